From an optimization exercise on the open Yosys and OpenROAD flow, aimed at a short achievable clock period and few clock cycles per item; shortcuts taken in it are not production practice.
Function was checked by simulation only, so behaviour that the tests miss may differ from the original.
Order is by start time. A run may have started before the one above it ended, and the first run may already hold edits.
Not every run is shown, and edits may drop behaviour that the tests do not exercise.

===== flow/design.v =====
package ica_pkg;
  localparam logic [3:0] OP_ADD  = 4'd0;
  localparam logic [3:0] OP_SUB  = 4'd1;
  localparam logic [3:0] OP_MUL  = 4'd2;
  localparam logic [3:0] OP_DIV  = 4'd3;
  localparam logic [3:0] OP_MOD  = 4'd4;
  localparam logic [3:0] OP_POW  = 4'd5;
  localparam logic [3:0] OP_FACT = 4'd6;
  localparam logic [3:0] OP_GCD  = 4'd7;
  localparam logic [3:0] OP_LCM  = 4'd8;
  localparam logic [2:0] ST_OK       = 3'd0;
  localparam logic [2:0] ST_UNKNOWN  = 3'd1;
  localparam logic [2:0] ST_DIVZERO  = 3'd2;
  localparam logic [2:0] ST_DOMAIN   = 3'd3;
  localparam logic [2:0] ST_OVERFLOW = 3'd4;
endpackage
module ica_mul32 (
  input  logic        clk_i,
  input  logic        rst_ni,
  input  logic        en_i,
  input  logic [31:0] x_i,
  input  logic [31:0] y_i,
  output logic [31:0] p_o
);
  logic [1:0] en_q;
  always_ff @(posedge clk_i or negedge rst_ni) begin
    if (!rst_ni) en_q <= '0;
    else         en_q <= {en_q, en_i};
  end
  wire w0 = (x_i[0] & y_i[0]);
  wire w1 = (x_i[0] & y_i[1]);
  wire w2 = (x_i[1] & y_i[0]);
  wire w3 = (x_i[0] & y_i[2]);
  wire w4 = (x_i[1] & y_i[1]);
  wire w5 = (x_i[2] & y_i[0]);
  wire w6 = (x_i[0] & y_i[3]);
  wire w7 = (x_i[1] & y_i[2]);
  wire w8 = (x_i[2] & y_i[1]);
  wire w9 = (x_i[3] & y_i[0]);
  wire w10 = (x_i[0] & y_i[4]);
  wire w11 = (x_i[1] & y_i[3]);
  wire w12 = (x_i[2] & y_i[2]);
  wire w13 = (x_i[3] & y_i[1]);
  wire w14 = (x_i[4] & y_i[0]);
  wire w15 = (x_i[0] & y_i[5]);
  wire w16 = (x_i[1] & y_i[4]);
  wire w17 = (x_i[2] & y_i[3]);
  wire w18 = (x_i[3] & y_i[2]);
  wire w19 = (x_i[4] & y_i[1]);
  wire w20 = (x_i[5] & y_i[0]);
  wire w21 = (x_i[0] & y_i[6]);
  wire w22 = (x_i[1] & y_i[5]);
  wire w23 = (x_i[2] & y_i[4]);
  wire w24 = (x_i[3] & y_i[3]);
  wire w25 = (x_i[4] & y_i[2]);
  wire w26 = (x_i[5] & y_i[1]);
  wire w27 = (x_i[6] & y_i[0]);
  wire w28 = (x_i[0] & y_i[7]);
  wire w29 = (x_i[1] & y_i[6]);
  wire w30 = (x_i[2] & y_i[5]);
  wire w31 = (x_i[3] & y_i[4]);
  wire w32 = (x_i[4] & y_i[3]);
  wire w33 = (x_i[5] & y_i[2]);
  wire w34 = (x_i[6] & y_i[1]);
  wire w35 = (x_i[7] & y_i[0]);
  wire w36 = (x_i[0] & y_i[8]);
  wire w37 = (x_i[1] & y_i[7]);
  wire w38 = (x_i[2] & y_i[6]);
  wire w39 = (x_i[3] & y_i[5]);
  wire w40 = (x_i[4] & y_i[4]);
  wire w41 = (x_i[5] & y_i[3]);
  wire w42 = (x_i[6] & y_i[2]);
  wire w43 = (x_i[7] & y_i[1]);
  wire w44 = (x_i[8] & y_i[0]);
  wire w45 = (x_i[0] & y_i[9]);
  wire w46 = (x_i[1] & y_i[8]);
  wire w47 = (x_i[2] & y_i[7]);
  wire w48 = (x_i[3] & y_i[6]);
  wire w49 = (x_i[4] & y_i[5]);
  wire w50 = (x_i[5] & y_i[4]);
  wire w51 = (x_i[6] & y_i[3]);
  wire w52 = (x_i[7] & y_i[2]);
  wire w53 = (x_i[8] & y_i[1]);
  wire w54 = (x_i[9] & y_i[0]);
  wire w55 = (x_i[0] & y_i[10]);
  wire w56 = (x_i[1] & y_i[9]);
  wire w57 = (x_i[2] & y_i[8]);
  wire w58 = (x_i[3] & y_i[7]);
  wire w59 = (x_i[4] & y_i[6]);
  wire w60 = (x_i[5] & y_i[5]);
  wire w61 = (x_i[6] & y_i[4]);
  wire w62 = (x_i[7] & y_i[3]);
  wire w63 = (x_i[8] & y_i[2]);
  wire w64 = (x_i[9] & y_i[1]);
  wire w65 = (x_i[10] & y_i[0]);
  wire w66 = (x_i[0] & y_i[11]);
  wire w67 = (x_i[1] & y_i[10]);
  wire w68 = (x_i[2] & y_i[9]);
  wire w69 = (x_i[3] & y_i[8]);
  wire w70 = (x_i[4] & y_i[7]);
  wire w71 = (x_i[5] & y_i[6]);
  wire w72 = (x_i[6] & y_i[5]);
  wire w73 = (x_i[7] & y_i[4]);
  wire w74 = (x_i[8] & y_i[3]);
  wire w75 = (x_i[9] & y_i[2]);
  wire w76 = (x_i[10] & y_i[1]);
  wire w77 = (x_i[11] & y_i[0]);
  wire w78 = (x_i[0] & y_i[12]);
  wire w79 = (x_i[1] & y_i[11]);
  wire w80 = (x_i[2] & y_i[10]);
  wire w81 = (x_i[3] & y_i[9]);
  wire w82 = (x_i[4] & y_i[8]);
  wire w83 = (x_i[5] & y_i[7]);
  wire w84 = (x_i[6] & y_i[6]);
  wire w85 = (x_i[7] & y_i[5]);
  wire w86 = (x_i[8] & y_i[4]);
  wire w87 = (x_i[9] & y_i[3]);
  wire w88 = (x_i[10] & y_i[2]);
  wire w89 = (x_i[11] & y_i[1]);
  wire w90 = (x_i[12] & y_i[0]);
  wire w91 = (x_i[0] & y_i[13]);
  wire w92 = (x_i[1] & y_i[12]);
  wire w93 = (x_i[2] & y_i[11]);
  wire w94 = (x_i[3] & y_i[10]);
  wire w95 = (x_i[4] & y_i[9]);
  wire w96 = (x_i[5] & y_i[8]);
  wire w97 = (x_i[6] & y_i[7]);
  wire w98 = (x_i[7] & y_i[6]);
  wire w99 = (x_i[8] & y_i[5]);
  wire w100 = (x_i[9] & y_i[4]);
  wire w101 = (x_i[10] & y_i[3]);
  wire w102 = (x_i[11] & y_i[2]);
  wire w103 = (x_i[12] & y_i[1]);
  wire w104 = (x_i[13] & y_i[0]);
  wire w105 = (x_i[0] & y_i[14]);
  wire w106 = (x_i[1] & y_i[13]);
  wire w107 = (x_i[2] & y_i[12]);
  wire w108 = (x_i[3] & y_i[11]);
  wire w109 = (x_i[4] & y_i[10]);
  wire w110 = (x_i[5] & y_i[9]);
  wire w111 = (x_i[6] & y_i[8]);
  wire w112 = (x_i[7] & y_i[7]);
  wire w113 = (x_i[8] & y_i[6]);
  wire w114 = (x_i[9] & y_i[5]);
  wire w115 = (x_i[10] & y_i[4]);
  wire w116 = (x_i[11] & y_i[3]);
  wire w117 = (x_i[12] & y_i[2]);
  wire w118 = (x_i[13] & y_i[1]);
  wire w119 = (x_i[14] & y_i[0]);
  wire w120 = (x_i[0] & y_i[15]);
  wire w121 = (x_i[1] & y_i[14]);
  wire w122 = (x_i[2] & y_i[13]);
  wire w123 = (x_i[3] & y_i[12]);
  wire w124 = (x_i[4] & y_i[11]);
  wire w125 = (x_i[5] & y_i[10]);
  wire w126 = (x_i[6] & y_i[9]);
  wire w127 = (x_i[7] & y_i[8]);
  wire w128 = (x_i[8] & y_i[7]);
  wire w129 = (x_i[9] & y_i[6]);
  wire w130 = (x_i[10] & y_i[5]);
  wire w131 = (x_i[11] & y_i[4]);
  wire w132 = (x_i[12] & y_i[3]);
  wire w133 = (x_i[13] & y_i[2]);
  wire w134 = (x_i[14] & y_i[1]);
  wire w135 = (x_i[15] & y_i[0]);
  wire w136 = (x_i[0] & y_i[16]);
  wire w137 = (x_i[1] & y_i[15]);
  wire w138 = (x_i[2] & y_i[14]);
  wire w139 = (x_i[3] & y_i[13]);
  wire w140 = (x_i[4] & y_i[12]);
  wire w141 = (x_i[5] & y_i[11]);
  wire w142 = (x_i[6] & y_i[10]);
  wire w143 = (x_i[7] & y_i[9]);
  wire w144 = (x_i[8] & y_i[8]);
  wire w145 = (x_i[9] & y_i[7]);
  wire w146 = (x_i[10] & y_i[6]);
  wire w147 = (x_i[11] & y_i[5]);
  wire w148 = (x_i[12] & y_i[4]);
  wire w149 = (x_i[13] & y_i[3]);
  wire w150 = (x_i[14] & y_i[2]);
  wire w151 = (x_i[15] & y_i[1]);
  wire w152 = (x_i[16] & y_i[0]);
  wire w153 = (x_i[0] & y_i[17]);
  wire w154 = (x_i[1] & y_i[16]);
  wire w155 = (x_i[2] & y_i[15]);
  wire w156 = (x_i[3] & y_i[14]);
  wire w157 = (x_i[4] & y_i[13]);
  wire w158 = (x_i[5] & y_i[12]);
  wire w159 = (x_i[6] & y_i[11]);
  wire w160 = (x_i[7] & y_i[10]);
  wire w161 = (x_i[8] & y_i[9]);
  wire w162 = (x_i[9] & y_i[8]);
  wire w163 = (x_i[10] & y_i[7]);
  wire w164 = (x_i[11] & y_i[6]);
  wire w165 = (x_i[12] & y_i[5]);
  wire w166 = (x_i[13] & y_i[4]);
  wire w167 = (x_i[14] & y_i[3]);
  wire w168 = (x_i[15] & y_i[2]);
  wire w169 = (x_i[16] & y_i[1]);
  wire w170 = (x_i[17] & y_i[0]);
  wire w171 = (x_i[0] & y_i[18]);
  wire w172 = (x_i[1] & y_i[17]);
  wire w173 = (x_i[2] & y_i[16]);
  wire w174 = (x_i[3] & y_i[15]);
  wire w175 = (x_i[4] & y_i[14]);
  wire w176 = (x_i[5] & y_i[13]);
  wire w177 = (x_i[6] & y_i[12]);
  wire w178 = (x_i[7] & y_i[11]);
  wire w179 = (x_i[8] & y_i[10]);
  wire w180 = (x_i[9] & y_i[9]);
  wire w181 = (x_i[10] & y_i[8]);
  wire w182 = (x_i[11] & y_i[7]);
  wire w183 = (x_i[12] & y_i[6]);
  wire w184 = (x_i[13] & y_i[5]);
  wire w185 = (x_i[14] & y_i[4]);
  wire w186 = (x_i[15] & y_i[3]);
  wire w187 = (x_i[16] & y_i[2]);
  wire w188 = (x_i[17] & y_i[1]);
  wire w189 = (x_i[18] & y_i[0]);
  wire w190 = (x_i[0] & y_i[19]);
  wire w191 = (x_i[1] & y_i[18]);
  wire w192 = (x_i[2] & y_i[17]);
  wire w193 = (x_i[3] & y_i[16]);
  wire w194 = (x_i[4] & y_i[15]);
  wire w195 = (x_i[5] & y_i[14]);
  wire w196 = (x_i[6] & y_i[13]);
  wire w197 = (x_i[7] & y_i[12]);
  wire w198 = (x_i[8] & y_i[11]);
  wire w199 = (x_i[9] & y_i[10]);
  wire w200 = (x_i[10] & y_i[9]);
  wire w201 = (x_i[11] & y_i[8]);
  wire w202 = (x_i[12] & y_i[7]);
  wire w203 = (x_i[13] & y_i[6]);
  wire w204 = (x_i[14] & y_i[5]);
  wire w205 = (x_i[15] & y_i[4]);
  wire w206 = (x_i[16] & y_i[3]);
  wire w207 = (x_i[17] & y_i[2]);
  wire w208 = (x_i[18] & y_i[1]);
  wire w209 = (x_i[19] & y_i[0]);
  wire w210 = (x_i[0] & y_i[20]);
  wire w211 = (x_i[1] & y_i[19]);
  wire w212 = (x_i[2] & y_i[18]);
  wire w213 = (x_i[3] & y_i[17]);
  wire w214 = (x_i[4] & y_i[16]);
  wire w215 = (x_i[5] & y_i[15]);
  wire w216 = (x_i[6] & y_i[14]);
  wire w217 = (x_i[7] & y_i[13]);
  wire w218 = (x_i[8] & y_i[12]);
  wire w219 = (x_i[9] & y_i[11]);
  wire w220 = (x_i[10] & y_i[10]);
  wire w221 = (x_i[11] & y_i[9]);
  wire w222 = (x_i[12] & y_i[8]);
  wire w223 = (x_i[13] & y_i[7]);
  wire w224 = (x_i[14] & y_i[6]);
  wire w225 = (x_i[15] & y_i[5]);
  wire w226 = (x_i[16] & y_i[4]);
  wire w227 = (x_i[17] & y_i[3]);
  wire w228 = (x_i[18] & y_i[2]);
  wire w229 = (x_i[19] & y_i[1]);
  wire w230 = (x_i[20] & y_i[0]);
  wire w231 = (x_i[0] & y_i[21]);
  wire w232 = (x_i[1] & y_i[20]);
  wire w233 = (x_i[2] & y_i[19]);
  wire w234 = (x_i[3] & y_i[18]);
  wire w235 = (x_i[4] & y_i[17]);
  wire w236 = (x_i[5] & y_i[16]);
  wire w237 = (x_i[6] & y_i[15]);
  wire w238 = (x_i[7] & y_i[14]);
  wire w239 = (x_i[8] & y_i[13]);
  wire w240 = (x_i[9] & y_i[12]);
  wire w241 = (x_i[10] & y_i[11]);
  wire w242 = (x_i[11] & y_i[10]);
  wire w243 = (x_i[12] & y_i[9]);
  wire w244 = (x_i[13] & y_i[8]);
  wire w245 = (x_i[14] & y_i[7]);
  wire w246 = (x_i[15] & y_i[6]);
  wire w247 = (x_i[16] & y_i[5]);
  wire w248 = (x_i[17] & y_i[4]);
  wire w249 = (x_i[18] & y_i[3]);
  wire w250 = (x_i[19] & y_i[2]);
  wire w251 = (x_i[20] & y_i[1]);
  wire w252 = (x_i[21] & y_i[0]);
  wire w253 = (x_i[0] & y_i[22]);
  wire w254 = (x_i[1] & y_i[21]);
  wire w255 = (x_i[2] & y_i[20]);
  wire w256 = (x_i[3] & y_i[19]);
  wire w257 = (x_i[4] & y_i[18]);
  wire w258 = (x_i[5] & y_i[17]);
  wire w259 = (x_i[6] & y_i[16]);
  wire w260 = (x_i[7] & y_i[15]);
  wire w261 = (x_i[8] & y_i[14]);
  wire w262 = (x_i[9] & y_i[13]);
  wire w263 = (x_i[10] & y_i[12]);
  wire w264 = (x_i[11] & y_i[11]);
  wire w265 = (x_i[12] & y_i[10]);
  wire w266 = (x_i[13] & y_i[9]);
  wire w267 = (x_i[14] & y_i[8]);
  wire w268 = (x_i[15] & y_i[7]);
  wire w269 = (x_i[16] & y_i[6]);
  wire w270 = (x_i[17] & y_i[5]);
  wire w271 = (x_i[18] & y_i[4]);
  wire w272 = (x_i[19] & y_i[3]);
  wire w273 = (x_i[20] & y_i[2]);
  wire w274 = (x_i[21] & y_i[1]);
  wire w275 = (x_i[22] & y_i[0]);
  wire w276 = (x_i[0] & y_i[23]);
  wire w277 = (x_i[1] & y_i[22]);
  wire w278 = (x_i[2] & y_i[21]);
  wire w279 = (x_i[3] & y_i[20]);
  wire w280 = (x_i[4] & y_i[19]);
  wire w281 = (x_i[5] & y_i[18]);
  wire w282 = (x_i[6] & y_i[17]);
  wire w283 = (x_i[7] & y_i[16]);
  wire w284 = (x_i[8] & y_i[15]);
  wire w285 = (x_i[9] & y_i[14]);
  wire w286 = (x_i[10] & y_i[13]);
  wire w287 = (x_i[11] & y_i[12]);
  wire w288 = (x_i[12] & y_i[11]);
  wire w289 = (x_i[13] & y_i[10]);
  wire w290 = (x_i[14] & y_i[9]);
  wire w291 = (x_i[15] & y_i[8]);
  wire w292 = (x_i[16] & y_i[7]);
  wire w293 = (x_i[17] & y_i[6]);
  wire w294 = (x_i[18] & y_i[5]);
  wire w295 = (x_i[19] & y_i[4]);
  wire w296 = (x_i[20] & y_i[3]);
  wire w297 = (x_i[21] & y_i[2]);
  wire w298 = (x_i[22] & y_i[1]);
  wire w299 = (x_i[23] & y_i[0]);
  wire w300 = (x_i[0] & y_i[24]);
  wire w301 = (x_i[1] & y_i[23]);
  wire w302 = (x_i[2] & y_i[22]);
  wire w303 = (x_i[3] & y_i[21]);
  wire w304 = (x_i[4] & y_i[20]);
  wire w305 = (x_i[5] & y_i[19]);
  wire w306 = (x_i[6] & y_i[18]);
  wire w307 = (x_i[7] & y_i[17]);
  wire w308 = (x_i[8] & y_i[16]);
  wire w309 = (x_i[9] & y_i[15]);
  wire w310 = (x_i[10] & y_i[14]);
  wire w311 = (x_i[11] & y_i[13]);
  wire w312 = (x_i[12] & y_i[12]);
  wire w313 = (x_i[13] & y_i[11]);
  wire w314 = (x_i[14] & y_i[10]);
  wire w315 = (x_i[15] & y_i[9]);
  wire w316 = (x_i[16] & y_i[8]);
  wire w317 = (x_i[17] & y_i[7]);
  wire w318 = (x_i[18] & y_i[6]);
  wire w319 = (x_i[19] & y_i[5]);
  wire w320 = (x_i[20] & y_i[4]);
  wire w321 = (x_i[21] & y_i[3]);
  wire w322 = (x_i[22] & y_i[2]);
  wire w323 = (x_i[23] & y_i[1]);
  wire w324 = (x_i[24] & y_i[0]);
  wire w325 = (x_i[0] & y_i[25]);
  wire w326 = (x_i[1] & y_i[24]);
  wire w327 = (x_i[2] & y_i[23]);
  wire w328 = (x_i[3] & y_i[22]);
  wire w329 = (x_i[4] & y_i[21]);
  wire w330 = (x_i[5] & y_i[20]);
  wire w331 = (x_i[6] & y_i[19]);
  wire w332 = (x_i[7] & y_i[18]);
  wire w333 = (x_i[8] & y_i[17]);
  wire w334 = (x_i[9] & y_i[16]);
  wire w335 = (x_i[10] & y_i[15]);
  wire w336 = (x_i[11] & y_i[14]);
  wire w337 = (x_i[12] & y_i[13]);
  wire w338 = (x_i[13] & y_i[12]);
  wire w339 = (x_i[14] & y_i[11]);
  wire w340 = (x_i[15] & y_i[10]);
  wire w341 = (x_i[16] & y_i[9]);
  wire w342 = (x_i[17] & y_i[8]);
  wire w343 = (x_i[18] & y_i[7]);
  wire w344 = (x_i[19] & y_i[6]);
  wire w345 = (x_i[20] & y_i[5]);
  wire w346 = (x_i[21] & y_i[4]);
  wire w347 = (x_i[22] & y_i[3]);
  wire w348 = (x_i[23] & y_i[2]);
  wire w349 = (x_i[24] & y_i[1]);
  wire w350 = (x_i[25] & y_i[0]);
  wire w351 = (x_i[0] & y_i[26]);
  wire w352 = (x_i[1] & y_i[25]);
  wire w353 = (x_i[2] & y_i[24]);
  wire w354 = (x_i[3] & y_i[23]);
  wire w355 = (x_i[4] & y_i[22]);
  wire w356 = (x_i[5] & y_i[21]);
  wire w357 = (x_i[6] & y_i[20]);
  wire w358 = (x_i[7] & y_i[19]);
  wire w359 = (x_i[8] & y_i[18]);
  wire w360 = (x_i[9] & y_i[17]);
  wire w361 = (x_i[10] & y_i[16]);
  wire w362 = (x_i[11] & y_i[15]);
  wire w363 = (x_i[12] & y_i[14]);
  wire w364 = (x_i[13] & y_i[13]);
  wire w365 = (x_i[14] & y_i[12]);
  wire w366 = (x_i[15] & y_i[11]);
  wire w367 = (x_i[16] & y_i[10]);
  wire w368 = (x_i[17] & y_i[9]);
  wire w369 = (x_i[18] & y_i[8]);
  wire w370 = (x_i[19] & y_i[7]);
  wire w371 = (x_i[20] & y_i[6]);
  wire w372 = (x_i[21] & y_i[5]);
  wire w373 = (x_i[22] & y_i[4]);
  wire w374 = (x_i[23] & y_i[3]);
  wire w375 = (x_i[24] & y_i[2]);
  wire w376 = (x_i[25] & y_i[1]);
  wire w377 = (x_i[26] & y_i[0]);
  wire w378 = (x_i[0] & y_i[27]);
  wire w379 = (x_i[1] & y_i[26]);
  wire w380 = (x_i[2] & y_i[25]);
  wire w381 = (x_i[3] & y_i[24]);
  wire w382 = (x_i[4] & y_i[23]);
  wire w383 = (x_i[5] & y_i[22]);
  wire w384 = (x_i[6] & y_i[21]);
  wire w385 = (x_i[7] & y_i[20]);
  wire w386 = (x_i[8] & y_i[19]);
  wire w387 = (x_i[9] & y_i[18]);
  wire w388 = (x_i[10] & y_i[17]);
  wire w389 = (x_i[11] & y_i[16]);
  wire w390 = (x_i[12] & y_i[15]);
  wire w391 = (x_i[13] & y_i[14]);
  wire w392 = (x_i[14] & y_i[13]);
  wire w393 = (x_i[15] & y_i[12]);
  wire w394 = (x_i[16] & y_i[11]);
  wire w395 = (x_i[17] & y_i[10]);
  wire w396 = (x_i[18] & y_i[9]);
  wire w397 = (x_i[19] & y_i[8]);
  wire w398 = (x_i[20] & y_i[7]);
  wire w399 = (x_i[21] & y_i[6]);
  wire w400 = (x_i[22] & y_i[5]);
  wire w401 = (x_i[23] & y_i[4]);
  wire w402 = (x_i[24] & y_i[3]);
  wire w403 = (x_i[25] & y_i[2]);
  wire w404 = (x_i[26] & y_i[1]);
  wire w405 = (x_i[27] & y_i[0]);
  wire w406 = (x_i[0] & y_i[28]);
  wire w407 = (x_i[1] & y_i[27]);
  wire w408 = (x_i[2] & y_i[26]);
  wire w409 = (x_i[3] & y_i[25]);
  wire w410 = (x_i[4] & y_i[24]);
  wire w411 = (x_i[5] & y_i[23]);
  wire w412 = (x_i[6] & y_i[22]);
  wire w413 = (x_i[7] & y_i[21]);
  wire w414 = (x_i[8] & y_i[20]);
  wire w415 = (x_i[9] & y_i[19]);
  wire w416 = (x_i[10] & y_i[18]);
  wire w417 = (x_i[11] & y_i[17]);
  wire w418 = (x_i[12] & y_i[16]);
  wire w419 = (x_i[13] & y_i[15]);
  wire w420 = (x_i[14] & y_i[14]);
  wire w421 = (x_i[15] & y_i[13]);
  wire w422 = (x_i[16] & y_i[12]);
  wire w423 = (x_i[17] & y_i[11]);
  wire w424 = (x_i[18] & y_i[10]);
  wire w425 = (x_i[19] & y_i[9]);
  wire w426 = (x_i[20] & y_i[8]);
  wire w427 = (x_i[21] & y_i[7]);
  wire w428 = (x_i[22] & y_i[6]);
  wire w429 = (x_i[23] & y_i[5]);
  wire w430 = (x_i[24] & y_i[4]);
  wire w431 = (x_i[25] & y_i[3]);
  wire w432 = (x_i[26] & y_i[2]);
  wire w433 = (x_i[27] & y_i[1]);
  wire w434 = (x_i[28] & y_i[0]);
  wire w435 = (x_i[0] & y_i[29]);
  wire w436 = (x_i[1] & y_i[28]);
  wire w437 = (x_i[2] & y_i[27]);
  wire w438 = (x_i[3] & y_i[26]);
  wire w439 = (x_i[4] & y_i[25]);
  wire w440 = (x_i[5] & y_i[24]);
  wire w441 = (x_i[6] & y_i[23]);
  wire w442 = (x_i[7] & y_i[22]);
  wire w443 = (x_i[8] & y_i[21]);
  wire w444 = (x_i[9] & y_i[20]);
  wire w445 = (x_i[10] & y_i[19]);
  wire w446 = (x_i[11] & y_i[18]);
  wire w447 = (x_i[12] & y_i[17]);
  wire w448 = (x_i[13] & y_i[16]);
  wire w449 = (x_i[14] & y_i[15]);
  wire w450 = (x_i[15] & y_i[14]);
  wire w451 = (x_i[16] & y_i[13]);
  wire w452 = (x_i[17] & y_i[12]);
  wire w453 = (x_i[18] & y_i[11]);
  wire w454 = (x_i[19] & y_i[10]);
  wire w455 = (x_i[20] & y_i[9]);
  wire w456 = (x_i[21] & y_i[8]);
  wire w457 = (x_i[22] & y_i[7]);
  wire w458 = (x_i[23] & y_i[6]);
  wire w459 = (x_i[24] & y_i[5]);
  wire w460 = (x_i[25] & y_i[4]);
  wire w461 = (x_i[26] & y_i[3]);
  wire w462 = (x_i[27] & y_i[2]);
  wire w463 = (x_i[28] & y_i[1]);
  wire w464 = (x_i[29] & y_i[0]);
  wire w465 = (x_i[0] & y_i[30]);
  wire w466 = (x_i[1] & y_i[29]);
  wire w467 = (x_i[2] & y_i[28]);
  wire w468 = (x_i[3] & y_i[27]);
  wire w469 = (x_i[4] & y_i[26]);
  wire w470 = (x_i[5] & y_i[25]);
  wire w471 = (x_i[6] & y_i[24]);
  wire w472 = (x_i[7] & y_i[23]);
  wire w473 = (x_i[8] & y_i[22]);
  wire w474 = (x_i[9] & y_i[21]);
  wire w475 = (x_i[10] & y_i[20]);
  wire w476 = (x_i[11] & y_i[19]);
  wire w477 = (x_i[12] & y_i[18]);
  wire w478 = (x_i[13] & y_i[17]);
  wire w479 = (x_i[14] & y_i[16]);
  wire w480 = (x_i[15] & y_i[15]);
  wire w481 = (x_i[16] & y_i[14]);
  wire w482 = (x_i[17] & y_i[13]);
  wire w483 = (x_i[18] & y_i[12]);
  wire w484 = (x_i[19] & y_i[11]);
  wire w485 = (x_i[20] & y_i[10]);
  wire w486 = (x_i[21] & y_i[9]);
  wire w487 = (x_i[22] & y_i[8]);
  wire w488 = (x_i[23] & y_i[7]);
  wire w489 = (x_i[24] & y_i[6]);
  wire w490 = (x_i[25] & y_i[5]);
  wire w491 = (x_i[26] & y_i[4]);
  wire w492 = (x_i[27] & y_i[3]);
  wire w493 = (x_i[28] & y_i[2]);
  wire w494 = (x_i[29] & y_i[1]);
  wire w495 = (x_i[30] & y_i[0]);
  wire w496 = (x_i[0] & y_i[31]);
  wire w497 = (x_i[1] & y_i[30]);
  wire w498 = (x_i[2] & y_i[29]);
  wire w499 = (x_i[3] & y_i[28]);
  wire w500 = (x_i[4] & y_i[27]);
  wire w501 = (x_i[5] & y_i[26]);
  wire w502 = (x_i[6] & y_i[25]);
  wire w503 = (x_i[7] & y_i[24]);
  wire w504 = (x_i[8] & y_i[23]);
  wire w505 = (x_i[9] & y_i[22]);
  wire w506 = (x_i[10] & y_i[21]);
  wire w507 = (x_i[11] & y_i[20]);
  wire w508 = (x_i[12] & y_i[19]);
  wire w509 = (x_i[13] & y_i[18]);
  wire w510 = (x_i[14] & y_i[17]);
  wire w511 = (x_i[15] & y_i[16]);
  wire w512 = (x_i[16] & y_i[15]);
  wire w513 = (x_i[17] & y_i[14]);
  wire w514 = (x_i[18] & y_i[13]);
  wire w515 = (x_i[19] & y_i[12]);
  wire w516 = (x_i[20] & y_i[11]);
  wire w517 = (x_i[21] & y_i[10]);
  wire w518 = (x_i[22] & y_i[9]);
  wire w519 = (x_i[23] & y_i[8]);
  wire w520 = (x_i[24] & y_i[7]);
  wire w521 = (x_i[25] & y_i[6]);
  wire w522 = (x_i[26] & y_i[5]);
  wire w523 = (x_i[27] & y_i[4]);
  wire w524 = (x_i[28] & y_i[3]);
  wire w525 = (x_i[29] & y_i[2]);
  wire w526 = (x_i[30] & y_i[1]);
  wire w527 = (x_i[31] & y_i[0]);
  wire w528 = w434 ^ w433;
  wire w529 = w434 & w433;
  wire w530 = w464 ^ w463 ^ w462;
  wire w531 = (w464 & w463) | (w464 & w462) | (w463 & w462);
  wire w532 = w495 ^ w494 ^ w493;
  wire w533 = (w495 & w494) | (w495 & w493) | (w494 & w493);
  wire w534 = w492 ^ w491;
  wire w535 = w492 & w491;
  wire w536 = w527 ^ w526 ^ w525;
  wire w537 = (w527 & w526) | (w527 & w525) | (w526 & w525);
  wire w538 = w524 ^ w523 ^ w522;
  wire w539 = (w524 & w523) | (w524 & w522) | (w523 & w522);
  wire w540 = w529 ^ w461;
  wire w541 = w529 & w461;
  wire w542 = w531 ^ w490 ^ w489;
  wire w543 = (w531 & w490) | (w531 & w489) | (w490 & w489);
  wire w544 = w535 ^ w533 ^ w521;
  wire w545 = (w535 & w533) | (w535 & w521) | (w533 & w521);
  wire w546 = w543 ^ w520;
  wire w547 = w543 & w520;
  wire w548 = w209 ^ w208;
  wire w549 = w209 & w208;
  wire w550 = w230 ^ w229 ^ w228;
  wire w551 = (w230 & w229) | (w230 & w228) | (w229 & w228);
  wire w552 = w252 ^ w251 ^ w250;
  wire w553 = (w252 & w251) | (w252 & w250) | (w251 & w250);
  wire w554 = w249 ^ w248;
  wire w555 = w249 & w248;
  wire w556 = w275 ^ w274 ^ w273;
  wire w557 = (w275 & w274) | (w275 & w273) | (w274 & w273);
  wire w558 = w272 ^ w271 ^ w270;
  wire w559 = (w272 & w271) | (w272 & w270) | (w271 & w270);
  wire w560 = w299 ^ w298 ^ w297;
  wire w561 = (w299 & w298) | (w299 & w297) | (w298 & w297);
  wire w562 = w296 ^ w295 ^ w294;
  wire w563 = (w296 & w295) | (w296 & w294) | (w295 & w294);
  wire w564 = w293 ^ w292;
  wire w565 = w293 & w292;
  wire w566 = w324 ^ w323 ^ w322;
  wire w567 = (w324 & w323) | (w324 & w322) | (w323 & w322);
  wire w568 = w321 ^ w320 ^ w319;
  wire w569 = (w321 & w320) | (w321 & w319) | (w320 & w319);
  wire w570 = w318 ^ w317 ^ w316;
  wire w571 = (w318 & w317) | (w318 & w316) | (w317 & w316);
  wire w572 = w350 ^ w349 ^ w348;
  wire w573 = (w350 & w349) | (w350 & w348) | (w349 & w348);
  wire w574 = w347 ^ w346 ^ w345;
  wire w575 = (w347 & w346) | (w347 & w345) | (w346 & w345);
  wire w576 = w344 ^ w343 ^ w342;
  wire w577 = (w344 & w343) | (w344 & w342) | (w343 & w342);
  wire w578 = w341 ^ w340;
  wire w579 = w341 & w340;
  wire w580 = w377 ^ w376 ^ w375;
  wire w581 = (w377 & w376) | (w377 & w375) | (w376 & w375);
  wire w582 = w374 ^ w373 ^ w372;
  wire w583 = (w374 & w373) | (w374 & w372) | (w373 & w372);
  wire w584 = w371 ^ w370 ^ w369;
  wire w585 = (w371 & w370) | (w371 & w369) | (w370 & w369);
  wire w586 = w368 ^ w367 ^ w366;
  wire w587 = (w368 & w367) | (w368 & w366) | (w367 & w366);
  wire w588 = w405 ^ w404 ^ w403;
  wire w589 = (w405 & w404) | (w405 & w403) | (w404 & w403);
  wire w590 = w402 ^ w401 ^ w400;
  wire w591 = (w402 & w401) | (w402 & w400) | (w401 & w400);
  wire w592 = w399 ^ w398 ^ w397;
  wire w593 = (w399 & w398) | (w399 & w397) | (w398 & w397);
  wire w594 = w396 ^ w395 ^ w394;
  wire w595 = (w396 & w395) | (w396 & w394) | (w395 & w394);
  wire w596 = w393 ^ w392;
  wire w597 = w393 & w392;
  wire w598 = w432 ^ w431 ^ w430;
  wire w599 = (w432 & w431) | (w432 & w430) | (w431 & w430);
  wire w600 = w429 ^ w428 ^ w427;
  wire w601 = (w429 & w428) | (w429 & w427) | (w428 & w427);
  wire w602 = w426 ^ w425 ^ w424;
  wire w603 = (w426 & w425) | (w426 & w424) | (w425 & w424);
  wire w604 = w423 ^ w422 ^ w421;
  wire w605 = (w423 & w422) | (w423 & w421) | (w422 & w421);
  wire w606 = w420 ^ w419 ^ w418;
  wire w607 = (w420 & w419) | (w420 & w418) | (w419 & w418);
  wire w608 = w460 ^ w459 ^ w458;
  wire w609 = (w460 & w459) | (w460 & w458) | (w459 & w458);
  wire w610 = w457 ^ w456 ^ w455;
  wire w611 = (w457 & w456) | (w457 & w455) | (w456 & w455);
  wire w612 = w454 ^ w453 ^ w452;
  wire w613 = (w454 & w453) | (w454 & w452) | (w453 & w452);
  wire w614 = w451 ^ w450 ^ w449;
  wire w615 = (w451 & w450) | (w451 & w449) | (w450 & w449);
  wire w616 = w448 ^ w447 ^ w446;
  wire w617 = (w448 & w447) | (w448 & w446) | (w447 & w446);
  wire w618 = w541 ^ w488 ^ w487;
  wire w619 = (w541 & w488) | (w541 & w487) | (w488 & w487);
  wire w620 = w486 ^ w485 ^ w484;
  wire w621 = (w486 & w485) | (w486 & w484) | (w485 & w484);
  wire w622 = w483 ^ w482 ^ w481;
  wire w623 = (w483 & w482) | (w483 & w481) | (w482 & w481);
  wire w624 = w480 ^ w479 ^ w478;
  wire w625 = (w480 & w479) | (w480 & w478) | (w479 & w478);
  wire w626 = w477 ^ w476 ^ w475;
  wire w627 = (w477 & w476) | (w477 & w475) | (w476 & w475);
  wire w628 = w519 ^ w518 ^ w517;
  wire w629 = (w519 & w518) | (w519 & w517) | (w518 & w517);
  wire w630 = w516 ^ w515 ^ w514;
  wire w631 = (w516 & w515) | (w516 & w514) | (w515 & w514);
  wire w632 = w513 ^ w512 ^ w511;
  wire w633 = (w513 & w512) | (w513 & w511) | (w512 & w511);
  wire w634 = w510 ^ w509 ^ w508;
  wire w635 = (w510 & w509) | (w510 & w508) | (w509 & w508);
  wire w636 = w507 ^ w506 ^ w505;
  wire w637 = (w507 & w506) | (w507 & w505) | (w506 & w505);
  wire w638 = w549 ^ w227;
  wire w639 = w549 & w227;
  wire w640 = w551 ^ w247 ^ w246;
  wire w641 = (w551 & w247) | (w551 & w246) | (w247 & w246);
  wire w642 = w555 ^ w553 ^ w269;
  wire w643 = (w555 & w553) | (w555 & w269) | (w553 & w269);
  wire w644 = w559 ^ w557 ^ w291;
  wire w645 = (w559 & w557) | (w559 & w291) | (w557 & w291);
  wire w646 = w565 ^ w563 ^ w561;
  wire w647 = (w565 & w563) | (w565 & w561) | (w563 & w561);
  wire w648 = w315 ^ w314;
  wire w649 = w315 & w314;
  wire w650 = w571 ^ w569 ^ w567;
  wire w651 = (w571 & w569) | (w571 & w567) | (w569 & w567);
  wire w652 = w339 ^ w338 ^ w337;
  wire w653 = (w339 & w338) | (w339 & w337) | (w338 & w337);
  wire w654 = w579 ^ w577 ^ w575;
  wire w655 = (w579 & w577) | (w579 & w575) | (w577 & w575);
  wire w656 = w573 ^ w365 ^ w364;
  wire w657 = (w573 & w365) | (w573 & w364) | (w365 & w364);
  wire w658 = w587 ^ w585 ^ w583;
  wire w659 = (w587 & w585) | (w587 & w583) | (w585 & w583);
  wire w660 = w581 ^ w391 ^ w390;
  wire w661 = (w581 & w391) | (w581 & w390) | (w391 & w390);
  wire w662 = w597 ^ w595 ^ w593;
  wire w663 = (w597 & w595) | (w597 & w593) | (w595 & w593);
  wire w664 = w591 ^ w589 ^ w417;
  wire w665 = (w591 & w589) | (w591 & w417) | (w589 & w417);
  wire w666 = w607 ^ w605 ^ w603;
  wire w667 = (w607 & w605) | (w607 & w603) | (w605 & w603);
  wire w668 = w601 ^ w599 ^ w445;
  wire w669 = (w601 & w599) | (w601 & w445) | (w599 & w445);
  wire w670 = w617 ^ w615 ^ w613;
  wire w671 = (w617 & w615) | (w617 & w613) | (w615 & w613);
  wire w672 = w611 ^ w609 ^ w474;
  wire w673 = (w611 & w609) | (w611 & w474) | (w609 & w474);
  wire w674 = w627 ^ w625 ^ w623;
  wire w675 = (w627 & w625) | (w627 & w623) | (w625 & w623);
  wire w676 = w621 ^ w619 ^ w504;
  wire w677 = (w621 & w619) | (w621 & w504) | (w619 & w504);
  wire w678 = w641 ^ w268;
  wire w679 = w641 & w268;
  wire w680 = w643 ^ w290 ^ w289;
  wire w681 = (w643 & w290) | (w643 & w289) | (w290 & w289);
  wire w682 = w645 ^ w313 ^ w312;
  wire w683 = (w645 & w313) | (w645 & w312) | (w313 & w312);
  wire w684 = w649 ^ w647 ^ w336;
  wire w685 = (w649 & w647) | (w649 & w336) | (w647 & w336);
  wire w686 = w653 ^ w651 ^ w363;
  wire w687 = (w653 & w651) | (w653 & w363) | (w651 & w363);
  wire w688 = w657 ^ w655 ^ w389;
  wire w689 = (w657 & w655) | (w657 & w389) | (w655 & w389);
  wire w690 = w661 ^ w659 ^ w416;
  wire w691 = (w661 & w659) | (w661 & w416) | (w659 & w416);
  wire w692 = w665 ^ w663 ^ w444;
  wire w693 = (w665 & w663) | (w665 & w444) | (w663 & w444);
  wire w694 = w669 ^ w667 ^ w473;
  wire w695 = (w669 & w667) | (w669 & w473) | (w667 & w473);
  wire w696 = w673 ^ w671 ^ w503;
  wire w697 = (w673 & w671) | (w673 & w503) | (w671 & w503);
  wire w698 = w685 ^ w362;
  wire w699 = w685 & w362;
  wire w700 = w687 ^ w388 ^ w387;
  wire w701 = (w687 & w388) | (w687 & w387) | (w388 & w387);
  wire w702 = w689 ^ w415 ^ w414;
  wire w703 = (w689 & w415) | (w689 & w414) | (w415 & w414);
  wire w704 = w691 ^ w443 ^ w442;
  wire w705 = (w691 & w443) | (w691 & w442) | (w443 & w442);
  wire w706 = w693 ^ w472 ^ w471;
  wire w707 = (w693 & w472) | (w693 & w471) | (w472 & w471);
  wire w708 = w695 ^ w502 ^ w501;
  wire w709 = (w695 & w502) | (w695 & w501) | (w502 & w501);
  wire w710 = w104 ^ w103;
  wire w711 = w104 & w103;
  wire w712 = w119 ^ w118 ^ w117;
  wire w713 = (w119 & w118) | (w119 & w117) | (w118 & w117);
  wire w714 = w135 ^ w134 ^ w133;
  wire w715 = (w135 & w134) | (w135 & w133) | (w134 & w133);
  wire w716 = w132 ^ w131;
  wire w717 = w132 & w131;
  wire w718 = w152 ^ w151 ^ w150;
  wire w719 = (w152 & w151) | (w152 & w150) | (w151 & w150);
  wire w720 = w149 ^ w148 ^ w147;
  wire w721 = (w149 & w148) | (w149 & w147) | (w148 & w147);
  wire w722 = w170 ^ w169 ^ w168;
  wire w723 = (w170 & w169) | (w170 & w168) | (w169 & w168);
  wire w724 = w167 ^ w166 ^ w165;
  wire w725 = (w167 & w166) | (w167 & w165) | (w166 & w165);
  wire w726 = w164 ^ w163;
  wire w727 = w164 & w163;
  wire w728 = w189 ^ w188 ^ w187;
  wire w729 = (w189 & w188) | (w189 & w187) | (w188 & w187);
  wire w730 = w186 ^ w185 ^ w184;
  wire w731 = (w186 & w185) | (w186 & w184) | (w185 & w184);
  wire w732 = w183 ^ w182 ^ w181;
  wire w733 = (w183 & w182) | (w183 & w181) | (w182 & w181);
  wire w734 = w207 ^ w206 ^ w205;
  wire w735 = (w207 & w206) | (w207 & w205) | (w206 & w205);
  wire w736 = w204 ^ w203 ^ w202;
  wire w737 = (w204 & w203) | (w204 & w202) | (w203 & w202);
  wire w738 = w201 ^ w200 ^ w199;
  wire w739 = (w201 & w200) | (w201 & w199) | (w200 & w199);
  wire w740 = w226 ^ w225 ^ w224;
  wire w741 = (w226 & w225) | (w226 & w224) | (w225 & w224);
  wire w742 = w223 ^ w222 ^ w221;
  wire w743 = (w223 & w222) | (w223 & w221) | (w222 & w221);
  wire w744 = w220 ^ w219 ^ w218;
  wire w745 = (w220 & w219) | (w220 & w218) | (w219 & w218);
  wire w746 = w639 ^ w245 ^ w244;
  wire w747 = (w639 & w245) | (w639 & w244) | (w245 & w244);
  wire w748 = w243 ^ w242 ^ w241;
  wire w749 = (w243 & w242) | (w243 & w241) | (w242 & w241);
  wire w750 = w240 ^ w239 ^ w238;
  wire w751 = (w240 & w239) | (w240 & w238) | (w239 & w238);
  wire w752 = w267 ^ w266 ^ w265;
  wire w753 = (w267 & w266) | (w267 & w265) | (w266 & w265);
  wire w754 = w264 ^ w263 ^ w262;
  wire w755 = (w264 & w263) | (w264 & w262) | (w263 & w262);
  wire w756 = w261 ^ w260 ^ w259;
  wire w757 = (w261 & w260) | (w261 & w259) | (w260 & w259);
  wire w758 = w679 ^ w288 ^ w287;
  wire w759 = (w679 & w288) | (w679 & w287) | (w288 & w287);
  wire w760 = w286 ^ w285 ^ w284;
  wire w761 = (w286 & w285) | (w286 & w284) | (w285 & w284);
  wire w762 = w283 ^ w282 ^ w281;
  wire w763 = (w283 & w282) | (w283 & w281) | (w282 & w281);
  wire w764 = w681 ^ w311 ^ w310;
  wire w765 = (w681 & w311) | (w681 & w310) | (w311 & w310);
  wire w766 = w309 ^ w308 ^ w307;
  wire w767 = (w309 & w308) | (w309 & w307) | (w308 & w307);
  wire w768 = w306 ^ w305 ^ w304;
  wire w769 = (w306 & w305) | (w306 & w304) | (w305 & w304);
  wire w770 = w683 ^ w335 ^ w334;
  wire w771 = (w683 & w335) | (w683 & w334) | (w335 & w334);
  wire w772 = w333 ^ w332 ^ w331;
  wire w773 = (w333 & w332) | (w333 & w331) | (w332 & w331);
  wire w774 = w330 ^ w329 ^ w328;
  wire w775 = (w330 & w329) | (w330 & w328) | (w329 & w328);
  wire w776 = w361 ^ w360 ^ w359;
  wire w777 = (w361 & w360) | (w361 & w359) | (w360 & w359);
  wire w778 = w358 ^ w357 ^ w356;
  wire w779 = (w358 & w357) | (w358 & w356) | (w357 & w356);
  wire w780 = w355 ^ w354 ^ w353;
  wire w781 = (w355 & w354) | (w355 & w353) | (w354 & w353);
  wire w782 = w699 ^ w386 ^ w385;
  wire w783 = (w699 & w386) | (w699 & w385) | (w386 & w385);
  wire w784 = w384 ^ w383 ^ w382;
  wire w785 = (w384 & w383) | (w384 & w382) | (w383 & w382);
  wire w786 = w381 ^ w380 ^ w379;
  wire w787 = (w381 & w380) | (w381 & w379) | (w380 & w379);
  wire w788 = w701 ^ w413 ^ w412;
  wire w789 = (w701 & w413) | (w701 & w412) | (w413 & w412);
  wire w790 = w411 ^ w410 ^ w409;
  wire w791 = (w411 & w410) | (w411 & w409) | (w410 & w409);
  wire w792 = w408 ^ w407 ^ w406;
  wire w793 = (w408 & w407) | (w408 & w406) | (w407 & w406);
  wire w794 = w703 ^ w441 ^ w440;
  wire w795 = (w703 & w441) | (w703 & w440) | (w441 & w440);
  wire w796 = w439 ^ w438 ^ w437;
  wire w797 = (w439 & w438) | (w439 & w437) | (w438 & w437);
  wire w798 = w436 ^ w435 ^ w530;
  wire w799 = (w436 & w435) | (w436 & w530) | (w435 & w530);
  wire w800 = w705 ^ w470 ^ w469;
  wire w801 = (w705 & w470) | (w705 & w469) | (w470 & w469);
  wire w802 = w468 ^ w467 ^ w466;
  wire w803 = (w468 & w467) | (w468 & w466) | (w467 & w466);
  wire w804 = w465 ^ w534 ^ w532;
  wire w805 = (w465 & w534) | (w465 & w532) | (w534 & w532);
  wire w806 = w707 ^ w500 ^ w499;
  wire w807 = (w707 & w500) | (w707 & w499) | (w500 & w499);
  wire w808 = w498 ^ w497 ^ w496;
  wire w809 = (w498 & w497) | (w498 & w496) | (w497 & w496);
  wire w810 = w538 ^ w536 ^ w544;
  wire w811 = (w538 & w536) | (w538 & w544) | (w536 & w544);
  wire w812 = w711 ^ w116;
  wire w813 = w711 & w116;
  wire w814 = w713 ^ w130 ^ w129;
  wire w815 = (w713 & w130) | (w713 & w129) | (w130 & w129);
  wire w816 = w717 ^ w715 ^ w146;
  wire w817 = (w717 & w715) | (w717 & w146) | (w715 & w146);
  wire w818 = w721 ^ w719 ^ w162;
  wire w819 = (w721 & w719) | (w721 & w162) | (w719 & w162);
  wire w820 = w727 ^ w725 ^ w723;
  wire w821 = (w727 & w725) | (w727 & w723) | (w725 & w723);
  wire w822 = w180 ^ w179;
  wire w823 = w180 & w179;
  wire w824 = w733 ^ w731 ^ w729;
  wire w825 = (w733 & w731) | (w733 & w729) | (w731 & w729);
  wire w826 = w198 ^ w197 ^ w196;
  wire w827 = (w198 & w197) | (w198 & w196) | (w197 & w196);
  wire w828 = w739 ^ w737 ^ w735;
  wire w829 = (w739 & w737) | (w739 & w735) | (w737 & w735);
  wire w830 = w217 ^ w216 ^ w215;
  wire w831 = (w217 & w216) | (w217 & w215) | (w216 & w215);
  wire w832 = w745 ^ w743 ^ w741;
  wire w833 = (w745 & w743) | (w745 & w741) | (w743 & w741);
  wire w834 = w237 ^ w236 ^ w235;
  wire w835 = (w237 & w236) | (w237 & w235) | (w236 & w235);
  wire w836 = w751 ^ w749 ^ w747;
  wire w837 = (w751 & w749) | (w751 & w747) | (w749 & w747);
  wire w838 = w258 ^ w257 ^ w256;
  wire w839 = (w258 & w257) | (w258 & w256) | (w257 & w256);
  wire w840 = w757 ^ w755 ^ w753;
  wire w841 = (w757 & w755) | (w757 & w753) | (w755 & w753);
  wire w842 = w280 ^ w279 ^ w278;
  wire w843 = (w280 & w279) | (w280 & w278) | (w279 & w278);
  wire w844 = w763 ^ w761 ^ w759;
  wire w845 = (w763 & w761) | (w763 & w759) | (w761 & w759);
  wire w846 = w303 ^ w302 ^ w301;
  wire w847 = (w303 & w302) | (w303 & w301) | (w302 & w301);
  wire w848 = w769 ^ w767 ^ w765;
  wire w849 = (w769 & w767) | (w769 & w765) | (w767 & w765);
  wire w850 = w327 ^ w326 ^ w325;
  wire w851 = (w327 & w326) | (w327 & w325) | (w326 & w325);
  wire w852 = w775 ^ w773 ^ w771;
  wire w853 = (w775 & w773) | (w775 & w771) | (w773 & w771);
  wire w854 = w352 ^ w351 ^ w586;
  wire w855 = (w352 & w351) | (w352 & w586) | (w351 & w586);
  wire w856 = w781 ^ w779 ^ w777;
  wire w857 = (w781 & w779) | (w781 & w777) | (w779 & w777);
  wire w858 = w378 ^ w596 ^ w594;
  wire w859 = (w378 & w596) | (w378 & w594) | (w596 & w594);
  wire w860 = w787 ^ w785 ^ w783;
  wire w861 = (w787 & w785) | (w787 & w783) | (w785 & w783);
  wire w862 = w528 ^ w606 ^ w604;
  wire w863 = (w528 & w606) | (w528 & w604) | (w606 & w604);
  wire w864 = w793 ^ w791 ^ w789;
  wire w865 = (w793 & w791) | (w793 & w789) | (w791 & w789);
  wire w866 = w540 ^ w616 ^ w614;
  wire w867 = (w540 & w616) | (w540 & w614) | (w616 & w614);
  wire w868 = w799 ^ w797 ^ w795;
  wire w869 = (w799 & w797) | (w799 & w795) | (w797 & w795);
  wire w870 = w542 ^ w626 ^ w624;
  wire w871 = (w542 & w626) | (w542 & w624) | (w626 & w624);
  wire w872 = w805 ^ w803 ^ w801;
  wire w873 = (w805 & w803) | (w805 & w801) | (w803 & w801);
  wire w874 = w546 ^ w636 ^ w634;
  wire w875 = (w546 & w636) | (w546 & w634) | (w636 & w634);
  wire w876 = w815 ^ w145;
  wire w877 = w815 & w145;
  wire w878 = w817 ^ w161 ^ w160;
  wire w879 = (w817 & w161) | (w817 & w160) | (w161 & w160);
  wire w880 = w819 ^ w178 ^ w177;
  wire w881 = (w819 & w178) | (w819 & w177) | (w178 & w177);
  wire w882 = w823 ^ w821 ^ w195;
  wire w883 = (w823 & w821) | (w823 & w195) | (w821 & w195);
  wire w884 = w827 ^ w825 ^ w214;
  wire w885 = (w827 & w825) | (w827 & w214) | (w825 & w214);
  wire w886 = w831 ^ w829 ^ w234;
  wire w887 = (w831 & w829) | (w831 & w234) | (w829 & w234);
  wire w888 = w835 ^ w833 ^ w255;
  wire w889 = (w835 & w833) | (w835 & w255) | (w833 & w255);
  wire w890 = w839 ^ w837 ^ w277;
  wire w891 = (w839 & w837) | (w839 & w277) | (w837 & w277);
  wire w892 = w843 ^ w841 ^ w300;
  wire w893 = (w843 & w841) | (w843 & w300) | (w841 & w300);
  wire w894 = w847 ^ w845 ^ w578;
  wire w895 = (w847 & w845) | (w847 & w578) | (w845 & w578);
  wire w896 = w851 ^ w849 ^ w584;
  wire w897 = (w851 & w849) | (w851 & w584) | (w849 & w584);
  wire w898 = w855 ^ w853 ^ w592;
  wire w899 = (w855 & w853) | (w855 & w592) | (w853 & w592);
  wire w900 = w859 ^ w857 ^ w602;
  wire w901 = (w859 & w857) | (w859 & w602) | (w857 & w602);
  wire w902 = w863 ^ w861 ^ w612;
  wire w903 = (w863 & w861) | (w863 & w612) | (w861 & w612);
  wire w904 = w867 ^ w865 ^ w622;
  wire w905 = (w867 & w865) | (w867 & w622) | (w865 & w622);
  wire w906 = w871 ^ w869 ^ w632;
  wire w907 = (w871 & w869) | (w871 & w632) | (w869 & w632);
  logic [337:0] st0_q;
  always_ff @(posedge clk_i) begin
    if (en_i) st0_q <= {w905, w630, w628, w676, w674, w696, w708, w810, w808, w806, w874, w872, w906, w903, w620, w618, w672, w670, w694, w706, w804, w802, w800, w870, w868, w904, w901, w610, w608, w668, w666, w692, w704, w798, w796, w794, w866, w864, w902, w899, w600, w598, w664, w662, w690, w702, w792, w790, w788, w862, w860, w900, w897, w590, w588, w660, w658, w688, w700, w786, w784, w782, w858, w856, w898, w895, w582, w580, w656, w654, w686, w698, w780, w778, w776, w854, w852, w896, w893, w576, w574, w572, w652, w650, w684, w774, w772, w770, w850, w848, w894, w891, w570, w568, w566, w648, w646, w682, w768, w766, w764, w846, w844, w892, w889, w276, w564, w562, w560, w644, w680, w762, w760, w758, w842, w840, w890, w887, w254, w253, w558, w556, w642, w678, w756, w754, w752, w838, w836, w888, w885, w233, w232, w231, w554, w552, w640, w750, w748, w746, w834, w832, w886, w883, w213, w212, w211, w210, w550, w638, w744, w742, w740, w830, w828, w884, w881, w194, w193, w192, w191, w190, w548, w738, w736, w734, w826, w824, w882, w879, w176, w175, w174, w173, w172, w171, w732, w730, w728, w822, w820, w880, w877, w159, w158, w157, w156, w155, w154, w153, w726, w724, w722, w818, w878, w144, w143, w142, w141, w140, w139, w138, w137, w136, w720, w718, w816, w876, w813, w128, w127, w126, w125, w124, w123, w122, w121, w120, w716, w714, w814, w115, w114, w113, w112, w111, w110, w109, w108, w107, w106, w105, w712, w812, w102, w101, w100, w99, w98, w97, w96, w95, w94, w93, w92, w91, w710, w90, w89, w88, w87, w86, w85, w84, w83, w82, w81, w80, w79, w78, w77, w76, w75, w74, w73, w72, w71, w70, w69, w68, w67, w66, w65, w64, w63, w62, w61, w60, w59, w58, w57, w56, w55, w54, w53, w52, w51, w50, w49, w48, w47, w46, w45, w44, w43, w42, w41, w40, w39, w38, w37, w36, w35, w34, w33, w32, w31, w30, w29, w28, w27, w26, w25, w24, w23, w22, w21, w20, w19, w18, w17, w16, w15, w14, w13, w12, w11, w10, w9, w8, w7, w6, w5, w4, w3, w2, w1, w0};
  end
  wire w908 = st0_q[54] ^ st0_q[53];
  wire w909 = st0_q[54] & st0_q[53];
  wire w910 = st0_q[65] ^ st0_q[64] ^ st0_q[63];
  wire w911 = (st0_q[65] & st0_q[64]) | (st0_q[65] & st0_q[63]) | (st0_q[64] & st0_q[63]);
  wire w912 = st0_q[77] ^ st0_q[76] ^ st0_q[75];
  wire w913 = (st0_q[77] & st0_q[76]) | (st0_q[77] & st0_q[75]) | (st0_q[76] & st0_q[75]);
  wire w914 = st0_q[74] ^ st0_q[73];
  wire w915 = st0_q[74] & st0_q[73];
  wire w916 = st0_q[90] ^ st0_q[89] ^ st0_q[88];
  wire w917 = (st0_q[90] & st0_q[89]) | (st0_q[90] & st0_q[88]) | (st0_q[89] & st0_q[88]);
  wire w918 = st0_q[87] ^ st0_q[86] ^ st0_q[85];
  wire w919 = (st0_q[87] & st0_q[86]) | (st0_q[87] & st0_q[85]) | (st0_q[86] & st0_q[85]);
  wire w920 = st0_q[103] ^ st0_q[102] ^ st0_q[101];
  wire w921 = (st0_q[103] & st0_q[102]) | (st0_q[103] & st0_q[101]) | (st0_q[102] & st0_q[101]);
  wire w922 = st0_q[100] ^ st0_q[99] ^ st0_q[98];
  wire w923 = (st0_q[100] & st0_q[99]) | (st0_q[100] & st0_q[98]) | (st0_q[99] & st0_q[98]);
  wire w924 = st0_q[116] ^ st0_q[115] ^ st0_q[114];
  wire w925 = (st0_q[116] & st0_q[115]) | (st0_q[116] & st0_q[114]) | (st0_q[115] & st0_q[114]);
  wire w926 = st0_q[113] ^ st0_q[112] ^ st0_q[111];
  wire w927 = (st0_q[113] & st0_q[112]) | (st0_q[113] & st0_q[111]) | (st0_q[112] & st0_q[111]);
  wire w928 = st0_q[129] ^ st0_q[128] ^ st0_q[127];
  wire w929 = (st0_q[129] & st0_q[128]) | (st0_q[129] & st0_q[127]) | (st0_q[128] & st0_q[127]);
  wire w930 = st0_q[126] ^ st0_q[125] ^ st0_q[124];
  wire w931 = (st0_q[126] & st0_q[125]) | (st0_q[126] & st0_q[124]) | (st0_q[125] & st0_q[124]);
  wire w932 = st0_q[142] ^ st0_q[141] ^ st0_q[140];
  wire w933 = (st0_q[142] & st0_q[141]) | (st0_q[142] & st0_q[140]) | (st0_q[141] & st0_q[140]);
  wire w934 = st0_q[139] ^ st0_q[138] ^ st0_q[137];
  wire w935 = (st0_q[139] & st0_q[138]) | (st0_q[139] & st0_q[137]) | (st0_q[138] & st0_q[137]);
  wire w936 = st0_q[155] ^ st0_q[154] ^ st0_q[153];
  wire w937 = (st0_q[155] & st0_q[154]) | (st0_q[155] & st0_q[153]) | (st0_q[154] & st0_q[153]);
  wire w938 = st0_q[152] ^ st0_q[151] ^ st0_q[150];
  wire w939 = (st0_q[152] & st0_q[151]) | (st0_q[152] & st0_q[150]) | (st0_q[151] & st0_q[150]);
  wire w940 = st0_q[168] ^ st0_q[167] ^ st0_q[166];
  wire w941 = (st0_q[168] & st0_q[167]) | (st0_q[168] & st0_q[166]) | (st0_q[167] & st0_q[166]);
  wire w942 = st0_q[165] ^ st0_q[164] ^ st0_q[163];
  wire w943 = (st0_q[165] & st0_q[164]) | (st0_q[165] & st0_q[163]) | (st0_q[164] & st0_q[163]);
  wire w944 = st0_q[181] ^ st0_q[180] ^ st0_q[179];
  wire w945 = (st0_q[181] & st0_q[180]) | (st0_q[181] & st0_q[179]) | (st0_q[180] & st0_q[179]);
  wire w946 = st0_q[178] ^ st0_q[177] ^ st0_q[176];
  wire w947 = (st0_q[178] & st0_q[177]) | (st0_q[178] & st0_q[176]) | (st0_q[177] & st0_q[176]);
  wire w948 = st0_q[194] ^ st0_q[193] ^ st0_q[192];
  wire w949 = (st0_q[194] & st0_q[193]) | (st0_q[194] & st0_q[192]) | (st0_q[193] & st0_q[192]);
  wire w950 = st0_q[191] ^ st0_q[190] ^ st0_q[189];
  wire w951 = (st0_q[191] & st0_q[190]) | (st0_q[191] & st0_q[189]) | (st0_q[190] & st0_q[189]);
  wire w952 = st0_q[207] ^ st0_q[206] ^ st0_q[205];
  wire w953 = (st0_q[207] & st0_q[206]) | (st0_q[207] & st0_q[205]) | (st0_q[206] & st0_q[205]);
  wire w954 = st0_q[204] ^ st0_q[203] ^ st0_q[202];
  wire w955 = (st0_q[204] & st0_q[203]) | (st0_q[204] & st0_q[202]) | (st0_q[203] & st0_q[202]);
  wire w956 = st0_q[220] ^ st0_q[219] ^ st0_q[218];
  wire w957 = (st0_q[220] & st0_q[219]) | (st0_q[220] & st0_q[218]) | (st0_q[219] & st0_q[218]);
  wire w958 = st0_q[217] ^ st0_q[216] ^ st0_q[215];
  wire w959 = (st0_q[217] & st0_q[216]) | (st0_q[217] & st0_q[215]) | (st0_q[216] & st0_q[215]);
  wire w960 = st0_q[233] ^ st0_q[232] ^ st0_q[231];
  wire w961 = (st0_q[233] & st0_q[232]) | (st0_q[233] & st0_q[231]) | (st0_q[232] & st0_q[231]);
  wire w962 = st0_q[230] ^ st0_q[229] ^ st0_q[228];
  wire w963 = (st0_q[230] & st0_q[229]) | (st0_q[230] & st0_q[228]) | (st0_q[229] & st0_q[228]);
  wire w964 = st0_q[246] ^ st0_q[245] ^ st0_q[244];
  wire w965 = (st0_q[246] & st0_q[245]) | (st0_q[246] & st0_q[244]) | (st0_q[245] & st0_q[244]);
  wire w966 = st0_q[243] ^ st0_q[242] ^ st0_q[241];
  wire w967 = (st0_q[243] & st0_q[242]) | (st0_q[243] & st0_q[241]) | (st0_q[242] & st0_q[241]);
  wire w968 = st0_q[259] ^ st0_q[258] ^ st0_q[257];
  wire w969 = (st0_q[259] & st0_q[258]) | (st0_q[259] & st0_q[257]) | (st0_q[258] & st0_q[257]);
  wire w970 = st0_q[256] ^ st0_q[255] ^ st0_q[254];
  wire w971 = (st0_q[256] & st0_q[255]) | (st0_q[256] & st0_q[254]) | (st0_q[255] & st0_q[254]);
  wire w972 = st0_q[272] ^ st0_q[271] ^ st0_q[270];
  wire w973 = (st0_q[272] & st0_q[271]) | (st0_q[272] & st0_q[270]) | (st0_q[271] & st0_q[270]);
  wire w974 = st0_q[269] ^ st0_q[268] ^ st0_q[267];
  wire w975 = (st0_q[269] & st0_q[268]) | (st0_q[269] & st0_q[267]) | (st0_q[268] & st0_q[267]);
  wire w976 = st0_q[285] ^ st0_q[284] ^ st0_q[283];
  wire w977 = (st0_q[285] & st0_q[284]) | (st0_q[285] & st0_q[283]) | (st0_q[284] & st0_q[283]);
  wire w978 = st0_q[282] ^ st0_q[281] ^ st0_q[280];
  wire w979 = (st0_q[282] & st0_q[281]) | (st0_q[282] & st0_q[280]) | (st0_q[281] & st0_q[280]);
  wire w980 = st0_q[298] ^ st0_q[297] ^ st0_q[296];
  wire w981 = (st0_q[298] & st0_q[297]) | (st0_q[298] & st0_q[296]) | (st0_q[297] & st0_q[296]);
  wire w982 = st0_q[295] ^ st0_q[294] ^ st0_q[293];
  wire w983 = (st0_q[295] & st0_q[294]) | (st0_q[295] & st0_q[293]) | (st0_q[294] & st0_q[293]);
  wire w984 = st0_q[311] ^ st0_q[310] ^ st0_q[309];
  wire w985 = (st0_q[311] & st0_q[310]) | (st0_q[311] & st0_q[309]) | (st0_q[310] & st0_q[309]);
  wire w986 = st0_q[308] ^ st0_q[307] ^ st0_q[306];
  wire w987 = (st0_q[308] & st0_q[307]) | (st0_q[308] & st0_q[306]) | (st0_q[307] & st0_q[306]);
  wire w988 = st0_q[324] ^ st0_q[323] ^ st0_q[322];
  wire w989 = (st0_q[324] & st0_q[323]) | (st0_q[324] & st0_q[322]) | (st0_q[323] & st0_q[322]);
  wire w990 = st0_q[321] ^ st0_q[320] ^ st0_q[319];
  wire w991 = (st0_q[321] & st0_q[320]) | (st0_q[321] & st0_q[319]) | (st0_q[320] & st0_q[319]);
  wire w992 = st0_q[337] ^ st0_q[336] ^ st0_q[335];
  wire w993 = (st0_q[337] & st0_q[336]) | (st0_q[337] & st0_q[335]) | (st0_q[336] & st0_q[335]);
  wire w994 = st0_q[334] ^ st0_q[333] ^ st0_q[332];
  wire w995 = (st0_q[334] & st0_q[333]) | (st0_q[334] & st0_q[332]) | (st0_q[333] & st0_q[332]);
  wire w996 = w909 ^ st0_q[62];
  wire w997 = w909 & st0_q[62];
  wire w998 = w911 ^ st0_q[72] ^ st0_q[71];
  wire w999 = (w911 & st0_q[72]) | (w911 & st0_q[71]) | (st0_q[72] & st0_q[71]);
  wire w1000 = w915 ^ w913 ^ st0_q[84];
  wire w1001 = (w915 & w913) | (w915 & st0_q[84]) | (w913 & st0_q[84]);
  wire w1002 = w919 ^ w917 ^ st0_q[97];
  wire w1003 = (w919 & w917) | (w919 & st0_q[97]) | (w917 & st0_q[97]);
  wire w1004 = w923 ^ w921 ^ st0_q[110];
  wire w1005 = (w923 & w921) | (w923 & st0_q[110]) | (w921 & st0_q[110]);
  wire w1006 = w927 ^ w925 ^ st0_q[123];
  wire w1007 = (w927 & w925) | (w927 & st0_q[123]) | (w925 & st0_q[123]);
  wire w1008 = w931 ^ w929 ^ st0_q[136];
  wire w1009 = (w931 & w929) | (w931 & st0_q[136]) | (w929 & st0_q[136]);
  wire w1010 = w935 ^ w933 ^ st0_q[149];
  wire w1011 = (w935 & w933) | (w935 & st0_q[149]) | (w933 & st0_q[149]);
  wire w1012 = w939 ^ w937 ^ st0_q[162];
  wire w1013 = (w939 & w937) | (w939 & st0_q[162]) | (w937 & st0_q[162]);
  wire w1014 = w943 ^ w941 ^ st0_q[175];
  wire w1015 = (w943 & w941) | (w943 & st0_q[175]) | (w941 & st0_q[175]);
  wire w1016 = w947 ^ w945 ^ st0_q[188];
  wire w1017 = (w947 & w945) | (w947 & st0_q[188]) | (w945 & st0_q[188]);
  wire w1018 = w951 ^ w949 ^ st0_q[201];
  wire w1019 = (w951 & w949) | (w951 & st0_q[201]) | (w949 & st0_q[201]);
  wire w1020 = w955 ^ w953 ^ st0_q[214];
  wire w1021 = (w955 & w953) | (w955 & st0_q[214]) | (w953 & st0_q[214]);
  wire w1022 = w959 ^ w957 ^ st0_q[227];
  wire w1023 = (w959 & w957) | (w959 & st0_q[227]) | (w957 & st0_q[227]);
  wire w1024 = w963 ^ w961 ^ st0_q[240];
  wire w1025 = (w963 & w961) | (w963 & st0_q[240]) | (w961 & st0_q[240]);
  wire w1026 = w967 ^ w965 ^ st0_q[253];
  wire w1027 = (w967 & w965) | (w967 & st0_q[253]) | (w965 & st0_q[253]);
  wire w1028 = w971 ^ w969 ^ st0_q[266];
  wire w1029 = (w971 & w969) | (w971 & st0_q[266]) | (w969 & st0_q[266]);
  wire w1030 = w975 ^ w973 ^ st0_q[279];
  wire w1031 = (w975 & w973) | (w975 & st0_q[279]) | (w973 & st0_q[279]);
  wire w1032 = w979 ^ w977 ^ st0_q[292];
  wire w1033 = (w979 & w977) | (w979 & st0_q[292]) | (w977 & st0_q[292]);
  wire w1034 = w983 ^ w981 ^ st0_q[305];
  wire w1035 = (w983 & w981) | (w983 & st0_q[305]) | (w981 & st0_q[305]);
  wire w1036 = w987 ^ w985 ^ st0_q[318];
  wire w1037 = (w987 & w985) | (w987 & st0_q[318]) | (w985 & st0_q[318]);
  wire w1038 = w991 ^ w989 ^ st0_q[331];
  wire w1039 = (w991 & w989) | (w991 & st0_q[331]) | (w989 & st0_q[331]);
  wire w1040 = w999 ^ st0_q[83];
  wire w1041 = w999 & st0_q[83];
  wire w1042 = w1001 ^ st0_q[96] ^ st0_q[95];
  wire w1043 = (w1001 & st0_q[96]) | (w1001 & st0_q[95]) | (st0_q[96] & st0_q[95]);
  wire w1044 = w1003 ^ st0_q[109] ^ st0_q[108];
  wire w1045 = (w1003 & st0_q[109]) | (w1003 & st0_q[108]) | (st0_q[109] & st0_q[108]);
  wire w1046 = w1005 ^ st0_q[122] ^ st0_q[121];
  wire w1047 = (w1005 & st0_q[122]) | (w1005 & st0_q[121]) | (st0_q[122] & st0_q[121]);
  wire w1048 = w1007 ^ st0_q[135] ^ st0_q[134];
  wire w1049 = (w1007 & st0_q[135]) | (w1007 & st0_q[134]) | (st0_q[135] & st0_q[134]);
  wire w1050 = w1009 ^ st0_q[148] ^ st0_q[147];
  wire w1051 = (w1009 & st0_q[148]) | (w1009 & st0_q[147]) | (st0_q[148] & st0_q[147]);
  wire w1052 = w1011 ^ st0_q[161] ^ st0_q[160];
  wire w1053 = (w1011 & st0_q[161]) | (w1011 & st0_q[160]) | (st0_q[161] & st0_q[160]);
  wire w1054 = w1013 ^ st0_q[174] ^ st0_q[173];
  wire w1055 = (w1013 & st0_q[174]) | (w1013 & st0_q[173]) | (st0_q[174] & st0_q[173]);
  wire w1056 = w1015 ^ st0_q[187] ^ st0_q[186];
  wire w1057 = (w1015 & st0_q[187]) | (w1015 & st0_q[186]) | (st0_q[187] & st0_q[186]);
  wire w1058 = w1017 ^ st0_q[200] ^ st0_q[199];
  wire w1059 = (w1017 & st0_q[200]) | (w1017 & st0_q[199]) | (st0_q[200] & st0_q[199]);
  wire w1060 = w1019 ^ st0_q[213] ^ st0_q[212];
  wire w1061 = (w1019 & st0_q[213]) | (w1019 & st0_q[212]) | (st0_q[213] & st0_q[212]);
  wire w1062 = w1021 ^ st0_q[226] ^ st0_q[225];
  wire w1063 = (w1021 & st0_q[226]) | (w1021 & st0_q[225]) | (st0_q[226] & st0_q[225]);
  wire w1064 = w1023 ^ st0_q[239] ^ st0_q[238];
  wire w1065 = (w1023 & st0_q[239]) | (w1023 & st0_q[238]) | (st0_q[239] & st0_q[238]);
  wire w1066 = w1025 ^ st0_q[252] ^ st0_q[251];
  wire w1067 = (w1025 & st0_q[252]) | (w1025 & st0_q[251]) | (st0_q[252] & st0_q[251]);
  wire w1068 = w1027 ^ st0_q[265] ^ st0_q[264];
  wire w1069 = (w1027 & st0_q[265]) | (w1027 & st0_q[264]) | (st0_q[265] & st0_q[264]);
  wire w1070 = w1029 ^ st0_q[278] ^ st0_q[277];
  wire w1071 = (w1029 & st0_q[278]) | (w1029 & st0_q[277]) | (st0_q[278] & st0_q[277]);
  wire w1072 = w1031 ^ st0_q[291] ^ st0_q[290];
  wire w1073 = (w1031 & st0_q[291]) | (w1031 & st0_q[290]) | (st0_q[291] & st0_q[290]);
  wire w1074 = w1033 ^ st0_q[304] ^ st0_q[303];
  wire w1075 = (w1033 & st0_q[304]) | (w1033 & st0_q[303]) | (st0_q[304] & st0_q[303]);
  wire w1076 = w1035 ^ st0_q[317] ^ st0_q[316];
  wire w1077 = (w1035 & st0_q[317]) | (w1035 & st0_q[316]) | (st0_q[317] & st0_q[316]);
  wire w1078 = w1037 ^ st0_q[330] ^ st0_q[329];
  wire w1079 = (w1037 & st0_q[330]) | (w1037 & st0_q[329]) | (st0_q[330] & st0_q[329]);
  wire w1080 = st0_q[27] ^ st0_q[26];
  wire w1081 = st0_q[27] & st0_q[26];
  wire w1082 = st0_q[35] ^ st0_q[34] ^ st0_q[33];
  wire w1083 = (st0_q[35] & st0_q[34]) | (st0_q[35] & st0_q[33]) | (st0_q[34] & st0_q[33]);
  wire w1084 = st0_q[44] ^ st0_q[43] ^ st0_q[42];
  wire w1085 = (st0_q[44] & st0_q[43]) | (st0_q[44] & st0_q[42]) | (st0_q[43] & st0_q[42]);
  wire w1086 = st0_q[41] ^ st0_q[40];
  wire w1087 = st0_q[41] & st0_q[40];
  wire w1088 = st0_q[52] ^ st0_q[51] ^ st0_q[50];
  wire w1089 = (st0_q[52] & st0_q[51]) | (st0_q[52] & st0_q[50]) | (st0_q[51] & st0_q[50]);
  wire w1090 = st0_q[49] ^ st0_q[48] ^ st0_q[47];
  wire w1091 = (st0_q[49] & st0_q[48]) | (st0_q[49] & st0_q[47]) | (st0_q[48] & st0_q[47]);
  wire w1092 = st0_q[61] ^ st0_q[60] ^ st0_q[59];
  wire w1093 = (st0_q[61] & st0_q[60]) | (st0_q[61] & st0_q[59]) | (st0_q[60] & st0_q[59]);
  wire w1094 = st0_q[58] ^ st0_q[57] ^ st0_q[56];
  wire w1095 = (st0_q[58] & st0_q[57]) | (st0_q[58] & st0_q[56]) | (st0_q[57] & st0_q[56]);
  wire w1096 = w997 ^ st0_q[70] ^ st0_q[69];
  wire w1097 = (w997 & st0_q[70]) | (w997 & st0_q[69]) | (st0_q[70] & st0_q[69]);
  wire w1098 = st0_q[68] ^ st0_q[67] ^ st0_q[66];
  wire w1099 = (st0_q[68] & st0_q[67]) | (st0_q[68] & st0_q[66]) | (st0_q[67] & st0_q[66]);
  wire w1100 = st0_q[82] ^ st0_q[81] ^ st0_q[80];
  wire w1101 = (st0_q[82] & st0_q[81]) | (st0_q[82] & st0_q[80]) | (st0_q[81] & st0_q[80]);
  wire w1102 = st0_q[79] ^ st0_q[78] ^ w918;
  wire w1103 = (st0_q[79] & st0_q[78]) | (st0_q[79] & w918) | (st0_q[78] & w918);
  wire w1104 = w1041 ^ st0_q[94] ^ st0_q[93];
  wire w1105 = (w1041 & st0_q[94]) | (w1041 & st0_q[93]) | (st0_q[94] & st0_q[93]);
  wire w1106 = st0_q[92] ^ st0_q[91] ^ w922;
  wire w1107 = (st0_q[92] & st0_q[91]) | (st0_q[92] & w922) | (st0_q[91] & w922);
  wire w1108 = w1043 ^ st0_q[107] ^ st0_q[106];
  wire w1109 = (w1043 & st0_q[107]) | (w1043 & st0_q[106]) | (st0_q[107] & st0_q[106]);
  wire w1110 = st0_q[105] ^ st0_q[104] ^ w926;
  wire w1111 = (st0_q[105] & st0_q[104]) | (st0_q[105] & w926) | (st0_q[104] & w926);
  wire w1112 = w1045 ^ st0_q[120] ^ st0_q[119];
  wire w1113 = (w1045 & st0_q[120]) | (w1045 & st0_q[119]) | (st0_q[120] & st0_q[119]);
  wire w1114 = st0_q[118] ^ st0_q[117] ^ w930;
  wire w1115 = (st0_q[118] & st0_q[117]) | (st0_q[118] & w930) | (st0_q[117] & w930);
  wire w1116 = w1047 ^ st0_q[133] ^ st0_q[132];
  wire w1117 = (w1047 & st0_q[133]) | (w1047 & st0_q[132]) | (st0_q[133] & st0_q[132]);
  wire w1118 = st0_q[131] ^ st0_q[130] ^ w934;
  wire w1119 = (st0_q[131] & st0_q[130]) | (st0_q[131] & w934) | (st0_q[130] & w934);
  wire w1120 = w1049 ^ st0_q[146] ^ st0_q[145];
  wire w1121 = (w1049 & st0_q[146]) | (w1049 & st0_q[145]) | (st0_q[146] & st0_q[145]);
  wire w1122 = st0_q[144] ^ st0_q[143] ^ w938;
  wire w1123 = (st0_q[144] & st0_q[143]) | (st0_q[144] & w938) | (st0_q[143] & w938);
  wire w1124 = w1051 ^ st0_q[159] ^ st0_q[158];
  wire w1125 = (w1051 & st0_q[159]) | (w1051 & st0_q[158]) | (st0_q[159] & st0_q[158]);
  wire w1126 = st0_q[157] ^ st0_q[156] ^ w942;
  wire w1127 = (st0_q[157] & st0_q[156]) | (st0_q[157] & w942) | (st0_q[156] & w942);
  wire w1128 = w1053 ^ st0_q[172] ^ st0_q[171];
  wire w1129 = (w1053 & st0_q[172]) | (w1053 & st0_q[171]) | (st0_q[172] & st0_q[171]);
  wire w1130 = st0_q[170] ^ st0_q[169] ^ w946;
  wire w1131 = (st0_q[170] & st0_q[169]) | (st0_q[170] & w946) | (st0_q[169] & w946);
  wire w1132 = w1055 ^ st0_q[185] ^ st0_q[184];
  wire w1133 = (w1055 & st0_q[185]) | (w1055 & st0_q[184]) | (st0_q[185] & st0_q[184]);
  wire w1134 = st0_q[183] ^ st0_q[182] ^ w950;
  wire w1135 = (st0_q[183] & st0_q[182]) | (st0_q[183] & w950) | (st0_q[182] & w950);
  wire w1136 = w1057 ^ st0_q[198] ^ st0_q[197];
  wire w1137 = (w1057 & st0_q[198]) | (w1057 & st0_q[197]) | (st0_q[198] & st0_q[197]);
  wire w1138 = st0_q[196] ^ st0_q[195] ^ w954;
  wire w1139 = (st0_q[196] & st0_q[195]) | (st0_q[196] & w954) | (st0_q[195] & w954);
  wire w1140 = w1059 ^ st0_q[211] ^ st0_q[210];
  wire w1141 = (w1059 & st0_q[211]) | (w1059 & st0_q[210]) | (st0_q[211] & st0_q[210]);
  wire w1142 = st0_q[209] ^ st0_q[208] ^ w958;
  wire w1143 = (st0_q[209] & st0_q[208]) | (st0_q[209] & w958) | (st0_q[208] & w958);
  wire w1144 = w1061 ^ st0_q[224] ^ st0_q[223];
  wire w1145 = (w1061 & st0_q[224]) | (w1061 & st0_q[223]) | (st0_q[224] & st0_q[223]);
  wire w1146 = st0_q[222] ^ st0_q[221] ^ w962;
  wire w1147 = (st0_q[222] & st0_q[221]) | (st0_q[222] & w962) | (st0_q[221] & w962);
  wire w1148 = w1063 ^ st0_q[237] ^ st0_q[236];
  wire w1149 = (w1063 & st0_q[237]) | (w1063 & st0_q[236]) | (st0_q[237] & st0_q[236]);
  wire w1150 = st0_q[235] ^ st0_q[234] ^ w966;
  wire w1151 = (st0_q[235] & st0_q[234]) | (st0_q[235] & w966) | (st0_q[234] & w966);
  wire w1152 = w1065 ^ st0_q[250] ^ st0_q[249];
  wire w1153 = (w1065 & st0_q[250]) | (w1065 & st0_q[249]) | (st0_q[250] & st0_q[249]);
  wire w1154 = st0_q[248] ^ st0_q[247] ^ w970;
  wire w1155 = (st0_q[248] & st0_q[247]) | (st0_q[248] & w970) | (st0_q[247] & w970);
  wire w1156 = w1067 ^ st0_q[263] ^ st0_q[262];
  wire w1157 = (w1067 & st0_q[263]) | (w1067 & st0_q[262]) | (st0_q[263] & st0_q[262]);
  wire w1158 = st0_q[261] ^ st0_q[260] ^ w974;
  wire w1159 = (st0_q[261] & st0_q[260]) | (st0_q[261] & w974) | (st0_q[260] & w974);
  wire w1160 = w1069 ^ st0_q[276] ^ st0_q[275];
  wire w1161 = (w1069 & st0_q[276]) | (w1069 & st0_q[275]) | (st0_q[276] & st0_q[275]);
  wire w1162 = st0_q[274] ^ st0_q[273] ^ w978;
  wire w1163 = (st0_q[274] & st0_q[273]) | (st0_q[274] & w978) | (st0_q[273] & w978);
  wire w1164 = w1071 ^ st0_q[289] ^ st0_q[288];
  wire w1165 = (w1071 & st0_q[289]) | (w1071 & st0_q[288]) | (st0_q[289] & st0_q[288]);
  wire w1166 = st0_q[287] ^ st0_q[286] ^ w982;
  wire w1167 = (st0_q[287] & st0_q[286]) | (st0_q[287] & w982) | (st0_q[286] & w982);
  wire w1168 = w1073 ^ st0_q[302] ^ st0_q[301];
  wire w1169 = (w1073 & st0_q[302]) | (w1073 & st0_q[301]) | (st0_q[302] & st0_q[301]);
  wire w1170 = st0_q[300] ^ st0_q[299] ^ w986;
  wire w1171 = (st0_q[300] & st0_q[299]) | (st0_q[300] & w986) | (st0_q[299] & w986);
  wire w1172 = w1075 ^ st0_q[315] ^ st0_q[314];
  wire w1173 = (w1075 & st0_q[315]) | (w1075 & st0_q[314]) | (st0_q[315] & st0_q[314]);
  wire w1174 = st0_q[313] ^ st0_q[312] ^ w990;
  wire w1175 = (st0_q[313] & st0_q[312]) | (st0_q[313] & w990) | (st0_q[312] & w990);
  wire w1176 = w1077 ^ st0_q[328] ^ st0_q[327];
  wire w1177 = (w1077 & st0_q[328]) | (w1077 & st0_q[327]) | (st0_q[328] & st0_q[327]);
  wire w1178 = st0_q[326] ^ st0_q[325] ^ w994;
  wire w1179 = (st0_q[326] & st0_q[325]) | (st0_q[326] & w994) | (st0_q[325] & w994);
  wire w1180 = w1081 ^ st0_q[32];
  wire w1181 = w1081 & st0_q[32];
  wire w1182 = w1083 ^ st0_q[39] ^ st0_q[38];
  wire w1183 = (w1083 & st0_q[39]) | (w1083 & st0_q[38]) | (st0_q[39] & st0_q[38]);
  wire w1184 = w1087 ^ w1085 ^ st0_q[46];
  wire w1185 = (w1087 & w1085) | (w1087 & st0_q[46]) | (w1085 & st0_q[46]);
  wire w1186 = w1091 ^ w1089 ^ st0_q[55];
  wire w1187 = (w1091 & w1089) | (w1091 & st0_q[55]) | (w1089 & st0_q[55]);
  wire w1188 = w1095 ^ w1093 ^ w914;
  wire w1189 = (w1095 & w1093) | (w1095 & w914) | (w1093 & w914);
  wire w1190 = w1099 ^ w1097 ^ w916;
  wire w1191 = (w1099 & w1097) | (w1099 & w916) | (w1097 & w916);
  wire w1192 = w1103 ^ w1101 ^ w920;
  wire w1193 = (w1103 & w1101) | (w1103 & w920) | (w1101 & w920);
  wire w1194 = w1107 ^ w1105 ^ w924;
  wire w1195 = (w1107 & w1105) | (w1107 & w924) | (w1105 & w924);
  wire w1196 = w1111 ^ w1109 ^ w928;
  wire w1197 = (w1111 & w1109) | (w1111 & w928) | (w1109 & w928);
  wire w1198 = w1115 ^ w1113 ^ w932;
  wire w1199 = (w1115 & w1113) | (w1115 & w932) | (w1113 & w932);
  wire w1200 = w1119 ^ w1117 ^ w936;
  wire w1201 = (w1119 & w1117) | (w1119 & w936) | (w1117 & w936);
  wire w1202 = w1123 ^ w1121 ^ w940;
  wire w1203 = (w1123 & w1121) | (w1123 & w940) | (w1121 & w940);
  wire w1204 = w1127 ^ w1125 ^ w944;
  wire w1205 = (w1127 & w1125) | (w1127 & w944) | (w1125 & w944);
  wire w1206 = w1131 ^ w1129 ^ w948;
  wire w1207 = (w1131 & w1129) | (w1131 & w948) | (w1129 & w948);
  wire w1208 = w1135 ^ w1133 ^ w952;
  wire w1209 = (w1135 & w1133) | (w1135 & w952) | (w1133 & w952);
  wire w1210 = w1139 ^ w1137 ^ w956;
  wire w1211 = (w1139 & w1137) | (w1139 & w956) | (w1137 & w956);
  wire w1212 = w1143 ^ w1141 ^ w960;
  wire w1213 = (w1143 & w1141) | (w1143 & w960) | (w1141 & w960);
  wire w1214 = w1147 ^ w1145 ^ w964;
  wire w1215 = (w1147 & w1145) | (w1147 & w964) | (w1145 & w964);
  wire w1216 = w1151 ^ w1149 ^ w968;
  wire w1217 = (w1151 & w1149) | (w1151 & w968) | (w1149 & w968);
  wire w1218 = w1155 ^ w1153 ^ w972;
  wire w1219 = (w1155 & w1153) | (w1155 & w972) | (w1153 & w972);
  wire w1220 = w1159 ^ w1157 ^ w976;
  wire w1221 = (w1159 & w1157) | (w1159 & w976) | (w1157 & w976);
  wire w1222 = w1163 ^ w1161 ^ w980;
  wire w1223 = (w1163 & w1161) | (w1163 & w980) | (w1161 & w980);
  wire w1224 = w1167 ^ w1165 ^ w984;
  wire w1225 = (w1167 & w1165) | (w1167 & w984) | (w1165 & w984);
  wire w1226 = w1171 ^ w1169 ^ w988;
  wire w1227 = (w1171 & w1169) | (w1171 & w988) | (w1169 & w988);
  wire w1228 = w1175 ^ w1173 ^ w992;
  wire w1229 = (w1175 & w1173) | (w1175 & w992) | (w1173 & w992);
  wire w1230 = st0_q[14] ^ st0_q[13];
  wire w1231 = st0_q[14] & st0_q[13];
  wire w1232 = st0_q[20] ^ st0_q[19] ^ st0_q[18];
  wire w1233 = (st0_q[20] & st0_q[19]) | (st0_q[20] & st0_q[18]) | (st0_q[19] & st0_q[18]);
  wire w1234 = st0_q[25] ^ st0_q[24] ^ st0_q[23];
  wire w1235 = (st0_q[25] & st0_q[24]) | (st0_q[25] & st0_q[23]) | (st0_q[24] & st0_q[23]);
  wire w1236 = st0_q[31] ^ st0_q[30] ^ st0_q[29];
  wire w1237 = (st0_q[31] & st0_q[30]) | (st0_q[31] & st0_q[29]) | (st0_q[30] & st0_q[29]);
  wire w1238 = w1181 ^ st0_q[37] ^ st0_q[36];
  wire w1239 = (w1181 & st0_q[37]) | (w1181 & st0_q[36]) | (st0_q[37] & st0_q[36]);
  wire w1240 = w1183 ^ st0_q[45] ^ w908;
  wire w1241 = (w1183 & st0_q[45]) | (w1183 & w908) | (st0_q[45] & w908);
  wire w1242 = w1185 ^ w910 ^ w996;
  wire w1243 = (w1185 & w910) | (w1185 & w996) | (w910 & w996);
  wire w1244 = w1187 ^ w912 ^ w998;
  wire w1245 = (w1187 & w912) | (w1187 & w998) | (w912 & w998);
  wire w1246 = w1189 ^ w1000 ^ w1040;
  wire w1247 = (w1189 & w1000) | (w1189 & w1040) | (w1000 & w1040);
  wire w1248 = w1191 ^ w1002 ^ w1042;
  wire w1249 = (w1191 & w1002) | (w1191 & w1042) | (w1002 & w1042);
  wire w1250 = w1193 ^ w1004 ^ w1044;
  wire w1251 = (w1193 & w1004) | (w1193 & w1044) | (w1004 & w1044);
  wire w1252 = w1195 ^ w1006 ^ w1046;
  wire w1253 = (w1195 & w1006) | (w1195 & w1046) | (w1006 & w1046);
  wire w1254 = w1197 ^ w1008 ^ w1048;
  wire w1255 = (w1197 & w1008) | (w1197 & w1048) | (w1008 & w1048);
  wire w1256 = w1199 ^ w1010 ^ w1050;
  wire w1257 = (w1199 & w1010) | (w1199 & w1050) | (w1010 & w1050);
  wire w1258 = w1201 ^ w1012 ^ w1052;
  wire w1259 = (w1201 & w1012) | (w1201 & w1052) | (w1012 & w1052);
  wire w1260 = w1203 ^ w1014 ^ w1054;
  wire w1261 = (w1203 & w1014) | (w1203 & w1054) | (w1014 & w1054);
  wire w1262 = w1205 ^ w1016 ^ w1056;
  wire w1263 = (w1205 & w1016) | (w1205 & w1056) | (w1016 & w1056);
  wire w1264 = w1207 ^ w1018 ^ w1058;
  wire w1265 = (w1207 & w1018) | (w1207 & w1058) | (w1018 & w1058);
  wire w1266 = w1209 ^ w1020 ^ w1060;
  wire w1267 = (w1209 & w1020) | (w1209 & w1060) | (w1020 & w1060);
  wire w1268 = w1211 ^ w1022 ^ w1062;
  wire w1269 = (w1211 & w1022) | (w1211 & w1062) | (w1022 & w1062);
  wire w1270 = w1213 ^ w1024 ^ w1064;
  wire w1271 = (w1213 & w1024) | (w1213 & w1064) | (w1024 & w1064);
  wire w1272 = w1215 ^ w1026 ^ w1066;
  wire w1273 = (w1215 & w1026) | (w1215 & w1066) | (w1026 & w1066);
  wire w1274 = w1217 ^ w1028 ^ w1068;
  wire w1275 = (w1217 & w1028) | (w1217 & w1068) | (w1028 & w1068);
  wire w1276 = w1219 ^ w1030 ^ w1070;
  wire w1277 = (w1219 & w1030) | (w1219 & w1070) | (w1030 & w1070);
  wire w1278 = w1221 ^ w1032 ^ w1072;
  wire w1279 = (w1221 & w1032) | (w1221 & w1072) | (w1032 & w1072);
  wire w1280 = w1223 ^ w1034 ^ w1074;
  wire w1281 = (w1223 & w1034) | (w1223 & w1074) | (w1034 & w1074);
  wire w1282 = w1225 ^ w1036 ^ w1076;
  wire w1283 = (w1225 & w1036) | (w1225 & w1076) | (w1036 & w1076);
  wire w1284 = w1227 ^ w1038 ^ w1078;
  wire w1285 = (w1227 & w1038) | (w1227 & w1078) | (w1038 & w1078);
  wire w1286 = w1231 ^ st0_q[17];
  wire w1287 = w1231 & st0_q[17];
  wire w1288 = w1233 ^ st0_q[22] ^ st0_q[21];
  wire w1289 = (w1233 & st0_q[22]) | (w1233 & st0_q[21]) | (st0_q[22] & st0_q[21]);
  wire w1290 = w1235 ^ st0_q[28] ^ w1082;
  wire w1291 = (w1235 & st0_q[28]) | (w1235 & w1082) | (st0_q[28] & w1082);
  wire w1292 = w1237 ^ w1086 ^ w1084;
  wire w1293 = (w1237 & w1086) | (w1237 & w1084) | (w1086 & w1084);
  wire w1294 = w1239 ^ w1090 ^ w1088;
  wire w1295 = (w1239 & w1090) | (w1239 & w1088) | (w1090 & w1088);
  wire w1296 = w1241 ^ w1094 ^ w1092;
  wire w1297 = (w1241 & w1094) | (w1241 & w1092) | (w1094 & w1092);
  wire w1298 = w1243 ^ w1098 ^ w1096;
  wire w1299 = (w1243 & w1098) | (w1243 & w1096) | (w1098 & w1096);
  wire w1300 = w1245 ^ w1102 ^ w1100;
  wire w1301 = (w1245 & w1102) | (w1245 & w1100) | (w1102 & w1100);
  wire w1302 = w1247 ^ w1106 ^ w1104;
  wire w1303 = (w1247 & w1106) | (w1247 & w1104) | (w1106 & w1104);
  wire w1304 = w1249 ^ w1110 ^ w1108;
  wire w1305 = (w1249 & w1110) | (w1249 & w1108) | (w1110 & w1108);
  wire w1306 = w1251 ^ w1114 ^ w1112;
  wire w1307 = (w1251 & w1114) | (w1251 & w1112) | (w1114 & w1112);
  wire w1308 = w1253 ^ w1118 ^ w1116;
  wire w1309 = (w1253 & w1118) | (w1253 & w1116) | (w1118 & w1116);
  wire w1310 = w1255 ^ w1122 ^ w1120;
  wire w1311 = (w1255 & w1122) | (w1255 & w1120) | (w1122 & w1120);
  wire w1312 = w1257 ^ w1126 ^ w1124;
  wire w1313 = (w1257 & w1126) | (w1257 & w1124) | (w1126 & w1124);
  wire w1314 = w1259 ^ w1130 ^ w1128;
  wire w1315 = (w1259 & w1130) | (w1259 & w1128) | (w1130 & w1128);
  wire w1316 = w1261 ^ w1134 ^ w1132;
  wire w1317 = (w1261 & w1134) | (w1261 & w1132) | (w1134 & w1132);
  wire w1318 = w1263 ^ w1138 ^ w1136;
  wire w1319 = (w1263 & w1138) | (w1263 & w1136) | (w1138 & w1136);
  wire w1320 = w1265 ^ w1142 ^ w1140;
  wire w1321 = (w1265 & w1142) | (w1265 & w1140) | (w1142 & w1140);
  wire w1322 = w1267 ^ w1146 ^ w1144;
  wire w1323 = (w1267 & w1146) | (w1267 & w1144) | (w1146 & w1144);
  wire w1324 = w1269 ^ w1150 ^ w1148;
  wire w1325 = (w1269 & w1150) | (w1269 & w1148) | (w1150 & w1148);
  wire w1326 = w1271 ^ w1154 ^ w1152;
  wire w1327 = (w1271 & w1154) | (w1271 & w1152) | (w1154 & w1152);
  wire w1328 = w1273 ^ w1158 ^ w1156;
  wire w1329 = (w1273 & w1158) | (w1273 & w1156) | (w1158 & w1156);
  wire w1330 = w1275 ^ w1162 ^ w1160;
  wire w1331 = (w1275 & w1162) | (w1275 & w1160) | (w1162 & w1160);
  wire w1332 = w1277 ^ w1166 ^ w1164;
  wire w1333 = (w1277 & w1166) | (w1277 & w1164) | (w1166 & w1164);
  wire w1334 = w1279 ^ w1170 ^ w1168;
  wire w1335 = (w1279 & w1170) | (w1279 & w1168) | (w1170 & w1168);
  wire w1336 = w1281 ^ w1174 ^ w1172;
  wire w1337 = (w1281 & w1174) | (w1281 & w1172) | (w1174 & w1172);
  wire w1338 = w1283 ^ w1178 ^ w1176;
  wire w1339 = (w1283 & w1178) | (w1283 & w1176) | (w1178 & w1176);
  wire w1340 = st0_q[9] ^ st0_q[8];
  wire w1341 = st0_q[9] & st0_q[8];
  wire w1342 = st0_q[12] ^ st0_q[11] ^ st0_q[10];
  wire w1343 = (st0_q[12] & st0_q[11]) | (st0_q[12] & st0_q[10]) | (st0_q[11] & st0_q[10]);
  wire w1344 = st0_q[16] ^ st0_q[15] ^ w1232;
  wire w1345 = (st0_q[16] & st0_q[15]) | (st0_q[16] & w1232) | (st0_q[15] & w1232);
  wire w1346 = w1287 ^ w1080 ^ w1234;
  wire w1347 = (w1287 & w1080) | (w1287 & w1234) | (w1080 & w1234);
  wire w1348 = w1289 ^ w1180 ^ w1236;
  wire w1349 = (w1289 & w1180) | (w1289 & w1236) | (w1180 & w1236);
  wire w1350 = w1291 ^ w1182 ^ w1238;
  wire w1351 = (w1291 & w1182) | (w1291 & w1238) | (w1182 & w1238);
  wire w1352 = w1293 ^ w1184 ^ w1240;
  wire w1353 = (w1293 & w1184) | (w1293 & w1240) | (w1184 & w1240);
  wire w1354 = w1295 ^ w1186 ^ w1242;
  wire w1355 = (w1295 & w1186) | (w1295 & w1242) | (w1186 & w1242);
  wire w1356 = w1297 ^ w1188 ^ w1244;
  wire w1357 = (w1297 & w1188) | (w1297 & w1244) | (w1188 & w1244);
  wire w1358 = w1299 ^ w1190 ^ w1246;
  wire w1359 = (w1299 & w1190) | (w1299 & w1246) | (w1190 & w1246);
  wire w1360 = w1301 ^ w1192 ^ w1248;
  wire w1361 = (w1301 & w1192) | (w1301 & w1248) | (w1192 & w1248);
  wire w1362 = w1303 ^ w1194 ^ w1250;
  wire w1363 = (w1303 & w1194) | (w1303 & w1250) | (w1194 & w1250);
  wire w1364 = w1305 ^ w1196 ^ w1252;
  wire w1365 = (w1305 & w1196) | (w1305 & w1252) | (w1196 & w1252);
  wire w1366 = w1307 ^ w1198 ^ w1254;
  wire w1367 = (w1307 & w1198) | (w1307 & w1254) | (w1198 & w1254);
  wire w1368 = w1309 ^ w1200 ^ w1256;
  wire w1369 = (w1309 & w1200) | (w1309 & w1256) | (w1200 & w1256);
  wire w1370 = w1311 ^ w1202 ^ w1258;
  wire w1371 = (w1311 & w1202) | (w1311 & w1258) | (w1202 & w1258);
  wire w1372 = w1313 ^ w1204 ^ w1260;
  wire w1373 = (w1313 & w1204) | (w1313 & w1260) | (w1204 & w1260);
  wire w1374 = w1315 ^ w1206 ^ w1262;
  wire w1375 = (w1315 & w1206) | (w1315 & w1262) | (w1206 & w1262);
  wire w1376 = w1317 ^ w1208 ^ w1264;
  wire w1377 = (w1317 & w1208) | (w1317 & w1264) | (w1208 & w1264);
  wire w1378 = w1319 ^ w1210 ^ w1266;
  wire w1379 = (w1319 & w1210) | (w1319 & w1266) | (w1210 & w1266);
  wire w1380 = w1321 ^ w1212 ^ w1268;
  wire w1381 = (w1321 & w1212) | (w1321 & w1268) | (w1212 & w1268);
  wire w1382 = w1323 ^ w1214 ^ w1270;
  wire w1383 = (w1323 & w1214) | (w1323 & w1270) | (w1214 & w1270);
  wire w1384 = w1325 ^ w1216 ^ w1272;
  wire w1385 = (w1325 & w1216) | (w1325 & w1272) | (w1216 & w1272);
  wire w1386 = w1327 ^ w1218 ^ w1274;
  wire w1387 = (w1327 & w1218) | (w1327 & w1274) | (w1218 & w1274);
  wire w1388 = w1329 ^ w1220 ^ w1276;
  wire w1389 = (w1329 & w1220) | (w1329 & w1276) | (w1220 & w1276);
  wire w1390 = w1331 ^ w1222 ^ w1278;
  wire w1391 = (w1331 & w1222) | (w1331 & w1278) | (w1222 & w1278);
  wire w1392 = w1333 ^ w1224 ^ w1280;
  wire w1393 = (w1333 & w1224) | (w1333 & w1280) | (w1224 & w1280);
  wire w1394 = w1335 ^ w1226 ^ w1282;
  wire w1395 = (w1335 & w1226) | (w1335 & w1282) | (w1226 & w1282);
  wire w1396 = w1337 ^ w1228 ^ w1284;
  wire w1397 = (w1337 & w1228) | (w1337 & w1284) | (w1228 & w1284);
  logic [92:0] st1_q;
  always_ff @(posedge clk_i) begin
    if (en_q[0]) st1_q <= {w1395, w1338, w1396, w1393, w1336, w1394, w1391, w1334, w1392, w1389, w1332, w1390, w1387, w1330, w1388, w1385, w1328, w1386, w1383, w1326, w1384, w1381, w1324, w1382, w1379, w1322, w1380, w1377, w1320, w1378, w1375, w1318, w1376, w1373, w1316, w1374, w1371, w1314, w1372, w1369, w1312, w1370, w1367, w1310, w1368, w1365, w1308, w1366, w1363, w1306, w1364, w1361, w1304, w1362, w1359, w1302, w1360, w1357, w1300, w1358, w1355, w1298, w1356, w1353, w1296, w1354, w1351, w1294, w1352, w1349, w1292, w1350, w1347, w1290, w1348, w1345, w1288, w1346, w1343, w1286, w1344, w1341, w1230, w1342, st0_q[7], st0_q[6], w1340, st0_q[5], st0_q[4], st0_q[3], st0_q[2], st0_q[1], st0_q[0]};
  end
  wire w1398 = st1_q[5] ^ st1_q[4];
  wire w1399 = st1_q[5] & st1_q[4];
  wire w1400 = st1_q[8] ^ st1_q[7] ^ st1_q[6];
  wire w1401 = (st1_q[8] & st1_q[7]) | (st1_q[8] & st1_q[6]) | (st1_q[7] & st1_q[6]);
  wire w1402 = st1_q[11] ^ st1_q[10] ^ st1_q[9];
  wire w1403 = (st1_q[11] & st1_q[10]) | (st1_q[11] & st1_q[9]) | (st1_q[10] & st1_q[9]);
  wire w1404 = st1_q[14] ^ st1_q[13] ^ st1_q[12];
  wire w1405 = (st1_q[14] & st1_q[13]) | (st1_q[14] & st1_q[12]) | (st1_q[13] & st1_q[12]);
  wire w1406 = st1_q[17] ^ st1_q[16] ^ st1_q[15];
  wire w1407 = (st1_q[17] & st1_q[16]) | (st1_q[17] & st1_q[15]) | (st1_q[16] & st1_q[15]);
  wire w1408 = st1_q[20] ^ st1_q[19] ^ st1_q[18];
  wire w1409 = (st1_q[20] & st1_q[19]) | (st1_q[20] & st1_q[18]) | (st1_q[19] & st1_q[18]);
  wire w1410 = st1_q[23] ^ st1_q[22] ^ st1_q[21];
  wire w1411 = (st1_q[23] & st1_q[22]) | (st1_q[23] & st1_q[21]) | (st1_q[22] & st1_q[21]);
  wire w1412 = st1_q[26] ^ st1_q[25] ^ st1_q[24];
  wire w1413 = (st1_q[26] & st1_q[25]) | (st1_q[26] & st1_q[24]) | (st1_q[25] & st1_q[24]);
  wire w1414 = st1_q[29] ^ st1_q[28] ^ st1_q[27];
  wire w1415 = (st1_q[29] & st1_q[28]) | (st1_q[29] & st1_q[27]) | (st1_q[28] & st1_q[27]);
  wire w1416 = st1_q[32] ^ st1_q[31] ^ st1_q[30];
  wire w1417 = (st1_q[32] & st1_q[31]) | (st1_q[32] & st1_q[30]) | (st1_q[31] & st1_q[30]);
  wire w1418 = st1_q[35] ^ st1_q[34] ^ st1_q[33];
  wire w1419 = (st1_q[35] & st1_q[34]) | (st1_q[35] & st1_q[33]) | (st1_q[34] & st1_q[33]);
  wire w1420 = st1_q[38] ^ st1_q[37] ^ st1_q[36];
  wire w1421 = (st1_q[38] & st1_q[37]) | (st1_q[38] & st1_q[36]) | (st1_q[37] & st1_q[36]);
  wire w1422 = st1_q[41] ^ st1_q[40] ^ st1_q[39];
  wire w1423 = (st1_q[41] & st1_q[40]) | (st1_q[41] & st1_q[39]) | (st1_q[40] & st1_q[39]);
  wire w1424 = st1_q[44] ^ st1_q[43] ^ st1_q[42];
  wire w1425 = (st1_q[44] & st1_q[43]) | (st1_q[44] & st1_q[42]) | (st1_q[43] & st1_q[42]);
  wire w1426 = st1_q[47] ^ st1_q[46] ^ st1_q[45];
  wire w1427 = (st1_q[47] & st1_q[46]) | (st1_q[47] & st1_q[45]) | (st1_q[46] & st1_q[45]);
  wire w1428 = st1_q[50] ^ st1_q[49] ^ st1_q[48];
  wire w1429 = (st1_q[50] & st1_q[49]) | (st1_q[50] & st1_q[48]) | (st1_q[49] & st1_q[48]);
  wire w1430 = st1_q[53] ^ st1_q[52] ^ st1_q[51];
  wire w1431 = (st1_q[53] & st1_q[52]) | (st1_q[53] & st1_q[51]) | (st1_q[52] & st1_q[51]);
  wire w1432 = st1_q[56] ^ st1_q[55] ^ st1_q[54];
  wire w1433 = (st1_q[56] & st1_q[55]) | (st1_q[56] & st1_q[54]) | (st1_q[55] & st1_q[54]);
  wire w1434 = st1_q[59] ^ st1_q[58] ^ st1_q[57];
  wire w1435 = (st1_q[59] & st1_q[58]) | (st1_q[59] & st1_q[57]) | (st1_q[58] & st1_q[57]);
  wire w1436 = st1_q[62] ^ st1_q[61] ^ st1_q[60];
  wire w1437 = (st1_q[62] & st1_q[61]) | (st1_q[62] & st1_q[60]) | (st1_q[61] & st1_q[60]);
  wire w1438 = st1_q[65] ^ st1_q[64] ^ st1_q[63];
  wire w1439 = (st1_q[65] & st1_q[64]) | (st1_q[65] & st1_q[63]) | (st1_q[64] & st1_q[63]);
  wire w1440 = st1_q[68] ^ st1_q[67] ^ st1_q[66];
  wire w1441 = (st1_q[68] & st1_q[67]) | (st1_q[68] & st1_q[66]) | (st1_q[67] & st1_q[66]);
  wire w1442 = st1_q[71] ^ st1_q[70] ^ st1_q[69];
  wire w1443 = (st1_q[71] & st1_q[70]) | (st1_q[71] & st1_q[69]) | (st1_q[70] & st1_q[69]);
  wire w1444 = st1_q[74] ^ st1_q[73] ^ st1_q[72];
  wire w1445 = (st1_q[74] & st1_q[73]) | (st1_q[74] & st1_q[72]) | (st1_q[73] & st1_q[72]);
  wire w1446 = st1_q[77] ^ st1_q[76] ^ st1_q[75];
  wire w1447 = (st1_q[77] & st1_q[76]) | (st1_q[77] & st1_q[75]) | (st1_q[76] & st1_q[75]);
  wire w1448 = st1_q[80] ^ st1_q[79] ^ st1_q[78];
  wire w1449 = (st1_q[80] & st1_q[79]) | (st1_q[80] & st1_q[78]) | (st1_q[79] & st1_q[78]);
  wire w1450 = st1_q[83] ^ st1_q[82] ^ st1_q[81];
  wire w1451 = (st1_q[83] & st1_q[82]) | (st1_q[83] & st1_q[81]) | (st1_q[82] & st1_q[81]);
  wire w1452 = st1_q[86] ^ st1_q[85] ^ st1_q[84];
  wire w1453 = (st1_q[86] & st1_q[85]) | (st1_q[86] & st1_q[84]) | (st1_q[85] & st1_q[84]);
  wire w1454 = st1_q[89] ^ st1_q[88] ^ st1_q[87];
  wire w1455 = (st1_q[89] & st1_q[88]) | (st1_q[89] & st1_q[87]) | (st1_q[88] & st1_q[87]);
  wire w1456 = st1_q[92] ^ st1_q[91] ^ st1_q[90];
  wire w1457 = (st1_q[92] & st1_q[91]) | (st1_q[92] & st1_q[90]) | (st1_q[91] & st1_q[90]);
  wire [31:0] r0 = {w1456, w1454, w1452, w1450, w1448, w1446, w1444, w1442, w1440, w1438, w1436, w1434, w1432, w1430, w1428, w1426, w1424, w1422, w1420, w1418, w1416, w1414, w1412, w1410, w1408, w1406, w1404, w1402, w1400, w1398, st1_q[1], st1_q[0]};
  wire [31:0] r1 = {w1455, w1453, w1451, w1449, w1447, w1445, w1443, w1441, w1439, w1437, w1435, w1433, w1431, w1429, w1427, w1425, w1423, w1421, w1419, w1417, w1415, w1413, w1411, w1409, w1407, w1405, w1403, w1401, w1399, st1_q[3], st1_q[2], 1'b0};
  assign p_o = r0 + r1;
endmodule
module ica_sq32 (
  input  logic        clk_i,
  input  logic        rst_ni,
  input  logic        en_i,
  input  logic [31:0] x_i,
  output logic [31:0] p_o
);
  logic [1:0] en_q;
  always_ff @(posedge clk_i or negedge rst_ni) begin
    if (!rst_ni) en_q <= '0;
    else         en_q <= {en_q, en_i};
  end
  wire w0 = x_i[0];
  wire w1 = (x_i[0] & x_i[1]);
  wire w2 = x_i[1];
  wire w3 = (x_i[0] & x_i[2]);
  wire w4 = (x_i[0] & x_i[3]);
  wire w5 = (x_i[1] & x_i[2]);
  wire w6 = x_i[2];
  wire w7 = (x_i[0] & x_i[4]);
  wire w8 = (x_i[1] & x_i[3]);
  wire w9 = (x_i[0] & x_i[5]);
  wire w10 = (x_i[1] & x_i[4]);
  wire w11 = (x_i[2] & x_i[3]);
  wire w12 = x_i[3];
  wire w13 = (x_i[0] & x_i[6]);
  wire w14 = (x_i[1] & x_i[5]);
  wire w15 = (x_i[2] & x_i[4]);
  wire w16 = (x_i[0] & x_i[7]);
  wire w17 = (x_i[1] & x_i[6]);
  wire w18 = (x_i[2] & x_i[5]);
  wire w19 = (x_i[3] & x_i[4]);
  wire w20 = x_i[4];
  wire w21 = (x_i[0] & x_i[8]);
  wire w22 = (x_i[1] & x_i[7]);
  wire w23 = (x_i[2] & x_i[6]);
  wire w24 = (x_i[3] & x_i[5]);
  wire w25 = (x_i[0] & x_i[9]);
  wire w26 = (x_i[1] & x_i[8]);
  wire w27 = (x_i[2] & x_i[7]);
  wire w28 = (x_i[3] & x_i[6]);
  wire w29 = (x_i[4] & x_i[5]);
  wire w30 = x_i[5];
  wire w31 = (x_i[0] & x_i[10]);
  wire w32 = (x_i[1] & x_i[9]);
  wire w33 = (x_i[2] & x_i[8]);
  wire w34 = (x_i[3] & x_i[7]);
  wire w35 = (x_i[4] & x_i[6]);
  wire w36 = (x_i[0] & x_i[11]);
  wire w37 = (x_i[1] & x_i[10]);
  wire w38 = (x_i[2] & x_i[9]);
  wire w39 = (x_i[3] & x_i[8]);
  wire w40 = (x_i[4] & x_i[7]);
  wire w41 = (x_i[5] & x_i[6]);
  wire w42 = x_i[6];
  wire w43 = (x_i[0] & x_i[12]);
  wire w44 = (x_i[1] & x_i[11]);
  wire w45 = (x_i[2] & x_i[10]);
  wire w46 = (x_i[3] & x_i[9]);
  wire w47 = (x_i[4] & x_i[8]);
  wire w48 = (x_i[5] & x_i[7]);
  wire w49 = (x_i[0] & x_i[13]);
  wire w50 = (x_i[1] & x_i[12]);
  wire w51 = (x_i[2] & x_i[11]);
  wire w52 = (x_i[3] & x_i[10]);
  wire w53 = (x_i[4] & x_i[9]);
  wire w54 = (x_i[5] & x_i[8]);
  wire w55 = (x_i[6] & x_i[7]);
  wire w56 = x_i[7];
  wire w57 = (x_i[0] & x_i[14]);
  wire w58 = (x_i[1] & x_i[13]);
  wire w59 = (x_i[2] & x_i[12]);
  wire w60 = (x_i[3] & x_i[11]);
  wire w61 = (x_i[4] & x_i[10]);
  wire w62 = (x_i[5] & x_i[9]);
  wire w63 = (x_i[6] & x_i[8]);
  wire w64 = (x_i[0] & x_i[15]);
  wire w65 = (x_i[1] & x_i[14]);
  wire w66 = (x_i[2] & x_i[13]);
  wire w67 = (x_i[3] & x_i[12]);
  wire w68 = (x_i[4] & x_i[11]);
  wire w69 = (x_i[5] & x_i[10]);
  wire w70 = (x_i[6] & x_i[9]);
  wire w71 = (x_i[7] & x_i[8]);
  wire w72 = x_i[8];
  wire w73 = (x_i[0] & x_i[16]);
  wire w74 = (x_i[1] & x_i[15]);
  wire w75 = (x_i[2] & x_i[14]);
  wire w76 = (x_i[3] & x_i[13]);
  wire w77 = (x_i[4] & x_i[12]);
  wire w78 = (x_i[5] & x_i[11]);
  wire w79 = (x_i[6] & x_i[10]);
  wire w80 = (x_i[7] & x_i[9]);
  wire w81 = (x_i[0] & x_i[17]);
  wire w82 = (x_i[1] & x_i[16]);
  wire w83 = (x_i[2] & x_i[15]);
  wire w84 = (x_i[3] & x_i[14]);
  wire w85 = (x_i[4] & x_i[13]);
  wire w86 = (x_i[5] & x_i[12]);
  wire w87 = (x_i[6] & x_i[11]);
  wire w88 = (x_i[7] & x_i[10]);
  wire w89 = (x_i[8] & x_i[9]);
  wire w90 = x_i[9];
  wire w91 = (x_i[0] & x_i[18]);
  wire w92 = (x_i[1] & x_i[17]);
  wire w93 = (x_i[2] & x_i[16]);
  wire w94 = (x_i[3] & x_i[15]);
  wire w95 = (x_i[4] & x_i[14]);
  wire w96 = (x_i[5] & x_i[13]);
  wire w97 = (x_i[6] & x_i[12]);
  wire w98 = (x_i[7] & x_i[11]);
  wire w99 = (x_i[8] & x_i[10]);
  wire w100 = (x_i[0] & x_i[19]);
  wire w101 = (x_i[1] & x_i[18]);
  wire w102 = (x_i[2] & x_i[17]);
  wire w103 = (x_i[3] & x_i[16]);
  wire w104 = (x_i[4] & x_i[15]);
  wire w105 = (x_i[5] & x_i[14]);
  wire w106 = (x_i[6] & x_i[13]);
  wire w107 = (x_i[7] & x_i[12]);
  wire w108 = (x_i[8] & x_i[11]);
  wire w109 = (x_i[9] & x_i[10]);
  wire w110 = x_i[10];
  wire w111 = (x_i[0] & x_i[20]);
  wire w112 = (x_i[1] & x_i[19]);
  wire w113 = (x_i[2] & x_i[18]);
  wire w114 = (x_i[3] & x_i[17]);
  wire w115 = (x_i[4] & x_i[16]);
  wire w116 = (x_i[5] & x_i[15]);
  wire w117 = (x_i[6] & x_i[14]);
  wire w118 = (x_i[7] & x_i[13]);
  wire w119 = (x_i[8] & x_i[12]);
  wire w120 = (x_i[9] & x_i[11]);
  wire w121 = (x_i[0] & x_i[21]);
  wire w122 = (x_i[1] & x_i[20]);
  wire w123 = (x_i[2] & x_i[19]);
  wire w124 = (x_i[3] & x_i[18]);
  wire w125 = (x_i[4] & x_i[17]);
  wire w126 = (x_i[5] & x_i[16]);
  wire w127 = (x_i[6] & x_i[15]);
  wire w128 = (x_i[7] & x_i[14]);
  wire w129 = (x_i[8] & x_i[13]);
  wire w130 = (x_i[9] & x_i[12]);
  wire w131 = (x_i[10] & x_i[11]);
  wire w132 = x_i[11];
  wire w133 = (x_i[0] & x_i[22]);
  wire w134 = (x_i[1] & x_i[21]);
  wire w135 = (x_i[2] & x_i[20]);
  wire w136 = (x_i[3] & x_i[19]);
  wire w137 = (x_i[4] & x_i[18]);
  wire w138 = (x_i[5] & x_i[17]);
  wire w139 = (x_i[6] & x_i[16]);
  wire w140 = (x_i[7] & x_i[15]);
  wire w141 = (x_i[8] & x_i[14]);
  wire w142 = (x_i[9] & x_i[13]);
  wire w143 = (x_i[10] & x_i[12]);
  wire w144 = (x_i[0] & x_i[23]);
  wire w145 = (x_i[1] & x_i[22]);
  wire w146 = (x_i[2] & x_i[21]);
  wire w147 = (x_i[3] & x_i[20]);
  wire w148 = (x_i[4] & x_i[19]);
  wire w149 = (x_i[5] & x_i[18]);
  wire w150 = (x_i[6] & x_i[17]);
  wire w151 = (x_i[7] & x_i[16]);
  wire w152 = (x_i[8] & x_i[15]);
  wire w153 = (x_i[9] & x_i[14]);
  wire w154 = (x_i[10] & x_i[13]);
  wire w155 = (x_i[11] & x_i[12]);
  wire w156 = x_i[12];
  wire w157 = (x_i[0] & x_i[24]);
  wire w158 = (x_i[1] & x_i[23]);
  wire w159 = (x_i[2] & x_i[22]);
  wire w160 = (x_i[3] & x_i[21]);
  wire w161 = (x_i[4] & x_i[20]);
  wire w162 = (x_i[5] & x_i[19]);
  wire w163 = (x_i[6] & x_i[18]);
  wire w164 = (x_i[7] & x_i[17]);
  wire w165 = (x_i[8] & x_i[16]);
  wire w166 = (x_i[9] & x_i[15]);
  wire w167 = (x_i[10] & x_i[14]);
  wire w168 = (x_i[11] & x_i[13]);
  wire w169 = (x_i[0] & x_i[25]);
  wire w170 = (x_i[1] & x_i[24]);
  wire w171 = (x_i[2] & x_i[23]);
  wire w172 = (x_i[3] & x_i[22]);
  wire w173 = (x_i[4] & x_i[21]);
  wire w174 = (x_i[5] & x_i[20]);
  wire w175 = (x_i[6] & x_i[19]);
  wire w176 = (x_i[7] & x_i[18]);
  wire w177 = (x_i[8] & x_i[17]);
  wire w178 = (x_i[9] & x_i[16]);
  wire w179 = (x_i[10] & x_i[15]);
  wire w180 = (x_i[11] & x_i[14]);
  wire w181 = (x_i[12] & x_i[13]);
  wire w182 = x_i[13];
  wire w183 = (x_i[0] & x_i[26]);
  wire w184 = (x_i[1] & x_i[25]);
  wire w185 = (x_i[2] & x_i[24]);
  wire w186 = (x_i[3] & x_i[23]);
  wire w187 = (x_i[4] & x_i[22]);
  wire w188 = (x_i[5] & x_i[21]);
  wire w189 = (x_i[6] & x_i[20]);
  wire w190 = (x_i[7] & x_i[19]);
  wire w191 = (x_i[8] & x_i[18]);
  wire w192 = (x_i[9] & x_i[17]);
  wire w193 = (x_i[10] & x_i[16]);
  wire w194 = (x_i[11] & x_i[15]);
  wire w195 = (x_i[12] & x_i[14]);
  wire w196 = (x_i[0] & x_i[27]);
  wire w197 = (x_i[1] & x_i[26]);
  wire w198 = (x_i[2] & x_i[25]);
  wire w199 = (x_i[3] & x_i[24]);
  wire w200 = (x_i[4] & x_i[23]);
  wire w201 = (x_i[5] & x_i[22]);
  wire w202 = (x_i[6] & x_i[21]);
  wire w203 = (x_i[7] & x_i[20]);
  wire w204 = (x_i[8] & x_i[19]);
  wire w205 = (x_i[9] & x_i[18]);
  wire w206 = (x_i[10] & x_i[17]);
  wire w207 = (x_i[11] & x_i[16]);
  wire w208 = (x_i[12] & x_i[15]);
  wire w209 = (x_i[13] & x_i[14]);
  wire w210 = x_i[14];
  wire w211 = (x_i[0] & x_i[28]);
  wire w212 = (x_i[1] & x_i[27]);
  wire w213 = (x_i[2] & x_i[26]);
  wire w214 = (x_i[3] & x_i[25]);
  wire w215 = (x_i[4] & x_i[24]);
  wire w216 = (x_i[5] & x_i[23]);
  wire w217 = (x_i[6] & x_i[22]);
  wire w218 = (x_i[7] & x_i[21]);
  wire w219 = (x_i[8] & x_i[20]);
  wire w220 = (x_i[9] & x_i[19]);
  wire w221 = (x_i[10] & x_i[18]);
  wire w222 = (x_i[11] & x_i[17]);
  wire w223 = (x_i[12] & x_i[16]);
  wire w224 = (x_i[13] & x_i[15]);
  wire w225 = (x_i[0] & x_i[29]);
  wire w226 = (x_i[1] & x_i[28]);
  wire w227 = (x_i[2] & x_i[27]);
  wire w228 = (x_i[3] & x_i[26]);
  wire w229 = (x_i[4] & x_i[25]);
  wire w230 = (x_i[5] & x_i[24]);
  wire w231 = (x_i[6] & x_i[23]);
  wire w232 = (x_i[7] & x_i[22]);
  wire w233 = (x_i[8] & x_i[21]);
  wire w234 = (x_i[9] & x_i[20]);
  wire w235 = (x_i[10] & x_i[19]);
  wire w236 = (x_i[11] & x_i[18]);
  wire w237 = (x_i[12] & x_i[17]);
  wire w238 = (x_i[13] & x_i[16]);
  wire w239 = (x_i[14] & x_i[15]);
  wire w240 = x_i[15];
  wire w241 = (x_i[0] & x_i[30]);
  wire w242 = (x_i[1] & x_i[29]);
  wire w243 = (x_i[2] & x_i[28]);
  wire w244 = (x_i[3] & x_i[27]);
  wire w245 = (x_i[4] & x_i[26]);
  wire w246 = (x_i[5] & x_i[25]);
  wire w247 = (x_i[6] & x_i[24]);
  wire w248 = (x_i[7] & x_i[23]);
  wire w249 = (x_i[8] & x_i[22]);
  wire w250 = (x_i[9] & x_i[21]);
  wire w251 = (x_i[10] & x_i[20]);
  wire w252 = (x_i[11] & x_i[19]);
  wire w253 = (x_i[12] & x_i[18]);
  wire w254 = (x_i[13] & x_i[17]);
  wire w255 = (x_i[14] & x_i[16]);
  wire w256 = w182 ^ w181;
  wire w257 = w182 & w181;
  wire w258 = w195 ^ w194;
  wire w259 = w195 & w194;
  wire w260 = w210 ^ w209 ^ w208;
  wire w261 = (w210 & w209) | (w210 & w208) | (w209 & w208);
  wire w262 = w224 ^ w223 ^ w222;
  wire w263 = (w224 & w223) | (w224 & w222) | (w223 & w222);
  wire w264 = w240 ^ w239 ^ w238;
  wire w265 = (w240 & w239) | (w240 & w238) | (w239 & w238);
  wire w266 = w237 ^ w236;
  wire w267 = w237 & w236;
  wire w268 = w255 ^ w254 ^ w253;
  wire w269 = (w255 & w254) | (w255 & w253) | (w254 & w253);
  wire w270 = w252 ^ w251;
  wire w271 = w252 & w251;
  wire w272 = w259 ^ w207;
  wire w273 = w259 & w207;
  wire w274 = w261 ^ w221;
  wire w275 = w261 & w221;
  wire w276 = w263 ^ w235 ^ w234;
  wire w277 = (w263 & w235) | (w263 & w234) | (w235 & w234);
  wire w278 = w267 ^ w265 ^ w250;
  wire w279 = (w267 & w265) | (w267 & w250) | (w265 & w250);
  wire w280 = w90 ^ w89;
  wire w281 = w90 & w89;
  wire w282 = w99 ^ w98;
  wire w283 = w99 & w98;
  wire w284 = w110 ^ w109 ^ w108;
  wire w285 = (w110 & w109) | (w110 & w108) | (w109 & w108);
  wire w286 = w120 ^ w119 ^ w118;
  wire w287 = (w120 & w119) | (w120 & w118) | (w119 & w118);
  wire w288 = w132 ^ w131 ^ w130;
  wire w289 = (w132 & w131) | (w132 & w130) | (w131 & w130);
  wire w290 = w129 ^ w128;
  wire w291 = w129 & w128;
  wire w292 = w143 ^ w142 ^ w141;
  wire w293 = (w143 & w142) | (w143 & w141) | (w142 & w141);
  wire w294 = w140 ^ w139;
  wire w295 = w140 & w139;
  wire w296 = w156 ^ w155 ^ w154;
  wire w297 = (w156 & w155) | (w156 & w154) | (w155 & w154);
  wire w298 = w153 ^ w152 ^ w151;
  wire w299 = (w153 & w152) | (w153 & w151) | (w152 & w151);
  wire w300 = w168 ^ w167 ^ w166;
  wire w301 = (w168 & w167) | (w168 & w166) | (w167 & w166);
  wire w302 = w165 ^ w164 ^ w163;
  wire w303 = (w165 & w164) | (w165 & w163) | (w164 & w163);
  wire w304 = w180 ^ w179 ^ w178;
  wire w305 = (w180 & w179) | (w180 & w178) | (w179 & w178);
  wire w306 = w177 ^ w176 ^ w175;
  wire w307 = (w177 & w176) | (w177 & w175) | (w176 & w175);
  wire w308 = w257 ^ w193 ^ w192;
  wire w309 = (w257 & w193) | (w257 & w192) | (w193 & w192);
  wire w310 = w191 ^ w190 ^ w189;
  wire w311 = (w191 & w190) | (w191 & w189) | (w190 & w189);
  wire w312 = w206 ^ w205 ^ w204;
  wire w313 = (w206 & w205) | (w206 & w204) | (w205 & w204);
  wire w314 = w203 ^ w202 ^ w201;
  wire w315 = (w203 & w202) | (w203 & w201) | (w202 & w201);
  wire w316 = w273 ^ w220 ^ w219;
  wire w317 = (w273 & w220) | (w273 & w219) | (w220 & w219);
  wire w318 = w218 ^ w217 ^ w216;
  wire w319 = (w218 & w217) | (w218 & w216) | (w217 & w216);
  wire w320 = w275 ^ w233 ^ w232;
  wire w321 = (w275 & w233) | (w275 & w232) | (w233 & w232);
  wire w322 = w231 ^ w230 ^ w229;
  wire w323 = (w231 & w230) | (w231 & w229) | (w230 & w229);
  wire w324 = w277 ^ w249 ^ w248;
  wire w325 = (w277 & w249) | (w277 & w248) | (w249 & w248);
  wire w326 = w247 ^ w246 ^ w245;
  wire w327 = (w247 & w246) | (w247 & w245) | (w246 & w245);
  wire w328 = w283 ^ w107;
  wire w329 = w283 & w107;
  wire w330 = w285 ^ w117;
  wire w331 = w285 & w117;
  wire w332 = w287 ^ w127 ^ w126;
  wire w333 = (w287 & w127) | (w287 & w126) | (w127 & w126);
  wire w334 = w291 ^ w289 ^ w138;
  wire w335 = (w291 & w289) | (w291 & w138) | (w289 & w138);
  wire w336 = w295 ^ w293 ^ w150;
  wire w337 = (w295 & w293) | (w295 & w150) | (w293 & w150);
  wire w338 = w299 ^ w297 ^ w162;
  wire w339 = (w299 & w297) | (w299 & w162) | (w297 & w162);
  wire w340 = w303 ^ w301 ^ w174;
  wire w341 = (w303 & w301) | (w303 & w174) | (w301 & w174);
  wire w342 = w307 ^ w305 ^ w188;
  wire w343 = (w307 & w305) | (w307 & w188) | (w305 & w188);
  wire w344 = w311 ^ w309 ^ w200;
  wire w345 = (w311 & w309) | (w311 & w200) | (w309 & w200);
  wire w346 = w315 ^ w313 ^ w215;
  wire w347 = (w315 & w313) | (w315 & w215) | (w313 & w215);
  wire w348 = w319 ^ w317 ^ w228;
  wire w349 = (w319 & w317) | (w319 & w228) | (w317 & w228);
  wire w350 = w323 ^ w321 ^ w244;
  wire w351 = (w323 & w321) | (w323 & w244) | (w321 & w244);
  wire w352 = w335 ^ w149;
  wire w353 = w335 & w149;
  wire w354 = w337 ^ w161;
  wire w355 = w337 & w161;
  wire w356 = w339 ^ w173 ^ w172;
  wire w357 = (w339 & w173) | (w339 & w172) | (w173 & w172);
  wire w358 = w341 ^ w187 ^ w186;
  wire w359 = (w341 & w187) | (w341 & w186) | (w187 & w186);
  wire w360 = w343 ^ w199 ^ w198;
  wire w361 = (w343 & w199) | (w343 & w198) | (w199 & w198);
  wire w362 = w345 ^ w214 ^ w213;
  wire w363 = (w345 & w214) | (w345 & w213) | (w214 & w213);
  wire w364 = w347 ^ w227 ^ w226;
  wire w365 = (w347 & w227) | (w347 & w226) | (w227 & w226);
  wire w366 = w349 ^ w243 ^ w242;
  wire w367 = (w349 & w243) | (w349 & w242) | (w243 & w242);
  wire w368 = w42 ^ w41;
  wire w369 = w42 & w41;
  wire w370 = w48 ^ w47;
  wire w371 = w48 & w47;
  wire w372 = w56 ^ w55 ^ w54;
  wire w373 = (w56 & w55) | (w56 & w54) | (w55 & w54);
  wire w374 = w63 ^ w62 ^ w61;
  wire w375 = (w63 & w62) | (w63 & w61) | (w62 & w61);
  wire w376 = w72 ^ w71 ^ w70;
  wire w377 = (w72 & w71) | (w72 & w70) | (w71 & w70);
  wire w378 = w69 ^ w68;
  wire w379 = w69 & w68;
  wire w380 = w80 ^ w79 ^ w78;
  wire w381 = (w80 & w79) | (w80 & w78) | (w79 & w78);
  wire w382 = w77 ^ w76;
  wire w383 = w77 & w76;
  wire w384 = w88 ^ w87 ^ w86;
  wire w385 = (w88 & w87) | (w88 & w86) | (w87 & w86);
  wire w386 = w85 ^ w84 ^ w83;
  wire w387 = (w85 & w84) | (w85 & w83) | (w84 & w83);
  wire w388 = w281 ^ w97 ^ w96;
  wire w389 = (w281 & w97) | (w281 & w96) | (w97 & w96);
  wire w390 = w95 ^ w94 ^ w93;
  wire w391 = (w95 & w94) | (w95 & w93) | (w94 & w93);
  wire w392 = w106 ^ w105 ^ w104;
  wire w393 = (w106 & w105) | (w106 & w104) | (w105 & w104);
  wire w394 = w103 ^ w102 ^ w101;
  wire w395 = (w103 & w102) | (w103 & w101) | (w102 & w101);
  wire w396 = w329 ^ w116 ^ w115;
  wire w397 = (w329 & w116) | (w329 & w115) | (w116 & w115);
  wire w398 = w114 ^ w113 ^ w112;
  wire w399 = (w114 & w113) | (w114 & w112) | (w113 & w112);
  wire w400 = w331 ^ w125 ^ w124;
  wire w401 = (w331 & w125) | (w331 & w124) | (w125 & w124);
  wire w402 = w123 ^ w122 ^ w121;
  wire w403 = (w123 & w122) | (w123 & w121) | (w122 & w121);
  wire w404 = w333 ^ w137 ^ w136;
  wire w405 = (w333 & w137) | (w333 & w136) | (w137 & w136);
  wire w406 = w135 ^ w134 ^ w133;
  wire w407 = (w135 & w134) | (w135 & w133) | (w134 & w133);
  wire w408 = w148 ^ w147 ^ w146;
  wire w409 = (w148 & w147) | (w148 & w146) | (w147 & w146);
  wire w410 = w145 ^ w144 ^ w298;
  wire w411 = (w145 & w144) | (w145 & w298) | (w144 & w298);
  wire w412 = w353 ^ w160 ^ w159;
  wire w413 = (w353 & w160) | (w353 & w159) | (w160 & w159);
  wire w414 = w158 ^ w157 ^ w302;
  wire w415 = (w158 & w157) | (w158 & w302) | (w157 & w302);
  wire w416 = w355 ^ w171 ^ w170;
  wire w417 = (w355 & w171) | (w355 & w170) | (w171 & w170);
  wire w418 = w169 ^ w256 ^ w306;
  wire w419 = (w169 & w256) | (w169 & w306) | (w256 & w306);
  wire w420 = w357 ^ w185 ^ w184;
  wire w421 = (w357 & w185) | (w357 & w184) | (w185 & w184);
  wire w422 = w183 ^ w258 ^ w310;
  wire w423 = (w183 & w258) | (w183 & w310) | (w258 & w310);
  wire w424 = w359 ^ w197 ^ w196;
  wire w425 = (w359 & w197) | (w359 & w196) | (w197 & w196);
  wire w426 = w260 ^ w272 ^ w314;
  wire w427 = (w260 & w272) | (w260 & w314) | (w272 & w314);
  wire w428 = w361 ^ w212 ^ w211;
  wire w429 = (w361 & w212) | (w361 & w211) | (w212 & w211);
  wire w430 = w262 ^ w274 ^ w318;
  wire w431 = (w262 & w274) | (w262 & w318) | (w274 & w318);
  wire w432 = w363 ^ w225 ^ w266;
  wire w433 = (w363 & w225) | (w363 & w266) | (w225 & w266);
  wire w434 = w264 ^ w276 ^ w322;
  wire w435 = (w264 & w276) | (w264 & w322) | (w276 & w322);
  wire w436 = w365 ^ w241 ^ w270;
  wire w437 = (w365 & w241) | (w365 & w270) | (w241 & w270);
  wire w438 = w268 ^ w278 ^ w326;
  wire w439 = (w268 & w278) | (w268 & w326) | (w278 & w326);
  wire w440 = w371 ^ w53;
  wire w441 = w371 & w53;
  wire w442 = w373 ^ w60;
  wire w443 = w373 & w60;
  wire w444 = w375 ^ w67 ^ w66;
  wire w445 = (w375 & w67) | (w375 & w66) | (w67 & w66);
  wire w446 = w379 ^ w377 ^ w75;
  wire w447 = (w379 & w377) | (w379 & w75) | (w377 & w75);
  wire w448 = w383 ^ w381 ^ w82;
  wire w449 = (w383 & w381) | (w383 & w82) | (w381 & w82);
  wire w450 = w387 ^ w385 ^ w92;
  wire w451 = (w387 & w385) | (w387 & w92) | (w385 & w92);
  wire w452 = w391 ^ w389 ^ w100;
  wire w453 = (w391 & w389) | (w391 & w100) | (w389 & w100);
  wire w454 = w395 ^ w393 ^ w111;
  wire w455 = (w395 & w393) | (w395 & w111) | (w393 & w111);
  wire w456 = w399 ^ w397 ^ w290;
  wire w457 = (w399 & w397) | (w399 & w290) | (w397 & w290);
  wire w458 = w403 ^ w401 ^ w294;
  wire w459 = (w403 & w401) | (w403 & w294) | (w401 & w294);
  wire w460 = w407 ^ w405 ^ w296;
  wire w461 = (w407 & w405) | (w407 & w296) | (w405 & w296);
  wire w462 = w411 ^ w409 ^ w300;
  wire w463 = (w411 & w409) | (w411 & w300) | (w409 & w300);
  wire w464 = w415 ^ w413 ^ w304;
  wire w465 = (w415 & w413) | (w415 & w304) | (w413 & w304);
  wire w466 = w419 ^ w417 ^ w308;
  wire w467 = (w419 & w417) | (w419 & w308) | (w417 & w308);
  wire w468 = w423 ^ w421 ^ w312;
  wire w469 = (w423 & w421) | (w423 & w312) | (w421 & w312);
  wire w470 = w427 ^ w425 ^ w316;
  wire w471 = (w427 & w425) | (w427 & w316) | (w425 & w316);
  wire w472 = w431 ^ w429 ^ w320;
  wire w473 = (w431 & w429) | (w431 & w320) | (w429 & w320);
  wire w474 = w435 ^ w433 ^ w324;
  wire w475 = (w435 & w433) | (w435 & w324) | (w433 & w324);
  logic [155:0] st0_q;
  always_ff @(posedge clk_i) begin
    if (en_i) st0_q <= {w473, w350, w366, w438, w436, w474, w471, w348, w364, w434, w432, w472, w469, w346, w362, w430, w428, w470, w467, w344, w360, w426, w424, w468, w465, w342, w358, w422, w420, w466, w463, w340, w356, w418, w416, w464, w461, w338, w354, w414, w412, w462, w459, w336, w352, w410, w408, w460, w457, w292, w334, w406, w404, w458, w455, w288, w332, w402, w400, w456, w453, w286, w330, w398, w396, w454, w451, w284, w328, w394, w392, w452, w449, w91, w282, w390, w388, w450, w447, w81, w280, w386, w384, w448, w445, w74, w73, w382, w380, w446, w443, w65, w64, w378, w376, w444, w441, w59, w58, w57, w374, w442, w52, w51, w50, w49, w372, w440, w369, w46, w45, w44, w43, w370, w40, w39, w38, w37, w36, w368, w35, w34, w33, w32, w31, w30, w29, w28, w27, w26, w25, w24, w23, w22, w21, w20, w19, w18, w17, w16, w15, w14, w13, w12, w11, w10, w9, w8, w7, w6, w5, w4, w3, w2, w1, w0};
  end
  wire w476 = st0_q[20] ^ st0_q[19];
  wire w477 = st0_q[20] & st0_q[19];
  wire w478 = st0_q[24] ^ st0_q[23];
  wire w479 = st0_q[24] & st0_q[23];
  wire w480 = st0_q[30] ^ st0_q[29] ^ st0_q[28];
  wire w481 = (st0_q[30] & st0_q[29]) | (st0_q[30] & st0_q[28]) | (st0_q[29] & st0_q[28]);
  wire w482 = st0_q[35] ^ st0_q[34] ^ st0_q[33];
  wire w483 = (st0_q[35] & st0_q[34]) | (st0_q[35] & st0_q[33]) | (st0_q[34] & st0_q[33]);
  wire w484 = st0_q[41] ^ st0_q[40] ^ st0_q[39];
  wire w485 = (st0_q[41] & st0_q[40]) | (st0_q[41] & st0_q[39]) | (st0_q[40] & st0_q[39]);
  wire w486 = st0_q[47] ^ st0_q[46] ^ st0_q[45];
  wire w487 = (st0_q[47] & st0_q[46]) | (st0_q[47] & st0_q[45]) | (st0_q[46] & st0_q[45]);
  wire w488 = st0_q[53] ^ st0_q[52] ^ st0_q[51];
  wire w489 = (st0_q[53] & st0_q[52]) | (st0_q[53] & st0_q[51]) | (st0_q[52] & st0_q[51]);
  wire w490 = st0_q[59] ^ st0_q[58] ^ st0_q[57];
  wire w491 = (st0_q[59] & st0_q[58]) | (st0_q[59] & st0_q[57]) | (st0_q[58] & st0_q[57]);
  wire w492 = st0_q[65] ^ st0_q[64] ^ st0_q[63];
  wire w493 = (st0_q[65] & st0_q[64]) | (st0_q[65] & st0_q[63]) | (st0_q[64] & st0_q[63]);
  wire w494 = st0_q[71] ^ st0_q[70] ^ st0_q[69];
  wire w495 = (st0_q[71] & st0_q[70]) | (st0_q[71] & st0_q[69]) | (st0_q[70] & st0_q[69]);
  wire w496 = st0_q[77] ^ st0_q[76] ^ st0_q[75];
  wire w497 = (st0_q[77] & st0_q[76]) | (st0_q[77] & st0_q[75]) | (st0_q[76] & st0_q[75]);
  wire w498 = st0_q[83] ^ st0_q[82] ^ st0_q[81];
  wire w499 = (st0_q[83] & st0_q[82]) | (st0_q[83] & st0_q[81]) | (st0_q[82] & st0_q[81]);
  wire w500 = st0_q[89] ^ st0_q[88] ^ st0_q[87];
  wire w501 = (st0_q[89] & st0_q[88]) | (st0_q[89] & st0_q[87]) | (st0_q[88] & st0_q[87]);
  wire w502 = st0_q[95] ^ st0_q[94] ^ st0_q[93];
  wire w503 = (st0_q[95] & st0_q[94]) | (st0_q[95] & st0_q[93]) | (st0_q[94] & st0_q[93]);
  wire w504 = st0_q[101] ^ st0_q[100] ^ st0_q[99];
  wire w505 = (st0_q[101] & st0_q[100]) | (st0_q[101] & st0_q[99]) | (st0_q[100] & st0_q[99]);
  wire w506 = st0_q[107] ^ st0_q[106] ^ st0_q[105];
  wire w507 = (st0_q[107] & st0_q[106]) | (st0_q[107] & st0_q[105]) | (st0_q[106] & st0_q[105]);
  wire w508 = st0_q[113] ^ st0_q[112] ^ st0_q[111];
  wire w509 = (st0_q[113] & st0_q[112]) | (st0_q[113] & st0_q[111]) | (st0_q[112] & st0_q[111]);
  wire w510 = st0_q[119] ^ st0_q[118] ^ st0_q[117];
  wire w511 = (st0_q[119] & st0_q[118]) | (st0_q[119] & st0_q[117]) | (st0_q[118] & st0_q[117]);
  wire w512 = st0_q[125] ^ st0_q[124] ^ st0_q[123];
  wire w513 = (st0_q[125] & st0_q[124]) | (st0_q[125] & st0_q[123]) | (st0_q[124] & st0_q[123]);
  wire w514 = st0_q[131] ^ st0_q[130] ^ st0_q[129];
  wire w515 = (st0_q[131] & st0_q[130]) | (st0_q[131] & st0_q[129]) | (st0_q[130] & st0_q[129]);
  wire w516 = st0_q[137] ^ st0_q[136] ^ st0_q[135];
  wire w517 = (st0_q[137] & st0_q[136]) | (st0_q[137] & st0_q[135]) | (st0_q[136] & st0_q[135]);
  wire w518 = st0_q[143] ^ st0_q[142] ^ st0_q[141];
  wire w519 = (st0_q[143] & st0_q[142]) | (st0_q[143] & st0_q[141]) | (st0_q[142] & st0_q[141]);
  wire w520 = st0_q[149] ^ st0_q[148] ^ st0_q[147];
  wire w521 = (st0_q[149] & st0_q[148]) | (st0_q[149] & st0_q[147]) | (st0_q[148] & st0_q[147]);
  wire w522 = st0_q[155] ^ st0_q[154] ^ st0_q[153];
  wire w523 = (st0_q[155] & st0_q[154]) | (st0_q[155] & st0_q[153]) | (st0_q[154] & st0_q[153]);
  wire w524 = w479 ^ st0_q[27];
  wire w525 = w479 & st0_q[27];
  wire w526 = w481 ^ st0_q[32];
  wire w527 = w481 & st0_q[32];
  wire w528 = w483 ^ st0_q[38] ^ st0_q[37];
  wire w529 = (w483 & st0_q[38]) | (w483 & st0_q[37]) | (st0_q[38] & st0_q[37]);
  wire w530 = w485 ^ st0_q[44] ^ st0_q[43];
  wire w531 = (w485 & st0_q[44]) | (w485 & st0_q[43]) | (st0_q[44] & st0_q[43]);
  wire w532 = w487 ^ st0_q[50] ^ st0_q[49];
  wire w533 = (w487 & st0_q[50]) | (w487 & st0_q[49]) | (st0_q[50] & st0_q[49]);
  wire w534 = w489 ^ st0_q[56] ^ st0_q[55];
  wire w535 = (w489 & st0_q[56]) | (w489 & st0_q[55]) | (st0_q[56] & st0_q[55]);
  wire w536 = w491 ^ st0_q[62] ^ st0_q[61];
  wire w537 = (w491 & st0_q[62]) | (w491 & st0_q[61]) | (st0_q[62] & st0_q[61]);
  wire w538 = w493 ^ st0_q[68] ^ st0_q[67];
  wire w539 = (w493 & st0_q[68]) | (w493 & st0_q[67]) | (st0_q[68] & st0_q[67]);
  wire w540 = w495 ^ st0_q[74] ^ st0_q[73];
  wire w541 = (w495 & st0_q[74]) | (w495 & st0_q[73]) | (st0_q[74] & st0_q[73]);
  wire w542 = w497 ^ st0_q[80] ^ st0_q[79];
  wire w543 = (w497 & st0_q[80]) | (w497 & st0_q[79]) | (st0_q[80] & st0_q[79]);
  wire w544 = w499 ^ st0_q[86] ^ st0_q[85];
  wire w545 = (w499 & st0_q[86]) | (w499 & st0_q[85]) | (st0_q[86] & st0_q[85]);
  wire w546 = w501 ^ st0_q[92] ^ st0_q[91];
  wire w547 = (w501 & st0_q[92]) | (w501 & st0_q[91]) | (st0_q[92] & st0_q[91]);
  wire w548 = w503 ^ st0_q[98] ^ st0_q[97];
  wire w549 = (w503 & st0_q[98]) | (w503 & st0_q[97]) | (st0_q[98] & st0_q[97]);
  wire w550 = w505 ^ st0_q[104] ^ st0_q[103];
  wire w551 = (w505 & st0_q[104]) | (w505 & st0_q[103]) | (st0_q[104] & st0_q[103]);
  wire w552 = w507 ^ st0_q[110] ^ st0_q[109];
  wire w553 = (w507 & st0_q[110]) | (w507 & st0_q[109]) | (st0_q[110] & st0_q[109]);
  wire w554 = w509 ^ st0_q[116] ^ st0_q[115];
  wire w555 = (w509 & st0_q[116]) | (w509 & st0_q[115]) | (st0_q[116] & st0_q[115]);
  wire w556 = w511 ^ st0_q[122] ^ st0_q[121];
  wire w557 = (w511 & st0_q[122]) | (w511 & st0_q[121]) | (st0_q[122] & st0_q[121]);
  wire w558 = w513 ^ st0_q[128] ^ st0_q[127];
  wire w559 = (w513 & st0_q[128]) | (w513 & st0_q[127]) | (st0_q[128] & st0_q[127]);
  wire w560 = w515 ^ st0_q[134] ^ st0_q[133];
  wire w561 = (w515 & st0_q[134]) | (w515 & st0_q[133]) | (st0_q[134] & st0_q[133]);
  wire w562 = w517 ^ st0_q[140] ^ st0_q[139];
  wire w563 = (w517 & st0_q[140]) | (w517 & st0_q[139]) | (st0_q[140] & st0_q[139]);
  wire w564 = w519 ^ st0_q[146] ^ st0_q[145];
  wire w565 = (w519 & st0_q[146]) | (w519 & st0_q[145]) | (st0_q[146] & st0_q[145]);
  wire w566 = w521 ^ st0_q[152] ^ st0_q[151];
  wire w567 = (w521 & st0_q[152]) | (w521 & st0_q[151]) | (st0_q[152] & st0_q[151]);
  wire w568 = st0_q[12] ^ st0_q[11];
  wire w569 = st0_q[12] & st0_q[11];
  wire w570 = st0_q[15] ^ st0_q[14];
  wire w571 = st0_q[15] & st0_q[14];
  wire w572 = st0_q[18] ^ st0_q[17] ^ st0_q[16];
  wire w573 = (st0_q[18] & st0_q[17]) | (st0_q[18] & st0_q[16]) | (st0_q[17] & st0_q[16]);
  wire w574 = w477 ^ st0_q[22] ^ st0_q[21];
  wire w575 = (w477 & st0_q[22]) | (w477 & st0_q[21]) | (st0_q[22] & st0_q[21]);
  wire w576 = st0_q[26] ^ st0_q[25] ^ w480;
  wire w577 = (st0_q[26] & st0_q[25]) | (st0_q[26] & w480) | (st0_q[25] & w480);
  wire w578 = w525 ^ st0_q[31] ^ w482;
  wire w579 = (w525 & st0_q[31]) | (w525 & w482) | (st0_q[31] & w482);
  wire w580 = w527 ^ st0_q[36] ^ w484;
  wire w581 = (w527 & st0_q[36]) | (w527 & w484) | (st0_q[36] & w484);
  wire w582 = w529 ^ st0_q[42] ^ w486;
  wire w583 = (w529 & st0_q[42]) | (w529 & w486) | (st0_q[42] & w486);
  wire w584 = w531 ^ st0_q[48] ^ w488;
  wire w585 = (w531 & st0_q[48]) | (w531 & w488) | (st0_q[48] & w488);
  wire w586 = w533 ^ st0_q[54] ^ w490;
  wire w587 = (w533 & st0_q[54]) | (w533 & w490) | (st0_q[54] & w490);
  wire w588 = w535 ^ st0_q[60] ^ w492;
  wire w589 = (w535 & st0_q[60]) | (w535 & w492) | (st0_q[60] & w492);
  wire w590 = w537 ^ st0_q[66] ^ w494;
  wire w591 = (w537 & st0_q[66]) | (w537 & w494) | (st0_q[66] & w494);
  wire w592 = w539 ^ st0_q[72] ^ w496;
  wire w593 = (w539 & st0_q[72]) | (w539 & w496) | (st0_q[72] & w496);
  wire w594 = w541 ^ st0_q[78] ^ w498;
  wire w595 = (w541 & st0_q[78]) | (w541 & w498) | (st0_q[78] & w498);
  wire w596 = w543 ^ st0_q[84] ^ w500;
  wire w597 = (w543 & st0_q[84]) | (w543 & w500) | (st0_q[84] & w500);
  wire w598 = w545 ^ st0_q[90] ^ w502;
  wire w599 = (w545 & st0_q[90]) | (w545 & w502) | (st0_q[90] & w502);
  wire w600 = w547 ^ st0_q[96] ^ w504;
  wire w601 = (w547 & st0_q[96]) | (w547 & w504) | (st0_q[96] & w504);
  wire w602 = w549 ^ st0_q[102] ^ w506;
  wire w603 = (w549 & st0_q[102]) | (w549 & w506) | (st0_q[102] & w506);
  wire w604 = w551 ^ st0_q[108] ^ w508;
  wire w605 = (w551 & st0_q[108]) | (w551 & w508) | (st0_q[108] & w508);
  wire w606 = w553 ^ st0_q[114] ^ w510;
  wire w607 = (w553 & st0_q[114]) | (w553 & w510) | (st0_q[114] & w510);
  wire w608 = w555 ^ st0_q[120] ^ w512;
  wire w609 = (w555 & st0_q[120]) | (w555 & w512) | (st0_q[120] & w512);
  wire w610 = w557 ^ st0_q[126] ^ w514;
  wire w611 = (w557 & st0_q[126]) | (w557 & w514) | (st0_q[126] & w514);
  wire w612 = w559 ^ st0_q[132] ^ w516;
  wire w613 = (w559 & st0_q[132]) | (w559 & w516) | (st0_q[132] & w516);
  wire w614 = w561 ^ st0_q[138] ^ w518;
  wire w615 = (w561 & st0_q[138]) | (w561 & w518) | (st0_q[138] & w518);
  wire w616 = w563 ^ st0_q[144] ^ w520;
  wire w617 = (w563 & st0_q[144]) | (w563 & w520) | (st0_q[144] & w520);
  wire w618 = w565 ^ st0_q[150] ^ w522;
  wire w619 = (w565 & st0_q[150]) | (w565 & w522) | (st0_q[150] & w522);
  logic [86:0] st1_q;
  always_ff @(posedge clk_i) begin
    if (en_q[0]) st1_q <= {w617, w566, w618, w615, w564, w616, w613, w562, w614, w611, w560, w612, w609, w558, w610, w607, w556, w608, w605, w554, w606, w603, w552, w604, w601, w550, w602, w599, w548, w600, w597, w546, w598, w595, w544, w596, w593, w542, w594, w591, w540, w592, w589, w538, w590, w587, w536, w588, w585, w534, w586, w583, w532, w584, w581, w530, w582, w579, w528, w580, w577, w526, w578, w575, w524, w576, w573, w478, w574, w571, w476, w572, w569, st0_q[13], w570, st0_q[10], st0_q[9], w568, st0_q[8], st0_q[7], st0_q[6], st0_q[5], st0_q[4], st0_q[3], st0_q[2], st0_q[1], st0_q[0]};
  end
  wire w620 = st1_q[6] ^ st1_q[5];
  wire w621 = st1_q[6] & st1_q[5];
  wire w622 = st1_q[8] ^ st1_q[7];
  wire w623 = st1_q[8] & st1_q[7];
  wire w624 = st1_q[11] ^ st1_q[10] ^ st1_q[9];
  wire w625 = (st1_q[11] & st1_q[10]) | (st1_q[11] & st1_q[9]) | (st1_q[10] & st1_q[9]);
  wire w626 = st1_q[14] ^ st1_q[13] ^ st1_q[12];
  wire w627 = (st1_q[14] & st1_q[13]) | (st1_q[14] & st1_q[12]) | (st1_q[13] & st1_q[12]);
  wire w628 = st1_q[17] ^ st1_q[16] ^ st1_q[15];
  wire w629 = (st1_q[17] & st1_q[16]) | (st1_q[17] & st1_q[15]) | (st1_q[16] & st1_q[15]);
  wire w630 = st1_q[20] ^ st1_q[19] ^ st1_q[18];
  wire w631 = (st1_q[20] & st1_q[19]) | (st1_q[20] & st1_q[18]) | (st1_q[19] & st1_q[18]);
  wire w632 = st1_q[23] ^ st1_q[22] ^ st1_q[21];
  wire w633 = (st1_q[23] & st1_q[22]) | (st1_q[23] & st1_q[21]) | (st1_q[22] & st1_q[21]);
  wire w634 = st1_q[26] ^ st1_q[25] ^ st1_q[24];
  wire w635 = (st1_q[26] & st1_q[25]) | (st1_q[26] & st1_q[24]) | (st1_q[25] & st1_q[24]);
  wire w636 = st1_q[29] ^ st1_q[28] ^ st1_q[27];
  wire w637 = (st1_q[29] & st1_q[28]) | (st1_q[29] & st1_q[27]) | (st1_q[28] & st1_q[27]);
  wire w638 = st1_q[32] ^ st1_q[31] ^ st1_q[30];
  wire w639 = (st1_q[32] & st1_q[31]) | (st1_q[32] & st1_q[30]) | (st1_q[31] & st1_q[30]);
  wire w640 = st1_q[35] ^ st1_q[34] ^ st1_q[33];
  wire w641 = (st1_q[35] & st1_q[34]) | (st1_q[35] & st1_q[33]) | (st1_q[34] & st1_q[33]);
  wire w642 = st1_q[38] ^ st1_q[37] ^ st1_q[36];
  wire w643 = (st1_q[38] & st1_q[37]) | (st1_q[38] & st1_q[36]) | (st1_q[37] & st1_q[36]);
  wire w644 = st1_q[41] ^ st1_q[40] ^ st1_q[39];
  wire w645 = (st1_q[41] & st1_q[40]) | (st1_q[41] & st1_q[39]) | (st1_q[40] & st1_q[39]);
  wire w646 = st1_q[44] ^ st1_q[43] ^ st1_q[42];
  wire w647 = (st1_q[44] & st1_q[43]) | (st1_q[44] & st1_q[42]) | (st1_q[43] & st1_q[42]);
  wire w648 = st1_q[47] ^ st1_q[46] ^ st1_q[45];
  wire w649 = (st1_q[47] & st1_q[46]) | (st1_q[47] & st1_q[45]) | (st1_q[46] & st1_q[45]);
  wire w650 = st1_q[50] ^ st1_q[49] ^ st1_q[48];
  wire w651 = (st1_q[50] & st1_q[49]) | (st1_q[50] & st1_q[48]) | (st1_q[49] & st1_q[48]);
  wire w652 = st1_q[53] ^ st1_q[52] ^ st1_q[51];
  wire w653 = (st1_q[53] & st1_q[52]) | (st1_q[53] & st1_q[51]) | (st1_q[52] & st1_q[51]);
  wire w654 = st1_q[56] ^ st1_q[55] ^ st1_q[54];
  wire w655 = (st1_q[56] & st1_q[55]) | (st1_q[56] & st1_q[54]) | (st1_q[55] & st1_q[54]);
  wire w656 = st1_q[59] ^ st1_q[58] ^ st1_q[57];
  wire w657 = (st1_q[59] & st1_q[58]) | (st1_q[59] & st1_q[57]) | (st1_q[58] & st1_q[57]);
  wire w658 = st1_q[62] ^ st1_q[61] ^ st1_q[60];
  wire w659 = (st1_q[62] & st1_q[61]) | (st1_q[62] & st1_q[60]) | (st1_q[61] & st1_q[60]);
  wire w660 = st1_q[65] ^ st1_q[64] ^ st1_q[63];
  wire w661 = (st1_q[65] & st1_q[64]) | (st1_q[65] & st1_q[63]) | (st1_q[64] & st1_q[63]);
  wire w662 = st1_q[68] ^ st1_q[67] ^ st1_q[66];
  wire w663 = (st1_q[68] & st1_q[67]) | (st1_q[68] & st1_q[66]) | (st1_q[67] & st1_q[66]);
  wire w664 = st1_q[71] ^ st1_q[70] ^ st1_q[69];
  wire w665 = (st1_q[71] & st1_q[70]) | (st1_q[71] & st1_q[69]) | (st1_q[70] & st1_q[69]);
  wire w666 = st1_q[74] ^ st1_q[73] ^ st1_q[72];
  wire w667 = (st1_q[74] & st1_q[73]) | (st1_q[74] & st1_q[72]) | (st1_q[73] & st1_q[72]);
  wire w668 = st1_q[77] ^ st1_q[76] ^ st1_q[75];
  wire w669 = (st1_q[77] & st1_q[76]) | (st1_q[77] & st1_q[75]) | (st1_q[76] & st1_q[75]);
  wire w670 = st1_q[80] ^ st1_q[79] ^ st1_q[78];
  wire w671 = (st1_q[80] & st1_q[79]) | (st1_q[80] & st1_q[78]) | (st1_q[79] & st1_q[78]);
  wire w672 = st1_q[83] ^ st1_q[82] ^ st1_q[81];
  wire w673 = (st1_q[83] & st1_q[82]) | (st1_q[83] & st1_q[81]) | (st1_q[82] & st1_q[81]);
  wire w674 = st1_q[86] ^ st1_q[85] ^ st1_q[84];
  wire w675 = (st1_q[86] & st1_q[85]) | (st1_q[86] & st1_q[84]) | (st1_q[85] & st1_q[84]);
  wire [31:0] r0 = {w674, w672, w670, w668, w666, w664, w662, w660, w658, w656, w654, w652, w650, w648, w646, w644, w642, w640, w638, w636, w634, w632, w630, w628, w626, w624, w622, w620, st1_q[3], st1_q[1], 1'b0, st1_q[0]};
  wire [31:0] r1 = {w673, w671, w669, w667, w665, w663, w661, w659, w657, w655, w653, w651, w649, w647, w645, w643, w641, w639, w637, w635, w633, w631, w629, w627, w625, w623, w621, st1_q[4], 1'b0, st1_q[2], 1'b0, 1'b0};
  assign p_o = r0 + r1;
endmodule
module ica_fact_lut (
  input  logic [5:0]  n_i,
  output logic [31:0] f_o
);
  always_comb begin
    unique case (n_i)
      6'd0: f_o = 32'h00000001;
      6'd1: f_o = 32'h00000001;
      6'd2: f_o = 32'h00000002;
      6'd3: f_o = 32'h00000006;
      6'd4: f_o = 32'h00000018;
      6'd5: f_o = 32'h00000078;
      6'd6: f_o = 32'h000002d0;
      6'd7: f_o = 32'h000013b0;
      6'd8: f_o = 32'h00009d80;
      6'd9: f_o = 32'h00058980;
      6'd10: f_o = 32'h00375f00;
      6'd11: f_o = 32'h02611500;
      6'd12: f_o = 32'h1c8cfc00;
      6'd13: f_o = 32'h7328cc00;
      6'd14: f_o = 32'h4c3b2800;
      6'd15: f_o = 32'h77775800;
      6'd16: f_o = 32'h77758000;
      6'd17: f_o = 32'heecd8000;
      6'd18: f_o = 32'hca730000;
      6'd19: f_o = 32'h06890000;
      6'd20: f_o = 32'h82b40000;
      6'd21: f_o = 32'hb8c40000;
      6'd22: f_o = 32'he0d80000;
      6'd23: f_o = 32'h33680000;
      6'd24: f_o = 32'hd1c00000;
      6'd25: f_o = 32'h7bc00000;
      6'd26: f_o = 32'h91800000;
      6'd27: f_o = 32'h58800000;
      6'd28: f_o = 32'hae000000;
      6'd29: f_o = 32'hb6000000;
      6'd30: f_o = 32'h54000000;
      6'd31: f_o = 32'h2c000000;
      6'd32: f_o = 32'h80000000;
      6'd33: f_o = 32'h80000000;
      default: f_o = 32'h00000000;
    endcase
  end
endmodule
import ica_pkg::*;
module integer_calculator_alu #(
  parameter int DATA_WIDTH = 32
) (
  input  logic        clk_i,
  input  logic        rst_ni,
  input  logic        in_valid_i,
  output logic        in_ready_o,
  input  logic [3:0]  req_type_i,
  input  logic [31:0] operand_a_i,
  input  logic [31:0] operand_b_i,
  output logic        out_valid_o,
  input  logic        out_ready_i,
  output logic [31:0] result_value_o,
  output logic [2:0]  status_o
);
  function automatic logic [5:0] ctz32(input logic [31:0] v);
    logic [15:0] v16;
    logic [7:0]  v8;
    logic [3:0]  v4;
    logic [1:0]  v2;
    logic        z16, z8, z4, z2, z1;
    z16 = (v[15:0] == '0);
    v16 = z16 ? v[31:16] : v[15:0];
    z8  = (v16[7:0] == '0);
    v8  = z8 ? v16[15:8] : v16[7:0];
    z4  = (v8[3:0] == '0);
    v4  = z4 ? v8[7:4] : v8[3:0];
    z2  = (v4[1:0] == '0);
    v2  = z2 ? v4[3:2] : v4[1:0];
    z1  = ~v2[0];
    ctz32 = (v == '0) ? 6'd32 : {1'b0, z16, z8, z4, z2, z1};
  endfunction
  function automatic logic [5:0] clz32(input logic [31:0] v);
    logic [15:0] v16;
    logic [7:0]  v8;
    logic [3:0]  v4;
    logic [1:0]  v2;
    logic        z16, z8, z4, z2, z1;
    z16 = (v[31:16] == '0);
    v16 = z16 ? v[15:0] : v[31:16];
    z8  = (v16[15:8] == '0);
    v8  = z8 ? v16[7:0] : v16[15:8];
    z4  = (v8[7:4] == '0);
    v4  = z4 ? v8[3:0] : v8[7:4];
    z2  = (v4[3:2] == '0);
    v2  = z2 ? v4[1:0] : v4[3:2];
    z1  = ~v2[1];
    clz32 = (v == '0) ? 6'd32 : {1'b0, z16, z8, z4, z2, z1};
  endfunction
  logic        h_v, s_v;
  logic [3:0]  h_op, s_op;
  logic [31:0] h_a, h_b, s_a, s_b;
  logic        pop;
  logic        accept;
  assign in_ready_o = ~s_v;
  assign accept     = in_valid_i & ~s_v;
  always_ff @(posedge clk_i or negedge rst_ni) begin
    if (!rst_ni) begin
      h_v <= 1'b0;
      s_v <= 1'b0;
    end else if (!h_v || pop) begin
      h_v <= s_v | accept;
      s_v <= 1'b0;
    end else if (accept) begin
      s_v <= 1'b1;
    end
  end
  always_ff @(posedge clk_i) begin
    if (!h_v || pop) begin
      if (s_v) begin
        h_op <= s_op;
        h_a  <= s_a;
        h_b  <= s_b;
      end else begin
        h_op <= req_type_i;
        h_a  <= operand_a_i;
        h_b  <= operand_b_i;
      end
    end
    if (!s_v) begin
      s_op <= req_type_i;
      s_a  <= operand_a_i;
      s_b  <= operand_b_i;
    end
  end
  localparam int S_IDLE = 0;
  localparam int S_M1   = 1;
  localparam int S_M2   = 2;
  localparam int S_DSET = 3;
  localparam int S_DIT  = 4;
  localparam int S_PA   = 5;
  localparam int S_PB   = 6;
  localparam int S_PC   = 7;
  localparam int S_GCD  = 8;
  localparam int NS     = 9;
  logic [NS-1:0] st_q, st_d;
  logic        fin, fire;
  logic [31:0] res_val;
  logic [2:0]  res_st;
  logic        k_v;
  assign fire = fin & ~k_v;
  assign pop  = st_q[S_IDLE] & h_v & ~k_v;
  logic e_div, e_gcd, e_sa, e_sb;
  logic op_add, op_sub, op_mul, op_div, op_mod, op_pow, op_fact, op_gcd, op_lcm, op_unk;
  assign op_add  = (h_op == OP_ADD);
  assign op_sub  = (h_op == OP_SUB);
  assign op_mul  = (h_op == OP_MUL);
  assign op_div  = (h_op == OP_DIV);
  assign op_mod  = (h_op == OP_MOD);
  assign op_pow  = (h_op == OP_POW);
  assign op_fact = (h_op == OP_FACT);
  assign op_gcd  = (h_op == OP_GCD);
  assign op_lcm  = (h_op == OP_LCM);
  assign op_unk  = (h_op > OP_LCM);
  logic a_neg, b_neg, a_zero, b_zero, a_min, b_ones;
  assign a_neg  = h_a[31];
  assign b_neg  = h_b[31];
  assign a_zero = (h_a == '0);
  assign b_zero = (h_b == '0);
  assign a_min  = (h_a == 32'h8000_0000);
  assign b_ones = &h_b;
  logic [31:0] acc_q, base_q, e_pow_q;
  logic [31:0] mul_x, mul_y, sq_x, mul_p, sq_p;
  logic        mul_en;
  assign mul_en = st_q[S_IDLE] | st_q[S_PA];
  assign mul_x  = st_q[S_IDLE] ? h_a : acc_q;
  assign mul_y  = st_q[S_IDLE] ? (op_pow ? 32'd1 : h_b) : base_q;
  assign sq_x   = st_q[S_IDLE] ? h_a : base_q;
  ica_mul32 u_mul (.clk_i(clk_i), .rst_ni(rst_ni), .en_i(mul_en), .x_i(mul_x), .y_i(mul_y), .p_o(mul_p));
  ica_sq32  u_sq  (.clk_i(clk_i), .rst_ni(rst_ni), .en_i(mul_en), .x_i(sq_x), .p_o(sq_p));
  logic [31:0] pow_e0;
  logic        pow_e0_zero, pow_zero;
  assign pow_e0      = h_a[0] ? {2'b00, h_b[29:0]} : h_b;
  assign pow_e0_zero = (h_b[29:0] == '0) & (h_a[0] | (h_b[31:30] == 2'b00));
  assign pow_zero    = ~h_a[0] & (h_b[30:5] != '0);
  logic [31:0] pow_acc_n;
  logic        pow_last;
  assign pow_acc_n = e_pow_q[0] ? mul_p : acc_q;
  assign pow_last  = (e_pow_q[31:1] == '0);
  logic [31:0] fact_v;
  ica_fact_lut u_fact (.n_i(h_a[5:0]), .f_o(fact_v));
  logic [31:0] dq_q, dr_q, da_q;
  logic [6:0]  nq_q;
  logic [32:0] dd_q;
  logic [34:0] bm1_q, bm3_q, bm5_q, bm7_q;
  logic [3:0]  dcnt_q;
  logic [31:0] abs_a, na, nb;
  assign abs_a = a_neg ? (~h_a + 32'd1) : h_a;
  assign na    = h_a ^ {32{a_neg}};
  assign nb    = h_b ^ {32{b_neg}};
  logic [5:0]  lz_a, lz_b;
  logic [6:0]  nq;
  logic [3:0]  nstep;
  assign lz_a = clz32(na) - {5'd0, a_neg};
  assign lz_b = clz32(nb);
  assign nq   = {1'b0, lz_b} - {1'b0, lz_a} + 7'd1;
  always_comb begin
    nstep = 4'd11;
    for (int n = 10; n >= 1; n--) if (nq_q[5:0] <= 6'(3 * n)) nstep = 4'(n);
  end
  logic [31:0] xa_est, nb_sm;
  logic        div_small;
  assign xa_est = a_neg ? {na[30:0], 1'b1} : na;
  always_comb begin
    nb_sm = nb;
    nb_sm = nb_sm | (nb_sm >> 1);
    nb_sm = nb_sm | (nb_sm >> 2);
    nb_sm = nb_sm | (nb_sm >> 4);
    nb_sm = nb_sm | (nb_sm >> 8);
    nb_sm = nb_sm | (nb_sm >> 16);
  end
  assign div_small = ((xa_est & ~(nb_sm >> 1)) == '0);
  logic [31:0] dr_init;
  logic [32:0] dd_init;
  always_comb begin
    dr_init = '0;
    dd_init = '0;
    for (int n = 1; n <= 11; n++) begin
      if (nstep == 4'(n)) begin
        dr_init = dr_init | 32'({32'd0, da_q} >> (3 * n));
        dd_init = dd_init | 33'({da_q, 33'd0} >> (3 * n));
      end
    end
  end
  logic [34:0] nb35;
  logic [34:0] bm1_n, bm3_n, bm5_n, bm7_n;
  assign nb35  = {3'b000, nb};
  assign bm1_n = nb35 + {34'd0, b_neg};
  assign bm3_n = nb35 + (nb35 << 1) + (b_neg ? 35'd3 : 35'd0);
  assign bm5_n = nb35 + (nb35 << 2) + (b_neg ? 35'd5 : 35'd0);
  assign bm7_n = (nb35 << 3) + ~nb35 + (b_neg ? 35'd8 : 35'd1);
  logic [34:0] bm [8];
  assign bm[0] = '0;
  assign bm[1] = bm1_q;
  assign bm[2] = bm1_q << 1;
  assign bm[3] = bm3_q;
  assign bm[4] = bm1_q << 2;
  assign bm[5] = bm5_q;
  assign bm[6] = bm3_q << 1;
  assign bm[7] = bm7_q;
  logic [34:0] dt;
  logic [35:0] dc [8], dn [8];
  logic [7:0]  dok, dsel;
  logic [2:0]  dj;
  logic [31:0] drn, drneg, dqn, dqneg, dnq, div_res;
  assign dt = {1'b0, dr_q[30:0], dd_q[32:30]};
  always_comb begin
    for (int j = 0; j < 8; j++) begin
      dc[j]  = {1'b0, dt} - {1'b0, bm[j]};
      dn[j]  = {1'b0, bm[j]} - {1'b0, dt};
      dok[j] = ~dc[j][35];
    end
    for (int j = 0; j < 7; j++) dsel[j] = dok[j] & ~dok[j+1];
    dsel[7] = dok[7];
    drn   = '0;
    drneg = '0;
    for (int j = 0; j < 8; j++) begin
      drn   = drn   | ({32{dsel[j]}} & dc[j][31:0]);
      drneg = drneg | ({32{dsel[j]}} & dn[j][31:0]);
    end
    dj = {dsel[4] | dsel[5] | dsel[6] | dsel[7],
          dsel[2] | dsel[3] | dsel[6] | dsel[7],
          dsel[1] | dsel[3] | dsel[5] | dsel[7]};
  end
  assign dnq     = 32'd0 - dq_q;
  assign dqn     = {dq_q[28:0], dj};
  assign dqneg   = (dj != 3'd0) ? {~dq_q[28:0], 3'(~dj + 3'd1)} : {dnq[28:0], 3'd0};
  assign div_res = e_div ? ((e_sa ^ e_sb) ? dqneg : dqn)
                          : (e_sa ? drneg : drn);
  logic [30:0] gx_q, gy_q;
  logic [31:0] r1_q, r2_q;
  logic [4:0]  gk_q;
  logic        govf_q;
  logic [5:0]  ta, tb, lzb0;
  logic [5:0]  tsh;
  logic [31:0] r1_init;
  assign ta      = ctz32(h_a);
  assign tb      = ctz32(h_b);
  assign lzb0    = clz32(h_b);
  assign tsh     = (ta > tb) ? (ta - tb) : 6'd0;
  assign r1_init = h_b << tsh[4:0];
  logic        geq, gxge;
  logic [5:0]  gt;
  logic [31:0] gdxy, gdyx;
  logic [30:0] gd, gv;
  logic [32:0] gsum;
  logic [5:0]  lz1, lz2;
  logic        gsh_ovf;
  logic [31:0] gthis_sh;
  logic [31:0] ggcd;
  logic        govf_t;
  assign geq   = (gx_q == gy_q);
  assign gdxy  = {1'b0, gx_q} - {1'b0, gy_q};
  assign gdyx  = {1'b0, gy_q} - {1'b0, gx_q};
  assign gxge  = ~gdxy[31];
  assign gt    = ctz32({1'b0, gx_q ^ gy_q});
  assign gd    = gxge ? gdxy[30:0] : gdyx[30:0];
  assign gv    = gd >> gt[4:0];
  assign gsum  = {1'b0, r1_q} + {1'b0, r2_q};
  assign lz1   = clz32(r1_q);
  assign lz2   = clz32(r2_q);
  assign gsh_ovf  = gxge ? (gt >= lz1) : (gt >= lz2);
  assign gthis_sh = (gxge ? r1_q : r2_q) << gt[4:0];
  assign govf_t   = govf_q | (gsum[32:31] != 2'b00);
  assign ggcd     = {1'b0, gx_q} << gk_q;
  logic div_go, div_err, pow_go, gcd_go;
  assign div_err = b_zero | (op_div & a_min & b_ones);
  assign div_go  = (op_div | op_mod) & ~div_err & ~div_small;
  assign pow_go  = op_pow & ~b_neg & ~pow_e0_zero & ~pow_zero;
  assign gcd_go  = (op_gcd | op_lcm) & ~(a_neg | b_neg | a_zero | b_zero);
  always_comb begin
    st_d    = st_q;
    fin     = 1'b0;
    res_val = '0;
    res_st  = ST_OK;
    if (st_q[S_IDLE] && h_v && !k_v) begin
      fin = ~(op_mul | div_go | pow_go | gcd_go);
      if (op_mul) st_d = NS'(1) << S_M1;
      if (div_go) st_d = NS'(1) << S_DSET;
      if (pow_go) st_d = NS'(1) << S_PB;
      if (gcd_go) st_d = NS'(1) << S_GCD;
      if (op_add) res_val = h_a + h_b;
      if (op_sub) res_val = h_a - h_b;
      if (op_div | op_mod) begin
        if (b_zero) res_st = ST_DIVZERO;
        else if (op_div & a_min & b_ones) res_st = ST_OVERFLOW;
        else if (op_mod) res_val = h_a;
      end
      if (op_pow) begin
        if (b_neg) res_st = ST_DOMAIN;
        else if (pow_e0_zero) res_val = 32'd1;
      end
      if (op_fact) begin
        if (a_neg) res_st = ST_DOMAIN;
        else if (h_a[30:6] == '0) res_val = fact_v;
      end
      if (op_gcd | op_lcm) res_st = ST_DOMAIN;
      if (op_unk) res_st = ST_UNKNOWN;
    end
    if (st_q[S_M1]) st_d = NS'(1) << S_M2;
    if (st_q[S_M2]) begin
      fin = 1'b1; res_val = mul_p;
    end
    if (st_q[S_DSET]) st_d = NS'(1) << S_DIT;
    if (st_q[S_DIT] && dcnt_q == 4'd1) begin
      fin = 1'b1; res_val = div_res;
    end
    if (st_q[S_PA]) st_d = NS'(1) << S_PB;
    if (st_q[S_PB]) st_d = NS'(1) << S_PC;
    if (st_q[S_PC]) begin
      if (pow_last) begin
        fin = 1'b1; res_val = pow_acc_n;
      end else begin
        st_d = NS'(1) << S_PA;
      end
    end
    if (st_q[S_GCD] && geq) begin
      fin = 1'b1;
      if (e_gcd) res_val = ggcd;
      else if (govf_t) res_st = ST_OVERFLOW;
      else res_val = gsum[31:0];
    end
    if (fire) st_d = NS'(1) << S_IDLE;
  end
  always_ff @(posedge clk_i or negedge rst_ni) begin
    if (!rst_ni) st_q <= NS'(1) << S_IDLE;
    else         st_q <= st_d;
  end
  always_ff @(posedge clk_i) begin
    if (st_q[S_IDLE]) begin
      e_div   <= op_div;
      e_gcd   <= op_gcd;
      e_sa    <= a_neg;
      e_sb    <= b_neg;
      acc_q   <= 32'd1;
      e_pow_q <= pow_e0;
      da_q    <= abs_a;
      nq_q    <= nq;
      bm1_q   <= bm1_n;
      bm3_q  <= bm3_n;
      bm5_q  <= bm5_n;
      bm7_q  <= bm7_n;
      gx_q   <= 31'(h_a >> ta[4:0]);
      gy_q   <= 31'(h_b >> tb[4:0]);
      gk_q   <= (ta < tb) ? ta[4:0] : tb[4:0];
      r1_q   <= r1_init;
      r2_q   <= '0;
      govf_q <= (tsh >= lzb0);
    end
    if (st_q[S_DSET]) begin
      dr_q   <= dr_init;
      dd_q   <= dd_init;
      dq_q   <= '0;
      dcnt_q <= nstep;
    end
    if (st_q[S_DIT] && dcnt_q != 4'd1) begin
      dr_q   <= drn;
      dq_q   <= dqn;
      dd_q   <= {dd_q[29:0], 3'd0};
      dcnt_q <= dcnt_q - 4'd1;
    end
    if (st_q[S_PC] && !pow_last) begin
      acc_q   <= pow_acc_n;
      base_q  <= sq_p;
      e_pow_q <= e_pow_q >> 1;
    end
    if (st_q[S_GCD] && !geq) begin
      if (gxge) begin
        gx_q <= gv;
        r1_q <= gthis_sh;
        r2_q <= gsum[31:0];
      end else begin
        gy_q <= gv;
        r2_q <= gthis_sh;
        r1_q <= gsum[31:0];
      end
      govf_q <= govf_q | gsh_ovf | (gsum[32:31] != 2'b00);
    end
  end
  logic        o_v;
  logic [31:0] o_val, k_val;
  logic [2:0]  o_st, k_st;
  always_ff @(posedge clk_i or negedge rst_ni) begin
    if (!rst_ni) begin
      o_v <= 1'b0;
      k_v <= 1'b0;
    end else if (o_v && !out_ready_i) begin
      if (fire) k_v <= 1'b1;
    end else begin
      o_v <= k_v | fire;
      k_v <= 1'b0;
    end
  end
  always_ff @(posedge clk_i) begin
    if (!k_v) begin
      k_val <= res_val;
      k_st  <= res_st;
    end
    if (!o_v || out_ready_i) begin
      if (k_v) begin
        o_val <= k_val;
        o_st  <= k_st;
      end else begin
        o_val <= res_val;
        o_st  <= res_st;
      end
    end
  end
  assign out_valid_o    = o_v;
  assign result_value_o = o_val;
  assign status_o       = o_st;
endmodule

===== flow/run.sh =====
#!/bin/bash
# synth_recipe.tcl (not shown) runs the flow's synth.tcl, then flattens the netlist and writes it again
# the make line also repeats each setting of config.mk as NAME=value (left out here)
make -C /OpenROAD-flow-scripts/flow DESIGN_CONFIG=/design/flow/config.mk WORK_HOME=/design/flow/orfs CLKGATE_MAP_FILE= SYNTH_SCRIPT=/design/flow/synth_recipe.tcl finish

===== flow/config.mk =====
export PLATFORM = sky130hd
export DESIGN_NAME = integer_calculator_alu
export DESIGN_NICKNAME = integer_calculator_alu
export VERILOG_FILES = /design/flow/design.v
export SDC_FILE = /design/flow/constraint.sdc
export NUM_CORES = 4
export LEC_CHECK = 0
export ABC_CLOCK_PERIOD_IN_PS = 3000
export CAP_MARGIN = 20
export CORE_MARGIN = 2
export CORE_UTILIZATION = 40
export SETUP_SLACK_MARGIN = 3.5
export SLEW_MARGIN = 20
export TNS_END_PERCENT = 100

===== flow/constraint.sdc =====
create_clock -name core_clock -period 8.0 [get_ports {clk_i}]
set_input_delay 1.6000 -clock core_clock [delete_from_list [all_inputs] [get_ports {clk_i}]]
set_output_delay 1.6000 -clock core_clock [all_outputs]
set_load 0.01 [all_outputs]

==> impl_metrics.yaml, run 1 <==
run_status:
  outcome: "complete, no violations"
critical_path:
  arrival_ns: 7.06
  critPathCaptureType: "register"
  path_class: "register to register"
  crit_fanout: 10
  crit_path_start_kind: "register"
  required_ns: 8.59
yosys:
  synth_area_mm2: 0.130
  synth_enable_flop_cells: 1207
  synthTopCellsByCount: "1380 x nor2_1, 1207 x edfxtp_1, 1107 x nand2_1"
  ys_warn_count: 7
  synth_seq_area_share_pct: 31.3
  yosysTopAreaCell: "edfxtp_1"
  ys_types: 116
  syn_nets: 15900
  async_reset_ff_share_pct: 0.985
  yosysMostFrequentCell: "nor2_1"
  synth_cells: 14300
  synth_ff_type: "edfxtp_1"
  avgSynthCellArea_um2: 9.09
  synth.area.top_cells: "edfxtp_1 28%, ha_1 9.1%, fa_1 9.1%"
  synth_top_cell_area_share_pct: 27.9
  ys_seq_elements: 1422
finish:
  multiInputGateArea_mm2: 0.0911
  finalNonFillerCells: 19400
  syn_to_final_growth_pct: 23.4
  n_fill_cell: 30100
  ff_latch_area_mm2: 0.0407
  drive_gt1_share_pct: 21.5
  fin_nets: 16500
timing:
  post-route-min-period_ns: 6.47
  hold_viol: 0
  hold_ws_ns: 0.410
  fmax_mhz: 155
  rsz0062_at_grt: "yes"
  finalSetupTns_ns: 0
  slew_headroom_pct: 5.06
  skew_ns: 0.107
  post-route-period-util_pct: 80.8
  finalSetupViolCount: 0
  max_slew.worst_pin.slew_ns: 1.42
  drv_slew: 0
grt:
  grt_use_total_pct: 39.2
  grt_pass1_wl_um: 926000
  grt_overflow_total: 0
  antenna_found_initial: 56
  grt_pass1_vias: 121000
  grt_max_degree: 167
hold_path:
  min_path_type: "register to register"
routing:
  wl_per_cell_um: 34.9
  firstDrtPassIters: 14
  drt-total-wl_um: 678000
  route.detailed.drc: 0
  num_vias: 128000
  ant_nets: 0
  vias_per_cell: 6.56
  drt_iter0_drc: 19000
floorplan:
  dieArea_mm2: 0.329
  ios: 109
  placementRows: 209
  core_mm2: 0.323
  start_util_pct: 40.1
  die_h_um: 574
  die_x_um: 574
clock_network:
  cts_num_sinks: 1422
  root_buffer: "clkbuf_16"
  clkLatencyLatePin_ns: 0.95
  htree_levels: 4
  clockBufferDepth: 4
  clk_pin_slew_worst_paths_ns: 0.06
  ctsHoldBuffers: 0
  cts_made_buffers: 174
  cts_tree: "built"
placement:
  placed_cells: 18300
  io_buffer_count: 108
  dp_hpwl_um: 497000
  gp_congestion: 1.08
run:
  max-cap-violations: 0
-- logic make-up after synthesis --
group | count (synthesis) | synth area share (%)
AOI/OAI and AO/OA | 4003 | 20.5
xor gates and xnor gates | 843 | 5.69
adders and majority gates | 1531 | 18.2
buffers and inverters | 1862 | 5.47
DFF | 1422 | 31.3
muxes | 491 | 4.19
and+or+nand+nor | 4124 | 14.7
-- final cells by class --
cell class / instances / area share, %
well taps: 4325 / 3.38
repair inverters: 4 / 0.0258
clock inverters: 84 / 0.593
repair buffers: 1363 / 8.21
diodes: 35 / 0.0547
clock buffers: 237 / 3.06
inverters: 971 / 2.38
flip-flops and latches: 1422 / 25.4
multi-input cells: 11000 / 56.9
-- sequential cells by signal, summed over array words and instances, names as in the netlist, 33 cells and up --
name         cells
bm5_q           33
bm7_q           35
dd_q            33
u_mul.st0_q    338
u_mul.st1_q     93
u_sq.st0_q     156
u_sq.st1_q      87
-- worst paths after layout --
| kind | start | to | slack, ns | cells after the start |
|---|---|---|---|---|
| max | h_a[13]$_DFFE_PN_ | r1_q[25]$_DFFE_PP_ | 1.53 | 26 |
| min | u_sq.st0_q[2]$_DFFE_PP_ | u_sq.st1_q[2]$_DFFE_PP_ | 0.41 | 0 |
| max reg2reg | h_a[13]$_DFFE_PN_ | r1_q[25]$_DFFE_PP_ | 1.53 | 26 |
| min reg2reg | u_sq.st0_q[2]$_DFFE_PP_ | u_sq.st1_q[2]$_DFFE_PP_ | 0.41 | 0 |
| max in group asynchronous | rst_ni | k_v$_DFFE_PN0P_ | 6.52 | 2 |
| min in group asynchronous | rst_ni | u_sq.en_q[0]$_DFF_PN0_ | 1.07 | 2 |
-- per-stage QoR --
| step | worst slack, ns | area [um^2] | utilization [%] |
|---|---|---|---|
| 3_5_place_dp | 0.425 | 138000 | 42.7 |
| 6_report | 1.53 | 160000 | 49.5 |
| 2_1_floorplan | 1.88 | 131000 | - |
| 5_1_grt | 1.35 | 160000 | 49.5 |
| 4_1_cts | 1.77 | 155000 | 48.0 |
| 3_3_place_gp | 0.685 | 138000 | 42.6 |
-- timing repair --
action / 4_1_cts / 5_1_grt
setup endpoints to repair: 484 / 302
gates resized for setup: 1445 / 617
setup buffers: 485 / 228
pin swaps: 355 / 305
cloned: 32 / 13
-- worst max-delay path, stage by stage, from the launching register on --
cell and delay [ns]:
edfxtp_1 0.39, or4_4 0.66, or3_4 0.48, o31a_1 0.34, o211ai_2 0.08, buf_4 0.20, o21a_2 0.25, nand2_1 0.07
buf_4 0.18, o21ai_4 0.30, ha_4 0.18, inv_2 0.04, fa_2 0.33, a21o_1 0.18, a21oi_2 0.18, o21bai_1 0.12
a21o_2 0.26, nand3_4 0.18, buf_8 0.18, mux2i_4 0.28, mux2i_1 0.14, mux2i_1 0.24, nand2_1 0.10, o211ai_1 0.12
o21ai_1 0.14, a222oi_1 0.35, o31ai_1 0.11
-- per-layer routing --
metal / GRT usage [%] / vias up / wire length [um]
met5: 0 / - / 801
met4: 29.7 / 30 / 66900
met3: 9.58 / 2639 / 76900
met2: 59.3 / 9119 / 287000
met1: 48.3 / 62600 / 246000
li1: - / 53100 / -
-- layout by cell type, fill, tap and decap left out, types with 100 or more instances in the layout --
| cell type | n |
|---|---|
| nand3_1 | 322 |
| a21o_1 | 345 |
| nor2_1 | 1301 |
| a31oi_1 | 106 |
| nor2b_1 | 107 |
| nor3_1 | 210 |
| clkbuf_16 | 189 |
| a221oi_1 | 100 |
| buf_4 | 949 |
| a22oi_1 | 127 |
| nand2_1 | 1047 |
| and3_1 | 128 |
| mux2_2 | 148 |
| o21bai_1 | 105 |
| inv_1 | 876 |
| xor2_1 | 233 |
| a21oi_2 | 112 |
| ha_1 | 812 |
| o21a_1 | 119 |
| edfxtp_1 | 1207 |
| nand2b_1 | 125 |
| xnor2_1 | 554 |
| fa_1 | 512 |
| clkdlybuf4s50_1 | 108 |
| o211ai_1 | 104 |
| mux2i_1 | 201 |
| a211oi_1 | 129 |
| buf_6 | 162 |
| o21ai_0 | 565 |
| a21oi_1 | 907 |
| nand4_1 | 134 |
| dfxtp_1 | 167 |
| o22ai_1 | 148 |
Testbench counts, summed over its fixed seeds: cycles 12,856, items 2,400.
Power of run 1 is not shown: the default activity estimate is doubtful for this run.
==> run 2: changes to the inputs <==
--- a/flow/design.v
+++ b/flow/design.v
@@ -2201,45 +2201,43 @@
   input  logic [5:0]  n_i,
   output logic [31:0] f_o
 );
-  always_comb begin
-    unique case (n_i)
-      6'd0: f_o = 32'h00000001;
-      6'd1: f_o = 32'h00000001;
-      6'd2: f_o = 32'h00000002;
-      6'd3: f_o = 32'h00000006;
-      6'd4: f_o = 32'h00000018;
-      6'd5: f_o = 32'h00000078;
-      6'd6: f_o = 32'h000002d0;
-      6'd7: f_o = 32'h000013b0;
-      6'd8: f_o = 32'h00009d80;
-      6'd9: f_o = 32'h00058980;
-      6'd10: f_o = 32'h00375f00;
-      6'd11: f_o = 32'h02611500;
-      6'd12: f_o = 32'h1c8cfc00;
-      6'd13: f_o = 32'h7328cc00;
-      6'd14: f_o = 32'h4c3b2800;
-      6'd15: f_o = 32'h77775800;
-      6'd16: f_o = 32'h77758000;
-      6'd17: f_o = 32'heecd8000;
-      6'd18: f_o = 32'hca730000;
-      6'd19: f_o = 32'h06890000;
-      6'd20: f_o = 32'h82b40000;
-      6'd21: f_o = 32'hb8c40000;
-      6'd22: f_o = 32'he0d80000;
-      6'd23: f_o = 32'h33680000;
-      6'd24: f_o = 32'hd1c00000;
-      6'd25: f_o = 32'h7bc00000;
-      6'd26: f_o = 32'h91800000;
-      6'd27: f_o = 32'h58800000;
-      6'd28: f_o = 32'hae000000;
-      6'd29: f_o = 32'hb6000000;
-      6'd30: f_o = 32'h54000000;
-      6'd31: f_o = 32'h2c000000;
-      6'd32: f_o = 32'h80000000;
-      6'd33: f_o = 32'h80000000;
-      default: f_o = 32'h00000000;
-    endcase
-  end
+  localparam logic [34*32-1:0] FACT = {
+    32'h80000000,
+    32'h80000000,
+    32'h2c000000,
+    32'h54000000,
+    32'hb6000000,
+    32'hae000000,
+    32'h58800000,
+    32'h91800000,
+    32'h7bc00000,
+    32'hd1c00000,
+    32'h33680000,
+    32'he0d80000,
+    32'hb8c40000,
+    32'h82b40000,
+    32'h06890000,
+    32'hca730000,
+    32'heecd8000,
+    32'h77758000,
+    32'h77775800,
+    32'h4c3b2800,
+    32'h7328cc00,
+    32'h1c8cfc00,
+    32'h02611500,
+    32'h00375f00,
+    32'h00058980,
+    32'h00009d80,
+    32'h000013b0,
+    32'h000002d0,
+    32'h00000078,
+    32'h00000018,
+    32'h00000006,
+    32'h00000002,
+    32'h00000001,
+    32'h00000001
+  };
+  assign f_o = (n_i < 6'd34) ? FACT[32 * n_i +: 32] : 32'd0;
 endmodule
 import ica_pkg::*;
 module integer_calculator_alu #(
@@ -2293,6 +2291,23 @@
   endfunction
   logic        h_v, s_v;
   logic [3:0]  h_op, s_op;
+  logic [31:0] h_pa, h_pb, s_pa, s_pb, in_pa, in_pb;
+  logic [5:0]  h_la, h_lb, s_la, s_lb, in_la, in_lb;
+  assign in_pa = operand_a_i[31] ? (~operand_a_i + 32'd1) : operand_a_i;
+  assign in_pb = operand_b_i[31] ? (~operand_b_i + 32'd1) : operand_b_i;
+  assign in_la = clz32(operand_a_i ^ {32{operand_a_i[31]}}) - {5'd0, operand_a_i[31]};
+  assign in_lb = clz32(operand_b_i ^ {32{operand_b_i[31]}});
+  logic [30:0] h_gx, h_gy, s_gx, s_gy, in_gx, in_gy;
+  logic [4:0]  h_gk, s_gk, in_gk;
+  logic [5:0]  h_gzb, s_gzb, in_gzb;
+  logic [5:0]  in_ta, in_tb, in_tab;
+  assign in_ta  = ctz32(operand_a_i | ((req_type_i == OP_LCM) ? operand_b_i : 32'd0));
+  assign in_tb  = ctz32(operand_b_i);
+  assign in_tab = ctz32(operand_a_i | operand_b_i);
+  assign in_gx  = 31'(operand_a_i >> in_ta[4:0]);
+  assign in_gy  = 31'(operand_b_i >> in_tb[4:0]);
+  assign in_gk  = in_tab[4:0];
+  assign in_gzb = clz32(operand_b_i);
   logic [31:0] h_a, h_b, s_a, s_b;
   logic        pop;
   logic        accept;
@@ -2313,37 +2328,63 @@
     if (!h_v || pop) begin
       if (s_v) begin
         h_op <= s_op;
+        h_pa <= s_pa;
+        h_pb <= s_pb;
+        h_la <= s_la;
+        h_lb <= s_lb;
+        h_gx <= s_gx;
+        h_gy <= s_gy;
+        h_gk <= s_gk;
+        h_gzb <= s_gzb;
         h_a  <= s_a;
         h_b  <= s_b;
       end else begin
         h_op <= req_type_i;
+        h_pa <= in_pa;
+        h_pb <= in_pb;
+        h_la <= in_la;
+        h_lb <= in_lb;
+        h_gx <= in_gx;
+        h_gy <= in_gy;
+        h_gk <= in_gk;
+        h_gzb <= in_gzb;
         h_a  <= operand_a_i;
         h_b  <= operand_b_i;
       end
     end
     if (!s_v) begin
       s_op <= req_type_i;
+      s_pa <= in_pa;
+      s_pb <= in_pb;
+      s_la <= in_la;
+      s_lb <= in_lb;
+      s_gx <= in_gx;
+      s_gy <= in_gy;
+      s_gk <= in_gk;
+      s_gzb <= in_gzb;
       s_a  <= operand_a_i;
       s_b  <= operand_b_i;
     end
   end
   localparam int S_IDLE = 0;
   localparam int S_M1   = 1;
+  localparam int S_DFIN = 3;
   localparam int S_M2   = 2;
-  localparam int S_DSET = 3;
   localparam int S_DIT  = 4;
   localparam int S_PA   = 5;
   localparam int S_PB   = 6;
   localparam int S_PC   = 7;
   localparam int S_GCD  = 8;
-  localparam int NS     = 9;
+  localparam int S_XFIN = 9;
+  localparam int NS     = 10;
   logic [NS-1:0] st_q, st_d;
   logic        fin, fire;
   logic [31:0] res_val;
   logic [2:0]  res_st;
   logic        k_v;
   assign fire = fin & ~k_v;
-  assign pop  = st_q[S_IDLE] & h_v & ~k_v;
+  logic start;
+  assign pop  = start;
   logic e_div, e_gcd, e_sa, e_sb;
   logic op_add, op_sub, op_mul, op_div, op_mod, op_pow, op_fact, op_gcd, op_lcm, op_unk;
   assign op_add  = (h_op == OP_ADD);
@@ -2366,10 +2407,10 @@
   logic [31:0] acc_q, base_q, e_pow_q;
   logic [31:0] mul_x, mul_y, sq_x, mul_p, sq_p;
   logic        mul_en;
-  assign mul_en = st_q[S_IDLE] | st_q[S_PA];
-  assign mul_x  = st_q[S_IDLE] ? h_a : acc_q;
-  assign mul_y  = st_q[S_IDLE] ? (op_pow ? 32'd1 : h_b) : base_q;
-  assign sq_x   = st_q[S_IDLE] ? h_a : base_q;
+  assign mul_en = 1'b1;
+  assign mul_x  = st_q[S_PA] ? acc_q : h_a;
+  assign mul_y  = st_q[S_PA] ? base_q : (op_pow ? 32'd1 : h_b);
+  assign sq_x   = st_q[S_PA] ? base_q : h_a;
   ica_mul32 u_mul (.clk_i(clk_i), .rst_ni(rst_ni), .en_i(mul_en), .x_i(mul_x), .y_i(mul_y), .p_o(mul_p));
   ica_sq32  u_sq  (.clk_i(clk_i), .rst_ni(rst_ni), .en_i(mul_en), .x_i(sq_x), .p_o(sq_p));
   logic [31:0] pow_e0;
@@ -2383,37 +2424,22 @@
   assign pow_last  = (e_pow_q[31:1] == '0);
   logic [31:0] fact_v;
   ica_fact_lut u_fact (.n_i(h_a[5:0]), .f_o(fact_v));
-  logic [31:0] dq_q, dr_q, da_q;
-  logic [6:0]  nq_q;
+  logic [31:0] dq_q, dr_q;
   logic [32:0] dd_q;
   logic [34:0] bm1_q, bm3_q, bm5_q, bm7_q;
   logic [3:0]  dcnt_q;
-  logic [31:0] abs_a, na, nb;
-  assign abs_a = a_neg ? (~h_a + 32'd1) : h_a;
+  logic [31:0] na, nb;
   assign na    = h_a ^ {32{a_neg}};
   assign nb    = h_b ^ {32{b_neg}};
-  logic [5:0]  lz_a, lz_b;
   logic [6:0]  nq;
   logic [3:0]  nstep;
-  assign lz_a = clz32(na) - {5'd0, a_neg};
-  assign lz_b = clz32(nb);
-  assign nq   = {1'b0, lz_b} - {1'b0, lz_a} + 7'd1;
+  assign nq   = {1'b0, h_lb} - {1'b0, h_la} + 7'd1;
   always_comb begin
     nstep = 4'd11;
-    for (int n = 10; n >= 1; n--) if (nq_q[5:0] <= 6'(3 * n)) nstep = 4'(n);
+    for (int n = 10; n >= 1; n--) if (nq[5:0] <= 6'(3 * n)) nstep = 4'(n);
   end
-  logic [31:0] xa_est, nb_sm;
   logic        div_small;
-  assign xa_est = a_neg ? {na[30:0], 1'b1} : na;
-  always_comb begin
-    nb_sm = nb;
-    nb_sm = nb_sm | (nb_sm >> 1);
-    nb_sm = nb_sm | (nb_sm >> 2);
-    nb_sm = nb_sm | (nb_sm >> 4);
-    nb_sm = nb_sm | (nb_sm >> 8);
-    nb_sm = nb_sm | (nb_sm >> 16);
-  end
-  assign div_small = ((xa_est & ~(nb_sm >> 1)) == '0);
+  assign div_small = nq[6] | (nq == 7'd0);
   logic [31:0] dr_init;
   logic [32:0] dd_init;
   always_comb begin
@@ -2421,18 +2447,18 @@
     dd_init = '0;
     for (int n = 1; n <= 11; n++) begin
       if (nstep == 4'(n)) begin
-        dr_init = dr_init | 32'({32'd0, da_q} >> (3 * n));
-        dd_init = dd_init | 33'({da_q, 33'd0} >> (3 * n));
+        dr_init = dr_init | 32'({32'd0, h_pa} >> (3 * n));
+        dd_init = dd_init | 33'({h_pa, 33'd0} >> (3 * n));
       end
     end
   end
-  logic [34:0] nb35;
+  logic [34:0] db35;
   logic [34:0] bm1_n, bm3_n, bm5_n, bm7_n;
-  assign nb35  = {3'b000, nb};
-  assign bm1_n = nb35 + {34'd0, b_neg};
-  assign bm3_n = nb35 + (nb35 << 1) + (b_neg ? 35'd3 : 35'd0);
-  assign bm5_n = nb35 + (nb35 << 2) + (b_neg ? 35'd5 : 35'd0);
-  assign bm7_n = (nb35 << 3) + ~nb35 + (b_neg ? 35'd8 : 35'd1);
+  assign db35  = {3'b000, h_pb};
+  assign bm1_n = db35;
+  assign bm3_n = db35 + (db35 << 1);
+  assign bm5_n = db35 + (db35 << 2);
+  assign bm7_n = (db35 << 3) - db35;
   logic [34:0] bm [8];
   assign bm[0] = '0;
   assign bm[1] = bm1_q;
@@ -2443,47 +2469,50 @@
   assign bm[6] = bm3_q << 1;
   assign bm[7] = bm7_q;
   logic [34:0] dt;
-  logic [35:0] dc [8], dn [8];
+  logic [35:0] dc [8];
   logic [7:0]  dok, dsel;
   logic [2:0]  dj;
-  logic [31:0] drn, drneg, dqn, dqneg, dnq, div_res;
+  logic [31:0] drn, dqn, div_res;
   assign dt = {1'b0, dr_q[30:0], dd_q[32:30]};
   always_comb begin
     for (int j = 0; j < 8; j++) begin
       dc[j]  = {1'b0, dt} - {1'b0, bm[j]};
-      dn[j]  = {1'b0, bm[j]} - {1'b0, dt};
       dok[j] = ~dc[j][35];
     end
     for (int j = 0; j < 7; j++) dsel[j] = dok[j] & ~dok[j+1];
     dsel[7] = dok[7];
     drn   = '0;
-    drneg = '0;
     for (int j = 0; j < 8; j++) begin
       drn   = drn   | ({32{dsel[j]}} & dc[j][31:0]);
-      drneg = drneg | ({32{dsel[j]}} & dn[j][31:0]);
     end
     dj = {dsel[4] | dsel[5] | dsel[6] | dsel[7],
           dsel[2] | dsel[3] | dsel[6] | dsel[7],
           dsel[1] | dsel[3] | dsel[5] | dsel[7]};
   end
-  assign dnq     = 32'd0 - dq_q;
   assign dqn     = {dq_q[28:0], dj};
-  assign dqneg   = (dj != 3'd0) ? {~dq_q[28:0], 3'(~dj + 3'd1)} : {dnq[28:0], 3'd0};
-  assign div_res = e_div ? ((e_sa ^ e_sb) ? dqneg : dqn)
-                          : (e_sa ? drneg : drn);
+  assign div_res = e_div ? (((e_sa ^ e_sb) ? ~dq_q : dq_q) + {31'd0, e_sa ^ e_sb})
+                         : ((e_sa ? ~dr_q : dr_q) + {31'd0, e_sa});
   logic [30:0] gx_q, gy_q;
   logic [31:0] r1_q, r2_q;
   logic [4:0]  gk_q;
   logic        govf_q;
-  logic [5:0]  ta, tb, lzb0;
-  logic [5:0]  tsh;
-  logic [31:0] r1_init;
-  assign ta      = ctz32(h_a);
-  assign tb      = ctz32(h_b);
-  assign lzb0    = clz32(h_b);
-  assign tsh     = (ta > tb) ? (ta - tb) : 6'd0;
-  assign r1_init = h_b << tsh[4:0];
-  logic        geq, gxge;
+  logic        ieq, ione, ixge, ixe, isx;
+  logic [5:0]  it;
+  logic [31:0] idxy, idyx;
+  logic [30:0] id, iv;
+  assign ieq   = (h_gx == h_gy);
+  assign ione  = (h_gx == 31'd1) | (h_gy == 31'd1);
+  assign idxy  = {1'b0, h_gx} - {1'b0, h_gy};
+  assign idyx  = {1'b0, h_gy} - {1'b0, h_gx};
+  assign ixge  = ~idxy[31];
+  assign ixe   = ~h_gx[0];
+  assign isx   = ixe | ixge;
+  assign it    = ixe ? ctz32({1'b0, h_gx}) : ctz32({1'b0, h_gx ^ h_gy});
+  assign id    = ixe ? h_gx : ixge ? idxy[30:0] : idyx[30:0];
+  assign iv    = id >> it[4:0];
+  logic        gdone0;
+  assign gdone0 = ieq | (op_gcd & ione);
+  logic        geq, gxge, gxe, gsx;
   logic [5:0]  gt;
   logic [31:0] gdxy, gdyx;
   logic [30:0] gd, gv;
@@ -2497,32 +2526,69 @@
   assign gdxy  = {1'b0, gx_q} - {1'b0, gy_q};
   assign gdyx  = {1'b0, gy_q} - {1'b0, gx_q};
   assign gxge  = ~gdxy[31];
-  assign gt    = ctz32({1'b0, gx_q ^ gy_q});
-  assign gd    = gxge ? gdxy[30:0] : gdyx[30:0];
+  assign gxe   = ~gx_q[0];
+  assign gsx   = gxe | gxge;
+  assign gt    = gxe ? ctz32({1'b0, gx_q}) : ctz32({1'b0, gx_q ^ gy_q});
+  assign gd    = gxe ? gx_q : gxge ? gdxy[30:0] : gdyx[30:0];
   assign gv    = gd >> gt[4:0];
   assign gsum  = {1'b0, r1_q} + {1'b0, r2_q};
   assign lz1   = clz32(r1_q);
   assign lz2   = clz32(r2_q);
-  assign gsh_ovf  = gxge ? (gt >= lz1) : (gt >= lz2);
-  assign gthis_sh = (gxge ? r1_q : r2_q) << gt[4:0];
+  assign gsh_ovf  = gsx ? (gt >= lz1) : (gt >= lz2);
+  assign gthis_sh = (gsx ? r1_q : r2_q) << gt[4:0];
   assign govf_t   = govf_q | (gsum[32:31] != 2'b00);
-  assign ggcd     = {1'b0, gx_q} << gk_q;
+  logic [31:0] gres_val, hold_q;
+  logic [2:0]  gres_st, hold_st_q;
+  always_comb begin
+    gres_val = '0;
+    gres_st  = ST_OK;
+    if (e_gcd) gres_val = ggcd;
+    else if (govf_t) gres_st = ST_OVERFLOW;
+    else gres_val = gsum[31:0];
+  end
+  logic gone;
+  assign gone     = (gx_q == 31'd1) | (gy_q == 31'd1);
+  assign ggcd     = {1'b0, (gone ? 31'd1 : gx_q)} << gk_q;
   logic div_go, div_err, pow_go, gcd_go;
   assign div_err = b_zero | (op_div & a_min & b_ones);
   assign div_go  = (op_div | op_mod) & ~div_err & ~div_small;
   assign pow_go  = op_pow & ~b_neg & ~pow_e0_zero & ~pow_zero;
-  assign gcd_go  = (op_gcd | op_lcm) & ~(a_neg | b_neg | a_zero | b_zero);
+  assign gcd_go  = (op_gcd | op_lcm) & ~(a_neg | b_neg | a_zero | b_zero) & ~gdone0;
+  logic go_next, idle_start, over_start, fin_old;
+  assign go_next = op_mul | div_go | pow_go | gcd_go;
   always_comb begin
     st_d    = st_q;
-    fin     = 1'b0;
+    fin_old = 1'b0;
     res_val = '0;
     res_st  = ST_OK;
-    if (st_q[S_IDLE] && h_v && !k_v) begin
-      fin = ~(op_mul | div_go | pow_go | gcd_go);
-      if (op_mul) st_d = NS'(1) << S_M1;
-      if (div_go) st_d = NS'(1) << S_DSET;
-      if (pow_go) st_d = NS'(1) << S_PB;
-      if (gcd_go) st_d = NS'(1) << S_GCD;
+    if (st_q[S_M1]) st_d = NS'(1) << S_M2;
+    if (st_q[S_M2]) begin
+      fin_old = 1'b1; res_val = mul_p;
+    end
+    if (st_q[S_DIT] && dcnt_q == 4'd1) st_d = NS'(1) << S_DFIN;
+    if (st_q[S_DFIN]) begin
+      fin_old = 1'b1; res_val = div_res;
+    end
+    if (st_q[S_PA]) st_d = NS'(1) << S_PB;
+    if (st_q[S_PB]) st_d = NS'(1) << S_PC;
+    if (st_q[S_PC]) begin
+      if (pow_last) begin
+        fin_old = 1'b1; res_val = pow_acc_n;
+      end else begin
+        st_d = NS'(1) << S_PA;
+      end
+    end
+    if (st_q[S_GCD] && (geq || (e_gcd && gone))) begin
+      fin_old = 1'b1; res_val = gres_val; res_st = gres_st;
+    end
+    if (st_q[S_XFIN]) begin
+      res_val = hold_q; res_st = hold_st_q;
+    end
+    idle_start = st_q[S_IDLE] & h_v & ~k_v;
+    over_start = fin_old & h_v & ~k_v & go_next;
+    start      = idle_start | over_start;
+    fin        = fin_old | st_q[S_XFIN] | (idle_start & ~go_next);
+    if (idle_start) begin
       if (op_add) res_val = h_a + h_b;
       if (op_sub) res_val = h_a - h_b;
       if (op_div | op_mod) begin
@@ -2538,66 +2604,32 @@
         if (a_neg) res_st = ST_DOMAIN;
         else if (h_a[30:6] == '0) res_val = fact_v;
       end
-      if (op_gcd | op_lcm) res_st = ST_DOMAIN;
-      if (op_unk) res_st = ST_UNKNOWN;
-    end
-    if (st_q[S_M1]) st_d = NS'(1) << S_M2;
-    if (st_q[S_M2]) begin
-      fin = 1'b1; res_val = mul_p;
-    end
-    if (st_q[S_DSET]) st_d = NS'(1) << S_DIT;
-    if (st_q[S_DIT] && dcnt_q == 4'd1) begin
-      fin = 1'b1; res_val = div_res;
-    end
-    if (st_q[S_PA]) st_d = NS'(1) << S_PB;
-    if (st_q[S_PB]) st_d = NS'(1) << S_PC;
-    if (st_q[S_PC]) begin
-      if (pow_last) begin
-        fin = 1'b1; res_val = pow_acc_n;
-      end else begin
-        st_d = NS'(1) << S_PA;
+      if (op_gcd | op_lcm) begin
+        if (a_neg | b_neg | a_zero | b_zero) res_st = ST_DOMAIN;
+        else if (op_gcd) res_val = {1'b0, (ione ? 31'd1 : h_gx)} << h_gk;
+        else res_val = h_b;
       end
+      if (op_unk) res_st = ST_UNKNOWN;
     end
-    if (st_q[S_GCD] && geq) begin
-      fin = 1'b1;
-      if (e_gcd) res_val = ggcd;
-      else if (govf_t) res_st = ST_OVERFLOW;
-      else res_val = gsum[31:0];
+    if (fin_old && k_v) st_d = NS'(1) << S_XFIN;
+    if (fire)           st_d = NS'(1) << S_IDLE;
+    if (start && go_next) begin
+      if (op_mul) st_d = NS'(1) << S_M1;
+      if (div_go) st_d = NS'(1) << S_DIT;
+      if (pow_go) st_d = NS'(1) << S_PB;
+      if (gcd_go) st_d = NS'(1) << S_GCD;
     end
-    if (fire) st_d = NS'(1) << S_IDLE;
   end
+  logic [NS-1:0] stx_q;
   always_ff @(posedge clk_i or negedge rst_ni) begin
-    if (!rst_ni) st_q <= NS'(1) << S_IDLE;
-    else         st_q <= st_d;
+    if (!rst_ni) stx_q <= '0;
+    else         stx_q <= st_d ^ (NS'(1) << S_IDLE);
   end
+  assign st_q = stx_q ^ (NS'(1) << S_IDLE);
   always_ff @(posedge clk_i) begin
-    if (st_q[S_IDLE]) begin
-      e_div   <= op_div;
-      e_gcd   <= op_gcd;
-      e_sa    <= a_neg;
-      e_sb    <= b_neg;
-      acc_q   <= 32'd1;
-      e_pow_q <= pow_e0;
-      da_q    <= abs_a;
-      nq_q    <= nq;
-      bm1_q   <= bm1_n;
-      bm3_q  <= bm3_n;
-      bm5_q  <= bm5_n;
-      bm7_q  <= bm7_n;
-      gx_q   <= 31'(h_a >> ta[4:0]);
-      gy_q   <= 31'(h_b >> tb[4:0]);
-      gk_q   <= (ta < tb) ? ta[4:0] : tb[4:0];
-      r1_q   <= r1_init;
-      r2_q   <= '0;
-      govf_q <= (tsh >= lzb0);
-    end
-    if (st_q[S_DSET]) begin
-      dr_q   <= dr_init;
-      dd_q   <= dd_init;
-      dq_q   <= '0;
-      dcnt_q <= nstep;
-    end
-    if (st_q[S_DIT] && dcnt_q != 4'd1) begin
+    hold_q    <= res_val;
+    hold_st_q <= res_st;
+    if (st_q[S_DIT]) begin
       dr_q   <= drn;
       dq_q   <= dqn;
       dd_q   <= {dd_q[29:0], 3'd0};
@@ -2608,17 +2640,47 @@
       base_q  <= sq_p;
       e_pow_q <= e_pow_q >> 1;
     end
-    if (st_q[S_GCD] && !geq) begin
-      if (gxge) begin
+    if (st_q[S_GCD]) begin
+      if (gsx) begin
         gx_q <= gv;
         r1_q <= gthis_sh;
-        r2_q <= gsum[31:0];
+        if (!gxe) r2_q <= gsum[31:0];
       end else begin
         gy_q <= gv;
         r2_q <= gthis_sh;
         r1_q <= gsum[31:0];
       end
-      govf_q <= govf_q | gsh_ovf | (gsum[32:31] != 2'b00);
+      govf_q <= govf_q | gsh_ovf | (~gxe & (gsum[32:31] != 2'b00));
+    end
+    if (st_q[S_IDLE] || over_start) begin
+      e_div   <= op_div;
+      e_gcd   <= op_gcd;
+      e_sa    <= a_neg;
+      e_sb    <= b_neg;
+      acc_q   <= 32'd1;
+      e_pow_q <= pow_e0;
+      dr_q    <= dr_init;
+      dd_q    <= dd_init;
+      dq_q    <= '0;
+      dcnt_q  <= nstep;
+      bm1_q   <= bm1_n;
+      bm3_q   <= bm3_n;
+      bm5_q   <= bm5_n;
+      bm7_q   <= bm7_n;
+      gk_q   <= h_gk;
+      if (isx) begin
+        gx_q   <= iv;
+        gy_q   <= h_gy;
+        r1_q   <= h_b << it[4:0];
+        r2_q   <= ixe ? 32'd0 : h_b;
+        govf_q <= (it >= h_gzb);
+      end else begin
+        gx_q   <= h_gx;
+        gy_q   <= iv;
+        r1_q   <= h_b;
+        r2_q   <= '0;
+        govf_q <= 1'b0;
+      end
     end
   end
   logic        o_v;
--- a/flow/config.mk
+++ b/flow/config.mk
@@ -8,7 +8,7 @@
 export ABC_CLOCK_PERIOD_IN_PS = 3000
 export CAP_MARGIN = 20
 export CORE_MARGIN = 2
-export CORE_UTILIZATION = 40
+export CORE_UTILIZATION = 30
 export SETUP_SLACK_MARGIN = 3.5
 export SLEW_MARGIN = 20
 export TNS_END_PERCENT = 100
==> impl_metrics.yaml, run 2 <==
clock_network:
  clockBufferDepth: 4
  clk_pin_slew_worst_paths_ns: 0.06
  root_buffer: "clkbuf_16"
  cts_tree: "built"
  clkLatencyLatePin_ns: 1.03
  ctsHoldBuffers: 0
  cts_num_sinks: 1691
  cts_made_buffers: 199
  htree_levels: 4
routing:
  vias_per_cell: 5.99
  num_vias: 131000
  drt-total-wl_um: 672000
  firstDrtPassIters: 12
  ant_nets: 0
  drt_iter0_drc: 18700
  route.detailed.drc: 0
  wl_per_cell_um: 30.8
yosys:
  synth_enable_flop_cells: 831
  ys_seq_elements: 1691
  ys_types: 129
  synth_cells: 14700
  synth_ff_type: "dfxtp_1"
  yosysMostFrequentCell: "nor2_1"
  synth_area_mm2: 0.130
  synth.area.top_cells: "edfxtp_1 19%, dfxtp_1 13%, fa_1 9.0%"
  avgSynthCellArea_um2: 8.90
  syn_nets: 16000
  synthTopCellsByCount: "1428 x nor2_1, 1331 x nand2_1, 1049 x a21oi_1"
  ys_warn_count: 5
  async_reset_ff_share_pct: 0.887
  yosysTopAreaCell: "edfxtp_1"
  synth_seq_area_share_pct: 32.4
  synth_top_cell_area_share_pct: 19.1
placement:
  dp_hpwl_um: 475000
  io_buffer_count: 108
  gp_congestion: 1.02
  dpl-instance-area_mm2: 0.140
finish:
  fin_util_pct: 39.9
  reg_top3: "u_mul.st0_q (338), u_sq.st0_q (156), u_mul.st1_q (93)"
  n_fill_cell: 42500
  fin_nets: 17200
  syn_to_final_growth_pct: 32.8
  final_common_cell: "nor2_1"
  final_cell_mix: "1320 x nor2_1, 1271 x buf_4, 1261 x nand2_1"
  regMostFlops: "u_mul.st0_q"
  largest_reg_flops: 338
  drive_gt1_share_pct: 26.8
  post-route-cell-area_mm2: 0.173
critical_path:
  path_class: "register to register"
  required_ns: 8.65
  crit_path_start_kind: "register"
  critPathCaptureType: "register"
  arrival_ns: 5.94
  crit_fanout: 6
  r2r_setup_slack_ns: 2.71
timing:
  post-route-min-period_ns: 5.29
  finalSetupTns_ns: 0
  finalSetupViolCount: 0
  post-route-period-util_pct: 66.2
  drv_slew: 0
  skew_ns: 0.184
  fmax_mhz: 189
  hold_viol: 0
  slew_headroom_pct: 6.03
  max_slew.worst_pin.slew_ns: 1.40
  rsz0062_at_grt: "yes"
floorplan:
  ios: 109
  dieArea_mm2: 0.440
  placementRows: 242
  core_mm2: 0.434
  start_util_pct: 30.1
  die_h_um: 663
  die_x_um: 663
grt:
  grt_use_total_pct: 28.6
  grt_pass1_vias: 122000
  antenna_found_initial: 57
  grt_overflow_total: 0
  grt_pass1_wl_um: 922000
  grt_max_degree: 143
hold_path:
  min_path_type: "register to register"
run:
  max-cap-violations: 0
run_status:
  outcome: "complete, no violations"
[run 2: changes by cell type in the layout (fill, tap and decap cells not counted), sizes merged, moves of 171 or more]
cell and delta:
dfxtp +644, xnor2 -194, mux2i +171, edfxtp -376, ha -247, buf +495, nand2 +231
[run 2: worst paths after layout]
| kind | startpoint | end | depth (start not counted) |
|---|---|---|---|
| min in group asynchronous | rst_ni | u_sq.en_q[0]$_DFF_PN0_ | 2 |
| worst min-delay path | u_sq.st0_q[9]$_DFF_P_ | u_sq.st1_q[10]$_DFFE_PP_ | 0 |
| worst max register to register | gy_q[1]$_DFFE_PP_ | gx_q[3]$_DFFE_PP_ | 21 |
| max in group asynchronous | rst_ni | s_v$_DFFE_PN0P_ | 2 |
| worst max-delay path | gy_q[1]$_DFFE_PP_ | gx_q[3]$_DFFE_PP_ | 21 |
| worst min register to register | u_sq.st0_q[9]$_DFF_P_ | u_sq.st1_q[10]$_DFFE_PP_ | 0 |
[run 2: layout make-up]
class | instances | area (um^2) | share of cell area, %
Clock buffer | 272 | 5560 | 3.21
Inverter | 989 | 3910 | 2.26
Antenna cell | 31 | 77.6 | 0.0448
Timing Repair Buffer | 1854 | 18400 | 10.6
Tap cell | 5734 | 7170 | 4.14
Multi-Input combinational cell | 11100 | 94800 | 54.7
Timing Repair inverter | 6 | 78.8 | 0.0455
Sequential cell | 1691 | 42300 | 24.4
Clock inverter | 98 | 1020 | 0.589
[run 2: stage by stage]
step / setup slack (ns) / std cells / hold WS (ns)
2_1_floorplan: 2.63 / 14700 / 0.386
3_3_place_gp: 1.03 / 20100 / 0.386
3_5_place_dp: 1.04 / 20100 / 0.389
4_1_cts: 2.90 / 21400 / 0.370
5_1_grt: 2.67 / 21800 / 0.377
6_report: 2.71 / 21800 / 0.403
[run 2: cells by family (layout without fill, tap and decap cells)]
family | Yosys count | in the layout | share of synthesized area, %
buffers and inverters | 1871 | 3219 | 5.58
DFF | 1691 | 1691 | 32.4
AOI/OAI and AO/OA | 4115 | 4118 | 21.0
and+or+nand+nor | 4415 | 4428 | 15.6
other | 1 | 32 | 0.00287
xor gates and xnor gates | 598 | 598 | 4.02
muxes | 689 | 689 | 5.84
adders and majority gates | 1280 | 1280 | 15.6
[run 2: layer usage]
| layer | share of wire (%) | wire, um | track usage [%] | vias up |
|---|---|---|---|---|
| li1 | - | - | - | 55600 |
| met1 | 39 | 263000 | 37.7 | 64200 |
| met2 | 41 | 277000 | 42.0 | 8554 |
| met3 | 12 | 78700 | 7.33 | 2262 |
| met4 | 8.0 | 53500 | 17.3 | 26 |
| met5 | 0.033 | 221 | 0 | - |
[run 2: timing repair]
action | in CTS | in global routing
resized for setup | 2162 | 1066
endpoints found under the setup margin | 1233 | 844
gates cloned | 52 | 33
setup buffers | 843 | 352
pin swaps | 552 | 553
[run 2: worst max-delay path, cell delays in order, from the launching register on]
cell and delay (ns):
edfxtp_1 0.46, ha_1 0.33, buf_6 0.13, buf_6 0.10, nand4_1 0.12, buf_4 0.16, or4_4 0.59, o21ai_2 0.16
or3b_4 0.40, a21oi_4 0.20, o221ai_4 0.20, nand2_4 0.21, clkinv_8 0.09, buf_12 0.15, buf_16 0.13, or4_4 0.47
and3_4 0.23, o21ai_4 0.16, a2bb2oi_4 0.10, a221oi_4 0.35, buf_6 0.18, o21ai_4 0.07
Testbench counts for the RTL of run 2, summed over its fixed seeds: cycles 11,351, items 2,400.
Power of run 2 is not shown: default switching activity piles up to over one toggle a cycle in this logic, so the estimate is an artifact.
==> run 3: changes to the inputs <==
--- a/flow/design.v
+++ b/flow/design.v
@@ -2300,10 +2300,11 @@
   logic [30:0] h_gx, h_gy, s_gx, s_gy, in_gx, in_gy;
   logic [4:0]  h_gk, s_gk, in_gk;
   logic [5:0]  h_gzb, s_gzb, in_gzb;
-  logic [5:0]  in_ta, in_tb, in_tab;
-  assign in_ta  = ctz32(operand_a_i | ((req_type_i == OP_LCM) ? operand_b_i : 32'd0));
+  logic [5:0]  in_ta, in_tb, in_tab, in_ta0;
+  assign in_ta0 = ctz32(operand_a_i);
   assign in_tb  = ctz32(operand_b_i);
   assign in_tab = ctz32(operand_a_i | operand_b_i);
+  assign in_ta  = (req_type_i == OP_LCM) ? in_tab : in_ta0;
   assign in_gx  = 31'(operand_a_i >> in_ta[4:0]);
   assign in_gy  = 31'(operand_b_i >> in_tb[4:0]);
   assign in_gk  = in_tab[4:0];
--- a/flow/config.mk
+++ b/flow/config.mk
@@ -9,6 +9,6 @@
 export CAP_MARGIN = 20
 export CORE_MARGIN = 2
 export CORE_UTILIZATION = 30
-export SETUP_SLACK_MARGIN = 3.5
+export SETUP_SLACK_MARGIN = 4.5
 export SLEW_MARGIN = 20
 export TNS_END_PERCENT = 100
==> impl_metrics.yaml, run 3 <==
clock_network:
  clockBufferDepth: 4
  htree_levels: 4
  cts_made_buffers: 189
  cts_num_sinks: 1691
  clkLatencyLatePin_ns: 0.95
  cts_tree: "built"
  root_buffer: "clkbuf_16"
  ctsHoldBuffers: 0
  clk_pin_slew_worst_paths_ns: 0.07
yosys:
  yosysMostFrequentCell: "nor2_1"
  yosysTopAreaCell: "edfxtp_1"
  synth_seq_area_share_pct: 32.5
  ys_seq_elements: 1691
  syn_nets: 15900
  synth_comb_area_leader: "compound AO/OA/AOI/OAI gates"
  synthSimpleGateAreaFrac_pct: 15.5
  synth-compound-area-share_pct: 20.5
  synth_ff_type: "dfxtp_1"
  ys_warn_count: 5
  synth_area_mm2: 0.130
  ys_types: 105
  synthTopCellsByCount: "1433 x nor2_1, 1302 x nand2_1, 1050 x a21oi_1"
  synth.area.top_cells: "edfxtp_1 19%, dfxtp_1 13%, fa_1 9.0%"
  synth_mux_area_share_pct: 5.97
  synth_enable_flop_cells: 831
  async_reset_ff_share_pct: 0.887
  synth_cells: 14600
  avgSynthCellArea_um2: 8.90
  synth_top_cell_area_share_pct: 19.2
  synth_xor_area_share_pct: 4.15
  synth-adder-area-share_pct: 15.7
critical_path:
  crit_slowest_cell: "a211o_1"
  r2r_setup_slack_ns: 2.73
  path_class: "register to register"
  r2r-start: "h_gx[27]$_DFFE_PN_"
  worstRegToRegCells: 20
  required_ns: 8.65
  cp_slowest_stage_delay_ns: 0.46
  arrival_ns: 5.92
  cp-endpoint: "gx_q[5]$_DFFE_PP_"
  cp.depth: 20
  critPathCaptureType: "register"
  crit_path_start_kind: "register"
  critPathBufInv: 7
  crit_start: "h_gx[27]$_DFFE_PN_"
  crit_fanout: 12
  crit_family: "compound AO/OA/AOI/OAI gates"
  r2r-end: "gx_q[5]$_DFFE_PP_"
  crit_chain: "buf_4, clkinvlp_4, ha_1, buf_4, nand3_1, a211o_1, a211o_1, o21ba_4, o21ai_4, buf_12, nand2_8, buf_6, buf_6, buf_12, o32a_1, o21ba_4, a32o_2, a31oi_4, o211ai_1, o311a_1"
grt:
  grt_pass1_wl_um: 916000
  grt_overflow_total: 0
  grt_pass1_vias: 124000
  antenna_found_initial: 44
  grt_use_total_pct: 28.7
  grt_max_degree: 157
timing:
  slew_headroom_pct: 6.64
  finalSetupViolCount: 0
  post-route-period-util_pct: 65.9
  drv_slew: 0
  hold_viol: 0
  fmax_mhz: 190
  rsz0062_at_grt: "yes"
  skew_ns: 0.105
  finalSetupTns_ns: 0
  max_slew.worst_pin.slew_ns: 1.39
  post-route-min-period_ns: 5.27
floorplan:
  dieArea_mm2: 0.438
  placementRows: 241
  die_x_um: 662
  die_h_um: 662
  ios: 109
  core_mm2: 0.431
  start_util_pct: 30.1
routing:
  firstDrtPassIters: 13
  route.detailed.drc: 0
  drt-total-wl_um: 662000
  drt_iter0_drc: 19200
  ant_nets: 0
  wl_per_cell_um: 30.0
  vias_per_cell: 6.01
  num_vias: 133000
placement:
  dp_hpwl_um: 442000
  io_buffer_count: 108
  gp_congestion: 1.11
finish:
  reg_top3: "u_mul.st0_q (338), u_sq.st0_q (156), u_mul.st1_q (93)"
  fin_nets: 17500
  syn_to_final_growth_pct: 40.5
  largest_reg_flops: 338
  regMostFlops: "u_mul.st0_q"
  final_common_cell: "buf_4"
  final_cell_mix: "1273 x buf_4, 1248 x nor2_1, 1170 x nand2_1"
  drive_gt1_share_pct: 32.8
run:
  max-cap-violations: 0
run_status:
  outcome: "complete, no violations"
hold_path:
  min_path_type: "register to register"
[run 3: area by class of cell]
| cell class | count | area, um^2 |
|---|---|---|
| fill | 40800 | 248000 |
| tap | 5710 | 7140 |
| sequential | 1691 | 42300 |
| clock buffer | 270 | 5490 |
| multi-input combinational | 11000 | 97400 |
| timing repair inverter | 15 | 256 |
| inverter | 993 | 3940 |
| antenna | 33 | 82.6 |
| clock inverter | 80 | 860 |
| timing repair buffer | 2265 | 25000 |
[run 3: routing by layer]
metal	part of all wire, %	vias up	track usage (%)	routed length [um]
met5	0.092	-	0.443	608
met4	8.6	46	19.2	57100
met3	13	2425	9.97	87500
met2	40	9339	40.5	266000
met1	38	64800	36.7	251000
li1	-	56000	-	-
[run 3: repair_timing]
item	CTS	global route
endpoints found under the setup margin	1508	1355
setup buffers	1208	350
gates cloned	153	20
resized for setup	3626	1183
pin swaps	875	662
[run 3: how the worst min path moves through the flow]
stage,slack [ns],cells past startpoint,to,from
2_1_floorplan,0.39,0,u_mul.st1_q[0]$_DFFE_PP_,u_mul.st0_q[0]$_DFF_P_
3_3_place_gp,0.39,0,u_mul.st1_q[3]$_DFFE_PP_,u_mul.st0_q[3]$_DFF_P_
3_5_place_dp,0.39,0,u_sq.st1_q[4]$_DFFE_PP_,u_sq.st0_q[4]$_DFF_P_
4_1_cts,0.36,0,u_mul.st1_q[0]$_DFFE_PP_,u_mul.st0_q[0]$_DFF_P_
5_1_grt,0.37,0,u_mul.st1_q[0]$_DFFE_PP_,u_mul.st0_q[0]$_DFF_P_
6_report,0.36,0,u_mul.st1_q[0]$_DFFE_PP_,u_mul.st0_q[0]$_DFF_P_
[run 3: stage by stage]
| stage | util [%] | area, um^2 | cells | setup slack [ns] | hold WS (ns) |
|---|---|---|---|---|---|
| 5_1_grt | 42.3 | 182000 | 22100 | 2.60 | 0.373 |
| 3_5_place_dp | 32.3 | 139000 | 20000 | 0.670 | 0.389 |
| 2_1_floorplan | - | 131000 | 14600 | 2.17 | 0.386 |
| 3_3_place_gp | 32.3 | 139000 | 20000 | 0.688 | 0.386 |
| 4_1_cts | 40.3 | 174000 | 21700 | 2.84 | 0.358 |
| 6_report | 42.3 | 182000 | 22100 | 2.73 | 0.364 |
[run 3: cell families after synthesis]
group,Yosys count
and+or+nand+nor,4386
adders and majority gates,1281
DFF,1691
xor gates and xnor gates,615
buffers and inverters,1890
AOI/OAI and AO/OA,4014
muxes,707
other,1
Testbench counts for the RTL of run 3, summed over its fixed seeds: cycles 11,351, items 2,400.
Power of run 3 is left out for the same reason.

port drivers added, routing unchanged:
The flow's constraints put no driver on any port. The routed layouts listed below were extracted and timed again, unchanged, in two steps. Step 1: set_driving_cell puts a clkbuf_16 on clk_i and a buf_2 on each other input, an assumption about the parent block. Step 2 also shifts input and output timing later by t, the mid clock arrival at the registers, as if the neighbouring blocks saw the same clock. Slacks: ideal ports / drivers / drivers and shift; pairs: ideal ports / drivers.
run	t, ns	slack for setup (ns)	hold slack, ns	worst setup path after step 2	pins driven straight from the clock port
run 1	1.007	1.532 / 1.532 / 1.532	0.410 / 0.410 / 0.410	register to register	1
run 2	1.056	2.706 / 2.706 / 1.993	0.403 / 0.403 / 0.403	input to register	1
run 3	1.017	2.726 / 2.726 / 1.861	0.364 / 0.364 / 0.364	input to register	1
After both steps setup and hold are still met in every run listed. The setup slack of run 3, which loses most, moves by 0.000 ns with the drivers and by -0.865 ns with both steps.
